Background: an optimization exercise with open tools, aiming at small area. Do not read the settings as production practice. At most, simulation tests tie the RTL to the original design; equivalence was not proved. Order is by start time. A run may have started before the one above it ended, and the first run may already hold edits. The series may have gaps, and a smaller design here may also do less where the tests do not look. For run 4, only the layout was checked, not whether the RTL still works. Power figures rest on the tool's default switching activity, not on a simulated workload.

File: run.sh
#!/bin/bash
# synth_recipe.tcl (not shown) runs the flow's synth.tcl, then flattens the netlist and writes it again
# the make line also repeats each setting of config.mk as NAME=value (left out here)
make -C /OpenROAD-flow-scripts/flow DESIGN_CONFIG=/design/flow/config.mk WORK_HOME=/design/flow/orfs CLKGATE_MAP_FILE= SYNTH_SCRIPT=/design/flow/synth_recipe.tcl finish
File: config.mk
export PLATFORM = sky130hd
export DESIGN_NAME = zig_sampler
export DESIGN_NICKNAME = zig_sampler
export VERILOG_FILES = /design/flow/design.v
export SDC_FILE = /design/flow/constraint.sdc
export NUM_CORES = 4
export LEC_CHECK = 0
export CAP_MARGIN = 20
export CORE_MARGIN = 2
export CORE_UTILIZATION = 40
export SLEW_MARGIN = 20
File: constraint.sdc
create_clock -name core_clock -period 9.0 [get_ports {clk}]
set_input_delay 1.8000 -clock core_clock [delete_from_list [all_inputs] [get_ports {clk}]]
set_output_delay 1.8000 -clock core_clock [all_outputs]
set_load 0.01 [all_outputs]
File: design.v
module zig_sampler #(
  parameter int N     = 128,
  parameter int LOG2N = 7
) (
  input  logic              clk,
  input  logic              rst_n,
  input  logic              u_valid,
  output logic              u_ready,
  input  logic [LOG2N+32:0] u_data,
  output logic [LOG2N-1:0]  rect_idx,
  input  logic [17:0]       rmost_coord,
  input  logic [31:0]       wedge_bound_ratio,
  output logic              z_valid,
  input  logic              z_ready,
  output logic [18:0]       z_data,
  output logic              slow_valid,
  input  logic              slow_ready,
  output logic [LOG2N-1:0]  slow_idx,
  output logic [31:0]       slow_frac,
  output logic              slow_sign,
  output logic [15:0]       acc_cnt,
  output logic [15:0]       rej_cnt
);
  if (N < 1 || N > (1 << LOG2N)) begin : g_cfg_check
    $error("zig_sampler: N must lie in 1..2**LOG2N");
  end
  logic              s1_valid_r;
  logic [LOG2N-1:0]  s1_idx_r;
  logic [31:0]       s1_frac_r;
  logic              s1_sign_r;
  logic              z_valid_r;
  logic [18:0]       z_data_r;
  logic [15:0]       acc_cnt_r;
  logic [15:0]       rej_cnt_r;
  logic              fire_s;
  logic              u_ready_s;
  logic              s1_accept_s;
  logic              s1_advance_s;
  logic              acc_adv_s;
  logic              rej_adv_s;
  logic [LOG2N-1:0]  u_idx_s;
  logic [18:0]       z_next_s;
  logic [49:0]       prod_s;
  logic              slow_valid_r;
  logic [LOG2N-1:0]  slow_idx_r;
  logic [31:0]       slow_frac_r;
  logic              slow_sign_r;
  assign u_idx_s     = u_data[LOG2N+32:33];
  assign s1_accept_s = (s1_frac_r < wedge_bound_ratio);
  assign prod_s      = {18'd0, s1_frac_r} * {32'd0, rmost_coord};
  assign z_next_s    = s1_sign_r ? (19'd0 - {1'b0, prod_s[49:32]}) : {1'b0, prod_s[49:32]};
  always_comb begin
    s1_advance_s = 1'b0;
    if (!s1_valid_r) begin
      s1_advance_s = 1'b0;
    end else if (s1_accept_s) begin
      s1_advance_s = !z_valid_r || z_ready;
    end else begin
      s1_advance_s = !slow_valid_r || slow_ready;
    end
  end
  assign acc_adv_s = s1_valid_r && s1_accept_s && s1_advance_s;
  assign rej_adv_s = s1_valid_r && !s1_accept_s && s1_advance_s;
  assign u_ready_s = !s1_valid_r || s1_advance_s;
  assign fire_s    = u_valid && u_ready_s;
  assign rect_idx = fire_s ? u_idx_s : s1_idx_r;
  assign u_ready  = u_ready_s;
  always_ff @(posedge clk or negedge rst_n) begin
    if (!rst_n) begin
      s1_valid_r <= 1'b0;
      s1_idx_r   <= {LOG2N{1'b0}};
      s1_frac_r  <= 32'd0;
      s1_sign_r  <= 1'b0;
    end else if (fire_s) begin
      s1_valid_r <= 1'b1;
      s1_idx_r   <= u_idx_s;
      s1_frac_r  <= u_data[31:0];
      s1_sign_r  <= u_data[32];
    end else if (s1_advance_s) begin
      s1_valid_r <= 1'b0;
    end
  end
  always_ff @(posedge clk or negedge rst_n) begin
    if (!rst_n) begin
      z_valid_r <= 1'b0;
      z_data_r  <= 19'd0;
    end else if (acc_adv_s) begin
      z_valid_r <= 1'b1;
      z_data_r  <= z_next_s;
    end else if (z_ready) begin
      z_valid_r <= 1'b0;
    end
  end
  always_ff @(posedge clk or negedge rst_n) begin
    if (!rst_n) begin
      acc_cnt_r <= 16'd0;
      rej_cnt_r <= 16'd0;
    end else begin
      if (acc_adv_s) begin
        acc_cnt_r <= acc_cnt_r + 16'd1;
      end
      if (rej_adv_s) begin
        rej_cnt_r <= rej_cnt_r + 16'd1;
      end
    end
  end
  always_ff @(posedge clk or negedge rst_n) begin
    if (!rst_n) begin
      slow_valid_r <= 1'b0;
      slow_idx_r   <= {LOG2N{1'b0}};
      slow_frac_r  <= 32'd0;
      slow_sign_r  <= 1'b0;
    end else if (rej_adv_s) begin
      slow_valid_r <= 1'b1;
      slow_idx_r   <= s1_idx_r;
      slow_frac_r  <= s1_frac_r;
      slow_sign_r  <= s1_sign_r;
    end else if (slow_ready) begin
      slow_valid_r <= 1'b0;
    end
  end
  assign slow_valid = slow_valid_r;
  assign slow_idx   = slow_idx_r;
  assign slow_frac  = slow_frac_r;
  assign slow_sign  = slow_sign_r;
  assign z_valid = z_valid_r;
  assign z_data  = z_data_r;
  assign acc_cnt = acc_cnt_r;
  assign rej_cnt = rej_cnt_r;
endmodule
==> results of run 1 <==
==> stage by stage <==
| step | hold WS (ns) | setup TNS [ns] |
|---|---|---|
| 2_1_floorplan | 0.472 | 0 |
| 3_3_place_gp | 0.467 | -0.203 |
| 3_5_place_dp | 0.469 | -0.523 |
| 4_1_cts | 0.477 | 0 |
| 5_1_grt | 0.496 | 0 |
| 6_report | 0.483 | 0 |
==> layout make-up <==
type                       count  area (µm²)  area share (%)
multi-input combinational   1770       18200            64.3
sequential                   134        3350            11.9
clock inverter                15         203           0.718
tap                          782         978            3.47
clock buffer                  17         425            1.51
timing repair buffer         295        2940            10.4
inverter                     580        2180            7.71
==> critical path, stage by stage <==
cell             delay, ns
clkdlybuf4s50_1       0.51
buf_12                0.19
nand2_1               0.10
fa_1                  0.59
inv_1                 0.06
fa_1                  0.54
inv_1                 0.06
fa_1                  0.49
inv_1                 0.05
fa_1                  0.47
fa_1                  0.54
inv_1                 0.08
fa_1                  0.53
inv_1                 0.04
ha_1                  0.40
nand2_1               0.15
o21ai_1               0.27
a211oi_1              0.09
o31ai_1               0.32
a31oi_2               0.14
buf_4                 0.19
o31ai_1               0.37
xnor2_1               0.21
nand3_1               0.14
o41ai_2               0.25
xnor2_1               0.11
mux2_4                0.26
==> flip-flops by register name, summed over array words and instances (netlist names) <==
name and count:
acc_cnt_r 16, rej_cnt_r 16, s1_frac_r 32, s1_idx_r 7
s1_sign_r 1, s1_valid_r 1, slow_frac_r 32, slow_idx_r 7
slow_sign_r 1, slow_valid_r 1, z_data_r 19, z_valid_r 1
==> kinds of logic after synthesis <==
group	synth area share [%]
AND/OR/NAND/NOR	15.8
buffers and inverters	11.3
adder cells (fa/ha/maj)	47.5
AO/OA/AOI/OAI	5.19
flip-flops	13.8
multiplexers	4.05
XOR/XNOR	2.31
==> cell usage in the layout (no fill, tap or decap), drive strengths merged, types with 6 or more instances in the layout <==
| master | n |
|---|---|
| a211oi | 10 |
| a21o | 23 |
| a21oi | 61 |
| and2 | 213 |
| and3 | 18 |
| and4 | 6 |
| buf | 101 |
| clkbuf | 17 |
| clkdlybuf4s50 | 194 |
| dfrtp | 134 |
| fa | 478 |
| ha | 155 |
| inv | 589 |
| mux2 | 85 |
| nand2 | 425 |
| nand3 | 20 |
| nand4 | 30 |
| nor2 | 44 |
| nor2b | 6 |
| nor3 | 17 |
| o211ai | 8 |
| o21a | 6 |
| o21ai | 32 |
| o31ai | 10 |
| xnor2 | 43 |
| xor2 | 20 |
==> worst min path at each step <==
stage               slack (ns)             to     startpoint
detailed placement        0.47  rej_cnt_r[15]  rej_cnt_r[15]
finish                    0.48  rej_cnt_r[15]  rej_cnt_r[15]
global placement          0.47  rej_cnt_r[15]  rej_cnt_r[15]
CTS                       0.48  rej_cnt_r[15]  rej_cnt_r[15]
floorplan                 0.47  slow_idx_r[2]    s1_idx_r[2]
global route              0.50  acc_cnt_r[15]  acc_cnt_r[15]
==> what timing repair did <==
| action | in CTS | in global routing |
|---|---|---|
| resized for setup | 0 | 4 |
| setup buffers | 0 | 0 |
| setup endpoints to repair | 0 | 2 |
==> routing by layer <==
layer,part of all wire [%],global-route usage [%],vias to the layer above
met2,53,38.9,385
met5,0.020,0,-
met4,2.5,5.89,2
met3,3.8,3.17,90
met1,41,26.6,9524
li1,-,-,8220
==> reports/metrics.csv, run 1 <==
metric,value,unit
total wire length,63600,µm
MaxCap Viol Count,0,
root buf cell,clkbuf_16,
design area,0.0282,mm²
Yosys top cell area share,39.5,%
router iterations before antenna repair,5,
routed vias,18200,
Die Y,250,µm
crit path kind,input port to register,
synth unique cells,65,
first-pass GRT wire length,106000,µm
antenna cells,0,
latest clock arrival within the worst-skew pair,0.48,ns
WP data arrival,8.96,ns
"CTS clk-pin slew, worst paths",0.07,ns
Die X,250,µm
CTS Buffer Depth,2,
RSZ-0062 raised after global routing,false,
die area,0.0625,mm²
utilization after layout,46.9,%
CORE AREA,0.0601,mm²
total track usage,21.5,%
hold_buf cts,0,
f_max,116,MHz
CP Launch Type,input port,
clock tree sinks,134,
synthesized area,0.0242,mm²
largest net degree at the start of global routing,73,
Cell Count Post-Placement,3561,
Synth area leader,fa_1,
max-slew violations,0,
port bufs,195,
Finished Layout Cells,3593,
crit share post-route,95.6,%
Worst R2R Setup Slack,1.36,ns
"FFs w/ async S/R, synth",100,%
CP startpoint,rmost_coord[8],
YS warnings,1,
Post-synth top cells,"inv_1, fa_1, nand2_1, and2_1, ha_1",
Worst Max-Slew Pin Slew,0.975,ns
largest cells by area after synthesis,"fa_1, dfrtp_1, inv_1",
Slew headroom,35.0,%
DR DRC count,0,
RePlAce Congestion,0.941,
setup ws final,0.395,ns
Post-Route Skew,0.0180,ns
fin nets,3526,
CTS buffer count,17,
Area after DPL,0.0276,mm²
hold depth,1,
worst reg-to-reg path cell count,23,
Fillers,5777,
reg-to-reg endpoint,z_data_r[18],
Initial Utilization,40.3,%
crit path capture,z_data_r[17],
status,finished clean,
Area growth syn-to-layout,16.6,%
DP HPWL,52100,µm
Mapped Cells,2631,
vias in the first global route,20000,
number of I/O pins,196,
total grt overflow,0,
CP required,9.36,ns
worst min path class,register to register,
site row count,90,
DRT iter0 DRCs,1012,
CTS HTree Levels,4,
Wirelength per Cell,17.7,µm
worst-path maximum fanout,32,
Via-to-Cell Ratio,5.07,
top_reg_cell synth,dfrtp_1,
antenna violations before repair,1,
"FF+latch count, synth",134,
Post-Place Setup Slack,-0.162,ns
crit path time final,8.61,ns
"Seq/Total Area, Yosys",13.8,%
"EDFF count, synth",0,
most frequent cell after synthesis,inv_1,
setup violators final,0,
Final Hold Vio Count,0,
critical path capture point type,register,
critical register-to-register path startpoint,s1_frac_r[8],
"Avg Cell Area, Syn",9.20,µm²
Post-DRT Antenna Nets,0,
share of cells above drive strength 1,7.47,%
TritonCTS clock tree,built,
Power of run 1 is not shown: default switching activity piles up to over one toggle a cycle in this logic, so the estimate is an artifact.
==> inputs of run 2 (changes only) <==
==> design.v (replaced) <==
module zig_sampler (
  input  logic        clk,
  input  logic        rst_n,
  input  logic        u_valid,
  output logic        u_ready,
  input  logic [39:0] u_data,
  output logic [6:0]  rect_idx,
  input  logic [17:0] rmost_coord,
  input  logic [31:0] wedge_bound_ratio,
  output logic        z_valid,
  input  logic        z_ready,
  output logic [18:0] z_data,
  output logic        slow_valid,
  input  logic        slow_ready,
  output logic [6:0]  slow_idx,
  output logic [31:0] slow_frac,
  output logic        slow_sign,
  output logic [15:0] acc_cnt,
  output logic [15:0] rej_cnt
);
  logic        s1_valid_r;
  logic [6:0]  s1_idx_r;
  logic [31:0] s1_frac_r;
  logic        s1_sign_r;
  logic        z_valid_r;
  logic [17:0] z_mag_r;    
  logic        z_neg_r;    
  logic [15:0] acc_cnt_r;
  logic [15:0] rej_cnt_r;
  logic        slow_valid_r;
  logic [6:0]  slow_idx_r;
  logic [31:0] slow_frac_r;
  logic        slow_sign_r;
  logic        accept_s, z_free_s, slow_free_s, advance_s, acc_adv_s, rej_adv_s, u_ready_s, fire_s;
  logic [18:0] z_neg_s;
  logic [575:0] ppn;
  logic [478:0] fs, fc;
  logic [16:0] hs, hc;
  logic [50:0] ma, mb;
  genvar gi, gj;
  for (gi = 0; gi < 18; gi++) begin : g_ppr
    for (gj = 0; gj < 32; gj++) begin : g_ppc
      assign ppn[gi*32+gj] = ~(rmost_coord[gi] & s1_frac_r[gj]);
    end
  end
  zig_fa u_ha0 (.a(ppn[13]), .b(ppn[44]), .c(1'b1), .s(hs[0]), .co(hc[0]));
  zig_fa u_fa0 (.a(ppn[14]), .b(ppn[45]), .c(ppn[76]), .s(fs[0]), .co(fc[0]));
  zig_fa u_ha1 (.a(ppn[107]), .b(ppn[138]), .c(1'b1), .s(hs[1]), .co(hc[1]));
  zig_fa u_fa1 (.a(ppn[15]), .b(ppn[46]), .c(ppn[77]), .s(fs[1]), .co(fc[1]));
  zig_fa u_fa2 (.a(ppn[108]), .b(ppn[139]), .c(ppn[170]), .s(fs[2]), .co(fc[2]));
  zig_fa u_ha2 (.a(ppn[201]), .b(ppn[232]), .c(1'b1), .s(hs[2]), .co(hc[2]));
  zig_fa u_fa3 (.a(ppn[16]), .b(ppn[47]), .c(ppn[78]), .s(fs[3]), .co(fc[3]));
  zig_fa u_fa4 (.a(ppn[109]), .b(ppn[140]), .c(ppn[171]), .s(fs[4]), .co(fc[4]));
  zig_fa u_fa5 (.a(ppn[202]), .b(ppn[233]), .c(ppn[264]), .s(fs[5]), .co(fc[5]));
  zig_fa u_ha3 (.a(ppn[295]), .b(ppn[326]), .c(1'b1), .s(hs[3]), .co(hc[3]));
  zig_fa u_fa6 (.a(ppn[17]), .b(ppn[48]), .c(ppn[79]), .s(fs[6]), .co(fc[6]));
  zig_fa u_fa7 (.a(ppn[110]), .b(ppn[141]), .c(ppn[172]), .s(fs[7]), .co(fc[7]));
  zig_fa u_fa8 (.a(ppn[203]), .b(ppn[234]), .c(ppn[265]), .s(fs[8]), .co(fc[8]));
  zig_fa u_fa9 (.a(ppn[296]), .b(ppn[327]), .c(ppn[358]), .s(fs[9]), .co(fc[9]));
  zig_fa u_ha4 (.a(ppn[389]), .b(ppn[420]), .c(1'b1), .s(hs[4]), .co(hc[4]));
  zig_fa u_fa10 (.a(ppn[18]), .b(ppn[49]), .c(ppn[80]), .s(fs[10]), .co(fc[10]));
  zig_fa u_fa11 (.a(ppn[111]), .b(ppn[142]), .c(ppn[173]), .s(fs[11]), .co(fc[11]));
  zig_fa u_fa12 (.a(ppn[204]), .b(ppn[235]), .c(ppn[266]), .s(fs[12]), .co(fc[12]));
  zig_fa u_fa13 (.a(ppn[297]), .b(ppn[328]), .c(ppn[359]), .s(fs[13]), .co(fc[13]));
  zig_fa u_fa14 (.a(ppn[390]), .b(ppn[421]), .c(ppn[452]), .s(fs[14]), .co(fc[14]));
  zig_fa u_fa15 (.a(ppn[19]), .b(ppn[50]), .c(ppn[81]), .s(fs[15]), .co(fc[15]));
  zig_fa u_fa16 (.a(ppn[112]), .b(ppn[143]), .c(ppn[174]), .s(fs[16]), .co(fc[16]));
  zig_fa u_fa17 (.a(ppn[205]), .b(ppn[236]), .c(ppn[267]), .s(fs[17]), .co(fc[17]));
  zig_fa u_fa18 (.a(ppn[298]), .b(ppn[329]), .c(ppn[360]), .s(fs[18]), .co(fc[18]));
  zig_fa u_fa19 (.a(ppn[391]), .b(ppn[422]), .c(ppn[453]), .s(fs[19]), .co(fc[19]));
  zig_fa u_fa20 (.a(ppn[20]), .b(ppn[51]), .c(ppn[82]), .s(fs[20]), .co(fc[20]));
  zig_fa u_fa21 (.a(ppn[113]), .b(ppn[144]), .c(ppn[175]), .s(fs[21]), .co(fc[21]));
  zig_fa u_fa22 (.a(ppn[206]), .b(ppn[237]), .c(ppn[268]), .s(fs[22]), .co(fc[22]));
  zig_fa u_fa23 (.a(ppn[299]), .b(ppn[330]), .c(ppn[361]), .s(fs[23]), .co(fc[23]));
  zig_fa u_fa24 (.a(ppn[392]), .b(ppn[423]), .c(ppn[454]), .s(fs[24]), .co(fc[24]));
  zig_fa u_fa25 (.a(ppn[21]), .b(ppn[52]), .c(ppn[83]), .s(fs[25]), .co(fc[25]));
  zig_fa u_fa26 (.a(ppn[114]), .b(ppn[145]), .c(ppn[176]), .s(fs[26]), .co(fc[26]));
  zig_fa u_fa27 (.a(ppn[207]), .b(ppn[238]), .c(ppn[269]), .s(fs[27]), .co(fc[27]));
  zig_fa u_fa28 (.a(ppn[300]), .b(ppn[331]), .c(ppn[362]), .s(fs[28]), .co(fc[28]));
  zig_fa u_fa29 (.a(ppn[393]), .b(ppn[424]), .c(ppn[455]), .s(fs[29]), .co(fc[29]));
  zig_fa u_fa30 (.a(ppn[22]), .b(ppn[53]), .c(ppn[84]), .s(fs[30]), .co(fc[30]));
  zig_fa u_fa31 (.a(ppn[115]), .b(ppn[146]), .c(ppn[177]), .s(fs[31]), .co(fc[31]));
  zig_fa u_fa32 (.a(ppn[208]), .b(ppn[239]), .c(ppn[270]), .s(fs[32]), .co(fc[32]));
  zig_fa u_fa33 (.a(ppn[301]), .b(ppn[332]), .c(ppn[363]), .s(fs[33]), .co(fc[33]));
  zig_fa u_fa34 (.a(ppn[394]), .b(ppn[425]), .c(ppn[456]), .s(fs[34]), .co(fc[34]));
  zig_fa u_fa35 (.a(ppn[23]), .b(ppn[54]), .c(ppn[85]), .s(fs[35]), .co(fc[35]));
  zig_fa u_fa36 (.a(ppn[116]), .b(ppn[147]), .c(ppn[178]), .s(fs[36]), .co(fc[36]));
  zig_fa u_fa37 (.a(ppn[209]), .b(ppn[240]), .c(ppn[271]), .s(fs[37]), .co(fc[37]));
  zig_fa u_fa38 (.a(ppn[302]), .b(ppn[333]), .c(ppn[364]), .s(fs[38]), .co(fc[38]));
  zig_fa u_fa39 (.a(ppn[395]), .b(ppn[426]), .c(ppn[457]), .s(fs[39]), .co(fc[39]));
  zig_fa u_fa40 (.a(ppn[24]), .b(ppn[55]), .c(ppn[86]), .s(fs[40]), .co(fc[40]));
  zig_fa u_fa41 (.a(ppn[117]), .b(ppn[148]), .c(ppn[179]), .s(fs[41]), .co(fc[41]));
  zig_fa u_fa42 (.a(ppn[210]), .b(ppn[241]), .c(ppn[272]), .s(fs[42]), .co(fc[42]));
  zig_fa u_fa43 (.a(ppn[303]), .b(ppn[334]), .c(ppn[365]), .s(fs[43]), .co(fc[43]));
  zig_fa u_fa44 (.a(ppn[396]), .b(ppn[427]), .c(ppn[458]), .s(fs[44]), .co(fc[44]));
  zig_fa u_fa45 (.a(ppn[25]), .b(ppn[56]), .c(ppn[87]), .s(fs[45]), .co(fc[45]));
  zig_fa u_fa46 (.a(ppn[118]), .b(ppn[149]), .c(ppn[180]), .s(fs[46]), .co(fc[46]));
  zig_fa u_fa47 (.a(ppn[211]), .b(ppn[242]), .c(ppn[273]), .s(fs[47]), .co(fc[47]));
  zig_fa u_fa48 (.a(ppn[304]), .b(ppn[335]), .c(ppn[366]), .s(fs[48]), .co(fc[48]));
  zig_fa u_fa49 (.a(ppn[397]), .b(ppn[428]), .c(ppn[459]), .s(fs[49]), .co(fc[49]));
  zig_fa u_fa50 (.a(ppn[26]), .b(ppn[57]), .c(ppn[88]), .s(fs[50]), .co(fc[50]));
  zig_fa u_fa51 (.a(ppn[119]), .b(ppn[150]), .c(ppn[181]), .s(fs[51]), .co(fc[51]));
  zig_fa u_fa52 (.a(ppn[212]), .b(ppn[243]), .c(ppn[274]), .s(fs[52]), .co(fc[52]));
  zig_fa u_fa53 (.a(ppn[305]), .b(ppn[336]), .c(ppn[367]), .s(fs[53]), .co(fc[53]));
  zig_fa u_fa54 (.a(ppn[398]), .b(ppn[429]), .c(ppn[460]), .s(fs[54]), .co(fc[54]));
  zig_fa u_fa55 (.a(ppn[27]), .b(ppn[58]), .c(ppn[89]), .s(fs[55]), .co(fc[55]));
  zig_fa u_fa56 (.a(ppn[120]), .b(ppn[151]), .c(ppn[182]), .s(fs[56]), .co(fc[56]));
  zig_fa u_fa57 (.a(ppn[213]), .b(ppn[244]), .c(ppn[275]), .s(fs[57]), .co(fc[57]));
  zig_fa u_fa58 (.a(ppn[306]), .b(ppn[337]), .c(ppn[368]), .s(fs[58]), .co(fc[58]));
  zig_fa u_fa59 (.a(ppn[399]), .b(ppn[430]), .c(ppn[461]), .s(fs[59]), .co(fc[59]));
  zig_fa u_fa60 (.a(ppn[28]), .b(ppn[59]), .c(ppn[90]), .s(fs[60]), .co(fc[60]));
  zig_fa u_fa61 (.a(ppn[121]), .b(ppn[152]), .c(ppn[183]), .s(fs[61]), .co(fc[61]));
  zig_fa u_fa62 (.a(ppn[214]), .b(ppn[245]), .c(ppn[276]), .s(fs[62]), .co(fc[62]));
  zig_fa u_fa63 (.a(ppn[307]), .b(ppn[338]), .c(ppn[369]), .s(fs[63]), .co(fc[63]));
  zig_fa u_fa64 (.a(ppn[400]), .b(ppn[431]), .c(ppn[462]), .s(fs[64]), .co(fc[64]));
  zig_fa u_fa65 (.a(ppn[29]), .b(ppn[60]), .c(ppn[91]), .s(fs[65]), .co(fc[65]));
  zig_fa u_fa66 (.a(ppn[122]), .b(ppn[153]), .c(ppn[184]), .s(fs[66]), .co(fc[66]));
  zig_fa u_fa67 (.a(ppn[215]), .b(ppn[246]), .c(ppn[277]), .s(fs[67]), .co(fc[67]));
  zig_fa u_fa68 (.a(ppn[308]), .b(ppn[339]), .c(ppn[370]), .s(fs[68]), .co(fc[68]));
  zig_fa u_fa69 (.a(ppn[401]), .b(ppn[432]), .c(ppn[463]), .s(fs[69]), .co(fc[69]));
  zig_fa u_fa70 (.a(ppn[30]), .b(ppn[61]), .c(ppn[92]), .s(fs[70]), .co(fc[70]));
  zig_fa u_fa71 (.a(ppn[123]), .b(ppn[154]), .c(ppn[185]), .s(fs[71]), .co(fc[71]));
  zig_fa u_fa72 (.a(ppn[216]), .b(ppn[247]), .c(ppn[278]), .s(fs[72]), .co(fc[72]));
  zig_fa u_fa73 (.a(ppn[309]), .b(ppn[340]), .c(ppn[371]), .s(fs[73]), .co(fc[73]));
  zig_fa u_fa74 (.a(ppn[402]), .b(ppn[433]), .c(ppn[464]), .s(fs[74]), .co(fc[74]));
  zig_fa u_fa75 (.a(ppn[31]), .b(ppn[62]), .c(ppn[93]), .s(fs[75]), .co(fc[75]));
  zig_fa u_fa76 (.a(ppn[124]), .b(ppn[155]), .c(ppn[186]), .s(fs[76]), .co(fc[76]));
  zig_fa u_fa77 (.a(ppn[217]), .b(ppn[248]), .c(ppn[279]), .s(fs[77]), .co(fc[77]));
  zig_fa u_fa78 (.a(ppn[310]), .b(ppn[341]), .c(ppn[372]), .s(fs[78]), .co(fc[78]));
  zig_fa u_fa79 (.a(ppn[403]), .b(ppn[434]), .c(ppn[465]), .s(fs[79]), .co(fc[79]));
  zig_fa u_fa80 (.a(ppn[63]), .b(ppn[94]), .c(ppn[125]), .s(fs[80]), .co(fc[80]));
  zig_fa u_fa81 (.a(ppn[156]), .b(ppn[187]), .c(ppn[218]), .s(fs[81]), .co(fc[81]));
  zig_fa u_fa82 (.a(ppn[249]), .b(ppn[280]), .c(ppn[311]), .s(fs[82]), .co(fc[82]));
  zig_fa u_fa83 (.a(ppn[342]), .b(ppn[373]), .c(ppn[404]), .s(fs[83]), .co(fc[83]));
  zig_fa u_ha5 (.a(ppn[435]), .b(ppn[466]), .c(1'b1), .s(hs[5]), .co(hc[5]));
  zig_fa u_fa84 (.a(ppn[95]), .b(ppn[126]), .c(ppn[157]), .s(fs[84]), .co(fc[84]));
  zig_fa u_fa85 (.a(ppn[188]), .b(ppn[219]), .c(ppn[250]), .s(fs[85]), .co(fc[85]));
  zig_fa u_fa86 (.a(ppn[281]), .b(ppn[312]), .c(ppn[343]), .s(fs[86]), .co(fc[86]));
  zig_fa u_fa87 (.a(ppn[374]), .b(ppn[405]), .c(ppn[436]), .s(fs[87]), .co(fc[87]));
  zig_fa u_fa88 (.a(ppn[127]), .b(ppn[158]), .c(ppn[189]), .s(fs[88]), .co(fc[88]));
  zig_fa u_fa89 (.a(ppn[220]), .b(ppn[251]), .c(ppn[282]), .s(fs[89]), .co(fc[89]));
  zig_fa u_fa90 (.a(ppn[313]), .b(ppn[344]), .c(ppn[375]), .s(fs[90]), .co(fc[90]));
  zig_fa u_fa91 (.a(ppn[159]), .b(ppn[190]), .c(ppn[221]), .s(fs[91]), .co(fc[91]));
  zig_fa u_fa92 (.a(ppn[252]), .b(ppn[283]), .c(ppn[314]), .s(fs[92]), .co(fc[92]));
  zig_fa u_fa93 (.a(ppn[191]), .b(ppn[222]), .c(ppn[253]), .s(fs[93]), .co(fc[93]));
  zig_fa u_ha6 (.a(ppn[9]), .b(ppn[40]), .c(1'b1), .s(hs[6]), .co(hc[6]));
  zig_fa u_fa94 (.a(ppn[10]), .b(ppn[41]), .c(ppn[72]), .s(fs[94]), .co(fc[94]));
  zig_fa u_ha7 (.a(ppn[103]), .b(ppn[134]), .c(1'b1), .s(hs[7]), .co(hc[7]));
  zig_fa u_fa95 (.a(ppn[11]), .b(ppn[42]), .c(ppn[73]), .s(fs[95]), .co(fc[95]));
  zig_fa u_fa96 (.a(ppn[104]), .b(ppn[135]), .c(ppn[166]), .s(fs[96]), .co(fc[96]));
  zig_fa u_ha8 (.a(ppn[197]), .b(ppn[228]), .c(1'b1), .s(hs[8]), .co(hc[8]));
  zig_fa u_fa97 (.a(ppn[12]), .b(ppn[43]), .c(ppn[74]), .s(fs[97]), .co(fc[97]));
  zig_fa u_fa98 (.a(ppn[105]), .b(ppn[136]), .c(ppn[167]), .s(fs[98]), .co(fc[98]));
  zig_fa u_fa99 (.a(ppn[198]), .b(ppn[229]), .c(ppn[260]), .s(fs[99]), .co(fc[99]));
  zig_fa u_ha9 (.a(ppn[291]), .b(ppn[322]), .c(1'b1), .s(hs[9]), .co(hc[9]));
  zig_fa u_fa100 (.a(ppn[75]), .b(ppn[106]), .c(ppn[137]), .s(fs[100]), .co(fc[100]));
  zig_fa u_fa101 (.a(ppn[168]), .b(ppn[199]), .c(ppn[230]), .s(fs[101]), .co(fc[101]));
  zig_fa u_fa102 (.a(ppn[261]), .b(ppn[292]), .c(ppn[323]), .s(fs[102]), .co(fc[102]));
  zig_fa u_fa103 (.a(ppn[354]), .b(ppn[385]), .c(ppn[416]), .s(fs[103]), .co(fc[103]));
  zig_fa u_fa104 (.a(ppn[169]), .b(ppn[200]), .c(ppn[231]), .s(fs[104]), .co(fc[104]));
  zig_fa u_fa105 (.a(ppn[262]), .b(ppn[293]), .c(ppn[324]), .s(fs[105]), .co(fc[105]));
  zig_fa u_fa106 (.a(ppn[355]), .b(ppn[386]), .c(ppn[417]), .s(fs[106]), .co(fc[106]));
  zig_fa u_fa107 (.a(ppn[448]), .b(hc[0]), .c(hs[1]), .s(fs[107]), .co(fc[107]));
  zig_fa u_fa108 (.a(ppn[263]), .b(ppn[294]), .c(ppn[325]), .s(fs[108]), .co(fc[108]));
  zig_fa u_fa109 (.a(ppn[356]), .b(ppn[387]), .c(ppn[418]), .s(fs[109]), .co(fc[109]));
  zig_fa u_fa110 (.a(ppn[449]), .b(ppn[480]), .c(hc[1]), .s(fs[110]), .co(fc[110]));
  zig_fa u_fa111 (.a(hs[2]), .b(fc[0]), .c(fs[1]), .s(fs[111]), .co(fc[111]));
  zig_fa u_fa112 (.a(ppn[357]), .b(ppn[388]), .c(ppn[419]), .s(fs[112]), .co(fc[112]));
  zig_fa u_fa113 (.a(ppn[450]), .b(ppn[481]), .c(ppn[512]), .s(fs[113]), .co(fc[113]));
  zig_fa u_fa114 (.a(hc[2]), .b(hs[3]), .c(fc[1]), .s(fs[114]), .co(fc[114]));
  zig_fa u_fa115 (.a(fc[2]), .b(fs[3]), .c(fs[4]), .s(fs[115]), .co(fc[115]));
  zig_fa u_fa116 (.a(ppn[451]), .b(ppn[482]), .c(ppn[513]), .s(fs[116]), .co(fc[116]));
  zig_fa u_fa117 (.a(ppn[544]), .b(hc[3]), .c(hs[4]), .s(fs[117]), .co(fc[117]));
  zig_fa u_fa118 (.a(fc[3]), .b(fc[4]), .c(fc[5]), .s(fs[118]), .co(fc[118]));
  zig_fa u_fa119 (.a(fs[6]), .b(fs[7]), .c(fs[8]), .s(fs[119]), .co(fc[119]));
  zig_fa u_fa120 (.a(ppn[483]), .b(ppn[514]), .c(ppn[545]), .s(fs[120]), .co(fc[120]));
  zig_fa u_fa121 (.a(hc[4]), .b(fc[6]), .c(fc[7]), .s(fs[121]), .co(fc[121]));
  zig_fa u_fa122 (.a(fc[8]), .b(fc[9]), .c(fs[10]), .s(fs[122]), .co(fc[122]));
  zig_fa u_fa123 (.a(fs[11]), .b(fs[12]), .c(fs[13]), .s(fs[123]), .co(fc[123]));
  zig_fa u_fa124 (.a(ppn[484]), .b(ppn[515]), .c(ppn[546]), .s(fs[124]), .co(fc[124]));
  zig_fa u_fa125 (.a(fc[10]), .b(fc[11]), .c(fc[12]), .s(fs[125]), .co(fc[125]));
  zig_fa u_fa126 (.a(fc[13]), .b(fc[14]), .c(fs[15]), .s(fs[126]), .co(fc[126]));
  zig_fa u_fa127 (.a(fs[16]), .b(fs[17]), .c(fs[18]), .s(fs[127]), .co(fc[127]));
  zig_fa u_fa128 (.a(ppn[485]), .b(ppn[516]), .c(ppn[547]), .s(fs[128]), .co(fc[128]));
  zig_fa u_fa129 (.a(fc[15]), .b(fc[16]), .c(fc[17]), .s(fs[129]), .co(fc[129]));
  zig_fa u_fa130 (.a(fc[18]), .b(fc[19]), .c(fs[20]), .s(fs[130]), .co(fc[130]));
  zig_fa u_fa131 (.a(fs[21]), .b(fs[22]), .c(fs[23]), .s(fs[131]), .co(fc[131]));
  zig_fa u_fa132 (.a(ppn[486]), .b(ppn[517]), .c(ppn[548]), .s(fs[132]), .co(fc[132]));
  zig_fa u_fa133 (.a(fc[20]), .b(fc[21]), .c(fc[22]), .s(fs[133]), .co(fc[133]));
  zig_fa u_fa134 (.a(fc[23]), .b(fc[24]), .c(fs[25]), .s(fs[134]), .co(fc[134]));
  zig_fa u_fa135 (.a(fs[26]), .b(fs[27]), .c(fs[28]), .s(fs[135]), .co(fc[135]));
  zig_fa u_fa136 (.a(ppn[487]), .b(ppn[518]), .c(ppn[549]), .s(fs[136]), .co(fc[136]));
  zig_fa u_fa137 (.a(fc[25]), .b(fc[26]), .c(fc[27]), .s(fs[137]), .co(fc[137]));
  zig_fa u_fa138 (.a(fc[28]), .b(fc[29]), .c(fs[30]), .s(fs[138]), .co(fc[138]));
  zig_fa u_fa139 (.a(fs[31]), .b(fs[32]), .c(fs[33]), .s(fs[139]), .co(fc[139]));
  zig_fa u_fa140 (.a(ppn[488]), .b(ppn[519]), .c(ppn[550]), .s(fs[140]), .co(fc[140]));
  zig_fa u_fa141 (.a(fc[30]), .b(fc[31]), .c(fc[32]), .s(fs[141]), .co(fc[141]));
  zig_fa u_fa142 (.a(fc[33]), .b(fc[34]), .c(fs[35]), .s(fs[142]), .co(fc[142]));
  zig_fa u_fa143 (.a(fs[36]), .b(fs[37]), .c(fs[38]), .s(fs[143]), .co(fc[143]));
  zig_fa u_fa144 (.a(ppn[489]), .b(ppn[520]), .c(ppn[551]), .s(fs[144]), .co(fc[144]));
  zig_fa u_fa145 (.a(fc[35]), .b(fc[36]), .c(fc[37]), .s(fs[145]), .co(fc[145]));
  zig_fa u_fa146 (.a(fc[38]), .b(fc[39]), .c(fs[40]), .s(fs[146]), .co(fc[146]));
  zig_fa u_fa147 (.a(fs[41]), .b(fs[42]), .c(fs[43]), .s(fs[147]), .co(fc[147]));
  zig_fa u_fa148 (.a(ppn[490]), .b(ppn[521]), .c(ppn[552]), .s(fs[148]), .co(fc[148]));
  zig_fa u_fa149 (.a(fc[40]), .b(fc[41]), .c(fc[42]), .s(fs[149]), .co(fc[149]));
  zig_fa u_fa150 (.a(fc[43]), .b(fc[44]), .c(fs[45]), .s(fs[150]), .co(fc[150]));
  zig_fa u_fa151 (.a(fs[46]), .b(fs[47]), .c(fs[48]), .s(fs[151]), .co(fc[151]));
  zig_fa u_fa152 (.a(ppn[491]), .b(ppn[522]), .c(ppn[553]), .s(fs[152]), .co(fc[152]));
  zig_fa u_fa153 (.a(fc[45]), .b(fc[46]), .c(fc[47]), .s(fs[153]), .co(fc[153]));
  zig_fa u_fa154 (.a(fc[48]), .b(fc[49]), .c(fs[50]), .s(fs[154]), .co(fc[154]));
  zig_fa u_fa155 (.a(fs[51]), .b(fs[52]), .c(fs[53]), .s(fs[155]), .co(fc[155]));
  zig_fa u_fa156 (.a(ppn[492]), .b(ppn[523]), .c(ppn[554]), .s(fs[156]), .co(fc[156]));
  zig_fa u_fa157 (.a(fc[50]), .b(fc[51]), .c(fc[52]), .s(fs[157]), .co(fc[157]));
  zig_fa u_fa158 (.a(fc[53]), .b(fc[54]), .c(fs[55]), .s(fs[158]), .co(fc[158]));
  zig_fa u_fa159 (.a(fs[56]), .b(fs[57]), .c(fs[58]), .s(fs[159]), .co(fc[159]));
  zig_fa u_fa160 (.a(ppn[493]), .b(ppn[524]), .c(ppn[555]), .s(fs[160]), .co(fc[160]));
  zig_fa u_fa161 (.a(fc[55]), .b(fc[56]), .c(fc[57]), .s(fs[161]), .co(fc[161]));
  zig_fa u_fa162 (.a(fc[58]), .b(fc[59]), .c(fs[60]), .s(fs[162]), .co(fc[162]));
  zig_fa u_fa163 (.a(fs[61]), .b(fs[62]), .c(fs[63]), .s(fs[163]), .co(fc[163]));
  zig_fa u_fa164 (.a(ppn[494]), .b(ppn[525]), .c(ppn[556]), .s(fs[164]), .co(fc[164]));
  zig_fa u_fa165 (.a(fc[60]), .b(fc[61]), .c(fc[62]), .s(fs[165]), .co(fc[165]));
  zig_fa u_fa166 (.a(fc[63]), .b(fc[64]), .c(fs[65]), .s(fs[166]), .co(fc[166]));
  zig_fa u_fa167 (.a(fs[66]), .b(fs[67]), .c(fs[68]), .s(fs[167]), .co(fc[167]));
  zig_fa u_fa168 (.a(ppn[495]), .b(ppn[526]), .c(ppn[557]), .s(fs[168]), .co(fc[168]));
  zig_fa u_fa169 (.a(fc[65]), .b(fc[66]), .c(fc[67]), .s(fs[169]), .co(fc[169]));
  zig_fa u_fa170 (.a(fc[68]), .b(fc[69]), .c(fs[70]), .s(fs[170]), .co(fc[170]));
  zig_fa u_fa171 (.a(fs[71]), .b(fs[72]), .c(fs[73]), .s(fs[171]), .co(fc[171]));
  zig_fa u_fa172 (.a(ppn[496]), .b(ppn[527]), .c(ppn[558]), .s(fs[172]), .co(fc[172]));
  zig_fa u_fa173 (.a(fc[70]), .b(fc[71]), .c(fc[72]), .s(fs[173]), .co(fc[173]));
  zig_fa u_fa174 (.a(fc[73]), .b(fc[74]), .c(fs[75]), .s(fs[174]), .co(fc[174]));
  zig_fa u_fa175 (.a(fs[76]), .b(fs[77]), .c(fs[78]), .s(fs[175]), .co(fc[175]));
  zig_fa u_fa176 (.a(ppn[497]), .b(ppn[528]), .c(ppn[559]), .s(fs[176]), .co(fc[176]));
  zig_fa u_fa177 (.a(hs[5]), .b(fc[75]), .c(fc[76]), .s(fs[177]), .co(fc[177]));
  zig_fa u_fa178 (.a(fc[77]), .b(fc[78]), .c(fc[79]), .s(fs[178]), .co(fc[178]));
  zig_fa u_fa179 (.a(fs[80]), .b(fs[81]), .c(fs[82]), .s(fs[179]), .co(fc[179]));
  zig_fa u_fa180 (.a(ppn[467]), .b(ppn[498]), .c(ppn[529]), .s(fs[180]), .co(fc[180]));
  zig_fa u_fa181 (.a(ppn[560]), .b(hc[5]), .c(fc[80]), .s(fs[181]), .co(fc[181]));
  zig_fa u_fa182 (.a(fc[81]), .b(fc[82]), .c(fc[83]), .s(fs[182]), .co(fc[182]));
  zig_fa u_fa183 (.a(fs[84]), .b(fs[85]), .c(fs[86]), .s(fs[183]), .co(fc[183]));
  zig_fa u_fa184 (.a(ppn[406]), .b(ppn[437]), .c(ppn[468]), .s(fs[184]), .co(fc[184]));
  zig_fa u_fa185 (.a(ppn[499]), .b(ppn[530]), .c(ppn[561]), .s(fs[185]), .co(fc[185]));
  zig_fa u_fa186 (.a(fc[84]), .b(fc[85]), .c(fc[86]), .s(fs[186]), .co(fc[186]));
  zig_fa u_fa187 (.a(fc[87]), .b(fs[88]), .c(fs[89]), .s(fs[187]), .co(fc[187]));
  zig_fa u_fa188 (.a(ppn[345]), .b(ppn[376]), .c(ppn[407]), .s(fs[188]), .co(fc[188]));
  zig_fa u_fa189 (.a(ppn[438]), .b(ppn[469]), .c(ppn[500]), .s(fs[189]), .co(fc[189]));
  zig_fa u_fa190 (.a(ppn[531]), .b(ppn[562]), .c(fc[88]), .s(fs[190]), .co(fc[190]));
  zig_fa u_fa191 (.a(fc[89]), .b(fc[90]), .c(fs[91]), .s(fs[191]), .co(fc[191]));
  zig_fa u_fa192 (.a(ppn[284]), .b(ppn[315]), .c(ppn[346]), .s(fs[192]), .co(fc[192]));
  zig_fa u_fa193 (.a(ppn[377]), .b(ppn[408]), .c(ppn[439]), .s(fs[193]), .co(fc[193]));
  zig_fa u_fa194 (.a(ppn[470]), .b(ppn[501]), .c(ppn[532]), .s(fs[194]), .co(fc[194]));
  zig_fa u_fa195 (.a(ppn[563]), .b(fc[91]), .c(fc[92]), .s(fs[195]), .co(fc[195]));
  zig_fa u_fa196 (.a(ppn[223]), .b(ppn[254]), .c(ppn[285]), .s(fs[196]), .co(fc[196]));
  zig_fa u_fa197 (.a(ppn[316]), .b(ppn[347]), .c(ppn[378]), .s(fs[197]), .co(fc[197]));
  zig_fa u_fa198 (.a(ppn[409]), .b(ppn[440]), .c(ppn[471]), .s(fs[198]), .co(fc[198]));
  zig_fa u_fa199 (.a(ppn[502]), .b(ppn[533]), .c(ppn[564]), .s(fs[199]), .co(fc[199]));
  zig_fa u_fa200 (.a(ppn[255]), .b(ppn[286]), .c(ppn[317]), .s(fs[200]), .co(fc[200]));
  zig_fa u_fa201 (.a(ppn[348]), .b(ppn[379]), .c(ppn[410]), .s(fs[201]), .co(fc[201]));
  zig_fa u_fa202 (.a(ppn[441]), .b(ppn[472]), .c(ppn[503]), .s(fs[202]), .co(fc[202]));
  zig_fa u_fa203 (.a(ppn[287]), .b(ppn[318]), .c(ppn[349]), .s(fs[203]), .co(fc[203]));
  zig_fa u_fa204 (.a(ppn[380]), .b(ppn[411]), .c(ppn[442]), .s(fs[204]), .co(fc[204]));
  zig_fa u_fa205 (.a(ppn[319]), .b(ppn[350]), .c(ppn[381]), .s(fs[205]), .co(fc[205]));
  zig_fa u_ha10 (.a(ppn[6]), .b(ppn[37]), .c(1'b1), .s(hs[10]), .co(hc[10]));
  zig_fa u_fa206 (.a(ppn[7]), .b(ppn[38]), .c(ppn[69]), .s(fs[206]), .co(fc[206]));
  zig_fa u_ha11 (.a(ppn[100]), .b(ppn[131]), .c(1'b1), .s(hs[11]), .co(hc[11]));
  zig_fa u_fa207 (.a(ppn[8]), .b(ppn[39]), .c(ppn[70]), .s(fs[207]), .co(fc[207]));
  zig_fa u_fa208 (.a(ppn[101]), .b(ppn[132]), .c(ppn[163]), .s(fs[208]), .co(fc[208]));
  zig_fa u_ha12 (.a(ppn[194]), .b(ppn[225]), .c(1'b1), .s(hs[12]), .co(hc[12]));
  zig_fa u_fa209 (.a(ppn[71]), .b(ppn[102]), .c(ppn[133]), .s(fs[209]), .co(fc[209]));
  zig_fa u_fa210 (.a(ppn[164]), .b(ppn[195]), .c(ppn[226]), .s(fs[210]), .co(fc[210]));
  zig_fa u_fa211 (.a(ppn[257]), .b(ppn[288]), .c(hs[6]), .s(fs[211]), .co(fc[211]));
  zig_fa u_fa212 (.a(ppn[165]), .b(ppn[196]), .c(ppn[227]), .s(fs[212]), .co(fc[212]));
  zig_fa u_fa213 (.a(ppn[258]), .b(ppn[289]), .c(ppn[320]), .s(fs[213]), .co(fc[213]));
  zig_fa u_fa214 (.a(hc[6]), .b(hs[7]), .c(fs[94]), .s(fs[214]), .co(fc[214]));
  zig_fa u_fa215 (.a(ppn[259]), .b(ppn[290]), .c(ppn[321]), .s(fs[215]), .co(fc[215]));
  zig_fa u_fa216 (.a(ppn[352]), .b(hc[7]), .c(hs[8]), .s(fs[216]), .co(fc[216]));
  zig_fa u_fa217 (.a(fc[94]), .b(fs[95]), .c(fs[96]), .s(fs[217]), .co(fc[217]));
  zig_fa u_fa218 (.a(ppn[353]), .b(ppn[384]), .c(hc[8]), .s(fs[218]), .co(fc[218]));
  zig_fa u_fa219 (.a(hs[9]), .b(fc[95]), .c(fc[96]), .s(fs[219]), .co(fc[219]));
  zig_fa u_fa220 (.a(fs[97]), .b(fs[98]), .c(fs[99]), .s(fs[220]), .co(fc[220]));
  zig_fa u_fa221 (.a(hc[9]), .b(hs[0]), .c(fc[97]), .s(fs[221]), .co(fc[221]));
  zig_fa u_fa222 (.a(fc[98]), .b(fc[99]), .c(fs[100]), .s(fs[222]), .co(fc[222]));
  zig_fa u_fa223 (.a(fs[101]), .b(fs[102]), .c(fs[103]), .s(fs[223]), .co(fc[223]));
  zig_fa u_fa224 (.a(fc[100]), .b(fc[101]), .c(fc[102]), .s(fs[224]), .co(fc[224]));
  zig_fa u_fa225 (.a(fc[103]), .b(fs[0]), .c(fs[104]), .s(fs[225]), .co(fc[225]));
  zig_fa u_fa226 (.a(fs[105]), .b(fs[106]), .c(fs[107]), .s(fs[226]), .co(fc[226]));
  zig_fa u_fa227 (.a(fc[104]), .b(fc[105]), .c(fc[106]), .s(fs[227]), .co(fc[227]));
  zig_fa u_fa228 (.a(fs[2]), .b(fs[108]), .c(fs[109]), .s(fs[228]), .co(fc[228]));
  zig_fa u_fa229 (.a(fc[107]), .b(fs[110]), .c(fs[111]), .s(fs[229]), .co(fc[229]));
  zig_fa u_fa230 (.a(fc[108]), .b(fc[109]), .c(fs[5]), .s(fs[230]), .co(fc[230]));
  zig_fa u_fa231 (.a(fs[112]), .b(fs[113]), .c(fc[110]), .s(fs[231]), .co(fc[231]));
  zig_fa u_fa232 (.a(fc[111]), .b(fs[114]), .c(fs[115]), .s(fs[232]), .co(fc[232]));
  zig_fa u_fa233 (.a(fc[112]), .b(fc[113]), .c(fs[9]), .s(fs[233]), .co(fc[233]));
  zig_fa u_fa234 (.a(fs[116]), .b(fc[114]), .c(fs[117]), .s(fs[234]), .co(fc[234]));
  zig_fa u_fa235 (.a(fc[115]), .b(fs[118]), .c(fs[119]), .s(fs[235]), .co(fc[235]));
  zig_fa u_fa236 (.a(fc[116]), .b(fs[14]), .c(fs[120]), .s(fs[236]), .co(fc[236]));
  zig_fa u_fa237 (.a(fc[117]), .b(fc[118]), .c(fc[119]), .s(fs[237]), .co(fc[237]));
  zig_fa u_fa238 (.a(fs[121]), .b(fs[122]), .c(fs[123]), .s(fs[238]), .co(fc[238]));
  zig_fa u_fa239 (.a(fc[120]), .b(fs[19]), .c(fs[124]), .s(fs[239]), .co(fc[239]));
  zig_fa u_fa240 (.a(fc[121]), .b(fc[122]), .c(fc[123]), .s(fs[240]), .co(fc[240]));
  zig_fa u_fa241 (.a(fs[125]), .b(fs[126]), .c(fs[127]), .s(fs[241]), .co(fc[241]));
  zig_fa u_fa242 (.a(fc[124]), .b(fs[24]), .c(fs[128]), .s(fs[242]), .co(fc[242]));
  zig_fa u_fa243 (.a(fc[125]), .b(fc[126]), .c(fc[127]), .s(fs[243]), .co(fc[243]));
  zig_fa u_fa244 (.a(fs[129]), .b(fs[130]), .c(fs[131]), .s(fs[244]), .co(fc[244]));
  zig_fa u_fa245 (.a(fc[128]), .b(fs[29]), .c(fs[132]), .s(fs[245]), .co(fc[245]));
  zig_fa u_fa246 (.a(fc[129]), .b(fc[130]), .c(fc[131]), .s(fs[246]), .co(fc[246]));
  zig_fa u_fa247 (.a(fs[133]), .b(fs[134]), .c(fs[135]), .s(fs[247]), .co(fc[247]));
  zig_fa u_fa248 (.a(fc[132]), .b(fs[34]), .c(fs[136]), .s(fs[248]), .co(fc[248]));
  zig_fa u_fa249 (.a(fc[133]), .b(fc[134]), .c(fc[135]), .s(fs[249]), .co(fc[249]));
  zig_fa u_fa250 (.a(fs[137]), .b(fs[138]), .c(fs[139]), .s(fs[250]), .co(fc[250]));
  zig_fa u_fa251 (.a(fc[136]), .b(fs[39]), .c(fs[140]), .s(fs[251]), .co(fc[251]));
  zig_fa u_fa252 (.a(fc[137]), .b(fc[138]), .c(fc[139]), .s(fs[252]), .co(fc[252]));
  zig_fa u_fa253 (.a(fs[141]), .b(fs[142]), .c(fs[143]), .s(fs[253]), .co(fc[253]));
  zig_fa u_fa254 (.a(fc[140]), .b(fs[44]), .c(fs[144]), .s(fs[254]), .co(fc[254]));
  zig_fa u_fa255 (.a(fc[141]), .b(fc[142]), .c(fc[143]), .s(fs[255]), .co(fc[255]));
  zig_fa u_fa256 (.a(fs[145]), .b(fs[146]), .c(fs[147]), .s(fs[256]), .co(fc[256]));
  zig_fa u_fa257 (.a(fc[144]), .b(fs[49]), .c(fs[148]), .s(fs[257]), .co(fc[257]));
  zig_fa u_fa258 (.a(fc[145]), .b(fc[146]), .c(fc[147]), .s(fs[258]), .co(fc[258]));
  zig_fa u_fa259 (.a(fs[149]), .b(fs[150]), .c(fs[151]), .s(fs[259]), .co(fc[259]));
  zig_fa u_fa260 (.a(fc[148]), .b(fs[54]), .c(fs[152]), .s(fs[260]), .co(fc[260]));
  zig_fa u_fa261 (.a(fc[149]), .b(fc[150]), .c(fc[151]), .s(fs[261]), .co(fc[261]));
  zig_fa u_fa262 (.a(fs[153]), .b(fs[154]), .c(fs[155]), .s(fs[262]), .co(fc[262]));
  zig_fa u_fa263 (.a(fc[152]), .b(fs[59]), .c(fs[156]), .s(fs[263]), .co(fc[263]));
  zig_fa u_fa264 (.a(fc[153]), .b(fc[154]), .c(fc[155]), .s(fs[264]), .co(fc[264]));
  zig_fa u_fa265 (.a(fs[157]), .b(fs[158]), .c(fs[159]), .s(fs[265]), .co(fc[265]));
  zig_fa u_fa266 (.a(fc[156]), .b(fs[64]), .c(fs[160]), .s(fs[266]), .co(fc[266]));
  zig_fa u_fa267 (.a(fc[157]), .b(fc[158]), .c(fc[159]), .s(fs[267]), .co(fc[267]));
  zig_fa u_fa268 (.a(fs[161]), .b(fs[162]), .c(fs[163]), .s(fs[268]), .co(fc[268]));
  zig_fa u_fa269 (.a(fc[160]), .b(fs[69]), .c(fs[164]), .s(fs[269]), .co(fc[269]));
  zig_fa u_fa270 (.a(fc[161]), .b(fc[162]), .c(fc[163]), .s(fs[270]), .co(fc[270]));
  zig_fa u_fa271 (.a(fs[165]), .b(fs[166]), .c(fs[167]), .s(fs[271]), .co(fc[271]));
  zig_fa u_fa272 (.a(fc[164]), .b(fs[74]), .c(fs[168]), .s(fs[272]), .co(fc[272]));
  zig_fa u_fa273 (.a(fc[165]), .b(fc[166]), .c(fc[167]), .s(fs[273]), .co(fc[273]));
  zig_fa u_fa274 (.a(fs[169]), .b(fs[170]), .c(fs[171]), .s(fs[274]), .co(fc[274]));
  zig_fa u_fa275 (.a(fc[168]), .b(fs[79]), .c(fs[172]), .s(fs[275]), .co(fc[275]));
  zig_fa u_fa276 (.a(fc[169]), .b(fc[170]), .c(fc[171]), .s(fs[276]), .co(fc[276]));
  zig_fa u_fa277 (.a(fs[173]), .b(fs[174]), .c(fs[175]), .s(fs[277]), .co(fc[277]));
  zig_fa u_fa278 (.a(fc[172]), .b(fs[83]), .c(fs[176]), .s(fs[278]), .co(fc[278]));
  zig_fa u_fa279 (.a(fc[173]), .b(fc[174]), .c(fc[175]), .s(fs[279]), .co(fc[279]));
  zig_fa u_fa280 (.a(fs[177]), .b(fs[178]), .c(fs[179]), .s(fs[280]), .co(fc[280]));
  zig_fa u_fa281 (.a(fc[176]), .b(fs[87]), .c(fs[180]), .s(fs[281]), .co(fc[281]));
  zig_fa u_fa282 (.a(fc[177]), .b(fc[178]), .c(fc[179]), .s(fs[282]), .co(fc[282]));
  zig_fa u_fa283 (.a(fs[181]), .b(fs[182]), .c(fs[183]), .s(fs[283]), .co(fc[283]));
  zig_fa u_fa284 (.a(fc[180]), .b(fs[90]), .c(fs[184]), .s(fs[284]), .co(fc[284]));
  zig_fa u_fa285 (.a(fs[185]), .b(fc[181]), .c(fc[182]), .s(fs[285]), .co(fc[285]));
  zig_fa u_fa286 (.a(fc[183]), .b(fs[186]), .c(fs[187]), .s(fs[286]), .co(fc[286]));
  zig_fa u_fa287 (.a(fc[184]), .b(fc[185]), .c(fs[92]), .s(fs[287]), .co(fc[287]));
  zig_fa u_fa288 (.a(fs[188]), .b(fs[189]), .c(fc[186]), .s(fs[288]), .co(fc[288]));
  zig_fa u_fa289 (.a(fc[187]), .b(fs[190]), .c(fs[191]), .s(fs[289]), .co(fc[289]));
  zig_fa u_fa290 (.a(fc[188]), .b(fc[189]), .c(fs[93]), .s(fs[290]), .co(fc[290]));
  zig_fa u_fa291 (.a(fs[192]), .b(fs[193]), .c(fs[194]), .s(fs[291]), .co(fc[291]));
  zig_fa u_fa292 (.a(fc[190]), .b(fc[191]), .c(fs[195]), .s(fs[292]), .co(fc[292]));
  zig_fa u_fa293 (.a(fc[93]), .b(fc[192]), .c(fc[193]), .s(fs[293]), .co(fc[293]));
  zig_fa u_fa294 (.a(fc[194]), .b(fs[196]), .c(fs[197]), .s(fs[294]), .co(fc[294]));
  zig_fa u_fa295 (.a(fs[198]), .b(fs[199]), .c(fc[195]), .s(fs[295]), .co(fc[295]));
  zig_fa u_fa296 (.a(ppn[534]), .b(ppn[565]), .c(fc[196]), .s(fs[296]), .co(fc[296]));
  zig_fa u_fa297 (.a(fc[197]), .b(fc[198]), .c(fc[199]), .s(fs[297]), .co(fc[297]));
  zig_fa u_fa298 (.a(fs[200]), .b(fs[201]), .c(fs[202]), .s(fs[298]), .co(fc[298]));
  zig_fa u_fa299 (.a(ppn[473]), .b(ppn[504]), .c(ppn[535]), .s(fs[299]), .co(fc[299]));
  zig_fa u_fa300 (.a(ppn[566]), .b(fc[200]), .c(fc[201]), .s(fs[300]), .co(fc[300]));
  zig_fa u_fa301 (.a(fc[202]), .b(fs[203]), .c(fs[204]), .s(fs[301]), .co(fc[301]));
  zig_fa u_fa302 (.a(ppn[412]), .b(ppn[443]), .c(ppn[474]), .s(fs[302]), .co(fc[302]));
  zig_fa u_fa303 (.a(ppn[505]), .b(ppn[536]), .c(ppn[567]), .s(fs[303]), .co(fc[303]));
  zig_fa u_fa304 (.a(fc[203]), .b(fc[204]), .c(fs[205]), .s(fs[304]), .co(fc[304]));
  zig_fa u_fa305 (.a(ppn[351]), .b(ppn[382]), .c(ppn[413]), .s(fs[305]), .co(fc[305]));
  zig_fa u_fa306 (.a(ppn[444]), .b(ppn[475]), .c(ppn[506]), .s(fs[306]), .co(fc[306]));
  zig_fa u_fa307 (.a(ppn[537]), .b(ppn[568]), .c(fc[205]), .s(fs[307]), .co(fc[307]));
  zig_fa u_fa308 (.a(ppn[383]), .b(ppn[414]), .c(ppn[445]), .s(fs[308]), .co(fc[308]));
  zig_fa u_fa309 (.a(ppn[476]), .b(ppn[507]), .c(ppn[538]), .s(fs[309]), .co(fc[309]));
  zig_fa u_fa310 (.a(ppn[415]), .b(ppn[446]), .c(ppn[477]), .s(fs[310]), .co(fc[310]));
  zig_fa u_ha13 (.a(ppn[4]), .b(ppn[35]), .c(1'b1), .s(hs[13]), .co(hc[13]));
  zig_fa u_fa311 (.a(ppn[5]), .b(ppn[36]), .c(ppn[67]), .s(fs[311]), .co(fc[311]));
  zig_fa u_ha14 (.a(ppn[98]), .b(ppn[129]), .c(1'b1), .s(hs[14]), .co(hc[14]));
  zig_fa u_fa312 (.a(ppn[68]), .b(ppn[99]), .c(ppn[130]), .s(fs[312]), .co(fc[312]));
  zig_fa u_fa313 (.a(ppn[161]), .b(ppn[192]), .c(hs[10]), .s(fs[313]), .co(fc[313]));
  zig_fa u_fa314 (.a(ppn[162]), .b(ppn[193]), .c(ppn[224]), .s(fs[314]), .co(fc[314]));
  zig_fa u_fa315 (.a(hc[10]), .b(hs[11]), .c(fs[206]), .s(fs[315]), .co(fc[315]));
  zig_fa u_fa316 (.a(ppn[256]), .b(hc[11]), .c(hs[12]), .s(fs[316]), .co(fc[316]));
  zig_fa u_fa317 (.a(fc[206]), .b(fs[207]), .c(fs[208]), .s(fs[317]), .co(fc[317]));
  zig_fa u_fa318 (.a(hc[12]), .b(fc[207]), .c(fc[208]), .s(fs[318]), .co(fc[318]));
  zig_fa u_fa319 (.a(fs[209]), .b(fs[210]), .c(fs[211]), .s(fs[319]), .co(fc[319]));
  zig_fa u_fa320 (.a(fc[209]), .b(fc[210]), .c(fs[212]), .s(fs[320]), .co(fc[320]));
  zig_fa u_fa321 (.a(fs[213]), .b(fc[211]), .c(fs[214]), .s(fs[321]), .co(fc[321]));
  zig_fa u_fa322 (.a(fc[212]), .b(fc[213]), .c(fs[215]), .s(fs[322]), .co(fc[322]));
  zig_fa u_fa323 (.a(fs[216]), .b(fc[214]), .c(fs[217]), .s(fs[323]), .co(fc[323]));
  zig_fa u_fa324 (.a(fc[215]), .b(fc[216]), .c(fs[218]), .s(fs[324]), .co(fc[324]));
  zig_fa u_fa325 (.a(fc[217]), .b(fs[219]), .c(fs[220]), .s(fs[325]), .co(fc[325]));
  zig_fa u_fa326 (.a(fc[218]), .b(fc[219]), .c(fc[220]), .s(fs[326]), .co(fc[326]));
  zig_fa u_fa327 (.a(fs[221]), .b(fs[222]), .c(fs[223]), .s(fs[327]), .co(fc[327]));
  zig_fa u_fa328 (.a(fc[221]), .b(fc[222]), .c(fc[223]), .s(fs[328]), .co(fc[328]));
  zig_fa u_fa329 (.a(fs[224]), .b(fs[225]), .c(fs[226]), .s(fs[329]), .co(fc[329]));
  zig_fa u_fa330 (.a(fc[224]), .b(fc[225]), .c(fs[227]), .s(fs[330]), .co(fc[330]));
  zig_fa u_fa331 (.a(fs[228]), .b(fc[226]), .c(fs[229]), .s(fs[331]), .co(fc[331]));
  zig_fa u_fa332 (.a(fc[227]), .b(fc[228]), .c(fs[230]), .s(fs[332]), .co(fc[332]));
  zig_fa u_fa333 (.a(fs[231]), .b(fc[229]), .c(fs[232]), .s(fs[333]), .co(fc[333]));
  zig_fa u_fa334 (.a(fc[230]), .b(fc[231]), .c(fs[233]), .s(fs[334]), .co(fc[334]));
  zig_fa u_fa335 (.a(fs[234]), .b(fc[232]), .c(fs[235]), .s(fs[335]), .co(fc[335]));
  zig_fa u_fa336 (.a(fc[233]), .b(fs[236]), .c(fc[234]), .s(fs[336]), .co(fc[336]));
  zig_fa u_fa337 (.a(fc[235]), .b(fs[237]), .c(fs[238]), .s(fs[337]), .co(fc[337]));
  zig_fa u_fa338 (.a(fc[236]), .b(fs[239]), .c(fc[237]), .s(fs[338]), .co(fc[338]));
  zig_fa u_fa339 (.a(fc[238]), .b(fs[240]), .c(fs[241]), .s(fs[339]), .co(fc[339]));
  zig_fa u_fa340 (.a(fc[239]), .b(fs[242]), .c(fc[240]), .s(fs[340]), .co(fc[340]));
  zig_fa u_fa341 (.a(fc[241]), .b(fs[243]), .c(fs[244]), .s(fs[341]), .co(fc[341]));
  zig_fa u_fa342 (.a(fc[242]), .b(fs[245]), .c(fc[243]), .s(fs[342]), .co(fc[342]));
  zig_fa u_fa343 (.a(fc[244]), .b(fs[246]), .c(fs[247]), .s(fs[343]), .co(fc[343]));
  zig_fa u_fa344 (.a(fc[245]), .b(fs[248]), .c(fc[246]), .s(fs[344]), .co(fc[344]));
  zig_fa u_fa345 (.a(fc[247]), .b(fs[249]), .c(fs[250]), .s(fs[345]), .co(fc[345]));
  zig_fa u_fa346 (.a(fc[248]), .b(fs[251]), .c(fc[249]), .s(fs[346]), .co(fc[346]));
  zig_fa u_fa347 (.a(fc[250]), .b(fs[252]), .c(fs[253]), .s(fs[347]), .co(fc[347]));
  zig_fa u_fa348 (.a(fc[251]), .b(fs[254]), .c(fc[252]), .s(fs[348]), .co(fc[348]));
  zig_fa u_fa349 (.a(fc[253]), .b(fs[255]), .c(fs[256]), .s(fs[349]), .co(fc[349]));
  zig_fa u_fa350 (.a(fc[254]), .b(fs[257]), .c(fc[255]), .s(fs[350]), .co(fc[350]));
  zig_fa u_fa351 (.a(fc[256]), .b(fs[258]), .c(fs[259]), .s(fs[351]), .co(fc[351]));
  zig_fa u_fa352 (.a(fc[257]), .b(fs[260]), .c(fc[258]), .s(fs[352]), .co(fc[352]));
  zig_fa u_fa353 (.a(fc[259]), .b(fs[261]), .c(fs[262]), .s(fs[353]), .co(fc[353]));
  zig_fa u_fa354 (.a(fc[260]), .b(fs[263]), .c(fc[261]), .s(fs[354]), .co(fc[354]));
  zig_fa u_fa355 (.a(fc[262]), .b(fs[264]), .c(fs[265]), .s(fs[355]), .co(fc[355]));
  zig_fa u_fa356 (.a(fc[263]), .b(fs[266]), .c(fc[264]), .s(fs[356]), .co(fc[356]));
  zig_fa u_fa357 (.a(fc[265]), .b(fs[267]), .c(fs[268]), .s(fs[357]), .co(fc[357]));
  zig_fa u_fa358 (.a(fc[266]), .b(fs[269]), .c(fc[267]), .s(fs[358]), .co(fc[358]));
  zig_fa u_fa359 (.a(fc[268]), .b(fs[270]), .c(fs[271]), .s(fs[359]), .co(fc[359]));
  zig_fa u_fa360 (.a(fc[269]), .b(fs[272]), .c(fc[270]), .s(fs[360]), .co(fc[360]));
  zig_fa u_fa361 (.a(fc[271]), .b(fs[273]), .c(fs[274]), .s(fs[361]), .co(fc[361]));
  zig_fa u_fa362 (.a(fc[272]), .b(fs[275]), .c(fc[273]), .s(fs[362]), .co(fc[362]));
  zig_fa u_fa363 (.a(fc[274]), .b(fs[276]), .c(fs[277]), .s(fs[363]), .co(fc[363]));
  zig_fa u_fa364 (.a(fc[275]), .b(fs[278]), .c(fc[276]), .s(fs[364]), .co(fc[364]));
  zig_fa u_fa365 (.a(fc[277]), .b(fs[279]), .c(fs[280]), .s(fs[365]), .co(fc[365]));
  zig_fa u_fa366 (.a(fc[278]), .b(fs[281]), .c(fc[279]), .s(fs[366]), .co(fc[366]));
  zig_fa u_fa367 (.a(fc[280]), .b(fs[282]), .c(fs[283]), .s(fs[367]), .co(fc[367]));
  zig_fa u_fa368 (.a(fc[281]), .b(fs[284]), .c(fc[282]), .s(fs[368]), .co(fc[368]));
  zig_fa u_fa369 (.a(fs[285]), .b(fc[283]), .c(fs[286]), .s(fs[369]), .co(fc[369]));
  zig_fa u_fa370 (.a(fc[284]), .b(fs[287]), .c(fc[285]), .s(fs[370]), .co(fc[370]));
  zig_fa u_fa371 (.a(fs[288]), .b(fc[286]), .c(fs[289]), .s(fs[371]), .co(fc[371]));
  zig_fa u_fa372 (.a(fc[287]), .b(fs[290]), .c(fs[291]), .s(fs[372]), .co(fc[372]));
  zig_fa u_fa373 (.a(fc[288]), .b(fc[289]), .c(fs[292]), .s(fs[373]), .co(fc[373]));
  zig_fa u_fa374 (.a(fc[290]), .b(fc[291]), .c(fs[293]), .s(fs[374]), .co(fc[374]));
  zig_fa u_fa375 (.a(fs[294]), .b(fc[292]), .c(fs[295]), .s(fs[375]), .co(fc[375]));
  zig_fa u_fa376 (.a(fc[293]), .b(fc[294]), .c(fs[296]), .s(fs[376]), .co(fc[376]));
  zig_fa u_fa377 (.a(fs[297]), .b(fs[298]), .c(fc[295]), .s(fs[377]), .co(fc[377]));
  zig_fa u_fa378 (.a(fs[299]), .b(fc[296]), .c(fc[297]), .s(fs[378]), .co(fc[378]));
  zig_fa u_fa379 (.a(fc[298]), .b(fs[300]), .c(fs[301]), .s(fs[379]), .co(fc[379]));
  zig_fa u_fa380 (.a(fc[299]), .b(fs[302]), .c(fs[303]), .s(fs[380]), .co(fc[380]));
  zig_fa u_fa381 (.a(fc[300]), .b(fc[301]), .c(fs[304]), .s(fs[381]), .co(fc[381]));
  zig_fa u_fa382 (.a(fc[302]), .b(fc[303]), .c(fs[305]), .s(fs[382]), .co(fc[382]));
  zig_fa u_fa383 (.a(fs[306]), .b(fc[304]), .c(fs[307]), .s(fs[383]), .co(fc[383]));
  zig_fa u_fa384 (.a(ppn[569]), .b(fc[305]), .c(fc[306]), .s(fs[384]), .co(fc[384]));
  zig_fa u_fa385 (.a(fs[308]), .b(fs[309]), .c(fc[307]), .s(fs[385]), .co(fc[385]));
  zig_fa u_fa386 (.a(ppn[508]), .b(ppn[539]), .c(ppn[570]), .s(fs[386]), .co(fc[386]));
  zig_fa u_fa387 (.a(fc[308]), .b(fc[309]), .c(fs[310]), .s(fs[387]), .co(fc[387]));
  zig_fa u_fa388 (.a(ppn[447]), .b(ppn[478]), .c(ppn[509]), .s(fs[388]), .co(fc[388]));
  zig_fa u_fa389 (.a(ppn[540]), .b(ppn[571]), .c(fc[310]), .s(fs[389]), .co(fc[389]));
  zig_fa u_fa390 (.a(ppn[479]), .b(ppn[510]), .c(ppn[541]), .s(fs[390]), .co(fc[390]));
  zig_fa u_ha15 (.a(ppn[3]), .b(ppn[34]), .c(1'b1), .s(hs[15]), .co(hc[15]));
  zig_fa u_fa391 (.a(ppn[66]), .b(ppn[97]), .c(ppn[128]), .s(fs[391]), .co(fc[391]));
  zig_fa u_fa392 (.a(ppn[160]), .b(hc[13]), .c(hs[14]), .s(fs[392]), .co(fc[392]));
  zig_fa u_fa393 (.a(hc[14]), .b(fc[311]), .c(fs[312]), .s(fs[393]), .co(fc[393]));
  zig_fa u_fa394 (.a(fc[312]), .b(fs[314]), .c(fc[313]), .s(fs[394]), .co(fc[394]));
  zig_fa u_fa395 (.a(fc[314]), .b(fs[316]), .c(fc[315]), .s(fs[395]), .co(fc[395]));
  zig_fa u_fa396 (.a(fc[316]), .b(fc[317]), .c(fs[318]), .s(fs[396]), .co(fc[396]));
  zig_fa u_fa397 (.a(fc[318]), .b(fs[320]), .c(fc[319]), .s(fs[397]), .co(fc[397]));
  zig_fa u_fa398 (.a(fc[320]), .b(fs[322]), .c(fc[321]), .s(fs[398]), .co(fc[398]));
  zig_fa u_fa399 (.a(fc[322]), .b(fs[324]), .c(fc[323]), .s(fs[399]), .co(fc[399]));
  zig_fa u_fa400 (.a(fc[324]), .b(fc[325]), .c(fs[326]), .s(fs[400]), .co(fc[400]));
  zig_fa u_fa401 (.a(fc[326]), .b(fc[327]), .c(fs[328]), .s(fs[401]), .co(fc[401]));
  zig_fa u_fa402 (.a(fc[328]), .b(fs[330]), .c(fc[329]), .s(fs[402]), .co(fc[402]));
  zig_fa u_fa403 (.a(fc[330]), .b(fs[332]), .c(fc[331]), .s(fs[403]), .co(fc[403]));
  zig_fa u_fa404 (.a(fc[332]), .b(fs[334]), .c(fc[333]), .s(fs[404]), .co(fc[404]));
  zig_fa u_fa405 (.a(fc[334]), .b(fs[336]), .c(fc[335]), .s(fs[405]), .co(fc[405]));
  zig_fa u_fa406 (.a(fc[336]), .b(fs[338]), .c(fc[337]), .s(fs[406]), .co(fc[406]));
  zig_fa u_fa407 (.a(fc[338]), .b(fs[340]), .c(fc[339]), .s(fs[407]), .co(fc[407]));
  zig_fa u_fa408 (.a(fc[340]), .b(fs[342]), .c(fc[341]), .s(fs[408]), .co(fc[408]));
  zig_fa u_fa409 (.a(fc[342]), .b(fs[344]), .c(fc[343]), .s(fs[409]), .co(fc[409]));
  zig_fa u_fa410 (.a(fc[344]), .b(fs[346]), .c(fc[345]), .s(fs[410]), .co(fc[410]));
  zig_fa u_fa411 (.a(fc[346]), .b(fs[348]), .c(fc[347]), .s(fs[411]), .co(fc[411]));
  zig_fa u_fa412 (.a(fc[348]), .b(fs[350]), .c(fc[349]), .s(fs[412]), .co(fc[412]));
  zig_fa u_fa413 (.a(fc[350]), .b(fs[352]), .c(fc[351]), .s(fs[413]), .co(fc[413]));
  zig_fa u_fa414 (.a(fc[352]), .b(fs[354]), .c(fc[353]), .s(fs[414]), .co(fc[414]));
  zig_fa u_fa415 (.a(fc[354]), .b(fs[356]), .c(fc[355]), .s(fs[415]), .co(fc[415]));
  zig_fa u_fa416 (.a(fc[356]), .b(fs[358]), .c(fc[357]), .s(fs[416]), .co(fc[416]));
  zig_fa u_fa417 (.a(fc[358]), .b(fs[360]), .c(fc[359]), .s(fs[417]), .co(fc[417]));
  zig_fa u_fa418 (.a(fc[360]), .b(fs[362]), .c(fc[361]), .s(fs[418]), .co(fc[418]));
  zig_fa u_fa419 (.a(fc[362]), .b(fs[364]), .c(fc[363]), .s(fs[419]), .co(fc[419]));
  zig_fa u_fa420 (.a(fc[364]), .b(fs[366]), .c(fc[365]), .s(fs[420]), .co(fc[420]));
  zig_fa u_fa421 (.a(fc[366]), .b(fs[368]), .c(fc[367]), .s(fs[421]), .co(fc[421]));
  zig_fa u_fa422 (.a(fc[368]), .b(fs[370]), .c(fc[369]), .s(fs[422]), .co(fc[422]));
  zig_fa u_fa423 (.a(fs[372]), .b(fc[370]), .c(fc[371]), .s(fs[423]), .co(fc[423]));
  zig_fa u_fa424 (.a(fc[372]), .b(fs[374]), .c(fc[373]), .s(fs[424]), .co(fc[424]));
  zig_fa u_fa425 (.a(fc[374]), .b(fs[376]), .c(fc[375]), .s(fs[425]), .co(fc[425]));
  zig_fa u_fa426 (.a(fc[376]), .b(fs[378]), .c(fs[379]), .s(fs[426]), .co(fc[426]));
  zig_fa u_fa427 (.a(fs[380]), .b(fc[378]), .c(fc[379]), .s(fs[427]), .co(fc[427]));
  zig_fa u_fa428 (.a(fc[380]), .b(fs[382]), .c(fc[381]), .s(fs[428]), .co(fc[428]));
  zig_fa u_fa429 (.a(fc[382]), .b(fs[384]), .c(fc[383]), .s(fs[429]), .co(fc[429]));
  zig_fa u_fa430 (.a(fs[386]), .b(fc[384]), .c(fs[387]), .s(fs[430]), .co(fc[430]));
  zig_fa u_fa431 (.a(fc[386]), .b(fs[388]), .c(fc[387]), .s(fs[431]), .co(fc[431]));
  zig_fa u_fa432 (.a(ppn[572]), .b(fc[388]), .c(fs[390]), .s(fs[432]), .co(fc[432]));
  zig_fa u_fa433 (.a(ppn[511]), .b(ppn[542]), .c(ppn[573]), .s(fs[433]), .co(fc[433]));
  zig_fa u_ha16 (.a(ppn[2]), .b(ppn[33]), .c(1'b1), .s(hs[16]), .co(hc[16]));
  zig_fa u_fa434 (.a(ppn[65]), .b(ppn[96]), .c(hs[15]), .s(fs[434]), .co(fc[434]));
  zig_fa u_fa435 (.a(hc[15]), .b(hs[13]), .c(fs[391]), .s(fs[435]), .co(fc[435]));
  zig_fa u_fa436 (.a(fc[391]), .b(fs[311]), .c(fs[392]), .s(fs[436]), .co(fc[436]));
  zig_fa u_fa437 (.a(fc[392]), .b(fs[313]), .c(fs[393]), .s(fs[437]), .co(fc[437]));
  zig_fa u_fa438 (.a(fc[393]), .b(fs[315]), .c(fs[394]), .s(fs[438]), .co(fc[438]));
  zig_fa u_fa439 (.a(fs[317]), .b(fc[394]), .c(fs[395]), .s(fs[439]), .co(fc[439]));
  zig_fa u_fa440 (.a(fs[319]), .b(fc[395]), .c(fs[396]), .s(fs[440]), .co(fc[440]));
  zig_fa u_fa441 (.a(fc[396]), .b(fs[321]), .c(fs[397]), .s(fs[441]), .co(fc[441]));
  zig_fa u_fa442 (.a(fs[323]), .b(fc[397]), .c(fs[398]), .s(fs[442]), .co(fc[442]));
  zig_fa u_fa443 (.a(fs[325]), .b(fc[398]), .c(fs[399]), .s(fs[443]), .co(fc[443]));
  zig_fa u_fa444 (.a(fs[327]), .b(fc[399]), .c(fs[400]), .s(fs[444]), .co(fc[444]));
  zig_fa u_fa445 (.a(fc[400]), .b(fs[329]), .c(fs[401]), .s(fs[445]), .co(fc[445]));
  zig_fa u_fa446 (.a(fc[401]), .b(fs[331]), .c(fs[402]), .s(fs[446]), .co(fc[446]));
  zig_fa u_fa447 (.a(fs[333]), .b(fc[402]), .c(fs[403]), .s(fs[447]), .co(fc[447]));
  zig_fa u_fa448 (.a(fs[335]), .b(fc[403]), .c(fs[404]), .s(fs[448]), .co(fc[448]));
  zig_fa u_fa449 (.a(fs[337]), .b(fc[404]), .c(fs[405]), .s(fs[449]), .co(fc[449]));
  zig_fa u_fa450 (.a(fs[339]), .b(fc[405]), .c(fs[406]), .s(fs[450]), .co(fc[450]));
  zig_fa u_fa451 (.a(fs[341]), .b(fc[406]), .c(fs[407]), .s(fs[451]), .co(fc[451]));
  zig_fa u_fa452 (.a(fs[343]), .b(fc[407]), .c(fs[408]), .s(fs[452]), .co(fc[452]));
  zig_fa u_fa453 (.a(fs[345]), .b(fc[408]), .c(fs[409]), .s(fs[453]), .co(fc[453]));
  zig_fa u_fa454 (.a(fs[347]), .b(fc[409]), .c(fs[410]), .s(fs[454]), .co(fc[454]));
  zig_fa u_fa455 (.a(fs[349]), .b(fc[410]), .c(fs[411]), .s(fs[455]), .co(fc[455]));
  zig_fa u_fa456 (.a(fs[351]), .b(fc[411]), .c(fs[412]), .s(fs[456]), .co(fc[456]));
  zig_fa u_fa457 (.a(fs[353]), .b(fc[412]), .c(fs[413]), .s(fs[457]), .co(fc[457]));
  zig_fa u_fa458 (.a(fs[355]), .b(fc[413]), .c(fs[414]), .s(fs[458]), .co(fc[458]));
  zig_fa u_fa459 (.a(fs[357]), .b(fc[414]), .c(fs[415]), .s(fs[459]), .co(fc[459]));
  zig_fa u_fa460 (.a(fs[359]), .b(fc[415]), .c(fs[416]), .s(fs[460]), .co(fc[460]));
  zig_fa u_fa461 (.a(fs[361]), .b(fc[416]), .c(fs[417]), .s(fs[461]), .co(fc[461]));
  zig_fa u_fa462 (.a(fs[363]), .b(fc[417]), .c(fs[418]), .s(fs[462]), .co(fc[462]));
  zig_fa u_fa463 (.a(fs[365]), .b(fc[418]), .c(fs[419]), .s(fs[463]), .co(fc[463]));
  zig_fa u_fa464 (.a(fs[367]), .b(fc[419]), .c(fs[420]), .s(fs[464]), .co(fc[464]));
  zig_fa u_fa465 (.a(fs[369]), .b(fc[420]), .c(fs[421]), .s(fs[465]), .co(fc[465]));
  zig_fa u_fa466 (.a(fs[371]), .b(fc[421]), .c(fs[422]), .s(fs[466]), .co(fc[466]));
  zig_fa u_fa467 (.a(fs[373]), .b(fc[422]), .c(fs[423]), .s(fs[467]), .co(fc[467]));
  zig_fa u_fa468 (.a(fs[375]), .b(fc[423]), .c(fs[424]), .s(fs[468]), .co(fc[468]));
  zig_fa u_fa469 (.a(fs[377]), .b(fc[424]), .c(fs[425]), .s(fs[469]), .co(fc[469]));
  zig_fa u_fa470 (.a(fc[377]), .b(fs[426]), .c(fc[425]), .s(fs[470]), .co(fc[470]));
  zig_fa u_fa471 (.a(fs[381]), .b(fc[426]), .c(fs[427]), .s(fs[471]), .co(fc[471]));
  zig_fa u_fa472 (.a(fs[383]), .b(fc[427]), .c(fs[428]), .s(fs[472]), .co(fc[472]));
  zig_fa u_fa473 (.a(fs[385]), .b(fc[428]), .c(fs[429]), .s(fs[473]), .co(fc[473]));
  zig_fa u_fa474 (.a(fc[385]), .b(fs[430]), .c(fc[429]), .s(fs[474]), .co(fc[474]));
  zig_fa u_fa475 (.a(fs[389]), .b(fc[430]), .c(fs[431]), .s(fs[475]), .co(fc[475]));
  zig_fa u_fa476 (.a(fc[389]), .b(fs[432]), .c(fc[431]), .s(fs[476]), .co(fc[476]));
  zig_fa u_fa477 (.a(fc[390]), .b(fs[433]), .c(fc[432]), .s(fs[477]), .co(fc[477]));
  zig_fa u_fa478 (.a(ppn[543]), .b(ppn[574]), .c(fc[433]), .s(fs[478]), .co(fc[478]));
  assign ma[0] = ppn[0];
  assign mb[0] = 1'b1;
  assign ma[1] = ppn[1];
  assign mb[1] = ppn[32];
  assign ma[2] = ppn[64];
  assign mb[2] = hs[16];
  assign ma[3] = hc[16];
  assign mb[3] = fs[434];
  assign ma[4] = fc[434];
  assign mb[4] = fs[435];
  assign ma[5] = fc[435];
  assign mb[5] = fs[436];
  assign ma[6] = fc[436];
  assign mb[6] = fs[437];
  assign ma[7] = fc[437];
  assign mb[7] = fs[438];
  assign ma[8] = fc[438];
  assign mb[8] = fs[439];
  assign ma[9] = fc[439];
  assign mb[9] = fs[440];
  assign ma[10] = fc[440];
  assign mb[10] = fs[441];
  assign ma[11] = fc[441];
  assign mb[11] = fs[442];
  assign ma[12] = fc[442];
  assign mb[12] = fs[443];
  assign ma[13] = fc[443];
  assign mb[13] = fs[444];
  assign ma[14] = fc[444];
  assign mb[14] = fs[445];
  assign ma[15] = fc[445];
  assign mb[15] = fs[446];
  assign ma[16] = fc[446];
  assign mb[16] = fs[447];
  assign ma[17] = fc[447];
  assign mb[17] = fs[448];
  assign ma[18] = fc[448];
  assign mb[18] = fs[449];
  assign ma[19] = fc[449];
  assign mb[19] = fs[450];
  assign ma[20] = fc[450];
  assign mb[20] = fs[451];
  assign ma[21] = fc[451];
  assign mb[21] = fs[452];
  assign ma[22] = fc[452];
  assign mb[22] = fs[453];
  assign ma[23] = fc[453];
  assign mb[23] = fs[454];
  assign ma[24] = fc[454];
  assign mb[24] = fs[455];
  assign ma[25] = fc[455];
  assign mb[25] = fs[456];
  assign ma[26] = fc[456];
  assign mb[26] = fs[457];
  assign ma[27] = fc[457];
  assign mb[27] = fs[458];
  assign ma[28] = fc[458];
  assign mb[28] = fs[459];
  assign ma[29] = fc[459];
  assign mb[29] = fs[460];
  assign ma[30] = fc[460];
  assign mb[30] = fs[461];
  assign ma[31] = fc[461];
  assign mb[31] = fs[462];
  assign ma[32] = fc[462];
  assign mb[32] = fs[463];
  assign ma[33] = fc[463];
  assign mb[33] = fs[464];
  assign ma[34] = fc[464];
  assign mb[34] = fs[465];
  assign ma[35] = fc[465];
  assign mb[35] = fs[466];
  assign ma[36] = fc[466];
  assign mb[36] = fs[467];
  assign ma[37] = fc[467];
  assign mb[37] = fs[468];
  assign ma[38] = fc[468];
  assign mb[38] = fs[469];
  assign ma[39] = fc[469];
  assign mb[39] = fs[470];
  assign ma[40] = fc[470];
  assign mb[40] = fs[471];
  assign ma[41] = fc[471];
  assign mb[41] = fs[472];
  assign ma[42] = fc[472];
  assign mb[42] = fs[473];
  assign ma[43] = fc[473];
  assign mb[43] = fs[474];
  assign ma[44] = fc[474];
  assign mb[44] = fs[475];
  assign ma[45] = fc[475];
  assign mb[45] = fs[476];
  assign ma[46] = fc[476];
  assign mb[46] = fs[477];
  assign ma[47] = fc[477];
  assign mb[47] = fs[478];
  assign ma[48] = ppn[575];
  assign mb[48] = fc[478];
  assign ma[49] = 1'b1;
  assign mb[49] = 1'b1;
  assign ma[50] = 1'b1;
  assign mb[50] = 1'b1;
  logic [32:0] lo_s;
  logic        c32_s;
  logic [17:0] mag_s;
  assign lo_s  = {1'b0, ma[31:0]} + {1'b0, mb[31:0]} + 33'd1;
  assign c32_s = ~lo_s[32];
  assign mag_s = ~ma[49:32] + ~mb[49:32] + {17'd0, c32_s};
  assign accept_s    = (s1_frac_r < wedge_bound_ratio);
  assign z_free_s    = !z_valid_r || z_ready;
  assign slow_free_s = !slow_valid_r || slow_ready;
  assign advance_s   = s1_valid_r && (accept_s ? z_free_s : slow_free_s);
  assign acc_adv_s   = advance_s && accept_s;
  assign rej_adv_s   = advance_s && !accept_s;
  assign u_ready_s   = !s1_valid_r || advance_s;
  assign fire_s      = u_valid && u_ready_s;
  assign u_ready  = u_ready_s;
  assign rect_idx = fire_s ? u_data[39:33] : s1_idx_r;
  always_ff @(posedge clk or negedge rst_n) begin
    if (!rst_n) begin
      s1_valid_r <= 1'b0;
      s1_idx_r   <= 7'd0;
    end else if (fire_s) begin
      s1_valid_r <= 1'b1;
      s1_idx_r   <= u_data[39:33];
    end else if (advance_s) begin
      s1_valid_r <= 1'b0;
    end
  end
  always_ff @(posedge clk) begin
    if (fire_s) begin
      s1_frac_r <= u_data[31:0];
      s1_sign_r <= u_data[32];
    end
  end
  always_ff @(posedge clk or negedge rst_n) begin
    if (!rst_n) begin
      z_valid_r <= 1'b0;
    end else if (acc_adv_s) begin
      z_valid_r <= 1'b1;
    end else if (z_ready) begin
      z_valid_r <= 1'b0;
    end
  end
  always_ff @(posedge clk) begin
    if (z_free_s) begin
      z_mag_r <= mag_s;
      z_neg_r <= s1_sign_r;
    end
  end
  logic [18:0] z_any_s;
  assign z_any_s[0] = 1'b0;
  for (genvar k = 0; k < 18; k++) begin : g_neg
    assign z_any_s[k+1] = z_any_s[k] | (z_neg_r & z_mag_r[k]);
  end
  assign z_neg_s = {1'b0, z_mag_r} ^ z_any_s;
  always_ff @(posedge clk or negedge rst_n) begin
    if (!rst_n) begin
      acc_cnt_r <= 16'd0;
      rej_cnt_r <= 16'd0;
    end else begin
      if (acc_adv_s) acc_cnt_r <= acc_cnt_r + 16'd1;
      if (rej_adv_s) rej_cnt_r <= rej_cnt_r + 16'd1;
    end
  end
  always_ff @(posedge clk or negedge rst_n) begin
    if (!rst_n) begin
      slow_valid_r <= 1'b0;
    end else if (rej_adv_s) begin
      slow_valid_r <= 1'b1;
    end else if (slow_ready) begin
      slow_valid_r <= 1'b0;
    end
  end
  always_ff @(posedge clk) begin
    if (slow_free_s) begin
      slow_idx_r  <= s1_idx_r;
      slow_frac_r <= s1_frac_r;
      slow_sign_r <= s1_sign_r;
    end
  end
  assign z_valid    = z_valid_r;
  assign z_data     = z_neg_s;
  assign slow_valid = slow_valid_r;
  assign slow_idx   = slow_idx_r;
  assign slow_frac  = slow_frac_r;
  assign slow_sign  = slow_sign_r;
  assign acc_cnt    = acc_cnt_r;
  assign rej_cnt    = rej_cnt_r;
endmodule
module zig_fa (
  input  logic a,
  input  logic b,
  input  logic c,
  output logic s,
  output logic co
);
  assign s  = a ^ b ^ c;
  assign co = (a & b) | (a & c) | (b & c);
endmodule
--- a/config.mk
+++ b/config.mk
@@ -11 +11,2 @@
 export SLEW_MARGIN = 20
+export SYNTH_HIERARCHICAL = 1
==> run 2 against run 1 <==
  * Highest routed layer unchanged
  * Core utilization up 2.6 points
  * Routed wire length is 5.8% lower
  * Critical path depth is 1 higher
  * Via count down 20%
  * Largest cell class unchanged
  * Final cell count is 24% lower
  * Final area is 14% lower
==> reports/metrics.csv, run 2 <==
metric,value,unit
Mapped Cells,1819,
total track usage,24.6,%
DR DRC count,0,
adder-cell area share of the yosys netlist,55.1,%
crit path kind,input port to register,
first-pass GRT wire length,94400,µm
max-slew violations,0,
clock tree sinks,134,
WP data arrival,8.96,ns
design area,0.0243,mm²
vias in the first global route,16300,
root buf cell,clkbuf_16,
Die Y,227,µm
CTS Buffer Depth,2,
Initial Utilization,40.6,%
Crit path largest cell delay,0.53,ns
status,finished clean,
antenna violations before repair,3,
"most common cell after layout, fill and taps aside",nand2_1,
"Avg Cell Area, Syn",10.9,µm²
routed vias,14500,
RSZ-0062 raised after global routing,true,
RePlAce Congestion,0.932,
Crit-path slowest cell,fa_1,
crit share post-route,97.3,%
setup ws final,0.242,ns
Yosys top cell area share,50.2,%
"FFs w/ async S/R, synth",31.3,%
Die X,227,µm
site row count,81,
most frequent cell after synthesis,nand2_1,
Compound-Gate Fraction of Synth Area,3.51,%
Post-Place Setup Slack,-0.556,ns
largest family of logic cells by synthesized area,adder cells,
Post-synth top cells,"nand2_1, fa_1, clkbuf_1, edfxtp_1, ha_1",
number of I/O pins,196,
synth unique cells,60,
CORE AREA,0.0490,mm²
TritonCTS clock tree,built,
Simple-Gate Fraction of Synth Area,15.0,%
post-synthesis mux area share,0.743,%
GR met2 Demand/Resource,41.5,%
xor and xnor area share after synthesis,2.47,%
Final Hold Vio Count,0,
GRT met1 Usage,31.6,%
"CTS clk-pin slew, worst paths",0.07,ns
total grt overflow,0,
"FF+latch count, synth",134,
share of cells above drive strength 1,9.94,%
Worst Max-Slew Pin Slew,1.16,ns
"EDFF count, synth",92,
CP required,9.20,ns
biggest regs,"s1_frac_r (32), slow_frac_r (32), z_mag_r (18)",
f_max,114,MHz
CP Launch Type,input port,
Wirelength per Cell,22.0,µm
DP HPWL,47500,µm
Synth area leader,fa_1,
YS warnings,7,
largest net degree at the start of global routing,44,
synthesized area,0.0199,mm²
CTS HTree Levels,4,
Via-to-Cell Ratio,5.34,
"Seq/Total Area, Yosys",19.2,%
met3 usage,5.24,%
router iterations before antenna repair,5,
die area,0.0515,mm²
Cell Count Post-Placement,2681,
DRT iter0 DRCs,1045,
critical path capture point type,register,
Area after DPL,0.0234,mm²
fin nets,2712,
grt peak-use layer,met2,
worst min path class,register to register,
Post-Route Skew,0.0240,ns
Post-DRT Antenna Nets,0,
latest clock arrival within the worst-skew pair,0.45,ns
Area growth syn-to-layout,22.0,%
largest cells by area after synthesis,"fa_1, edfxtp_1, nand2_1",
most frequent cells in the layout,"nand2_1, fa_1, clkdlybuf4s50_1",
setup violators final,0,
port bufs,195,
crit path time final,8.76,ns
utilization after layout,49.5,%
MaxCap Viol Count,0,
top_reg_cell synth,edfxtp_1,
crit-path most repeated cell,fa_1,
CTS buffer count,17,
Finished Layout Cells,2719,
worst-path maximum fanout,10,
Slew headroom,22.7,%
total wire length,59900,µm
run 2: cell count changes after synthesis, sizes merged, moves of 23 or more:
cell,before,now
mux2,85,9
ha,155,79
inv,580,73
nand2,425,608
and2,213,3
edfxtp,0,92
dfrtp,134,42
a21oi,61,38
run 2: critical path: cells and delay by family:
kind,cells,cell delay [ns]
buffers and inverters,4,0.95
adders and majority gates,9,3.92
and+or+nand+nor,3,0.24
AOI/OAI and AO/OA,12,2.06
run 2: routing by layer:
metal	vias up	wire, µm
li1	6159	-
met1	7559	23500
met2	682	29900
met3	123	4650
met4	2	1870
met5	-	14
run 2: cell type report:
class                      count  area [µm²]
antenna                        2        5.00
clock buffer                  17         425
clock inverter                15         176
fill                        4392       24700
inverter                      73         274
multi-input combinational   1499       15500
sequential                   134        3810
tap                          664         831
timing repair buffer         315        3240
run 2: path summary, 6_finish.rpt:
check                          startpoint      endpoint  slack, ns  cells after the start
max                        rmost_coord[7]   z_mag_r[16]       0.24                     28
max reg2reg                 s1_frac_r[14]   z_mag_r[16]       1.14                     25
min                             s1_sign_r   slow_sign_r       0.45                      0
max in group asynchronous           rst_n  acc_cnt_r[3]       6.91                      1
min reg2reg                     s1_sign_r   slow_sign_r       0.45                      0
min in group asynchronous           rst_n  rej_cnt_r[1]       1.48                      1
run 2: modules after synthesis, one instance, submodules excluded:
module       cells inside  times used  flip-flops and latches
zig_sampler          1323           1                     134
zig_fa                  1         496                       0
run 2: repair_timing:
item                                    CTS  global route
hold endpoints to repair                  0             0
endpoints found under the setup margin    2            13
hold buffers                              0             0
resized for setup                         7            39
setup buffers                             0             3
pin swaps                                 5            19
gates cloned                              0             1
run 2: logic make-up after synthesis:
| group | count (synthesis) |
|---|---|
| AOI/OAI and AO/OA | 106 |
| xor gates and xnor gates | 56 |
| adders and majority gates | 577 |
| buffers and inverters | 202 |
| DFF | 134 |
| muxes | 11 |
| other | 1 |
| and+or+nand+nor | 732 |
run 2: through the flow:
stage	hold slack (ns)	TNS (ns)
after floorplan	0.421	0
after global placement	0.429	-2.19
after detailed placement	0.438	-3.41
after CTS	0.454	0
after global routing	0.478	-0.0193
final	0.455	0
Power of run 2 is not shown: the default activity estimate is doubtful for this run.
## Run 3: large edit since run 2, in outline
design.v: 741 -> 1038 lines; modules unchanged: 1
  zig_sampler: edited, 731 -> 1018 lines, shown in part
  zig_bsel: new, 10 lines
==> module zig_sampler as of run 3, first 47 of 1018 lines <==
module zig_sampler (
  input  logic        clk,
  input  logic        rst_n,
  input  logic        u_valid,
  output logic        u_ready,
  input  logic [39:0] u_data,
  output logic [6:0]  rect_idx,
  input  logic [17:0] rmost_coord,
  input  logic [31:0] wedge_bound_ratio,
  output logic        z_valid,
  input  logic        z_ready,
  output logic [18:0] z_data,
  output logic        slow_valid,
  input  logic        slow_ready,
  output logic [6:0]  slow_idx,
  output logic [31:0] slow_frac,
  output logic        slow_sign,
  output logic [15:0] acc_cnt,
  output logic [15:0] rej_cnt
);
  logic        s1_valid_r;
  logic [6:0]  s1_idx_r;
  logic [31:0] s1_frac_r;
  logic        s1_sign_r;
  logic        z_valid_r;
  logic [17:0] z_hi_r;     
  logic        z_c_r;      
  logic        z_neg_r;    
  logic [15:0] acc_cnt_r;
  logic [15:0] rej_cnt_r;
  logic        slow_valid_r;
  logic [6:0]  slow_idx_r;
  logic [31:0] slow_frac_r;
  logic        slow_sign_r;
  logic        accept_s, z_free_s, slow_free_s, advance_s, acc_adv_s, rej_adv_s, u_ready_s, fire_s;
  logic [18:0] z_neg_s;
  logic [346:0] ppn;
  logic [255:0] fs, fc;
  logic [24:0] hs, hc;
  logic [49:0] ma, mb;
  logic [8:0] bo_s, bt_s, bn_s;
  assign bo_s[0] = rmost_coord[0] ^ 1'b0;
  assign bt_s[0] = (rmost_coord[1] & ~rmost_coord[0] & ~1'b0) | (~rmost_coord[1] & rmost_coord[0] & 1'b0);
  assign bn_s[0] = rmost_coord[1];
  assign ppn[0] = ~(((bo_s[0] & s1_frac_r[0])) ^ bn_s[0]);
  zig_bsel u_bs1 (.one(bo_s[0]), .two(bt_s[0]), .neg(bn_s[0]), .x1(s1_frac_r[1]), .x0(s1_frac_r[0]), .pn(ppn[1]));
  zig_bsel u_bs2 (.one(bo_s[0]), .two(bt_s[0]), .neg(bn_s[0]), .x1(s1_frac_r[2]), .x0(s1_frac_r[1]), .pn(ppn[2]));
==> module zig_bsel as of run 3 <==
module zig_bsel (
  input  logic one,
  input  logic two,
  input  logic neg,
  input  logic x1,
  input  logic x0,
  output logic pn
);
  assign pn = ~(((one & x1) | (two & x0)) ^ neg);
endmodule
removed: run.sh
==> flow/run.sh (new file) <==
#!/bin/bash
# Own flow: the standard synthesis, an area-oriented re-mapping of its combinational cells
# (registers untouched), then the standard layout with buf_1 as the port buffer.
set -euo pipefail
W=$(pwd)
R=$W/orfs/results/$FLOW_PLATFORM/zig_sampler/base
YOSYS=$FLOW_HOME/../tools/install/yosys/bin/yosys
LIB=$FLOW_HOME/platforms/$FLOW_PLATFORM/lib/sky130_fd_sc_hd__tt_025C_1v80.lib

bash standard.sh synth > "$W/1_standard_synth.log" 2>&1
cp "$R/1_2_yosys.v" "$W/1_2_yosys_standard.v"

REMAP_LIB=$LIB REMAP_IN=$W/1_2_yosys_standard.v REMAP_OUT=$R/1_2_yosys.v REMAP_TOP=$FLOW_TOP \
  REMAP_SCRIPT=$W/flow/area.abc "$YOSYS" -c "$W/flow/remap.tcl" > "$W/2_remap.log" 2>&1
rm -f "$R/1_synth.odb" "$R/1_synth.sdc"

bash standard.sh "BUFFER_PORTS_ARGS=-buffer_cell sky130_fd_sc_hd__buf_1" finish > "$W/3_standard_layout.log" 2>&1
==> flow/area.abc (new file) <==
strash
dch
amap
topo
==> flow/remap.tcl (new file) <==
# Re-map the combinational standard cells of the standard synthesis for area.
# Registers, full/half adders and tie cells are kept as they are (same instances, same names).
yosys -import
set lib $::env(REMAP_LIB)
read_liberty -ignore_miss_func -ignore_miss_dir $lib
read_verilog -overwrite $::env(REMAP_IN)
hierarchy -top $::env(REMAP_TOP)
foreach pat {sky130_fd_sc_hd__df* sky130_fd_sc_hd__edf* sky130_fd_sc_hd__sdf* sky130_fd_sc_hd__fa_* sky130_fd_sc_hd__ha_* sky130_fd_sc_hd__conb_*} {
  catch { setattr -mod -set keep_hierarchy 1 $pat }
}
flatten
opt_clean -purge
abc -liberty $lib -script $::env(REMAP_SCRIPT) -dont_use sky130_fd_sc_hd__lpflow_* -dont_use sky130_fd_sc_hd__probe*
opt_clean -purge
hilomap -singleton -hicell sky130_fd_sc_hd__conb_1 HI -locell sky130_fd_sc_hd__conb_1 LO
setattr -mod -unset keep_hierarchy
select $::env(REMAP_TOP)
stat -liberty $lib
write_verilog -noattr -noexpr -nohex -nodec -selected $::env(REMAP_OUT)
==> standard.sh (new file) <==
#!/bin/bash
# synth_recipe.tcl (not shown) runs the flow's synth.tcl, then flattens the netlist and writes it again
# the make line also repeats each setting of config.mk as NAME=value (left out here)
make -C /OpenROAD-flow-scripts/flow DESIGN_CONFIG=/design/flow/config.mk WORK_HOME=/design/flow/orfs CLKGATE_MAP_FILE= SYNTH_SCRIPT=/design/flow/synth_recipe.tcl "${@:-finish}"
==> run 3 against run 2 <==
  * Core utilization decreased by 3.1 points
  * Critical path depth grew 1
  * First-iteration DRC count increased by 75%
  * Die area is 13% lower
  * Routed wire length increased by 1.1%
  * Final cell count down 0.33%
  * Critical endpoint is now z_hi_r[16]
  * Largest cell class unchanged
==> reports/metrics.csv, run 3 <==
metric,value,unit
worst reg-to-reg path cell count,27,
crit path time final,8.11,ns
CP Launch Type,input port,
Cell Count Post-Placement,2678,
"Avg Cell Area, Syn",9.48,µm²
most frequent cells in the layout,"nor2_1, a21oi_1, fa_1",
f_max,123,MHz
die area,0.0449,mm²
power per cell area,336,mW/mm²
Area after DPL,0.0193,mm²
Final Hold Vio Count,0,
Crit-path slowest cell,fa_1,
status,finished clean,
crit path capture,z_hi_r[16],
Via-to-Cell Ratio,6.00,
grt peak-use layer,met2,
Slew headroom,38.8,%
crit share post-route,90.1,%
TritonCTS clock tree,built,
synthesized area,0.0173,mm²
leakage power,7.23,nW
Stages on worst setup path,29,
"most common cell after layout, fill and taps aside",nor2_1,
CTS buffer count,17,
design area,0.0199,mm²
CP top delay family,adder cells,
antenna cells,0,
Worst R2R Setup Slack,1.79,ns
"Buf+Inv Stages, Crit Path",5,
first-pass GRT wire length,93400,µm
total wire length,60600,µm
antenna violations before repair,2,
Post-Route Skew,0.00732,ns
total track usage,27.6,%
clock tree sinks,135,
CTS HTree Levels,4,
hold_buf cts,0,
DRT iter0 DRCs,1824,
Die Y,212,µm
total grt overflow,0,
GR met2 Demand/Resource,43.3,%
CORE AREA,0.0429,mm²
port bufs,195,
GRT met1 Usage,37.8,%
reg-to-reg endpoint,z_hi_r[17],
worst min path class,register to register,
worst-path maximum fanout,27,
crit path kind,input port to register,
RePlAce Congestion,0.951,
max-slew violations,0,
WP data arrival,8.29,ns
Die X,212,µm
MaxCap Viol Count,0,
root buf cell,clkbuf_16,
Area growth syn-to-layout,15.1,%
DR DRC count,0,
CTS Buffer Depth,2,
Post-DRT Antenna Nets,0,
critical path capture point type,register,
"CTS clk-pin slew, worst paths",0.06,ns
DP HPWL,44800,µm
Initial Utilization,40.3,%
Finished Layout Cells,2710,
met3 usage,8.19,%
share of cells above drive strength 1,4.61,%
CP required,9.18,ns
setup violators final,0,
Mapped Cells,1823,
vias in the first global route,15800,
total power,6.69,mW
maximum vdd drop,0.000271,V
number of I/O pins,196,
Sum Neg Setup Slack,0,ns
Post-CTS Resized,0,
routed vias,16300,
Crit path largest cell delay,0.49,ns
YS warnings,7,
post-CTS setup buffer count,0,
largest net degree at the start of global routing,68,
site row count,76,
critical register-to-register path startpoint,s1_frac_r[28],
Wirelength per Cell,22.4,µm
RSZ-0062 raised after global routing,false,
biggest regs,"s1_frac_r (32), slow_frac_r (32), z_hi_r (18)",
fin nets,2573,
min-delay src,s1_idx_r[1],
router iterations before antenna repair,6,
latest clock arrival within the worst-skew pair,0.44,ns
Worst Max-Slew Pin Slew,0.918,ns
CP startpoint,rmost_coord[1],
crit-path most repeated cell,fa_1,
run 3: worst min-delay path by stage:
| stage | end | depth (start not counted) |
|---|---|---|
| final | slow_idx_r[1] | 0 |
| after global routing | slow_idx_r[6] | 0 |
| after CTS | slow_idx_r[4] | 0 |
| after detailed placement | slow_idx_r[1] | 0 |
| after global placement | slow_idx_r[6] | 0 |
| after floorplan | slow_sign_r | 0 |
run 3: cell type report:
| type | instances | area, µm² |
|---|---|---|
| flip-flops and latches | 135 | 3840 |
| repair buffers | 238 | 1080 |
| well taps | 585 | 732 |
| inverters | 140 | 534 |
| fillers | 4096 | 23000 |
| clock inverters | 12 | 118 |
| multi-input cells | 1580 | 13100 |
| clock buffers | 20 | 489 |
run 3: layer usage:
metal | share of wire [%] | up-vias
li1 | - | 7356
met1 | 41 | 7906
met2 | 46 | 888
met3 | 11 | 104
met4 | 1.8 | 4
met5 | 0.054 | -
run 3: power breakdown:
part | leakage (nW) | total, mW | internal [mW] | switching (mW)
Combinational | 5.44 | 4.90 | 2.07 | 2.83
Clock | 0.304 | 0.718 | 0.406 | 0.312
Sequential | 1.49 | 1.07 | 0.967 | 0.107
run 3: worst reg2reg max path, stage by stage (launching register included):
cell	delay, ns
edfxtp_1	0.61
clkinv_1	0.66
o22ai_1	0.41
nor2_1	0.07
a21oi_1	0.22
fa_1	0.47
fa_1	0.50
fa_1	0.40
fa_1	0.46
fa_1	0.50
clkinv_1	0.10
ha_1	0.29
nor2b_1	0.14
o32a_1	0.32
nand2_1	0.10
nand3b_1	0.09
a31o_1	0.26
a21oi_1	0.16
nor2b_1	0.08
nor3_1	0.15
o21bai_1	0.12
nand3_1	0.10
nand2_1	0.08
nand3_1	0.09
nand2_1	0.06
fa_1	0.38
nor2_1	0.11
a21oi_1	0.05
run 3: per-stage QoR:
step | hold slack [ns] | setup slack (ns) | util, %
CTS | 0.459 | 0.941 | 46.4
floorplan | 0.421 | 0.00292 | -
global placement | 0.438 | 0.491 | 45.0
finish | 0.455 | 0.890 | 46.4
detailed placement | 0.440 | 0.488 | 45.0
global route | 0.475 | 0.320 | 46.4
==> inputs of run 4 (changes only) <==
--- a/design.v
+++ b/design.v
@@ -37,4 +37,5 @@
   logic [346:0] ppn;
+  logic [8:0] cn;
   logic [255:0] fs, fc;
-  logic [24:0] hs, hc;
+  logic [15:0] hs, hc;
   logic [49:0] ma, mb;
@@ -415,4 +416,15 @@
   assign ppn[346] = ~(rmost_coord[17] & s1_frac_r[31]);
-  zig_fa u_ha0 (.a(ppn[313]), .b(ppn[16]), .c(1'b1), .s(hs[0]), .co(hc[0]));
-  zig_fa u_ha1 (.a(ppn[17]), .b(ppn[50]), .c(1'b1), .s(hs[1]), .co(hc[1]));
+  assign cn[0] = ~ppn[34];
+  assign cn[1] = ~ppn[67];
+  assign cn[2] = ~ppn[102];
+  assign cn[3] = ~ppn[137];
+  assign cn[4] = ~ppn[172];
+  assign cn[5] = ~ppn[207];
+  assign cn[6] = ~ppn[242];
+  assign cn[7] = ~ppn[277];
+  assign cn[8] = ~ppn[312];
+  assign hs[0] = ~(ppn[313] ^ ppn[16]);
+  assign hc[0] = ppn[313] | ppn[16];
+  assign hs[1] = ~(ppn[17] ^ ppn[50]);
+  assign hc[1] = ppn[17] | ppn[50];
   zig_fa u_fa0 (.a(ppn[315]), .b(ppn[18]), .c(ppn[51]), .s(fs[0]), .co(fc[0]));
@@ -432,20 +444,23 @@
   zig_fa u_fa14 (.a(ppn[329]), .b(ppn[32]), .c(ppn[65]), .s(fs[14]), .co(fc[14]));
-  zig_fa u_fa15 (.a(ppn[330]), .b(ppn[34]), .c(ppn[66]), .s(fs[15]), .co(fc[15]));
-  zig_fa u_ha2 (.a(ppn[99]), .b(ppn[132]), .c(1'b1), .s(hs[2]), .co(hc[2]));
-  zig_fa u_fa16 (.a(ppn[331]), .b(ppn[67]), .c(ppn[100]), .s(fs[16]), .co(fc[16]));
-  zig_fa u_ha3 (.a(ppn[133]), .b(ppn[166]), .c(1'b1), .s(hs[3]), .co(hc[3]));
+  zig_fa u_fa15 (.a(ppn[330]), .b(cn[0]), .c(ppn[66]), .s(fs[15]), .co(fc[15]));
+  zig_fa u_fa16 (.a(ppn[331]), .b(ppn[34]), .c(cn[1]), .s(fs[16]), .co(fc[16]));
   zig_fa u_fa17 (.a(ppn[332]), .b(ppn[69]), .c(ppn[101]), .s(fs[17]), .co(fc[17]));
-  zig_fa u_ha4 (.a(ppn[333]), .b(ppn[102]), .c(1'b1), .s(hs[4]), .co(hc[4]));
-  zig_fa u_ha5 (.a(ppn[208]), .b(ppn[10]), .c(1'b1), .s(hs[5]), .co(hc[5]));
-  zig_fa u_ha6 (.a(ppn[11]), .b(ppn[44]), .c(1'b1), .s(hs[6]), .co(hc[6]));
+  assign hs[2] = ~(ppn[208] ^ ppn[10]);
+  assign hc[2] = ppn[208] | ppn[10];
+  assign hs[3] = ~(ppn[11] ^ ppn[44]);
+  assign hc[3] = ppn[11] | ppn[44];
   zig_fa u_fa18 (.a(ppn[243]), .b(ppn[12]), .c(ppn[45]), .s(fs[18]), .co(fc[18]));
-  zig_fa u_ha7 (.a(ppn[78]), .b(ppn[111]), .c(1'b1), .s(hs[7]), .co(hc[7]));
+  assign hs[4] = ~(ppn[78] ^ ppn[111]);
+  assign hc[4] = ppn[78] | ppn[111];
   zig_fa u_fa19 (.a(ppn[13]), .b(ppn[46]), .c(ppn[79]), .s(fs[19]), .co(fc[19]));
-  zig_fa u_ha8 (.a(ppn[112]), .b(ppn[145]), .c(1'b1), .s(hs[8]), .co(hc[8]));
+  assign hs[5] = ~(ppn[112] ^ ppn[145]);
+  assign hc[5] = ppn[112] | ppn[145];
   zig_fa u_fa20 (.a(ppn[278]), .b(ppn[14]), .c(ppn[47]), .s(fs[20]), .co(fc[20]));
   zig_fa u_fa21 (.a(ppn[80]), .b(ppn[113]), .c(ppn[146]), .s(fs[21]), .co(fc[21]));
-  zig_fa u_ha9 (.a(ppn[179]), .b(ppn[212]), .c(1'b1), .s(hs[9]), .co(hc[9]));
+  assign hs[6] = ~(ppn[179] ^ ppn[212]);
+  assign hc[6] = ppn[179] | ppn[212];
   zig_fa u_fa22 (.a(ppn[15]), .b(ppn[48]), .c(ppn[81]), .s(fs[22]), .co(fc[22]));
   zig_fa u_fa23 (.a(ppn[114]), .b(ppn[147]), .c(ppn[180]), .s(fs[23]), .co(fc[23]));
-  zig_fa u_ha10 (.a(ppn[213]), .b(ppn[246]), .c(1'b1), .s(hs[10]), .co(hc[10]));
+  assign hs[7] = ~(ppn[213] ^ ppn[246]);
+  assign hc[7] = ppn[213] | ppn[246];
   zig_fa u_fa24 (.a(ppn[49]), .b(ppn[82]), .c(ppn[115]), .s(fs[24]), .co(fc[24]));
@@ -501,45 +516,46 @@
   zig_fa u_fa74 (.a(ppn[296]), .b(fc[13]), .c(fs[14]), .s(fs[74]), .co(fc[74]));
-  zig_fa u_fa75 (.a(ppn[165]), .b(ppn[198]), .c(ppn[231]), .s(fs[75]), .co(fc[75]));
-  zig_fa u_fa76 (.a(ppn[264]), .b(ppn[297]), .c(fc[14]), .s(fs[76]), .co(fc[76]));
-  zig_fa u_fa77 (.a(fs[15]), .b(hs[2]), .c(1'b0), .s(fs[77]), .co(fc[77]));
-  zig_fa u_fa78 (.a(ppn[199]), .b(ppn[232]), .c(ppn[265]), .s(fs[78]), .co(fc[78]));
-  zig_fa u_fa79 (.a(ppn[298]), .b(fc[15]), .c(hc[2]), .s(fs[79]), .co(fc[79]));
-  zig_fa u_fa80 (.a(fs[16]), .b(hs[3]), .c(1'b0), .s(fs[80]), .co(fc[80]));
+  zig_fa u_fa75 (.a(ppn[99]), .b(ppn[132]), .c(ppn[165]), .s(fs[75]), .co(fc[75]));
+  zig_fa u_fa76 (.a(ppn[198]), .b(ppn[231]), .c(ppn[264]), .s(fs[76]), .co(fc[76]));
+  zig_fa u_fa77 (.a(ppn[297]), .b(fc[14]), .c(fs[15]), .s(fs[77]), .co(fc[77]));
+  zig_fa u_fa78 (.a(ppn[100]), .b(ppn[133]), .c(ppn[166]), .s(fs[78]), .co(fc[78]));
+  zig_fa u_fa79 (.a(ppn[199]), .b(ppn[232]), .c(ppn[265]), .s(fs[79]), .co(fc[79]));
+  zig_fa u_fa80 (.a(ppn[298]), .b(fc[15]), .c(fs[16]), .s(fs[80]), .co(fc[80]));
   zig_fa u_fa81 (.a(ppn[134]), .b(ppn[167]), .c(ppn[200]), .s(fs[81]), .co(fc[81]));
   zig_fa u_fa82 (.a(ppn[233]), .b(ppn[266]), .c(ppn[299]), .s(fs[82]), .co(fc[82]));
-  zig_fa u_fa83 (.a(fc[16]), .b(hc[3]), .c(fs[17]), .s(fs[83]), .co(fc[83]));
-  zig_fa u_fa84 (.a(ppn[135]), .b(ppn[168]), .c(ppn[201]), .s(fs[84]), .co(fc[84]));
-  zig_fa u_fa85 (.a(ppn[234]), .b(ppn[267]), .c(ppn[300]), .s(fs[85]), .co(fc[85]));
-  zig_fa u_fa86 (.a(fc[17]), .b(hs[4]), .c(1'b0), .s(fs[86]), .co(fc[86]));
+  zig_fa u_fa83 (.a(ppn[67]), .b(fc[16]), .c(fs[17]), .s(fs[83]), .co(fc[83]));
+  zig_fa u_fa84 (.a(ppn[333]), .b(cn[2]), .c(ppn[135]), .s(fs[84]), .co(fc[84]));
+  zig_fa u_fa85 (.a(ppn[168]), .b(ppn[201]), .c(ppn[234]), .s(fs[85]), .co(fc[85]));
+  zig_fa u_fa86 (.a(ppn[267]), .b(ppn[300]), .c(fc[17]), .s(fs[86]), .co(fc[86]));
   zig_fa u_fa87 (.a(ppn[334]), .b(ppn[104]), .c(ppn[136]), .s(fs[87]), .co(fc[87]));
   zig_fa u_fa88 (.a(ppn[169]), .b(ppn[202]), .c(ppn[235]), .s(fs[88]), .co(fc[88]));
-  zig_fa u_fa89 (.a(ppn[268]), .b(ppn[301]), .c(hc[4]), .s(fs[89]), .co(fc[89]));
-  zig_fa u_fa90 (.a(ppn[335]), .b(ppn[137]), .c(ppn[170]), .s(fs[90]), .co(fc[90]));
+  zig_fa u_fa89 (.a(ppn[268]), .b(ppn[301]), .c(ppn[102]), .s(fs[89]), .co(fc[89]));
+  zig_fa u_fa90 (.a(ppn[335]), .b(cn[3]), .c(ppn[170]), .s(fs[90]), .co(fc[90]));
   zig_fa u_fa91 (.a(ppn[203]), .b(ppn[236]), .c(ppn[269]), .s(fs[91]), .co(fc[91]));
-  zig_fa u_ha11 (.a(ppn[302]), .b(1'b0), .c(1'b1), .s(hs[11]), .co(hc[11]));
   zig_fa u_fa92 (.a(ppn[336]), .b(ppn[139]), .c(ppn[171]), .s(fs[92]), .co(fc[92]));
   zig_fa u_fa93 (.a(ppn[204]), .b(ppn[237]), .c(ppn[270]), .s(fs[93]), .co(fc[93]));
-  zig_fa u_fa94 (.a(ppn[337]), .b(ppn[172]), .c(ppn[205]), .s(fs[94]), .co(fc[94]));
-  zig_fa u_ha12 (.a(ppn[238]), .b(ppn[271]), .c(1'b1), .s(hs[12]), .co(hc[12]));
+  zig_fa u_fa94 (.a(ppn[337]), .b(cn[4]), .c(ppn[205]), .s(fs[94]), .co(fc[94]));
   zig_fa u_fa95 (.a(ppn[338]), .b(ppn[174]), .c(ppn[206]), .s(fs[95]), .co(fc[95]));
-  zig_fa u_ha13 (.a(ppn[339]), .b(ppn[207]), .c(1'b1), .s(hs[13]), .co(hc[13]));
-  zig_fa u_ha14 (.a(ppn[138]), .b(ppn[6]), .c(1'b1), .s(hs[14]), .co(hc[14]));
-  zig_fa u_ha15 (.a(ppn[7]), .b(ppn[40]), .c(1'b1), .s(hs[15]), .co(hc[15]));
+  assign hs[8] = ~(ppn[138] ^ ppn[6]);
+  assign hc[8] = ppn[138] | ppn[6];
+  assign hs[9] = ~(ppn[7] ^ ppn[40]);
+  assign hc[9] = ppn[7] | ppn[40];
   zig_fa u_fa96 (.a(ppn[173]), .b(ppn[8]), .c(ppn[41]), .s(fs[96]), .co(fc[96]));
-  zig_fa u_ha16 (.a(ppn[74]), .b(ppn[107]), .c(1'b1), .s(hs[16]), .co(hc[16]));
+  assign hs[10] = ~(ppn[74] ^ ppn[107]);
+  assign hc[10] = ppn[74] | ppn[107];
   zig_fa u_fa97 (.a(ppn[9]), .b(ppn[42]), .c(ppn[75]), .s(fs[97]), .co(fc[97]));
-  zig_fa u_ha17 (.a(ppn[108]), .b(ppn[141]), .c(1'b1), .s(hs[17]), .co(hc[17]));
+  assign hs[11] = ~(ppn[108] ^ ppn[141]);
+  assign hc[11] = ppn[108] | ppn[141];
   zig_fa u_fa98 (.a(ppn[43]), .b(ppn[76]), .c(ppn[109]), .s(fs[98]), .co(fc[98]));
-  zig_fa u_fa99 (.a(ppn[142]), .b(ppn[175]), .c(hs[5]), .s(fs[99]), .co(fc[99]));
+  zig_fa u_fa99 (.a(ppn[142]), .b(ppn[175]), .c(hs[2]), .s(fs[99]), .co(fc[99]));
   zig_fa u_fa100 (.a(ppn[77]), .b(ppn[110]), .c(ppn[143]), .s(fs[100]), .co(fc[100]));
-  zig_fa u_fa101 (.a(ppn[176]), .b(hc[5]), .c(hs[6]), .s(fs[101]), .co(fc[101]));
+  zig_fa u_fa101 (.a(ppn[176]), .b(hc[2]), .c(hs[3]), .s(fs[101]), .co(fc[101]));
   zig_fa u_fa102 (.a(ppn[144]), .b(ppn[177]), .c(ppn[210]), .s(fs[102]), .co(fc[102]));
-  zig_fa u_fa103 (.a(hc[6]), .b(fs[18]), .c(hs[7]), .s(fs[103]), .co(fc[103]));
+  zig_fa u_fa103 (.a(hc[3]), .b(fs[18]), .c(hs[4]), .s(fs[103]), .co(fc[103]));
   zig_fa u_fa104 (.a(ppn[178]), .b(ppn[211]), .c(fc[18]), .s(fs[104]), .co(fc[104]));
-  zig_fa u_fa105 (.a(hc[7]), .b(fs[19]), .c(hs[8]), .s(fs[105]), .co(fc[105]));
-  zig_fa u_fa106 (.a(ppn[245]), .b(fc[19]), .c(hc[8]), .s(fs[106]), .co(fc[106]));
-  zig_fa u_fa107 (.a(fs[20]), .b(fs[21]), .c(hs[9]), .s(fs[107]), .co(fc[107]));
-  zig_fa u_fa108 (.a(fc[20]), .b(fc[21]), .c(hc[9]), .s(fs[108]), .co(fc[108]));
-  zig_fa u_fa109 (.a(fs[22]), .b(fs[23]), .c(hs[10]), .s(fs[109]), .co(fc[109]));
-  zig_fa u_fa110 (.a(fc[22]), .b(fc[23]), .c(hc[10]), .s(fs[110]), .co(fc[110]));
+  zig_fa u_fa105 (.a(hc[4]), .b(fs[19]), .c(hs[5]), .s(fs[105]), .co(fc[105]));
+  zig_fa u_fa106 (.a(ppn[245]), .b(fc[19]), .c(hc[5]), .s(fs[106]), .co(fc[106]));
+  zig_fa u_fa107 (.a(fs[20]), .b(fs[21]), .c(hs[6]), .s(fs[107]), .co(fc[107]));
+  zig_fa u_fa108 (.a(fc[20]), .b(fc[21]), .c(hc[6]), .s(fs[108]), .co(fc[108]));
+  zig_fa u_fa109 (.a(fs[22]), .b(fs[23]), .c(hs[7]), .s(fs[109]), .co(fc[109]));
+  zig_fa u_fa110 (.a(fc[22]), .b(fc[23]), .c(hc[7]), .s(fs[110]), .co(fc[110]));
   zig_fa u_fa111 (.a(fs[24]), .b(fs[25]), .c(fs[26]), .s(fs[111]), .co(fc[111]));
@@ -578,7 +594,7 @@
   zig_fa u_fa144 (.a(fc[72]), .b(fc[73]), .c(fs[75]), .s(fs[144]), .co(fc[144]));
-  zig_fa u_fa145 (.a(fc[74]), .b(fs[76]), .c(fs[77]), .s(fs[145]), .co(fc[145]));
-  zig_fa u_fa146 (.a(fc[75]), .b(fs[78]), .c(fc[76]), .s(fs[146]), .co(fc[146]));
-  zig_fa u_fa147 (.a(fc[77]), .b(fs[79]), .c(fs[80]), .s(fs[147]), .co(fc[147]));
-  zig_fa u_fa148 (.a(fc[78]), .b(fs[81]), .c(fs[82]), .s(fs[148]), .co(fc[148]));
-  zig_fa u_fa149 (.a(fc[79]), .b(fc[80]), .c(fs[83]), .s(fs[149]), .co(fc[149]));
+  zig_fa u_fa145 (.a(fs[76]), .b(fc[74]), .c(fs[77]), .s(fs[145]), .co(fc[145]));
+  zig_fa u_fa146 (.a(fc[75]), .b(fc[76]), .c(fs[78]), .s(fs[146]), .co(fc[146]));
+  zig_fa u_fa147 (.a(fs[79]), .b(fc[77]), .c(fs[80]), .s(fs[147]), .co(fc[147]));
+  zig_fa u_fa148 (.a(fc[78]), .b(fc[79]), .c(fs[81]), .s(fs[148]), .co(fc[148]));
+  zig_fa u_fa149 (.a(fs[82]), .b(fc[80]), .c(fs[83]), .s(fs[149]), .co(fc[149]));
   zig_fa u_fa150 (.a(fc[81]), .b(fc[82]), .c(fs[84]), .s(fs[150]), .co(fc[150]));
@@ -586,26 +602,26 @@
   zig_fa u_fa152 (.a(fc[84]), .b(fc[85]), .c(fs[87]), .s(fs[152]), .co(fc[152]));
-  zig_fa u_fa153 (.a(fs[88]), .b(fc[86]), .c(fs[89]), .s(fs[153]), .co(fc[153]));
-  zig_fa u_fa154 (.a(fc[87]), .b(fc[88]), .c(fs[90]), .s(fs[154]), .co(fc[154]));
-  zig_fa u_fa155 (.a(fs[91]), .b(fc[89]), .c(hs[11]), .s(fs[155]), .co(fc[155]));
-  zig_fa u_fa156 (.a(ppn[303]), .b(fc[90]), .c(fc[91]), .s(fs[156]), .co(fc[156]));
-  zig_fa u_fa157 (.a(fs[92]), .b(fs[93]), .c(hc[11]), .s(fs[157]), .co(fc[157]));
-  zig_fa u_fa158 (.a(ppn[304]), .b(fc[92]), .c(fc[93]), .s(fs[158]), .co(fc[158]));
-  zig_fa u_fa159 (.a(fs[94]), .b(hs[12]), .c(1'b0), .s(fs[159]), .co(fc[159]));
+  zig_fa u_fa153 (.a(fs[88]), .b(fs[89]), .c(fc[86]), .s(fs[153]), .co(fc[153]));
+  zig_fa u_fa154 (.a(ppn[302]), .b(fc[87]), .c(fc[88]), .s(fs[154]), .co(fc[154]));
+  zig_fa u_fa155 (.a(fc[89]), .b(fs[90]), .c(fs[91]), .s(fs[155]), .co(fc[155]));
+  zig_fa u_fa156 (.a(ppn[303]), .b(ppn[137]), .c(fc[90]), .s(fs[156]), .co(fc[156]));
+  zig_fa u_fa157 (.a(fc[91]), .b(fs[92]), .c(fs[93]), .s(fs[157]), .co(fc[157]));
+  zig_fa u_fa158 (.a(ppn[238]), .b(ppn[271]), .c(ppn[304]), .s(fs[158]), .co(fc[158]));
+  zig_fa u_fa159 (.a(fc[92]), .b(fc[93]), .c(fs[94]), .s(fs[159]), .co(fc[159]));
   zig_fa u_fa160 (.a(ppn[239]), .b(ppn[272]), .c(ppn[305]), .s(fs[160]), .co(fc[160]));
-  zig_fa u_fa161 (.a(fc[94]), .b(hc[12]), .c(fs[95]), .s(fs[161]), .co(fc[161]));
-  zig_fa u_fa162 (.a(ppn[240]), .b(ppn[273]), .c(ppn[306]), .s(fs[162]), .co(fc[162]));
-  zig_fa u_fa163 (.a(fc[95]), .b(hs[13]), .c(1'b0), .s(fs[163]), .co(fc[163]));
+  zig_fa u_fa161 (.a(ppn[172]), .b(fc[94]), .c(fs[95]), .s(fs[161]), .co(fc[161]));
+  zig_fa u_fa162 (.a(ppn[339]), .b(cn[5]), .c(ppn[240]), .s(fs[162]), .co(fc[162]));
+  zig_fa u_fa163 (.a(ppn[273]), .b(ppn[306]), .c(fc[95]), .s(fs[163]), .co(fc[163]));
   zig_fa u_fa164 (.a(ppn[340]), .b(ppn[209]), .c(ppn[241]), .s(fs[164]), .co(fc[164]));
-  zig_fa u_fa165 (.a(ppn[274]), .b(ppn[307]), .c(hc[13]), .s(fs[165]), .co(fc[165]));
-  zig_fa u_fa166 (.a(ppn[341]), .b(ppn[242]), .c(ppn[275]), .s(fs[166]), .co(fc[166]));
-  zig_fa u_ha18 (.a(ppn[308]), .b(1'b0), .c(1'b1), .s(hs[18]), .co(hc[18]));
+  zig_fa u_fa165 (.a(ppn[274]), .b(ppn[307]), .c(ppn[207]), .s(fs[165]), .co(fc[165]));
+  zig_fa u_fa166 (.a(ppn[341]), .b(cn[6]), .c(ppn[275]), .s(fs[166]), .co(fc[166]));
   zig_fa u_fa167 (.a(ppn[342]), .b(ppn[244]), .c(ppn[276]), .s(fs[167]), .co(fc[167]));
-  zig_fa u_ha19 (.a(ppn[343]), .b(ppn[277]), .c(1'b1), .s(hs[19]), .co(hc[19]));
-  zig_fa u_ha20 (.a(ppn[103]), .b(ppn[4]), .c(1'b1), .s(hs[20]), .co(hc[20]));
-  zig_fa u_ha21 (.a(ppn[5]), .b(ppn[38]), .c(1'b1), .s(hs[21]), .co(hc[21]));
+  assign hs[12] = ~(ppn[103] ^ ppn[4]);
+  assign hc[12] = ppn[103] | ppn[4];
+  assign hs[13] = ~(ppn[5] ^ ppn[38]);
+  assign hc[13] = ppn[5] | ppn[38];
   zig_fa u_fa168 (.a(ppn[39]), .b(ppn[72]), .c(ppn[105]), .s(fs[168]), .co(fc[168]));
-  zig_fa u_fa169 (.a(ppn[73]), .b(ppn[106]), .c(hc[14]), .s(fs[169]), .co(fc[169]));
-  zig_fa u_fa170 (.a(ppn[140]), .b(hc[15]), .c(fs[96]), .s(fs[170]), .co(fc[170]));
-  zig_fa u_fa171 (.a(fc[96]), .b(hc[16]), .c(fs[97]), .s(fs[171]), .co(fc[171]));
-  zig_fa u_fa172 (.a(fc[97]), .b(hc[17]), .c(fs[98]), .s(fs[172]), .co(fc[172]));
+  zig_fa u_fa169 (.a(ppn[73]), .b(ppn[106]), .c(hc[8]), .s(fs[169]), .co(fc[169]));
+  zig_fa u_fa170 (.a(ppn[140]), .b(hc[9]), .c(fs[96]), .s(fs[170]), .co(fc[170]));
+  zig_fa u_fa171 (.a(fc[96]), .b(hc[10]), .c(fs[97]), .s(fs[171]), .co(fc[171]));
+  zig_fa u_fa172 (.a(fc[97]), .b(hc[11]), .c(fs[98]), .s(fs[172]), .co(fc[172]));
   zig_fa u_fa173 (.a(fc[98]), .b(fs[100]), .c(fc[99]), .s(fs[173]), .co(fc[173]));
@@ -634,24 +650,25 @@
   zig_fa u_fa196 (.a(fc[144]), .b(fs[146]), .c(fc[145]), .s(fs[196]), .co(fc[196]));
-  zig_fa u_fa197 (.a(fs[148]), .b(fc[146]), .c(fc[147]), .s(fs[197]), .co(fc[197]));
+  zig_fa u_fa197 (.a(fc[146]), .b(fs[148]), .c(fc[147]), .s(fs[197]), .co(fc[197]));
   zig_fa u_fa198 (.a(fc[148]), .b(fs[150]), .c(fc[149]), .s(fs[198]), .co(fc[198]));
   zig_fa u_fa199 (.a(fc[150]), .b(fs[152]), .c(fc[151]), .s(fs[199]), .co(fc[199]));
-  zig_fa u_fa200 (.a(fc[152]), .b(fs[154]), .c(fc[153]), .s(fs[200]), .co(fc[200]));
-  zig_fa u_fa201 (.a(fc[154]), .b(fs[156]), .c(fs[157]), .s(fs[201]), .co(fc[201]));
-  zig_fa u_fa202 (.a(fc[156]), .b(fc[157]), .c(fs[158]), .s(fs[202]), .co(fc[202]));
-  zig_fa u_fa203 (.a(fs[160]), .b(fc[158]), .c(fc[159]), .s(fs[203]), .co(fc[203]));
+  zig_fa u_fa200 (.a(fc[152]), .b(fs[154]), .c(fs[155]), .s(fs[200]), .co(fc[200]));
+  zig_fa u_fa201 (.a(fc[154]), .b(fc[155]), .c(fs[156]), .s(fs[201]), .co(fc[201]));
+  zig_fa u_fa202 (.a(fs[158]), .b(fc[156]), .c(fc[157]), .s(fs[202]), .co(fc[202]));
+  zig_fa u_fa203 (.a(fc[158]), .b(fs[160]), .c(fc[159]), .s(fs[203]), .co(fc[203]));
   zig_fa u_fa204 (.a(fc[160]), .b(fs[162]), .c(fc[161]), .s(fs[204]), .co(fc[204]));
-  zig_fa u_fa205 (.a(fc[162]), .b(fs[164]), .c(fc[163]), .s(fs[205]), .co(fc[205]));
-  zig_fa u_fa206 (.a(fc[164]), .b(fs[166]), .c(fc[165]), .s(fs[206]), .co(fc[206]));
-  zig_fa u_fa207 (.a(ppn[309]), .b(fc[166]), .c(fs[167]), .s(fs[207]), .co(fc[207]));
-  zig_fa u_fa208 (.a(ppn[310]), .b(fc[167]), .c(hs[19]), .s(fs[208]), .co(fc[208]));
+  zig_fa u_fa205 (.a(fc[162]), .b(fs[164]), .c(fs[165]), .s(fs[205]), .co(fc[205]));
+  zig_fa u_fa206 (.a(ppn[308]), .b(fc[164]), .c(fc[165]), .s(fs[206]), .co(fc[206]));
+  zig_fa u_fa207 (.a(ppn[309]), .b(ppn[242]), .c(fc[166]), .s(fs[207]), .co(fc[207]));
+  zig_fa u_fa208 (.a(ppn[343]), .b(cn[7]), .c(ppn[310]), .s(fs[208]), .co(fc[208]));
   zig_fa u_fa209 (.a(ppn[344]), .b(ppn[279]), .c(ppn[311]), .s(fs[209]), .co(fc[209]));
-  zig_fa u_ha22 (.a(ppn[345]), .b(ppn[312]), .c(1'b1), .s(hs[22]), .co(hc[22]));
-  zig_fa u_ha23 (.a(ppn[68]), .b(ppn[2]), .c(1'b1), .s(hs[23]), .co(hc[23]));
-  zig_fa u_ha24 (.a(ppn[3]), .b(ppn[36]), .c(1'b1), .s(hs[24]), .co(hc[24]));
-  zig_fa u_fa210 (.a(ppn[37]), .b(ppn[70]), .c(hs[20]), .s(fs[210]), .co(fc[210]));
-  zig_fa u_fa211 (.a(ppn[71]), .b(hc[20]), .c(hs[21]), .s(fs[211]), .co(fc[211]));
-  zig_fa u_fa212 (.a(hc[21]), .b(hs[14]), .c(fs[168]), .s(fs[212]), .co(fc[212]));
-  zig_fa u_fa213 (.a(fc[168]), .b(hs[15]), .c(fs[169]), .s(fs[213]), .co(fc[213]));
-  zig_fa u_fa214 (.a(hs[16]), .b(fc[169]), .c(fs[170]), .s(fs[214]), .co(fc[214]));
-  zig_fa u_fa215 (.a(hs[17]), .b(fc[170]), .c(fs[171]), .s(fs[215]), .co(fc[215]));
+  assign hs[14] = ~(ppn[68] ^ ppn[2]);
+  assign hc[14] = ppn[68] | ppn[2];
+  assign hs[15] = ~(ppn[3] ^ ppn[36]);
+  assign hc[15] = ppn[3] | ppn[36];
+  zig_fa u_fa210 (.a(ppn[37]), .b(ppn[70]), .c(hs[12]), .s(fs[210]), .co(fc[210]));
+  zig_fa u_fa211 (.a(ppn[71]), .b(hc[12]), .c(hs[13]), .s(fs[211]), .co(fc[211]));
+  zig_fa u_fa212 (.a(hc[13]), .b(hs[8]), .c(fs[168]), .s(fs[212]), .co(fc[212]));
+  zig_fa u_fa213 (.a(fc[168]), .b(hs[9]), .c(fs[169]), .s(fs[213]), .co(fc[213]));
+  zig_fa u_fa214 (.a(hs[10]), .b(fc[169]), .c(fs[170]), .s(fs[214]), .co(fc[214]));
+  zig_fa u_fa215 (.a(hs[11]), .b(fc[170]), .c(fs[171]), .s(fs[215]), .co(fc[215]));
   zig_fa u_fa216 (.a(fc[171]), .b(fs[99]), .c(fs[172]), .s(fs[216]), .co(fc[216]));
@@ -684,4 +701,4 @@
   zig_fa u_fa243 (.a(fs[153]), .b(fc[198]), .c(fs[199]), .s(fs[243]), .co(fc[243]));
-  zig_fa u_fa244 (.a(fs[155]), .b(fc[199]), .c(fs[200]), .s(fs[244]), .co(fc[244]));
-  zig_fa u_fa245 (.a(fc[155]), .b(fs[201]), .c(fc[200]), .s(fs[245]), .co(fc[245]));
+  zig_fa u_fa244 (.a(fc[153]), .b(fs[200]), .c(fc[199]), .s(fs[244]), .co(fc[244]));
+  zig_fa u_fa245 (.a(fs[157]), .b(fc[200]), .c(fs[201]), .s(fs[245]), .co(fc[245]));
   zig_fa u_fa246 (.a(fs[159]), .b(fc[201]), .c(fs[202]), .s(fs[246]), .co(fc[246]));
@@ -689,9 +706,9 @@
   zig_fa u_fa248 (.a(fs[163]), .b(fc[203]), .c(fs[204]), .s(fs[248]), .co(fc[248]));
-  zig_fa u_fa249 (.a(fs[165]), .b(fc[204]), .c(fs[205]), .s(fs[249]), .co(fc[249]));
-  zig_fa u_fa250 (.a(fc[205]), .b(fs[206]), .c(hs[18]), .s(fs[250]), .co(fc[250]));
-  zig_fa u_fa251 (.a(fs[207]), .b(fc[206]), .c(hc[18]), .s(fs[251]), .co(fc[251]));
-  zig_fa u_fa252 (.a(fc[207]), .b(fs[208]), .c(1'b0), .s(fs[252]), .co(fc[252]));
-  zig_fa u_fa253 (.a(hc[19]), .b(fs[209]), .c(fc[208]), .s(fs[253]), .co(fc[253]));
-  zig_fa u_fa254 (.a(fc[209]), .b(hs[22]), .c(1'b0), .s(fs[254]), .co(fc[254]));
-  zig_fa u_fa255 (.a(ppn[346]), .b(ppn[314]), .c(hc[22]), .s(fs[255]), .co(fc[255]));
+  zig_fa u_fa249 (.a(fc[163]), .b(fs[205]), .c(fc[204]), .s(fs[249]), .co(fc[249]));
+  zig_fa u_fa250 (.a(fs[166]), .b(fc[205]), .c(fs[206]), .s(fs[250]), .co(fc[250]));
+  zig_fa u_fa251 (.a(fs[167]), .b(fc[206]), .c(fs[207]), .s(fs[251]), .co(fc[251]));
+  zig_fa u_fa252 (.a(fc[167]), .b(fs[208]), .c(fc[207]), .s(fs[252]), .co(fc[252]));
+  zig_fa u_fa253 (.a(ppn[277]), .b(fc[208]), .c(fs[209]), .s(fs[253]), .co(fc[253]));
+  zig_fa u_fa254 (.a(ppn[345]), .b(cn[8]), .c(fc[209]), .s(fs[254]), .co(fc[254]));
+  zig_fa u_fa255 (.a(ppn[346]), .b(ppn[314]), .c(ppn[312]), .s(fs[255]), .co(fc[255]));
   assign ma[0] = ppn[33];
@@ -701,6 +718,6 @@
   assign ma[2] = ppn[35];
-  assign mb[2] = hs[23];
-  assign ma[3] = hc[23];
-  assign mb[3] = hs[24];
-  assign ma[4] = hc[24];
+  assign mb[2] = hs[14];
+  assign ma[3] = hc[14];
+  assign mb[3] = hs[15];
+  assign ma[4] = hc[15];
   assign mb[4] = fs[210];
--- a/config.mk
+++ b/config.mk
@@ -9,3 +9,5 @@
 export CORE_MARGIN = 2
-export CORE_UTILIZATION = 40
+export CORE_UTILIZATION = 65
+export CTS_BUF_LIST = sky130_fd_sc_hd__clkbuf_8
+export PLACE_DENSITY = 0.75
 export SLEW_MARGIN = 20
==> run 4 against run 3 <==
  * Power down 5.0%
  * Sequential power barely moved
  * Global-route usage rose by 14 points
  * Largest cell class unchanged
  * Highest routed layer unchanged
==> reports/metrics.csv, run 4 <==
metric,value,unit
root buf cell,clkbuf_8,
crit-path most repeated cell,fa_1,
Post-Place Setup Slack,0.204,ns
power per cell area,331,mW/mm²
worst min path class,register to register,
Final Hold Vio Count,0,
crit path time final,8.35,ns
worst reg-to-reg path cell count,27,
clock power share,8.6,%
CORE AREA,0.0260,mm²
RSZ-0062 raised after global routing,false,
Worst R2R Setup Slack,1.58,ns
CTS buffer count,17,
fin nets,2598,
max-slew violations,0,
Area after DPL,0.0188,mm²
f_max,120,MHz
"CTS clk-pin slew, worst paths",0.11,ns
synthesized area,0.0171,mm²
hold depth,0,
most frequent cells in the layout,"nor2_1, a21oi_1, fa_1",
P_int,3.18,mW
leakage power,7.14,nW
Flop pwr share,16.7,%
router iterations before antenna repair,9,
DRT iter0 DRCs,2245,
setup ws final,0.646,ns
Hold Crit Endpoint,slow_idx_r[2],
Crit-path slowest cell,fa_1,
crit share post-route,92.8,%
clock tree sinks,135,
Sum Neg Setup Slack,0,ns
Worst Max-Slew Pin Slew,0.927,ns
MaxCap Viol Count,0,
maximum vdd drop,0.000342,V
first-pass GRT wire length,90400,µm
Post-Route Skew,0.0240,ns
worst-path maximum fanout,14,
Initial Utilization,66.0,%
port bufs,195,
site row count,59,
critical register-to-register path startpoint,s1_frac_r[28],
Post-DRT Antenna Nets,0,
CP Launch Type,input port,
CTS Buffer Depth,2,
Crit path largest cell delay,0.50,ns
largest net degree at the start of global routing,66,
die area,0.0277,mm²
min-delay src,s1_idx_r[2],
biggest regs,"s1_frac_r (32), slow_frac_r (32), z_hi_r (18)",
post-CTS setup buffer count,0,
Fillers,1969,
CP required,9.22,ns
antenna violations before repair,2,
WP data arrival,8.58,ns
Die Y,166,µm
setup violators final,0,
design area,0.0192,mm²
Switching Fraction,49.9,%
TritonCTS clock tree,built,
total wire length,56900,µm
number of I/O pins,196,
vias in the first global route,17100,
Slew headroom,38.2,%
total grt overflow,0,
CTS HTree Levels,4,
Post-CTS Resized,0,
routed vias,16700,
status,finished clean,
latest clock arrival within the worst-skew pair,0.47,ns
"Avg Cell Area, Syn",9.12,µm²
Comb power frac,74.7,%
DP HPWL,41900,µm
critical path capture point type,register,
share of cells above drive strength 1,4.91,%
Via-to-Cell Ratio,6.70,
crit path kind,input port to register,
hold_buf cts,0,
reg-to-reg endpoint,z_hi_r[17],
Mapped Cells,1880,
Die X,166,µm
total track usage,41.6,%
DR DRC count,0,
sw power,3.17,mW
"most common cell after layout, fill and taps aside",nor2_1,
Area growth syn-to-layout,12.1,%
Wirelength per Cell,22.8,µm
YS warnings,7,
RePlAce Congestion,0.982,
-- run 4: changes by cell type in the layout (fill, tap and decap cells not counted), moves of 13 or more --
| cell | previous run | this run |
|---|---|---|
| a21oi_1 | 296 | 280 |
| a31oi_1 | 40 | 27 |
| clkbuf_16 | 19 | 0 |
| clkbuf_8 | 1 | 17 |
| clkinv_1 | 132 | 176 |
| conb_1 | 34 | 0 |
| fa_1 | 290 | 265 |
| ha_1 | 76 | 92 |
| nand2_1 | 82 | 112 |
| o21ai_0 | 19 | 56 |
-- run 4: area by class of cell --
cell class	instances	area (µm²)	area share, %
diodes	1	2.50	0.0130
clock buffers	17	234	1.22
clock inverters	15	180	0.937
inverters	184	708	3.68
multi-input cells	1561	12700	66.0
flip-flops and latches	135	3840	20.0
well taps	335	419	2.18
repair buffers	247	1150	5.99
-- run 4: how the worst max path moves through the flow --
stage,cells past startpoint,end,slack (ns),startpoint
after floorplan,26,z_hi_r[17],0.03,rmost_coord[7]
after CTS,30,z_hi_r[17],0.71,rmost_coord[1]
after global placement,30,z_hi_r[17],0.33,rmost_coord[1]
after global routing,30,z_hi_r[17],0.22,rmost_coord[1]
final,30,z_hi_r[17],0.65,rmost_coord[1]
after detailed placement,30,z_hi_r[17],0.20,rmost_coord[1]
-- run 4: stage by stage --
stage	power (mW)	util (%)	cells	hold WS [ns]
floorplan	4.40	-	1880	0.421
global placement	5.58	72.4	2462	0.429
detailed placement	5.78	72.4	2462	0.438
CTS	6.32	74.0	2494	0.469
global route	6.96	74.0	2494	0.480
finish	6.36	74.0	2495	0.471
-- run 4: power by group through the flow --
stage                     clock network [mW]  logic, mW  registers [mW]
after global routing                   0.565       5.31            1.08
after global placement                     0       4.51            1.07
after CTS                              0.543       4.72            1.06
after detailed placement                   0       4.71            1.07
final                                  0.544       4.75            1.06
after floorplan                            0       3.34            1.06
-- run 4: critical path: cells and delay by family --
family	cells	cell delay, ns
AO/OA/AOI/OAI	14	2.70
adder cells (fa/ha/maj)	8	2.97
AND/OR/NAND/NOR	3	0.34
buffers and inverters	5	0.74
-- run 4: metal layers --
layer / GRT usage (%) / vias up / routed length [µm]
li1: - / 7434 / -
met1: 51.4 / 7881 / 19900
met2: 69.6 / 1130 / 27500
met3: 8.84 / 266 / 6100
met5: 0 / - / 28
met4: 21.3 / 4 / 3300
==> inputs of run 5 (changes only) <==
--- a/design.v
+++ b/design.v
@@ -36,2 +36,4 @@
   logic [18:0] z_neg_s;
+  logic        c32_s;
+  logic [17:0] hi_s;
   logic [346:0] ppn;
@@ -425,6 +427,6 @@
   assign cn[8] = ~ppn[312];
-  assign hs[0] = ~(ppn[313] ^ ppn[16]);
-  assign hc[0] = ppn[313] | ppn[16];
-  assign hs[1] = ~(ppn[17] ^ ppn[50]);
-  assign hc[1] = ppn[17] | ppn[50];
+  zig_ihs u_hs0 (.a(ppn[313]), .b(ppn[16]), .s(hs[0]));
+  zig_ihc u_hc0 (.a(ppn[313]), .b(ppn[16]), .co(hc[0]));
+  zig_ihs u_hs1 (.a(ppn[17]), .b(ppn[50]), .s(hs[1]));
+  zig_ihc u_hc1 (.a(ppn[17]), .b(ppn[50]), .co(hc[1]));
   zig_fa u_fa0 (.a(ppn[315]), .b(ppn[18]), .c(ppn[51]), .s(fs[0]), .co(fc[0]));
@@ -447,20 +449,20 @@
   zig_fa u_fa17 (.a(ppn[332]), .b(ppn[69]), .c(ppn[101]), .s(fs[17]), .co(fc[17]));
-  assign hs[2] = ~(ppn[208] ^ ppn[10]);
-  assign hc[2] = ppn[208] | ppn[10];
-  assign hs[3] = ~(ppn[11] ^ ppn[44]);
-  assign hc[3] = ppn[11] | ppn[44];
+  zig_ihs u_hs2 (.a(ppn[208]), .b(ppn[10]), .s(hs[2]));
+  zig_ihc u_hc2 (.a(ppn[208]), .b(ppn[10]), .co(hc[2]));
+  zig_ihs u_hs3 (.a(ppn[11]), .b(ppn[44]), .s(hs[3]));
+  zig_ihc u_hc3 (.a(ppn[11]), .b(ppn[44]), .co(hc[3]));
   zig_fa u_fa18 (.a(ppn[243]), .b(ppn[12]), .c(ppn[45]), .s(fs[18]), .co(fc[18]));
-  assign hs[4] = ~(ppn[78] ^ ppn[111]);
-  assign hc[4] = ppn[78] | ppn[111];
+  zig_ihs u_hs4 (.a(ppn[78]), .b(ppn[111]), .s(hs[4]));
+  zig_ihc u_hc4 (.a(ppn[78]), .b(ppn[111]), .co(hc[4]));
   zig_fa u_fa19 (.a(ppn[13]), .b(ppn[46]), .c(ppn[79]), .s(fs[19]), .co(fc[19]));
-  assign hs[5] = ~(ppn[112] ^ ppn[145]);
-  assign hc[5] = ppn[112] | ppn[145];
+  zig_ihs u_hs5 (.a(ppn[112]), .b(ppn[145]), .s(hs[5]));
+  zig_ihc u_hc5 (.a(ppn[112]), .b(ppn[145]), .co(hc[5]));
   zig_fa u_fa20 (.a(ppn[278]), .b(ppn[14]), .c(ppn[47]), .s(fs[20]), .co(fc[20]));
   zig_fa u_fa21 (.a(ppn[80]), .b(ppn[113]), .c(ppn[146]), .s(fs[21]), .co(fc[21]));
-  assign hs[6] = ~(ppn[179] ^ ppn[212]);
-  assign hc[6] = ppn[179] | ppn[212];
+  zig_ihs u_hs6 (.a(ppn[179]), .b(ppn[212]), .s(hs[6]));
+  zig_ihc u_hc6 (.a(ppn[179]), .b(ppn[212]), .co(hc[6]));
   zig_fa u_fa22 (.a(ppn[15]), .b(ppn[48]), .c(ppn[81]), .s(fs[22]), .co(fc[22]));
   zig_fa u_fa23 (.a(ppn[114]), .b(ppn[147]), .c(ppn[180]), .s(fs[23]), .co(fc[23]));
-  assign hs[7] = ~(ppn[213] ^ ppn[246]);
-  assign hc[7] = ppn[213] | ppn[246];
+  zig_ihs u_hs7 (.a(ppn[213]), .b(ppn[246]), .s(hs[7]));
+  zig_ihc u_hc7 (.a(ppn[213]), .b(ppn[246]), .co(hc[7]));
   zig_fa u_fa24 (.a(ppn[49]), .b(ppn[82]), .c(ppn[115]), .s(fs[24]), .co(fc[24]));
@@ -537,12 +539,12 @@
   zig_fa u_fa95 (.a(ppn[338]), .b(ppn[174]), .c(ppn[206]), .s(fs[95]), .co(fc[95]));
-  assign hs[8] = ~(ppn[138] ^ ppn[6]);
-  assign hc[8] = ppn[138] | ppn[6];
-  assign hs[9] = ~(ppn[7] ^ ppn[40]);
-  assign hc[9] = ppn[7] | ppn[40];
+  zig_ihs u_hs8 (.a(ppn[138]), .b(ppn[6]), .s(hs[8]));
+  zig_ihc u_hc8 (.a(ppn[138]), .b(ppn[6]), .co(hc[8]));
+  zig_ihs u_hs9 (.a(ppn[7]), .b(ppn[40]), .s(hs[9]));
+  zig_ihc u_hc9 (.a(ppn[7]), .b(ppn[40]), .co(hc[9]));
   zig_fa u_fa96 (.a(ppn[173]), .b(ppn[8]), .c(ppn[41]), .s(fs[96]), .co(fc[96]));
-  assign hs[10] = ~(ppn[74] ^ ppn[107]);
-  assign hc[10] = ppn[74] | ppn[107];
+  zig_ihs u_hs10 (.a(ppn[74]), .b(ppn[107]), .s(hs[10]));
+  zig_ihc u_hc10 (.a(ppn[74]), .b(ppn[107]), .co(hc[10]));
   zig_fa u_fa97 (.a(ppn[9]), .b(ppn[42]), .c(ppn[75]), .s(fs[97]), .co(fc[97]));
-  assign hs[11] = ~(ppn[108] ^ ppn[141]);
-  assign hc[11] = ppn[108] | ppn[141];
+  zig_ihs u_hs11 (.a(ppn[108]), .b(ppn[141]), .s(hs[11]));
+  zig_ihc u_hc11 (.a(ppn[108]), .b(ppn[141]), .co(hc[11]));
   zig_fa u_fa98 (.a(ppn[43]), .b(ppn[76]), .c(ppn[109]), .s(fs[98]), .co(fc[98]));
@@ -617,6 +619,6 @@
   zig_fa u_fa167 (.a(ppn[342]), .b(ppn[244]), .c(ppn[276]), .s(fs[167]), .co(fc[167]));
-  assign hs[12] = ~(ppn[103] ^ ppn[4]);
-  assign hc[12] = ppn[103] | ppn[4];
-  assign hs[13] = ~(ppn[5] ^ ppn[38]);
-  assign hc[13] = ppn[5] | ppn[38];
+  zig_ihs u_hs12 (.a(ppn[103]), .b(ppn[4]), .s(hs[12]));
+  zig_ihc u_hc12 (.a(ppn[103]), .b(ppn[4]), .co(hc[12]));
+  zig_ihs u_hs13 (.a(ppn[5]), .b(ppn[38]), .s(hs[13]));
+  zig_ihc u_hc13 (.a(ppn[5]), .b(ppn[38]), .co(hc[13]));
   zig_fa u_fa168 (.a(ppn[39]), .b(ppn[72]), .c(ppn[105]), .s(fs[168]), .co(fc[168]));
@@ -663,6 +665,6 @@
   zig_fa u_fa209 (.a(ppn[344]), .b(ppn[279]), .c(ppn[311]), .s(fs[209]), .co(fc[209]));
-  assign hs[14] = ~(ppn[68] ^ ppn[2]);
-  assign hc[14] = ppn[68] | ppn[2];
-  assign hs[15] = ~(ppn[3] ^ ppn[36]);
-  assign hc[15] = ppn[3] | ppn[36];
+  zig_ihs u_hs14 (.a(ppn[68]), .b(ppn[2]), .s(hs[14]));
+  zig_ihc u_hc14 (.a(ppn[68]), .b(ppn[2]), .co(hc[14]));
+  zig_ihs u_hs15 (.a(ppn[3]), .b(ppn[36]), .s(hs[15]));
+  zig_ihc u_hc15 (.a(ppn[3]), .b(ppn[36]), .co(hc[15]));
   zig_fa u_fa210 (.a(ppn[37]), .b(ppn[70]), .c(hs[12]), .s(fs[210]), .co(fc[210]));
@@ -814,6 +816,23 @@
   logic [17:0] hg_s, hp_s;
-  logic [31:0] lg_s, lp_s;
-  logic [59:0] pg_g, pg_p;
+  logic [31:0] lg_s, lp_s, cg_s, cp_s;
+  logic [90:0] pg_g, pg_p;
   assign hg_s = ~(ma[49:32] | mb[49:32]);
-  assign hp_s = ma[49:32] ^ mb[49:32];
+  zig_xor u_hp0 (.a(ma[32]), .b(mb[32]), .y(hp_s[0]));
+  zig_xor u_hp1 (.a(ma[33]), .b(mb[33]), .y(hp_s[1]));
+  zig_xor u_hp2 (.a(ma[34]), .b(mb[34]), .y(hp_s[2]));
+  zig_xor u_hp3 (.a(ma[35]), .b(mb[35]), .y(hp_s[3]));
+  zig_xor u_hp4 (.a(ma[36]), .b(mb[36]), .y(hp_s[4]));
+  zig_xor u_hp5 (.a(ma[37]), .b(mb[37]), .y(hp_s[5]));
+  zig_xor u_hp6 (.a(ma[38]), .b(mb[38]), .y(hp_s[6]));
+  zig_xor u_hp7 (.a(ma[39]), .b(mb[39]), .y(hp_s[7]));
+  zig_xor u_hp8 (.a(ma[40]), .b(mb[40]), .y(hp_s[8]));
+  zig_xor u_hp9 (.a(ma[41]), .b(mb[41]), .y(hp_s[9]));
+  zig_xor u_hp10 (.a(ma[42]), .b(mb[42]), .y(hp_s[10]));
+  zig_xor u_hp11 (.a(ma[43]), .b(mb[43]), .y(hp_s[11]));
+  zig_xor u_hp12 (.a(ma[44]), .b(mb[44]), .y(hp_s[12]));
+  zig_xor u_hp13 (.a(ma[45]), .b(mb[45]), .y(hp_s[13]));
+  zig_xor u_hp14 (.a(ma[46]), .b(mb[46]), .y(hp_s[14]));
+  zig_xor u_hp15 (.a(ma[47]), .b(mb[47]), .y(hp_s[15]));
+  zig_xor u_hp16 (.a(ma[48]), .b(mb[48]), .y(hp_s[16]));
+  zig_xor u_hp17 (.a(ma[49]), .b(mb[49]), .y(hp_s[17]));
   assign lg_s = {ma[31:1] & mb[31:1], ma[0] | mb[0]};
@@ -940,7 +959,69 @@
   assign pg_p[59] = pg_p[58] & pg_p[57];
+  assign pg_g[60] = cg_s[1] | (cp_s[1] & cg_s[0]);
+  assign pg_p[60] = cp_s[1] & cp_s[0];
+  assign pg_g[61] = cg_s[3] | (cp_s[3] & cg_s[2]);
+  assign pg_p[61] = cp_s[3] & cp_s[2];
+  assign pg_g[62] = cg_s[5] | (cp_s[5] & cg_s[4]);
+  assign pg_p[62] = cp_s[5] & cp_s[4];
+  assign pg_g[63] = cg_s[7] | (cp_s[7] & cg_s[6]);
+  assign pg_p[63] = cp_s[7] & cp_s[6];
+  assign pg_g[64] = cg_s[9] | (cp_s[9] & cg_s[8]);
+  assign pg_p[64] = cp_s[9] & cp_s[8];
+  assign pg_g[65] = cg_s[11] | (cp_s[11] & cg_s[10]);
+  assign pg_p[65] = cp_s[11] & cp_s[10];
+  assign pg_g[66] = cg_s[13] | (cp_s[13] & cg_s[12]);
+  assign pg_p[66] = cp_s[13] & cp_s[12];
+  assign pg_g[67] = cg_s[15] | (cp_s[15] & cg_s[14]);
+  assign pg_p[67] = cp_s[15] & cp_s[14];
+  assign pg_g[68] = cg_s[17] | (cp_s[17] & cg_s[16]);
+  assign pg_p[68] = cp_s[17] & cp_s[16];
+  assign pg_g[69] = cg_s[19] | (cp_s[19] & cg_s[18]);
+  assign pg_p[69] = cp_s[19] & cp_s[18];
+  assign pg_g[70] = cg_s[21] | (cp_s[21] & cg_s[20]);
+  assign pg_p[70] = cp_s[21] & cp_s[20];
+  assign pg_g[71] = cg_s[23] | (cp_s[23] & cg_s[22]);
+  assign pg_p[71] = cp_s[23] & cp_s[22];
+  assign pg_g[72] = cg_s[25] | (cp_s[25] & cg_s[24]);
+  assign pg_p[72] = cp_s[25] & cp_s[24];
+  assign pg_g[73] = cg_s[27] | (cp_s[27] & cg_s[26]);
+  assign pg_p[73] = cp_s[27] & cp_s[26];
+  assign pg_g[74] = cg_s[29] | (cp_s[29] & cg_s[28]);
+  assign pg_p[74] = cp_s[29] & cp_s[28];
+  assign pg_g[75] = cg_s[31] | (cp_s[31] & cg_s[30]);
+  assign pg_p[75] = cp_s[31] & cp_s[30];
+  assign pg_g[76] = pg_g[61] | (pg_p[61] & pg_g[60]);
+  assign pg_p[76] = pg_p[61] & pg_p[60];
+  assign pg_g[77] = pg_g[63] | (pg_p[63] & pg_g[62]);
+  assign pg_p[77] = pg_p[63] & pg_p[62];
+  assign pg_g[78] = pg_g[65] | (pg_p[65] & pg_g[64]);
+  assign pg_p[78] = pg_p[65] & pg_p[64];
+  assign pg_g[79] = pg_g[67] | (pg_p[67] & pg_g[66]);
+  assign pg_p[79] = pg_p[67] & pg_p[66];
+  assign pg_g[80] = pg_g[69] | (pg_p[69] & pg_g[68]);
+  assign pg_p[80] = pg_p[69] & pg_p[68];
+  assign pg_g[81] = pg_g[71] | (pg_p[71] & pg_g[70]);
+  assign pg_p[81] = pg_p[71] & pg_p[70];
+  assign pg_g[82] = pg_g[73] | (pg_p[73] & pg_g[72]);
+  assign pg_p[82] = pg_p[73] & pg_p[72];
+  assign pg_g[83] = pg_g[75] | (pg_p[75] & pg_g[74]);
+  assign pg_p[83] = pg_p[75] & pg_p[74];
+  assign pg_g[84] = pg_g[77] | (pg_p[77] & pg_g[76]);
+  assign pg_p[84] = pg_p[77] & pg_p[76];
+  assign pg_g[85] = pg_g[79] | (pg_p[79] & pg_g[78]);
+  assign pg_p[85] = pg_p[79] & pg_p[78];
+  assign pg_g[86] = pg_g[81] | (pg_p[81] & pg_g[80]);
+  assign pg_p[86] = pg_p[81] & pg_p[80];
+  assign pg_g[87] = pg_g[83] | (pg_p[83] & pg_g[82]);
+  assign pg_p[87] = pg_p[83] & pg_p[82];
+  assign pg_g[88] = pg_g[85] | (pg_p[85] & pg_g[84]);
+  assign pg_p[88] = pg_p[85] & pg_p[84];
+  assign pg_g[89] = pg_g[87] | (pg_p[87] & pg_g[86]);
+  assign pg_p[89] = pg_p[87] & pg_p[86];
+  assign pg_g[90] = pg_g[89] | (pg_p[89] & pg_g[88]);
+  assign pg_p[90] = pg_p[89] & pg_p[88];
   assign c32_s = ~pg_g[59];
+  assign cg_s = ~s1_frac_r & wedge_bound_ratio;
+  assign cp_s = ~s1_frac_r | wedge_bound_ratio;
+  assign accept_s = pg_g[90];
   assign hi_s = hp_s ^ {pg_g[28], pg_g[15], pg_g[27], pg_g[19], pg_g[26], pg_g[16], pg_g[25], pg_g[18], pg_g[24], pg_g[13], pg_g[23], pg_g[17], pg_g[22], pg_g[9], pg_g[21], pg_g[0], hg_s[0], 1'b0};
-  logic        c32_s;
-  logic [17:0] hi_s;
-  assign accept_s    = (s1_frac_r < wedge_bound_ratio);
   assign z_free_s    = !z_valid_r || z_ready;
@@ -1045,2 +1126,23 @@
 endmodule
+module zig_ihs (
+  input  logic a,
+  input  logic b,
+  output logic s
+);
+  assign s = ~(a ^ b);
+endmodule
+module zig_ihc (
+  input  logic a,
+  input  logic b,
+  output logic co
+);
+  assign co = a | b;
+endmodule
+module zig_xor (
+  input  logic a,
+  input  logic b,
+  output logic y
+);
+  assign y = a ^ b;
+endmodule
 module zig_fa (
--- a/flow/run.sh
+++ b/flow/run.sh
@@ -2,3 +2,4 @@
 # Own flow: the standard synthesis, an area-oriented re-mapping of its combinational cells
-# (registers untouched), then the standard layout with buf_1 as the port buffer.
+# (registers untouched), then the standard layout with buf_1 as the port buffer and a
+# clock tree of clkbuf_8 without dummy loads.
 set -euo pipefail
@@ -16,2 +17,4 @@
 
-bash standard.sh "BUFFER_PORTS_ARGS=-buffer_cell sky130_fd_sc_hd__buf_1" finish > "$W/3_standard_layout.log" 2>&1
+bash standard.sh "BUFFER_PORTS_ARGS=-buffer_cell sky130_fd_sc_hd__buf_1" \
+  "CTS_ARGS=-sink_clustering_enable -repair_clock_nets -buf_list sky130_fd_sc_hd__clkbuf_8 -dont_use_dummy_load" \
+  finish > "$W/3_standard_layout.log" 2>&1
--- a/config.mk
+++ b/config.mk
@@ -9,5 +9,5 @@
 export CORE_MARGIN = 2
-export CORE_UTILIZATION = 65
+export CORE_UTILIZATION = 55
 export CTS_BUF_LIST = sky130_fd_sc_hd__clkbuf_8
-export PLACE_DENSITY = 0.75
+export PLACE_DENSITY = 0.65
 export SLEW_MARGIN = 20
==> run 5 against run 4 <==
  * Still clean
  * Sequential share of layout area up 0.90 points
  * Routed wire length down 1.3%
  * Critical endpoint unchanged
  * Critical path type unchanged
  * Largest power group unchanged
  * Clock power down 27%
==> reports/metrics.csv, run 5 <==
metric,value,unit
Fillers,2618,
CTS Buffer Depth,2,
Via-to-Cell Ratio,6.51,
Area growth syn-to-layout,11.8,%
Post-Place Setup Slack,0.528,ns
crit share post-route,89.6,%
"Avg Cell Area, Syn",9.02,µm²
total grt overflow,0,
Crit path largest cell delay,0.50,ns
Initial Utilization,55.7,%
YS warnings,7,
worst min path class,register to register,
"CTS clk-pin slew, worst paths",0.08,ns
Crit-path slowest cell,fa_1,
Sum Neg Setup Slack,0,ns
DR DRC count,0,
clock tree sinks,135,
f_max,124,MHz
port bufs,195,
fin nets,2483,
Post-CTS Resized,0,
setup ws final,0.939,ns
most frequent cells in the layout,"nor2_1, a21oi_1, o22ai_1",
post-CTS setup buffer count,0,
CTS buffer count,17,
site row count,63,
Wirelength per Cell,22.6,µm
Mapped Cells,1824,
Die X,177,µm
FF/Latch Area,0.00384,mm²
largest net degree at the start of global routing,68,
Cell Count Post-Placement,2464,
die area,0.0313,mm²
status,finished clean,
Post-Route Skew,0.0389,ns
crit path kind,input port to register,
CP required,9.22,ns
DP HPWL,39800,µm
first-pass GRT wire length,87900,µm
maximum vdd drop,0.000221,V
setup violators final,0,
total track usage,36.9,%
total power,5.96,mW
synthesized area,0.0165,mm²
Final Hold Vio Count,0,
worst-path maximum fanout,15,
biggest regs,"s1_frac_r (32), slow_frac_r (32), z_hi_r (18)",
MaxCap Viol Count,0,
share of cells above drive strength 1,4.50,%
Post-DRT Antenna Nets,0,
total wire length,56100,µm
area of the multi-input gates,0.0123,mm²
crit path time final,8.06,ns
max-slew violations,0,
Finished Layout Cells,2481,
number of I/O pins,196,
RSZ-0062 raised after global routing,false,
WP data arrival,8.28,ns
hold_buf cts,0,
Area after DPL,0.0182,mm²
CP Launch Type,input port,
RePlAce Congestion,0.959,
antenna cells,0,
DRT iter0 DRCs,1725,
power per cell area,324,mW/mm²
Worst Max-Slew Pin Slew,1.01,ns
design area,0.0184,mm²
vias in the first global route,15600,
CTS HTree Levels,4,
antenna violations before repair,0,
critical path capture point type,register,
root buf cell,clkbuf_8,
TritonCTS clock tree,built,
latest clock arrival within the worst-skew pair,0.49,ns
Slew headroom,32.6,%
"most common cell after layout, fill and taps aside",nor2_1,
routed vias,16100,
router iterations before antenna repair,6,
leakage power,6.54,nW
CORE AREA,0.0296,mm²
Die Y,177,µm
run 5: stage by stage:
| step | hold slack, ns | util, % |
|---|---|---|
| 6_report | 0.461 | 62.2 |
| 4_1_cts | 0.462 | 62.2 |
| 5_1_grt | 0.473 | 62.2 |
| 2_1_floorplan | 0.421 | - |
| 3_5_place_dp | 0.436 | 61.4 |
| 3_3_place_gp | 0.430 | 61.4 |
run 5: final cells by class:
type | count | share of cell area, %
Tap cell | 390 | 2.65
Clock buffer | 17 | 1.27
Multi-Input combinational cell | 1596 | 67.0
Sequential cell | 135 | 20.9
Inverter | 93 | 1.93
Timing Repair Buffer | 250 | 6.24
run 5: final timing paths:
kind	endpoint	cells past startpoint	slack [ns]	start
setup / recovery	z_hi_r[17]	30	0.94	rmost_coord[3]
hold / removal	slow_idx_r[4]	0	0.46	s1_idx_r[4]
setup reg to reg	z_hi_r[17]	28	1.64	s1_frac_r[31]
hold reg to reg	slow_idx_r[4]	0	0.46	s1_idx_r[4]
max in group asynchronous	rej_cnt_r[15]	1	6.97	rst_n
min in group asynchronous	acc_cnt_r[14]	1	1.43	rst_n
run 5: routing by layer:
layer	share of wire [%]	wire length [µm]	vias to the layer above	track usage, %
met5	0	0	-	0
met4	3.3	1880	0	13.9
met3	12	6640	119	9.15
met2	46	25600	1027	58.1
met1	39	22000	7597	49.6
li1	-	-	7399	-
run 5: critical path: cells and delay by family:
kind | cells | cell delay (ns)
buffers and inverters | 1 | 0.37
adder cells (fa/ha/maj) | 7 | 2.62
AND/OR/NAND/NOR | 13 | 1.92
AO/OA/AOI/OAI | 9 | 1.55
run 5: where the power goes:
group / switching (mW) / internal, mW
combinational: 2.65 / 1.87
clock: 0.230 / 0.166
sequential: 0.0996 / 0.942
total: 2.98 / 2.98
==> inputs of run 6 (changes only) <==
--- a/flow/run.sh
+++ b/flow/run.sh
@@ -2,4 +2,3 @@
 # Own flow: the standard synthesis, an area-oriented re-mapping of its combinational cells
-# (registers untouched), then the standard layout with buf_1 as the port buffer and a
-# clock tree of clkbuf_8 without dummy loads.
+# (registers untouched), then the standard layout with buf_1 as the port buffer.
 set -euo pipefail
@@ -17,4 +16,2 @@
 
-bash standard.sh "BUFFER_PORTS_ARGS=-buffer_cell sky130_fd_sc_hd__buf_1" \
-  "CTS_ARGS=-sink_clustering_enable -repair_clock_nets -buf_list sky130_fd_sc_hd__clkbuf_8 -dont_use_dummy_load" \
-  finish > "$W/3_standard_layout.log" 2>&1
+bash standard.sh "BUFFER_PORTS_ARGS=-buffer_cell sky130_fd_sc_hd__buf_1" finish > "$W/3_standard_layout.log" 2>&1
==> run 6 against run 5 <==
  * Still clean on timing, DRC and antenna
  * Final area up 1.1%
  * Clock power up 45%
  * Die area is the same
  * Final cell count is 0.60% higher
  * Synthesized cell count unchanged
  * Power up 2.9%
  * Register-to-register slack better by 0.04 ns
==> reports/metrics.csv, run 6 <==
metric,value,unit
status,finished clean,
die area,0.0313,mm²
"most common cell after layout, fill and taps aside",nor2_1,
Sum Neg Setup Slack,0,ns
routed vias,16200,
Wirelength per Cell,22.6,µm
max-slew violations,0,
Worst Max-Slew Pin Slew,0.980,ns
CP required,9.24,ns
WP data arrival,8.33,ns
vias in the first global route,15700,
largest net degree at the start of global routing,68,
"Avg Cell Area, Syn",9.02,µm²
total track usage,37.1,%
Slew headroom,34.5,%
clock tree sinks,135,
post-CTS setup buffer count,0,
f_max,124,MHz
crit path time final,8.09,ns
RePlAce Congestion,0.959,
Switching Fraction,49.8,%
CTS Buffer Depth,2,
Finished Layout Cells,2496,
TritonCTS clock tree,built,
Crit path largest cell delay,0.54,ns
CORE AREA,0.0296,mm²
Final Hold Vio Count,0,
biggest regs,"s1_frac_r (32), slow_frac_r (32), z_hi_r (18)",
"CTS clk-pin slew, worst paths",0.10,ns
Comb power frac,73.7,%
MaxCap Viol Count,0,
latest clock arrival within the worst-skew pair,0.50,ns
YS warnings,7,
DP HPWL,39800,µm
CTS buffer count,17,
Area growth syn-to-layout,12.9,%
synthesized area,0.0165,mm²
crit-path most repeated cell,nor2_1,
number of I/O pins,196,
CTS HTree Levels,4,
Die Y,177,µm
Flop pwr share,17.0,%
min-delay src,s1_idx_r[1],
Post-Route Skew,0.0271,ns
share of cells above drive strength 1,5.18,%
port bufs,195,
DR DRC count,0,
Cell Count Post-Placement,2464,
total wire length,56500,µm
leakage power,6.63,nW
Mapped Cells,1824,
setup violators final,0,
Fillers,2590,
Post-CTS Resized,0,
utilization after layout,62.9,%
maximum vdd drop,0.000220,V
most frequent cells in the layout,"nor2_1, a21oi_1, o22ai_1",
RSZ-0062 raised after global routing,false,
fin nets,2483,
CP Launch Type,input port,
"Buf+Inv Stages, Crit Path",2,
Die X,177,µm
Crit-path slowest cell,fa_1,
antenna violations before repair,0,
router iterations before antenna repair,6,
DRT iter0 DRCs,1772,
sw power,3.05,mW
Post-DRT Antenna Nets,0,
antenna cells,0,
crit share post-route,89.9,%
Initial Utilization,55.7,%
P_int,3.08,mW
worst-path maximum fanout,17,
critical register-to-register path startpoint,s1_frac_r[31],
total grt overflow,0,
Via-to-Cell Ratio,6.50,
CP startpoint,rmost_coord[3],
CP top delay family,adder cells,
power per cell area,330,mW/mm²
clock power share,9.3,%
critical path capture point type,register,
crit path kind,input port to register,
first-pass GRT wire length,88300,µm
worst min path class,register to register,
root buf cell,clkbuf_8,
site row count,63,
hold_buf cts,0,
==> run 6: worst paths after layout <==
kind | end | slack, ns | depth (start not counted)
min | slow_idx_r[1] | 0.46 | 0
min in group asynchronous | acc_cnt_r[14] | 1.43 | 1
min reg2reg | slow_idx_r[1] | 0.46 | 0
max | z_hi_r[17] | 0.91 | 30
max reg2reg | z_hi_r[17] | 1.68 | 28
max in group asynchronous | rej_cnt_r[15] | 6.99 | 1
==> run 6: cell type report <==
cell class | count | area (µm²) | area share [%]
Timing Repair Buffer | 250 | 1150 | 6.18
Tap cell | 390 | 488 | 2.62
Sequential cell | 135 | 3840 | 20.7
Inverter | 93 | 355 | 1.91
Multi-Input combinational cell | 1596 | 12300 | 66.3
Clock buffer | 18 | 248 | 1.33
Clock inverter | 14 | 180 | 0.969
==> run 6: metrics by stage <==
stage	total power [mW]	hold WS (ns)	cell area (µm²)	setup WS [ns]
finish	6.13	0.462	18600	0.907
global route	6.77	0.473	18600	0.536
CTS	6.11	0.462	18600	1.04
detailed placement	5.48	0.436	18200	0.528
global placement	5.41	0.430	18200	0.632
floorplan	4.22	0.421	16500	0.0225
==> run 6: worst reg2reg max path: cells and delay by family (launching register included) <==
kind,cells,cell delay (ns)
adder cells (fa/ha/maj),7,2.65
buffers and inverters,1,0.71
flip-flops,1,0.80
AO/OA/AOI/OAI,8,1.06
AND/OR/NAND/NOR,12,1.85
==> run 6: power groups by stage <==
stage	Clock, mW	Sequential [mW]	Combinational, mW
5_1_grt	0.601	1.06	5.11
3_3_place_gp	0	1.05	4.36
3_5_place_dp	0	1.05	4.43
4_1_cts	0.587	1.04	4.48
6_report	0.573	1.04	4.51
2_1_floorplan	0	1.05	3.17
==> run 6: per-layer routing <==
| layer | up-vias | part of all wire, % | track usage (%) |
|---|---|---|---|
| met5 | - | 0 | 0 |
| met4 | 0 | 3.8 | 14.4 |
| met3 | 143 | 12 | 8.85 |
| met2 | 1053 | 45 | 58.3 |
| met1 | 7633 | 39 | 49.9 |
| li1 | 7403 | - | - |
==> inputs of run 7 (changes only) <==
--- a/flow/run.sh
+++ b/flow/run.sh
@@ -2,3 +2,4 @@
 # Own flow: the standard synthesis, an area-oriented re-mapping of its combinational cells
-# (registers untouched), then the standard layout with buf_1 as the port buffer.
+# (registers untouched), then the standard layout with buf_1 as the port buffer and a
+# clock tree of clkbuf_8 without dummy loads.
 set -euo pipefail
@@ -16,2 +17,4 @@
 
-bash standard.sh "BUFFER_PORTS_ARGS=-buffer_cell sky130_fd_sc_hd__buf_1" finish > "$W/3_standard_layout.log" 2>&1
+bash standard.sh "BUFFER_PORTS_ARGS=-buffer_cell sky130_fd_sc_hd__buf_1" \
+  "CTS_ARGS=-sink_clustering_enable -repair_clock_nets -buf_list sky130_fd_sc_hd__clkbuf_8 -dont_use_dummy_load" \
+  finish > "$W/3_standard_layout.log" 2>&1
==> flow/area.abc (replaced) <==
strash
&get -n
&deepsyn -I 10 -J 3
&put
dc2
dch -f
amap
topo
==> run 7 against run 6 <==
  * Maximum frequency fell by 1.3%
  * Die area shrank 1.2%
  * Combinational power decreased by 5.1%
  * Final area shrank 1.7%
  * Clock-buffer cell count is 1 lower
  * Via count down 3.5%
  * Sequential power about the same
  * Power decreased by 7.5%
  * Register-to-register slack worse by 0.41 ns
  * First-iteration DRC count up 1.2%
  * Critical path depth is 5 higher
  * Flip-flop and latch count is the same
  * Critical path type unchanged
  * Largest power group unchanged
==> reports/metrics.csv, run 7 <==
metric,value,unit
Finished Layout Cells,2480,
DR DRC count,0,
fin nets,2488,
router iterations before antenna repair,6,
Area growth syn-to-layout,12.4,%
total wire length,53500,µm
CP top delay family,adder cells,
max-slew violations,0,
site row count,62,
CP Launch Type,input port,
Die X,176,µm
first-pass GRT wire length,84000,µm
min-delay src,s1_idx_r[6],
CTS Buffer Depth,2,
CTS HTree Levels,4,
critical path capture point type,register,
setup ws final,0.798,ns
Wirelength per Cell,21.6,µm
largest net degree at the start of global routing,66,
leakage power,6.69,nW
WP data arrival,8.40,ns
worst-path maximum fanout,61,
design area,0.0183,mm²
Sum Neg Setup Slack,0,ns
Post-CTS Resized,0,
Switching Fraction,48.6,%
most frequent cells in the layout,"nand2_1, o21ai_0, o22ai_1",
crit path kind,input port to register,
Post-DRT Antenna Nets,0,
YS warnings,7,
Cell Count Post-Placement,2463,
Met1 Wirelength,21700,µm
Worst Max-Slew Pin Slew,0.998,ns
maximum vdd drop,0.000203,V
crit share post-route,91.1,%
RePlAce Congestion,0.923,
port bufs,195,
total track usage,35.7,%
hold depth,0,
CP startpoint,rmost_coord[1],
antenna cells,0,
DRT iter0 DRCs,1794,
RSZ-0062 raised after global routing,false,
met2 WL,23900,µm
"Avg Cell Area, Syn",8.95,µm²
MaxCap Viol Count,0,
Flop pwr share,17.9,%
f_max,122,MHz
Slew headroom,33.0,%
share of cells above drive strength 1,4.96,%
Final Hold Vio Count,0,
Initial Utilization,56.2,%
"CTS clk-pin slew, worst paths",0.08,ns
Hold Crit Endpoint,slow_idx_r[6],
max layer used,met4,
biggest regs,"s1_frac_r (32), slow_frac_r (32), z_hi_r (18)",
utilization after layout,63.2,%
crit path time final,8.20,ns
CTS buffer count,17,
number of I/O pins,196,
Comb power frac,75.5,%
clock tree sinks,135,
"most common cell after layout, fill and taps aside",nand2_1,
post-CTS setup buffer count,0,
status,finished clean,
Detail Route met3 WL,6050,µm
antenna violations before repair,0,
hold_buf cts,0,
worst hold slack,0.464,ns
DP HPWL,39200,µm
"Buf+Inv Stages, Crit Path",3,
Via-to-Cell Ratio,6.31,
reg-to-reg endpoint,acc_cnt_r[15],
worst reg-to-reg path cell count,43,
total power,5.67,mW
root buf cell,clkbuf_8,
sw power,2.76,mW
CORE AREA,0.0289,mm²
critical register-to-register path startpoint,s1_frac_r[2],
Post-Place Setup Slack,0.385,ns
clock power share,6.6,%
P_int,2.91,mW
Post-Route Skew,0.0344,ns
Area after DPL,0.0180,mm²
Crit-path slowest cell,fa_1,
Mapped Cells,1817,
synthesized area,0.0163,mm²
Worst R2R Setup Slack,1.27,ns
power per cell area,310,mW/mm²
total grt overflow,0,
die area,0.0310,mm²
setup violators final,0,
routed vias,15700,
TritonCTS clock tree,built,
Crit path largest cell delay,0.56,ns
Die Y,176,µm
vias in the first global route,15100,
worst min path class,register to register,
latest clock arrival within the worst-skew pair,0.48,ns
CP required,9.19,ns
==> run 7: worst register-to-register path, delay by kind of cell (launching register included) <==
kind,cells,cell delay [ns]
AOI/OAI and AO/OA,18,2.86
adders and majority gates,15,2.77
and+or+nand+nor,9,0.85
buffers and inverters,1,0.70
DFF,1,0.46
==> run 7: per-layer routing <==
layer  up-vias  track usage (%)
met1      7344             49.4
met3       121             8.83
met4         0             12.1
met2       936             55.6
li1       7255                -
met5         -                0
==> run 7: power by group through the flow <==
stage / combinational [mW] / sequential (mW) / clock, mW
floorplan: 3.04 / 1.04 / 0
global placement: 4.10 / 1.02 / 0
detailed placement: 4.19 / 1.03 / 0
CTS: 4.24 / 1.02 / 0.388
global route: 4.87 / 1.03 / 0.405
finish: 4.28 / 1.02 / 0.375
==> run 7: how the worst max path moves through the flow <==
stage	endpoint	slack, ns	depth (start not counted)
3_5_place_dp	z_hi_r[17]	0.39	35
5_1_grt	rect_idx[0]	0.29	30
4_1_cts	z_hi_r[17]	0.86	35
2_1_floorplan	rect_idx[0]	0.23	28
3_3_place_gp	z_hi_r[17]	0.59	35
6_report	z_hi_r[17]	0.80	35
==> run 7: cell type report <==
type / count / area (µm²)
sequential: 135 / 3840
multi-input combinational: 1592 / 12100
timing repair buffer: 262 / 1260
clock buffer: 17 / 234
fill: 2552 / 10700
tap: 384 / 480
inverter: 90 / 338
==> inputs of run 8 (changes only) <==
--- a/flow/run.sh
+++ b/flow/run.sh
@@ -18,3 +18,3 @@
 bash standard.sh "BUFFER_PORTS_ARGS=-buffer_cell sky130_fd_sc_hd__buf_1" \
-  "CTS_ARGS=-sink_clustering_enable -repair_clock_nets -buf_list sky130_fd_sc_hd__clkbuf_8 -dont_use_dummy_load" \
+  "CTS_ARGS=-sink_clustering_enable -repair_clock_nets -buf_list sky130_fd_sc_hd__clkbuf_8 -dont_use_dummy_load -sink_clustering_size 16" \
   finish > "$W/3_standard_layout.log" 2>&1
==> run 8 against run 7 <==
  * Worst setup slack did not move
  * Critical path depth did not move
  * Sequential power barely moved
  * Final cell count did not move
  * Final area did not move
  * First-iteration DRC count did not move
  * Sequential share of layout area did not move
  * Via count did not move
  * Critical endpoint unchanged
  * Hold slack did not move
==> reports/metrics.csv, run 8 <==
metric,value,unit
RSZ-0062 raised after global routing,false,
crit share post-route,91.1,%
router iterations before antenna repair,6,
most frequent cells in the layout,"nand2_1, o21ai_0, o22ai_1",
DR DRC count,0,
sw power,2.76,mW
Post-CTS Resized,0,
power per cell area,310,mW/mm²
Initial Utilization,56.2,%
DP HPWL,39200,µm
total grt overflow,0,
"most common cell after layout, fill and taps aside",nand2_1,
critical path capture point type,register,
maximum vdd drop,0.000203,V
die area,0.0310,mm²
Via-to-Cell Ratio,6.31,
Flop pwr share,17.9,%
"Avg Cell Area, Syn",8.95,µm²
Post-Route Skew,0.0344,ns
antenna cells,0,
MaxCap Viol Count,0,
total track usage,35.7,%
YS warnings,7,
largest net degree at the start of global routing,66,
leakage power,6.69,nW
Final Hold Vio Count,0,
CORE AREA,0.0289,mm²
synthesized area,0.0163,mm²
setup violators final,0,
Die Y,176,µm
Switching Fraction,48.6,%
worst-path maximum fanout,61,
Post-DRT Antenna Nets,0,
max-slew violations,0,
DRT iter0 DRCs,1794,
vias in the first global route,15100,
RePlAce Congestion,0.923,
Die X,176,µm
CTS buffer count,17,
CTS HTree Levels,4,
latest clock arrival within the worst-skew pair,0.48,ns
CP required,9.19,ns
TritonCTS clock tree,built,
port bufs,195,
fin nets,2488,
Area growth syn-to-layout,12.4,%
share of cells above drive strength 1,4.96,%
Sum Neg Setup Slack,0,ns
Crit path largest cell delay,0.56,ns
routed vias,15700,
total wire length,53500,µm
clock tree sinks,135,
hold_buf cts,0,
worst min path class,register to register,
f_max,122,MHz
"CTS clk-pin slew, worst paths",0.08,ns
biggest regs,"s1_frac_r (32), slow_frac_r (32), z_hi_r (18)",
site row count,62,
Slew headroom,33.0,%
Mapped Cells,1817,
CP Launch Type,input port,
antenna violations before repair,0,
WP data arrival,8.40,ns
crit path kind,input port to register,
post-CTS setup buffer count,0,
clock power share,6.6,%
Comb power frac,75.5,%
status,finished clean,
root buf cell,clkbuf_8,
utilization after layout,63.2,%
CTS Buffer Depth,2,
crit path time final,8.20,ns
number of I/O pins,196,
P_int,2.91,mW
first-pass GRT wire length,84000,µm
Crit-path slowest cell,fa_1,
Worst Max-Slew Pin Slew,0.998,ns
Wirelength per Cell,21.6,µm
run 8: path summary, 6_finish.rpt:
| check | startpoint | slack (ns) | cells after the start | end |
|---|---|---|---|---|
| worst max register to register | s1_frac_r[2] | 1.27 | 43 | acc_cnt_r[15] |
| worst min-delay path | s1_idx_r[6] | 0.46 | 0 | slow_idx_r[6] |
| max in group asynchronous | rst_n | 6.98 | 1 | s1_valid_r |
| worst min register to register | s1_idx_r[6] | 0.46 | 0 | slow_idx_r[6] |
| worst max-delay path | rmost_coord[1] | 0.80 | 35 | z_hi_r[17] |
| min in group asynchronous | rst_n | 1.44 | 1 | acc_cnt_r[6] |
run 8: critical path: cells and delay by family:
| kind | cells | cell delay (ns) |
|---|---|---|
| AO/OA/AOI/OAI | 14 | 1.87 |
| adder cells (fa/ha/maj) | 7 | 2.64 |
| buffers and inverters | 3 | 0.90 |
| AND/OR/NAND/NOR | 11 | 1.14 |
run 8: area by class of cell:
type | instances | area (µm²)
Timing Repair Buffer | 262 | 1260
Inverter | 90 | 338
Multi-Input combinational cell | 1592 | 12100
Fill cell | 2552 | 10700
Tap cell | 384 | 480
Sequential cell | 135 | 3840
Clock buffer | 17 | 234
run 8: power groups by stage:
stage / clock [mW] / combinational [mW] / sequential, mW
floorplan: 0 / 3.04 / 1.04
global placement: 0 / 4.10 / 1.02
detailed placement: 0 / 4.19 / 1.03
CTS: 0.388 / 4.24 / 1.02
global route: 0.405 / 4.87 / 1.03
finish: 0.375 / 4.28 / 1.02
run 8: layer usage:
metal  up-vias  track usage [%]  wire length (µm)
li1       7255                -                 -
met1      7344             49.4             21700
met3       121             8.83              6050
met4         0             12.1              1830
met2       936             55.6             23900
met5         -                0                 0
run 8: stage by stage:
step                      cells  setup slack, ns  cell area [µm²]  hold WS (ns)  power [mW]
after global routing       2480            0.288            18300         0.479        6.31
after floorplan            1817            0.230            16300         0.421        4.08
after CTS                  2480            0.861            18300         0.468        5.64
after detailed placement   2463            0.385            18000         0.438        5.22
after global placement     2463            0.593            18000         0.427        5.12
final                      2480            0.798            18300         0.464        5.67
==> inputs of run 9 (changes only) <==
--- a/flow/run.sh
+++ b/flow/run.sh
@@ -18,3 +18,3 @@
 bash standard.sh "BUFFER_PORTS_ARGS=-buffer_cell sky130_fd_sc_hd__buf_1" \
-  "CTS_ARGS=-sink_clustering_enable -repair_clock_nets -buf_list sky130_fd_sc_hd__clkbuf_8 -dont_use_dummy_load -sink_clustering_size 16" \
+  "CTS_ARGS=-sink_clustering_enable -repair_clock_nets -buf_list sky130_fd_sc_hd__clkbuf_8 -dont_use_dummy_load -sink_clustering_size 24 -sink_clustering_max_diameter 150" \
   finish > "$W/3_standard_layout.log" 2>&1
--- a/config.mk
+++ b/config.mk
@@ -7,3 +7,3 @@
 export LEC_CHECK = 0
-export CAP_MARGIN = 20
+export CAP_MARGIN = 5
 export CORE_MARGIN = 2
@@ -12,3 +12,3 @@
 export PLACE_DENSITY = 0.65
-export SLEW_MARGIN = 20
+export SLEW_MARGIN = 5
 export SYNTH_HIERARCHICAL = 1
==> run 9 against run 8 <==
  * Register-to-register slack barely moved
  * Largest power group unchanged
  * Sequential share of layout area is the same
  * Critical endpoint unchanged
  * Final area stayed put
  * Via count stayed put
==> reports/metrics.csv, run 9 <==
metric,value,unit
min-delay src,s1_idx_r[6],
Mapped Cells,1817,
TritonCTS clock tree,built,
antenna violations before repair,0,
Crit-path slowest cell,fa_1,
worst min path class,register to register,
f_max,122,MHz
post-CTS setup buffer count,0,
CORE AREA,0.0289,mm²
CP Launch Type,input port,
Post-Route Skew,0.0344,ns
Area growth syn-to-layout,12.4,%
Worst R2R Setup Slack,1.27,ns
setup violators final,0,
sw power,2.76,mW
CTS Buffer Depth,2,
YS warnings,7,
Flop pwr share,17.9,%
Wirelength per Cell,21.6,µm
share of cells above drive strength 1,4.96,%
leakage power,6.69,nW
Worst Max-Slew Pin Slew,1.01,ns
largest net degree at the start of global routing,66,
DR DRC count,0,
Crit path largest cell delay,0.56,ns
Die Y,176,µm
critical register-to-register path startpoint,s1_frac_r[2],
maximum vdd drop,0.000203,V
RePlAce Congestion,0.923,
reg-to-reg endpoint,acc_cnt_r[15],
P_int,2.91,mW
Post-DRT Antenna Nets,0,
"Avg Cell Area, Syn",8.95,µm²
root buf cell,clkbuf_8,
Fillers,2552,
total wire length,53500,µm
Hold Crit Endpoint,slow_idx_r[6],
site row count,62,
CTS HTree Levels,4,
total grt overflow,0,
most frequent cells in the layout,"nand2_1, o21ai_0, o22ai_1",
hold depth,0,
design area,0.0183,mm²
MaxCap Viol Count,0,
worst reg-to-reg path cell count,43,
Die X,176,µm
WP data arrival,8.40,ns
RSZ-0062 raised after global routing,false,
CP required,9.19,ns
fin nets,2488,
"CTS clk-pin slew, worst paths",0.08,ns
Sum Neg Setup Slack,0,ns
synthesized area,0.0163,mm²
CTS buffer count,17,
hold_buf cts,0,
total track usage,35.7,%
crit path kind,input port to register,
Switching Fraction,48.6,%
worst hold slack,0.464,ns
crit path time final,8.20,ns
DP HPWL,39200,µm
"most common cell after layout, fill and taps aside",nand2_1,
power per cell area,310,mW/mm²
port bufs,195,
die area,0.0310,mm²
Area after DPL,0.0180,mm²
Slew headroom,32.6,%
worst-path maximum fanout,61,
crit share post-route,91.1,%
antenna cells,0,
number of I/O pins,196,
DRT iter0 DRCs,1794,
status,finished clean,
Initial Utilization,56.2,%
clock tree sinks,135,
biggest regs,"s1_frac_r (32), slow_frac_r (32), z_hi_r (18)",
router iterations before antenna repair,6,
vias in the first global route,15100,
routed vias,15700,
clock power share,6.6,%
latest clock arrival within the worst-skew pair,0.48,ns
Final Hold Vio Count,0,
Via-to-Cell Ratio,6.31,
critical path capture point type,register,
Comb power frac,75.5,%
first-pass GRT wire length,84000,µm
Post-CTS Resized,0,
max-slew violations,0,
-- run 9: changes by cell type in the layout (fill, tap and decap cells not counted), sizes merged --
cell	before	now
buf	253	252
clkbuf	26	27
-- run 9: power groups by stage --
stage          sequential (mW)  clock, mW  combinational (mW)
6_report                  1.02      0.375                4.28
2_1_floorplan             1.04          0                3.04
5_1_grt                   1.03      0.405                4.87
3_5_place_dp              1.03          0                4.19
4_1_cts                   1.02      0.388                4.24
3_3_place_gp              1.02          0                4.10
-- run 9: routing by layer --
| layer | vias to the layer above | global-route usage [%] | share of wire, % |
|---|---|---|---|
| met5 | - | 0 | 0 |
| met4 | 0 | 12.1 | 3.4 |
| met3 | 121 | 8.83 | 11 |
| met2 | 936 | 55.6 | 45 |
| met1 | 7344 | 49.4 | 41 |
| li1 | 7255 | - | - |
-- run 9: per-stage QoR --
stage / total power, mW / setup slack, ns / cells / util, %
floorplan: 4.08 / 0.230 / 1817 / -
global placement: 5.12 / 0.593 / 2463 / 62.3
detailed placement: 5.22 / 0.385 / 2463 / 62.3
CTS: 5.64 / 0.861 / 2480 / 63.2
global route: 6.31 / 0.288 / 2480 / 63.2
finish: 5.67 / 0.798 / 2480 / 63.2
-- run 9: cell type report --
class                   instances  area, µm²  share of cell area [%]
flip-flops and latches        135       3840                    21.0
well taps                     384        480                    2.63
multi-input cells            1592      12100                    66.3
repair buffers                262       1260                    6.91
clock buffers                  17        234                    1.28
inverters                      90        338                    1.85
-- run 9: worst max-delay path by stage --
stage / start / to / cells after the start
after floorplan: wedge_bound_ratio[2] / rect_idx[0] / 28
after global placement: rmost_coord[1] / z_hi_r[17] / 35
after detailed placement: rmost_coord[1] / z_hi_r[17] / 35
after CTS: rmost_coord[1] / z_hi_r[17] / 35
after global routing: s1_frac_r[2] / rect_idx[0] / 30
final: rmost_coord[1] / z_hi_r[17] / 35
-- run 9: critical path: cells and delay by family --
| kind | cells | cell delay, ns |
|---|---|---|
| AOI/OAI and AO/OA | 14 | 1.87 |
| adders and majority gates | 7 | 2.64 |
| buffers and inverters | 3 | 0.90 |
| and+or+nand+nor | 11 | 1.14 |
==> inputs of run 10 (changes only) <==
--- a/design.v
+++ b/design.v
@@ -38,8 +38,8 @@
   logic [17:0] hi_s;
-  logic [346:0] ppn;
-  logic [8:0] cn;
-  logic [255:0] fs, fc;
-  logic [15:0] hs, hc;
+  logic [344:0] ppn;
+  logic [9:0] cn;
+  logic [254:0] fs, fc;
+  logic [14:0] hs, hc;
   logic [49:0] ma, mb;
-  logic [8:0] bo_s, bt_s, bn_s;
+  logic [7:0] bo_s, bt_s, bn_s;
   assign bo_s[0] = rmost_coord[0] ^ 1'b0;
@@ -348,72 +348,70 @@
   assign ppn[279] = bn_s[7];
-  assign bo_s[8] = rmost_coord[16] ^ rmost_coord[15];
-  assign bt_s[8] = (rmost_coord[17] & ~rmost_coord[16] & ~rmost_coord[15]) | (~rmost_coord[17] & rmost_coord[16] & rmost_coord[15]);
-  assign bn_s[8] = rmost_coord[17];
-  assign ppn[280] = ~(((bo_s[8] & s1_frac_r[0])) ^ bn_s[8]);
-  zig_bsel u_bs281 (.one(bo_s[8]), .two(bt_s[8]), .neg(bn_s[8]), .x1(s1_frac_r[1]), .x0(s1_frac_r[0]), .pn(ppn[281]));
-  zig_bsel u_bs282 (.one(bo_s[8]), .two(bt_s[8]), .neg(bn_s[8]), .x1(s1_frac_r[2]), .x0(s1_frac_r[1]), .pn(ppn[282]));
-  zig_bsel u_bs283 (.one(bo_s[8]), .two(bt_s[8]), .neg(bn_s[8]), .x1(s1_frac_r[3]), .x0(s1_frac_r[2]), .pn(ppn[283]));
-  zig_bsel u_bs284 (.one(bo_s[8]), .two(bt_s[8]), .neg(bn_s[8]), .x1(s1_frac_r[4]), .x0(s1_frac_r[3]), .pn(ppn[284]));
-  zig_bsel u_bs285 (.one(bo_s[8]), .two(bt_s[8]), .neg(bn_s[8]), .x1(s1_frac_r[5]), .x0(s1_frac_r[4]), .pn(ppn[285]));
-  zig_bsel u_bs286 (.one(bo_s[8]), .two(bt_s[8]), .neg(bn_s[8]), .x1(s1_frac_r[6]), .x0(s1_frac_r[5]), .pn(ppn[286]));
-  zig_bsel u_bs287 (.one(bo_s[8]), .two(bt_s[8]), .neg(bn_s[8]), .x1(s1_frac_r[7]), .x0(s1_frac_r[6]), .pn(ppn[287]));
-  zig_bsel u_bs288 (.one(bo_s[8]), .two(bt_s[8]), .neg(bn_s[8]), .x1(s1_frac_r[8]), .x0(s1_frac_r[7]), .pn(ppn[288]));
-  zig_bsel u_bs289 (.one(bo_s[8]), .two(bt_s[8]), .neg(bn_s[8]), .x1(s1_frac_r[9]), .x0(s1_frac_r[8]), .pn(ppn[289]));
-  zig_bsel u_bs290 (.one(bo_s[8]), .two(bt_s[8]), .neg(bn_s[8]), .x1(s1_frac_r[10]), .x0(s1_frac_r[9]), .pn(ppn[290]));
-  zig_bsel u_bs291 (.one(bo_s[8]), .two(bt_s[8]), .neg(bn_s[8]), .x1(s1_frac_r[11]), .x0(s1_frac_r[10]), .pn(ppn[291]));
-  zig_bsel u_bs292 (.one(bo_s[8]), .two(bt_s[8]), .neg(bn_s[8]), .x1(s1_frac_r[12]), .x0(s1_frac_r[11]), .pn(ppn[292]));
-  zig_bsel u_bs293 (.one(bo_s[8]), .two(bt_s[8]), .neg(bn_s[8]), .x1(s1_frac_r[13]), .x0(s1_frac_r[12]), .pn(ppn[293]));
-  zig_bsel u_bs294 (.one(bo_s[8]), .two(bt_s[8]), .neg(bn_s[8]), .x1(s1_frac_r[14]), .x0(s1_frac_r[13]), .pn(ppn[294]));
-  zig_bsel u_bs295 (.one(bo_s[8]), .two(bt_s[8]), .neg(bn_s[8]), .x1(s1_frac_r[15]), .x0(s1_frac_r[14]), .pn(ppn[295]));
-  zig_bsel u_bs296 (.one(bo_s[8]), .two(bt_s[8]), .neg(bn_s[8]), .x1(s1_frac_r[16]), .x0(s1_frac_r[15]), .pn(ppn[296]));
-  zig_bsel u_bs297 (.one(bo_s[8]), .two(bt_s[8]), .neg(bn_s[8]), .x1(s1_frac_r[17]), .x0(s1_frac_r[16]), .pn(ppn[297]));
-  zig_bsel u_bs298 (.one(bo_s[8]), .two(bt_s[8]), .neg(bn_s[8]), .x1(s1_frac_r[18]), .x0(s1_frac_r[17]), .pn(ppn[298]));
-  zig_bsel u_bs299 (.one(bo_s[8]), .two(bt_s[8]), .neg(bn_s[8]), .x1(s1_frac_r[19]), .x0(s1_frac_r[18]), .pn(ppn[299]));
-  zig_bsel u_bs300 (.one(bo_s[8]), .two(bt_s[8]), .neg(bn_s[8]), .x1(s1_frac_r[20]), .x0(s1_frac_r[19]), .pn(ppn[300]));
-  zig_bsel u_bs301 (.one(bo_s[8]), .two(bt_s[8]), .neg(bn_s[8]), .x1(s1_frac_r[21]), .x0(s1_frac_r[20]), .pn(ppn[301]));
-  zig_bsel u_bs302 (.one(bo_s[8]), .two(bt_s[8]), .neg(bn_s[8]), .x1(s1_frac_r[22]), .x0(s1_frac_r[21]), .pn(ppn[302]));
-  zig_bsel u_bs303 (.one(bo_s[8]), .two(bt_s[8]), .neg(bn_s[8]), .x1(s1_frac_r[23]), .x0(s1_frac_r[22]), .pn(ppn[303]));
-  zig_bsel u_bs304 (.one(bo_s[8]), .two(bt_s[8]), .neg(bn_s[8]), .x1(s1_frac_r[24]), .x0(s1_frac_r[23]), .pn(ppn[304]));
-  zig_bsel u_bs305 (.one(bo_s[8]), .two(bt_s[8]), .neg(bn_s[8]), .x1(s1_frac_r[25]), .x0(s1_frac_r[24]), .pn(ppn[305]));
-  zig_bsel u_bs306 (.one(bo_s[8]), .two(bt_s[8]), .neg(bn_s[8]), .x1(s1_frac_r[26]), .x0(s1_frac_r[25]), .pn(ppn[306]));
-  zig_bsel u_bs307 (.one(bo_s[8]), .two(bt_s[8]), .neg(bn_s[8]), .x1(s1_frac_r[27]), .x0(s1_frac_r[26]), .pn(ppn[307]));
-  zig_bsel u_bs308 (.one(bo_s[8]), .two(bt_s[8]), .neg(bn_s[8]), .x1(s1_frac_r[28]), .x0(s1_frac_r[27]), .pn(ppn[308]));
-  zig_bsel u_bs309 (.one(bo_s[8]), .two(bt_s[8]), .neg(bn_s[8]), .x1(s1_frac_r[29]), .x0(s1_frac_r[28]), .pn(ppn[309]));
-  zig_bsel u_bs310 (.one(bo_s[8]), .two(bt_s[8]), .neg(bn_s[8]), .x1(s1_frac_r[30]), .x0(s1_frac_r[29]), .pn(ppn[310]));
-  zig_bsel u_bs311 (.one(bo_s[8]), .two(bt_s[8]), .neg(bn_s[8]), .x1(s1_frac_r[31]), .x0(s1_frac_r[30]), .pn(ppn[311]));
-  assign ppn[312] = ~(((bt_s[8] & s1_frac_r[31])) ^ bn_s[8]);
-  assign ppn[313] = ~bn_s[8];
-  assign ppn[314] = bn_s[8];
-  assign ppn[315] = ~(rmost_coord[17] & s1_frac_r[0]);
-  assign ppn[316] = ~(rmost_coord[17] & s1_frac_r[1]);
-  assign ppn[317] = ~(rmost_coord[17] & s1_frac_r[2]);
-  assign ppn[318] = ~(rmost_coord[17] & s1_frac_r[3]);
-  assign ppn[319] = ~(rmost_coord[17] & s1_frac_r[4]);
-  assign ppn[320] = ~(rmost_coord[17] & s1_frac_r[5]);
-  assign ppn[321] = ~(rmost_coord[17] & s1_frac_r[6]);
-  assign ppn[322] = ~(rmost_coord[17] & s1_frac_r[7]);
-  assign ppn[323] = ~(rmost_coord[17] & s1_frac_r[8]);
-  assign ppn[324] = ~(rmost_coord[17] & s1_frac_r[9]);
-  assign ppn[325] = ~(rmost_coord[17] & s1_frac_r[10]);
-  assign ppn[326] = ~(rmost_coord[17] & s1_frac_r[11]);
-  assign ppn[327] = ~(rmost_coord[17] & s1_frac_r[12]);
-  assign ppn[328] = ~(rmost_coord[17] & s1_frac_r[13]);
-  assign ppn[329] = ~(rmost_coord[17] & s1_frac_r[14]);
-  assign ppn[330] = ~(rmost_coord[17] & s1_frac_r[15]);
-  assign ppn[331] = ~(rmost_coord[17] & s1_frac_r[16]);
-  assign ppn[332] = ~(rmost_coord[17] & s1_frac_r[17]);
-  assign ppn[333] = ~(rmost_coord[17] & s1_frac_r[18]);
-  assign ppn[334] = ~(rmost_coord[17] & s1_frac_r[19]);
-  assign ppn[335] = ~(rmost_coord[17] & s1_frac_r[20]);
-  assign ppn[336] = ~(rmost_coord[17] & s1_frac_r[21]);
-  assign ppn[337] = ~(rmost_coord[17] & s1_frac_r[22]);
-  assign ppn[338] = ~(rmost_coord[17] & s1_frac_r[23]);
-  assign ppn[339] = ~(rmost_coord[17] & s1_frac_r[24]);
-  assign ppn[340] = ~(rmost_coord[17] & s1_frac_r[25]);
-  assign ppn[341] = ~(rmost_coord[17] & s1_frac_r[26]);
-  assign ppn[342] = ~(rmost_coord[17] & s1_frac_r[27]);
-  assign ppn[343] = ~(rmost_coord[17] & s1_frac_r[28]);
-  assign ppn[344] = ~(rmost_coord[17] & s1_frac_r[29]);
-  assign ppn[345] = ~(rmost_coord[17] & s1_frac_r[30]);
-  assign ppn[346] = ~(rmost_coord[17] & s1_frac_r[31]);
+  logic po_s, pt_s;
+  assign po_s = rmost_coord[15] ^ rmost_coord[16];
+  assign pt_s = rmost_coord[15] & rmost_coord[16];
+  assign ppn[280] = ~((po_s & s1_frac_r[0]));
+  assign ppn[281] = ~((po_s & s1_frac_r[1]) | (pt_s & s1_frac_r[0]));
+  assign ppn[282] = ~((po_s & s1_frac_r[2]) | (pt_s & s1_frac_r[1]));
+  assign ppn[283] = ~((po_s & s1_frac_r[3]) | (pt_s & s1_frac_r[2]));
+  assign ppn[284] = ~((po_s & s1_frac_r[4]) | (pt_s & s1_frac_r[3]));
+  assign ppn[285] = ~((po_s & s1_frac_r[5]) | (pt_s & s1_frac_r[4]));
+  assign ppn[286] = ~((po_s & s1_frac_r[6]) | (pt_s & s1_frac_r[5]));
+  assign ppn[287] = ~((po_s & s1_frac_r[7]) | (pt_s & s1_frac_r[6]));
+  assign ppn[288] = ~((po_s & s1_frac_r[8]) | (pt_s & s1_frac_r[7]));
+  assign ppn[289] = ~((po_s & s1_frac_r[9]) | (pt_s & s1_frac_r[8]));
+  assign ppn[290] = ~((po_s & s1_frac_r[10]) | (pt_s & s1_frac_r[9]));
+  assign ppn[291] = ~((po_s & s1_frac_r[11]) | (pt_s & s1_frac_r[10]));
+  assign ppn[292] = ~((po_s & s1_frac_r[12]) | (pt_s & s1_frac_r[11]));
+  assign ppn[293] = ~((po_s & s1_frac_r[13]) | (pt_s & s1_frac_r[12]));
+  assign ppn[294] = ~((po_s & s1_frac_r[14]) | (pt_s & s1_frac_r[13]));
+  assign ppn[295] = ~((po_s & s1_frac_r[15]) | (pt_s & s1_frac_r[14]));
+  assign ppn[296] = ~((po_s & s1_frac_r[16]) | (pt_s & s1_frac_r[15]));
+  assign ppn[297] = ~((po_s & s1_frac_r[17]) | (pt_s & s1_frac_r[16]));
+  assign ppn[298] = ~((po_s & s1_frac_r[18]) | (pt_s & s1_frac_r[17]));
+  assign ppn[299] = ~((po_s & s1_frac_r[19]) | (pt_s & s1_frac_r[18]));
+  assign ppn[300] = ~((po_s & s1_frac_r[20]) | (pt_s & s1_frac_r[19]));
+  assign ppn[301] = ~((po_s & s1_frac_r[21]) | (pt_s & s1_frac_r[20]));
+  assign ppn[302] = ~((po_s & s1_frac_r[22]) | (pt_s & s1_frac_r[21]));
+  assign ppn[303] = ~((po_s & s1_frac_r[23]) | (pt_s & s1_frac_r[22]));
+  assign ppn[304] = ~((po_s & s1_frac_r[24]) | (pt_s & s1_frac_r[23]));
+  assign ppn[305] = ~((po_s & s1_frac_r[25]) | (pt_s & s1_frac_r[24]));
+  assign ppn[306] = ~((po_s & s1_frac_r[26]) | (pt_s & s1_frac_r[25]));
+  assign ppn[307] = ~((po_s & s1_frac_r[27]) | (pt_s & s1_frac_r[26]));
+  assign ppn[308] = ~((po_s & s1_frac_r[28]) | (pt_s & s1_frac_r[27]));
+  assign ppn[309] = ~((po_s & s1_frac_r[29]) | (pt_s & s1_frac_r[28]));
+  assign ppn[310] = ~((po_s & s1_frac_r[30]) | (pt_s & s1_frac_r[29]));
+  assign ppn[311] = ~((po_s & s1_frac_r[31]) | (pt_s & s1_frac_r[30]));
+  assign ppn[312] = ~((pt_s & s1_frac_r[31]));
+  assign ppn[313] = ~(rmost_coord[17] & s1_frac_r[0]);
+  assign ppn[314] = ~(rmost_coord[17] & s1_frac_r[1]);
+  assign ppn[315] = ~(rmost_coord[17] & s1_frac_r[2]);
+  assign ppn[316] = ~(rmost_coord[17] & s1_frac_r[3]);
+  assign ppn[317] = ~(rmost_coord[17] & s1_frac_r[4]);
+  assign ppn[318] = ~(rmost_coord[17] & s1_frac_r[5]);
+  assign ppn[319] = ~(rmost_coord[17] & s1_frac_r[6]);
+  assign ppn[320] = ~(rmost_coord[17] & s1_frac_r[7]);
+  assign ppn[321] = ~(rmost_coord[17] & s1_frac_r[8]);
+  assign ppn[322] = ~(rmost_coord[17] & s1_frac_r[9]);
+  assign ppn[323] = ~(rmost_coord[17] & s1_frac_r[10]);
+  assign ppn[324] = ~(rmost_coord[17] & s1_frac_r[11]);
+  assign ppn[325] = ~(rmost_coord[17] & s1_frac_r[12]);
+  assign ppn[326] = ~(rmost_coord[17] & s1_frac_r[13]);
+  assign ppn[327] = ~(rmost_coord[17] & s1_frac_r[14]);
+  assign ppn[328] = ~(rmost_coord[17] & s1_frac_r[15]);
+  assign ppn[329] = ~(rmost_coord[17] & s1_frac_r[16]);
+  assign ppn[330] = ~(rmost_coord[17] & s1_frac_r[17]);
+  assign ppn[331] = ~(rmost_coord[17] & s1_frac_r[18]);
+  assign ppn[332] = ~(rmost_coord[17] & s1_frac_r[19]);
+  assign ppn[333] = ~(rmost_coord[17] & s1_frac_r[20]);
+  assign ppn[334] = ~(rmost_coord[17] & s1_frac_r[21]);
+  assign ppn[335] = ~(rmost_coord[17] & s1_frac_r[22]);
+  assign ppn[336] = ~(rmost_coord[17] & s1_frac_r[23]);
+  assign ppn[337] = ~(rmost_coord[17] & s1_frac_r[24]);
+  assign ppn[338] = ~(rmost_coord[17] & s1_frac_r[25]);
+  assign ppn[339] = ~(rmost_coord[17] & s1_frac_r[26]);
+  assign ppn[340] = ~(rmost_coord[17] & s1_frac_r[27]);
+  assign ppn[341] = ~(rmost_coord[17] & s1_frac_r[28]);
+  assign ppn[342] = ~(rmost_coord[17] & s1_frac_r[29]);
+  assign ppn[343] = ~(rmost_coord[17] & s1_frac_r[30]);
+  assign ppn[344] = ~(rmost_coord[17] & s1_frac_r[31]);
   assign cn[0] = ~ppn[34];
@@ -427,51 +425,50 @@
   assign cn[8] = ~ppn[312];
-  zig_ihs u_hs0 (.a(ppn[313]), .b(ppn[16]), .s(hs[0]));
-  zig_ihc u_hc0 (.a(ppn[313]), .b(ppn[16]), .co(hc[0]));
-  zig_ihs u_hs1 (.a(ppn[17]), .b(ppn[50]), .s(hs[1]));
-  zig_ihc u_hc1 (.a(ppn[17]), .b(ppn[50]), .co(hc[1]));
-  zig_fa u_fa0 (.a(ppn[315]), .b(ppn[18]), .c(ppn[51]), .s(fs[0]), .co(fc[0]));
-  zig_fa u_fa1 (.a(ppn[316]), .b(ppn[19]), .c(ppn[52]), .s(fs[1]), .co(fc[1]));
-  zig_fa u_fa2 (.a(ppn[317]), .b(ppn[20]), .c(ppn[53]), .s(fs[2]), .co(fc[2]));
-  zig_fa u_fa3 (.a(ppn[318]), .b(ppn[21]), .c(ppn[54]), .s(fs[3]), .co(fc[3]));
-  zig_fa u_fa4 (.a(ppn[319]), .b(ppn[22]), .c(ppn[55]), .s(fs[4]), .co(fc[4]));
-  zig_fa u_fa5 (.a(ppn[320]), .b(ppn[23]), .c(ppn[56]), .s(fs[5]), .co(fc[5]));
-  zig_fa u_fa6 (.a(ppn[321]), .b(ppn[24]), .c(ppn[57]), .s(fs[6]), .co(fc[6]));
-  zig_fa u_fa7 (.a(ppn[322]), .b(ppn[25]), .c(ppn[58]), .s(fs[7]), .co(fc[7]));
-  zig_fa u_fa8 (.a(ppn[323]), .b(ppn[26]), .c(ppn[59]), .s(fs[8]), .co(fc[8]));
-  zig_fa u_fa9 (.a(ppn[324]), .b(ppn[27]), .c(ppn[60]), .s(fs[9]), .co(fc[9]));
-  zig_fa u_fa10 (.a(ppn[325]), .b(ppn[28]), .c(ppn[61]), .s(fs[10]), .co(fc[10]));
-  zig_fa u_fa11 (.a(ppn[326]), .b(ppn[29]), .c(ppn[62]), .s(fs[11]), .co(fc[11]));
-  zig_fa u_fa12 (.a(ppn[327]), .b(ppn[30]), .c(ppn[63]), .s(fs[12]), .co(fc[12]));
-  zig_fa u_fa13 (.a(ppn[328]), .b(ppn[31]), .c(ppn[64]), .s(fs[13]), .co(fc[13]));
-  zig_fa u_fa14 (.a(ppn[329]), .b(ppn[32]), .c(ppn[65]), .s(fs[14]), .co(fc[14]));
-  zig_fa u_fa15 (.a(ppn[330]), .b(cn[0]), .c(ppn[66]), .s(fs[15]), .co(fc[15]));
-  zig_fa u_fa16 (.a(ppn[331]), .b(ppn[34]), .c(cn[1]), .s(fs[16]), .co(fc[16]));
-  zig_fa u_fa17 (.a(ppn[332]), .b(ppn[69]), .c(ppn[101]), .s(fs[17]), .co(fc[17]));
-  zig_ihs u_hs2 (.a(ppn[208]), .b(ppn[10]), .s(hs[2]));
-  zig_ihc u_hc2 (.a(ppn[208]), .b(ppn[10]), .co(hc[2]));
-  zig_ihs u_hs3 (.a(ppn[11]), .b(ppn[44]), .s(hs[3]));
-  zig_ihc u_hc3 (.a(ppn[11]), .b(ppn[44]), .co(hc[3]));
+  assign cn[9] = ~ppn[312];
+  zig_ihs u_hs0 (.a(ppn[313]), .b(ppn[17]), .s(hs[0]));
+  zig_ihc u_hc0 (.a(ppn[313]), .b(ppn[17]), .co(hc[0]));
+  zig_fa u_fa0 (.a(ppn[314]), .b(ppn[18]), .c(ppn[51]), .s(fs[0]), .co(fc[0]));
+  zig_fa u_fa1 (.a(ppn[315]), .b(ppn[19]), .c(ppn[52]), .s(fs[1]), .co(fc[1]));
+  zig_fa u_fa2 (.a(ppn[316]), .b(ppn[20]), .c(ppn[53]), .s(fs[2]), .co(fc[2]));
+  zig_fa u_fa3 (.a(ppn[317]), .b(ppn[21]), .c(ppn[54]), .s(fs[3]), .co(fc[3]));
+  zig_fa u_fa4 (.a(ppn[318]), .b(ppn[22]), .c(ppn[55]), .s(fs[4]), .co(fc[4]));
+  zig_fa u_fa5 (.a(ppn[319]), .b(ppn[23]), .c(ppn[56]), .s(fs[5]), .co(fc[5]));
+  zig_fa u_fa6 (.a(ppn[320]), .b(ppn[24]), .c(ppn[57]), .s(fs[6]), .co(fc[6]));
+  zig_fa u_fa7 (.a(ppn[321]), .b(ppn[25]), .c(ppn[58]), .s(fs[7]), .co(fc[7]));
+  zig_fa u_fa8 (.a(ppn[322]), .b(ppn[26]), .c(ppn[59]), .s(fs[8]), .co(fc[8]));
+  zig_fa u_fa9 (.a(ppn[323]), .b(ppn[27]), .c(ppn[60]), .s(fs[9]), .co(fc[9]));
+  zig_fa u_fa10 (.a(ppn[324]), .b(ppn[28]), .c(ppn[61]), .s(fs[10]), .co(fc[10]));
+  zig_fa u_fa11 (.a(ppn[325]), .b(ppn[29]), .c(ppn[62]), .s(fs[11]), .co(fc[11]));
+  zig_fa u_fa12 (.a(ppn[326]), .b(ppn[30]), .c(ppn[63]), .s(fs[12]), .co(fc[12]));
+  zig_fa u_fa13 (.a(ppn[327]), .b(ppn[31]), .c(ppn[64]), .s(fs[13]), .co(fc[13]));
+  zig_fa u_fa14 (.a(ppn[328]), .b(ppn[32]), .c(ppn[65]), .s(fs[14]), .co(fc[14]));
+  zig_fa u_fa15 (.a(ppn[329]), .b(cn[0]), .c(ppn[66]), .s(fs[15]), .co(fc[15]));
+  zig_fa u_fa16 (.a(ppn[330]), .b(ppn[34]), .c(cn[1]), .s(fs[16]), .co(fc[16]));
+  zig_fa u_fa17 (.a(ppn[331]), .b(ppn[69]), .c(ppn[101]), .s(fs[17]), .co(fc[17]));
+  zig_ihs u_hs1 (.a(ppn[208]), .b(ppn[10]), .s(hs[1]));
+  zig_ihc u_hc1 (.a(ppn[208]), .b(ppn[10]), .co(hc[1]));
+  zig_ihs u_hs2 (.a(ppn[11]), .b(ppn[44]), .s(hs[2]));
+  zig_ihc u_hc2 (.a(ppn[11]), .b(ppn[44]), .co(hc[2]));
   zig_fa u_fa18 (.a(ppn[243]), .b(ppn[12]), .c(ppn[45]), .s(fs[18]), .co(fc[18]));
-  zig_ihs u_hs4 (.a(ppn[78]), .b(ppn[111]), .s(hs[4]));
-  zig_ihc u_hc4 (.a(ppn[78]), .b(ppn[111]), .co(hc[4]));
+  zig_ihs u_hs3 (.a(ppn[78]), .b(ppn[111]), .s(hs[3]));
+  zig_ihc u_hc3 (.a(ppn[78]), .b(ppn[111]), .co(hc[3]));
   zig_fa u_fa19 (.a(ppn[13]), .b(ppn[46]), .c(ppn[79]), .s(fs[19]), .co(fc[19]));
-  zig_ihs u_hs5 (.a(ppn[112]), .b(ppn[145]), .s(hs[5]));
-  zig_ihc u_hc5 (.a(ppn[112]), .b(ppn[145]), .co(hc[5]));
+  zig_ihs u_hs4 (.a(ppn[112]), .b(ppn[145]), .s(hs[4]));
+  zig_ihc u_hc4 (.a(ppn[112]), .b(ppn[145]), .co(hc[4]));
   zig_fa u_fa20 (.a(ppn[278]), .b(ppn[14]), .c(ppn[47]), .s(fs[20]), .co(fc[20]));
   zig_fa u_fa21 (.a(ppn[80]), .b(ppn[113]), .c(ppn[146]), .s(fs[21]), .co(fc[21]));
-  zig_ihs u_hs6 (.a(ppn[179]), .b(ppn[212]), .s(hs[6]));
-  zig_ihc u_hc6 (.a(ppn[179]), .b(ppn[212]), .co(hc[6]));
+  zig_ihs u_hs5 (.a(ppn[179]), .b(ppn[212]), .s(hs[5]));
+  zig_ihc u_hc5 (.a(ppn[179]), .b(ppn[212]), .co(hc[5]));
   zig_fa u_fa22 (.a(ppn[15]), .b(ppn[48]), .c(ppn[81]), .s(fs[22]), .co(fc[22]));
   zig_fa u_fa23 (.a(ppn[114]), .b(ppn[147]), .c(ppn[180]), .s(fs[23]), .co(fc[23]));
-  zig_ihs u_hs7 (.a(ppn[213]), .b(ppn[246]), .s(hs[7]));
-  zig_ihc u_hc7 (.a(ppn[213]), .b(ppn[246]), .co(hc[7]));
-  zig_fa u_fa24 (.a(ppn[49]), .b(ppn[82]), .c(ppn[115]), .s(fs[24]), .co(fc[24]));
-  zig_fa u_fa25 (.a(ppn[148]), .b(ppn[181]), .c(ppn[214]), .s(fs[25]), .co(fc[25]));
-  zig_fa u_fa26 (.a(ppn[247]), .b(ppn[280]), .c(hs[0]), .s(fs[26]), .co(fc[26]));
-  zig_fa u_fa27 (.a(ppn[83]), .b(ppn[116]), .c(ppn[149]), .s(fs[27]), .co(fc[27]));
-  zig_fa u_fa28 (.a(ppn[182]), .b(ppn[215]), .c(ppn[248]), .s(fs[28]), .co(fc[28]));
-  zig_fa u_fa29 (.a(ppn[281]), .b(hc[0]), .c(hs[1]), .s(fs[29]), .co(fc[29]));
+  zig_ihs u_hs6 (.a(ppn[213]), .b(ppn[246]), .s(hs[6]));
+  zig_ihc u_hc6 (.a(ppn[213]), .b(ppn[246]), .co(hc[6]));
+  zig_fa u_fa24 (.a(ppn[16]), .b(ppn[49]), .c(ppn[82]), .s(fs[24]), .co(fc[24]));
+  zig_fa u_fa25 (.a(ppn[115]), .b(ppn[148]), .c(ppn[181]), .s(fs[25]), .co(fc[25]));
+  zig_fa u_fa26 (.a(ppn[214]), .b(ppn[247]), .c(ppn[280]), .s(fs[26]), .co(fc[26]));
+  zig_fa u_fa27 (.a(ppn[50]), .b(ppn[83]), .c(ppn[116]), .s(fs[27]), .co(fc[27]));
+  zig_fa u_fa28 (.a(ppn[149]), .b(ppn[182]), .c(ppn[215]), .s(fs[28]), .co(fc[28]));
+  zig_fa u_fa29 (.a(ppn[248]), .b(ppn[281]), .c(hs[0]), .s(fs[29]), .co(fc[29]));
   zig_fa u_fa30 (.a(ppn[84]), .b(ppn[117]), .c(ppn[150]), .s(fs[30]), .co(fc[30]));
   zig_fa u_fa31 (.a(ppn[183]), .b(ppn[216]), .c(ppn[249]), .s(fs[31]), .co(fc[31]));
-  zig_fa u_fa32 (.a(ppn[282]), .b(hc[1]), .c(fs[0]), .s(fs[32]), .co(fc[32]));
+  zig_fa u_fa32 (.a(ppn[282]), .b(hc[0]), .c(fs[0]), .s(fs[32]), .co(fc[32]));
   zig_fa u_fa33 (.a(ppn[85]), .b(ppn[118]), .c(ppn[151]), .s(fs[33]), .co(fc[33]));
@@ -527,40 +524,40 @@
   zig_fa u_fa83 (.a(ppn[67]), .b(fc[16]), .c(fs[17]), .s(fs[83]), .co(fc[83]));
-  zig_fa u_fa84 (.a(ppn[333]), .b(cn[2]), .c(ppn[135]), .s(fs[84]), .co(fc[84]));
+  zig_fa u_fa84 (.a(ppn[332]), .b(cn[2]), .c(ppn[135]), .s(fs[84]), .co(fc[84]));
   zig_fa u_fa85 (.a(ppn[168]), .b(ppn[201]), .c(ppn[234]), .s(fs[85]), .co(fc[85]));
   zig_fa u_fa86 (.a(ppn[267]), .b(ppn[300]), .c(fc[17]), .s(fs[86]), .co(fc[86]));
-  zig_fa u_fa87 (.a(ppn[334]), .b(ppn[104]), .c(ppn[136]), .s(fs[87]), .co(fc[87]));
+  zig_fa u_fa87 (.a(ppn[333]), .b(ppn[104]), .c(ppn[136]), .s(fs[87]), .co(fc[87]));
   zig_fa u_fa88 (.a(ppn[169]), .b(ppn[202]), .c(ppn[235]), .s(fs[88]), .co(fc[88]));
   zig_fa u_fa89 (.a(ppn[268]), .b(ppn[301]), .c(ppn[102]), .s(fs[89]), .co(fc[89]));
-  zig_fa u_fa90 (.a(ppn[335]), .b(cn[3]), .c(ppn[170]), .s(fs[90]), .co(fc[90]));
+  zig_fa u_fa90 (.a(ppn[334]), .b(cn[3]), .c(ppn[170]), .s(fs[90]), .co(fc[90]));
   zig_fa u_fa91 (.a(ppn[203]), .b(ppn[236]), .c(ppn[269]), .s(fs[91]), .co(fc[91]));
-  zig_fa u_fa92 (.a(ppn[336]), .b(ppn[139]), .c(ppn[171]), .s(fs[92]), .co(fc[92]));
+  zig_fa u_fa92 (.a(ppn[335]), .b(ppn[139]), .c(ppn[171]), .s(fs[92]), .co(fc[92]));
   zig_fa u_fa93 (.a(ppn[204]), .b(ppn[237]), .c(ppn[270]), .s(fs[93]), .co(fc[93]));
-  zig_fa u_fa94 (.a(ppn[337]), .b(cn[4]), .c(ppn[205]), .s(fs[94]), .co(fc[94]));
-  zig_fa u_fa95 (.a(ppn[338]), .b(ppn[174]), .c(ppn[206]), .s(fs[95]), .co(fc[95]));
-  zig_ihs u_hs8 (.a(ppn[138]), .b(ppn[6]), .s(hs[8]));
-  zig_ihc u_hc8 (.a(ppn[138]), .b(ppn[6]), .co(hc[8]));
-  zig_ihs u_hs9 (.a(ppn[7]), .b(ppn[40]), .s(hs[9]));
-  zig_ihc u_hc9 (.a(ppn[7]), .b(ppn[40]), .co(hc[9]));
+  zig_fa u_fa94 (.a(ppn[336]), .b(cn[4]), .c(ppn[205]), .s(fs[94]), .co(fc[94]));
+  zig_fa u_fa95 (.a(ppn[337]), .b(ppn[174]), .c(ppn[206]), .s(fs[95]), .co(fc[95]));
+  zig_ihs u_hs7 (.a(ppn[138]), .b(ppn[6]), .s(hs[7]));
+  zig_ihc u_hc7 (.a(ppn[138]), .b(ppn[6]), .co(hc[7]));
+  zig_ihs u_hs8 (.a(ppn[7]), .b(ppn[40]), .s(hs[8]));
+  zig_ihc u_hc8 (.a(ppn[7]), .b(ppn[40]), .co(hc[8]));
   zig_fa u_fa96 (.a(ppn[173]), .b(ppn[8]), .c(ppn[41]), .s(fs[96]), .co(fc[96]));
-  zig_ihs u_hs10 (.a(ppn[74]), .b(ppn[107]), .s(hs[10]));
-  zig_ihc u_hc10 (.a(ppn[74]), .b(ppn[107]), .co(hc[10]));
+  zig_ihs u_hs9 (.a(ppn[74]), .b(ppn[107]), .s(hs[9]));
+  zig_ihc u_hc9 (.a(ppn[74]), .b(ppn[107]), .co(hc[9]));
   zig_fa u_fa97 (.a(ppn[9]), .b(ppn[42]), .c(ppn[75]), .s(fs[97]), .co(fc[97]));
-  zig_ihs u_hs11 (.a(ppn[108]), .b(ppn[141]), .s(hs[11]));
-  zig_ihc u_hc11 (.a(ppn[108]), .b(ppn[141]), .co(hc[11]));
+  zig_ihs u_hs10 (.a(ppn[108]), .b(ppn[141]), .s(hs[10]));
+  zig_ihc u_hc10 (.a(ppn[108]), .b(ppn[141]), .co(hc[10]));
   zig_fa u_fa98 (.a(ppn[43]), .b(ppn[76]), .c(ppn[109]), .s(fs[98]), .co(fc[98]));
-  zig_fa u_fa99 (.a(ppn[142]), .b(ppn[175]), .c(hs[2]), .s(fs[99]), .co(fc[99]));
+  zig_fa u_fa99 (.a(ppn[142]), .b(ppn[175]), .c(hs[1]), .s(fs[99]), .co(fc[99]));
   zig_fa u_fa100 (.a(ppn[77]), .b(ppn[110]), .c(ppn[143]), .s(fs[100]), .co(fc[100]));
-  zig_fa u_fa101 (.a(ppn[176]), .b(hc[2]), .c(hs[3]), .s(fs[101]), .co(fc[101]));
+  zig_fa u_fa101 (.a(ppn[176]), .b(hc[1]), .c(hs[2]), .s(fs[101]), .co(fc[101]));
   zig_fa u_fa102 (.a(ppn[144]), .b(ppn[177]), .c(ppn[210]), .s(fs[102]), .co(fc[102]));
-  zig_fa u_fa103 (.a(hc[3]), .b(fs[18]), .c(hs[4]), .s(fs[103]), .co(fc[103]));
+  zig_fa u_fa103 (.a(hc[2]), .b(fs[18]), .c(hs[3]), .s(fs[103]), .co(fc[103]));
   zig_fa u_fa104 (.a(ppn[178]), .b(ppn[211]), .c(fc[18]), .s(fs[104]), .co(fc[104]));
-  zig_fa u_fa105 (.a(hc[4]), .b(fs[19]), .c(hs[5]), .s(fs[105]), .co(fc[105]));
-  zig_fa u_fa106 (.a(ppn[245]), .b(fc[19]), .c(hc[5]), .s(fs[106]), .co(fc[106]));
-  zig_fa u_fa107 (.a(fs[20]), .b(fs[21]), .c(hs[6]), .s(fs[107]), .co(fc[107]));
-  zig_fa u_fa108 (.a(fc[20]), .b(fc[21]), .c(hc[6]), .s(fs[108]), .co(fc[108]));
-  zig_fa u_fa109 (.a(fs[22]), .b(fs[23]), .c(hs[7]), .s(fs[109]), .co(fc[109]));
-  zig_fa u_fa110 (.a(fc[22]), .b(fc[23]), .c(hc[7]), .s(fs[110]), .co(fc[110]));
+  zig_fa u_fa105 (.a(hc[3]), .b(fs[19]), .c(hs[4]), .s(fs[105]), .co(fc[105]));
+  zig_fa u_fa106 (.a(ppn[245]), .b(fc[19]), .c(hc[4]), .s(fs[106]), .co(fc[106]));
+  zig_fa u_fa107 (.a(fs[20]), .b(fs[21]), .c(hs[5]), .s(fs[107]), .co(fc[107]));
+  zig_fa u_fa108 (.a(fc[20]), .b(fc[21]), .c(hc[5]), .s(fs[108]), .co(fc[108]));
+  zig_fa u_fa109 (.a(fs[22]), .b(fs[23]), .c(hs[6]), .s(fs[109]), .co(fc[109]));
+  zig_fa u_fa110 (.a(fc[22]), .b(fc[23]), .c(hc[6]), .s(fs[110]), .co(fc[110]));
   zig_fa u_fa111 (.a(fs[24]), .b(fs[25]), .c(fs[26]), .s(fs[111]), .co(fc[111]));
-  zig_fa u_fa112 (.a(fc[24]), .b(fc[25]), .c(fs[27]), .s(fs[112]), .co(fc[112]));
-  zig_fa u_fa113 (.a(fs[28]), .b(fc[26]), .c(fs[29]), .s(fs[113]), .co(fc[113]));
+  zig_fa u_fa112 (.a(fc[24]), .b(fc[25]), .c(fc[26]), .s(fs[112]), .co(fc[112]));
+  zig_fa u_fa113 (.a(fs[27]), .b(fs[28]), .c(fs[29]), .s(fs[113]), .co(fc[113]));
   zig_fa u_fa114 (.a(fc[27]), .b(fc[28]), .c(fs[30]), .s(fs[114]), .co(fc[114]));
@@ -613,17 +610,17 @@
   zig_fa u_fa161 (.a(ppn[172]), .b(fc[94]), .c(fs[95]), .s(fs[161]), .co(fc[161]));
-  zig_fa u_fa162 (.a(ppn[339]), .b(cn[5]), .c(ppn[240]), .s(fs[162]), .co(fc[162]));
+  zig_fa u_fa162 (.a(ppn[338]), .b(cn[5]), .c(ppn[240]), .s(fs[162]), .co(fc[162]));
   zig_fa u_fa163 (.a(ppn[273]), .b(ppn[306]), .c(fc[95]), .s(fs[163]), .co(fc[163]));
-  zig_fa u_fa164 (.a(ppn[340]), .b(ppn[209]), .c(ppn[241]), .s(fs[164]), .co(fc[164]));
+  zig_fa u_fa164 (.a(ppn[339]), .b(ppn[209]), .c(ppn[241]), .s(fs[164]), .co(fc[164]));
   zig_fa u_fa165 (.a(ppn[274]), .b(ppn[307]), .c(ppn[207]), .s(fs[165]), .co(fc[165]));
-  zig_fa u_fa166 (.a(ppn[341]), .b(cn[6]), .c(ppn[275]), .s(fs[166]), .co(fc[166]));
-  zig_fa u_fa167 (.a(ppn[342]), .b(ppn[244]), .c(ppn[276]), .s(fs[167]), .co(fc[167]));
-  zig_ihs u_hs12 (.a(ppn[103]), .b(ppn[4]), .s(hs[12]));
-  zig_ihc u_hc12 (.a(ppn[103]), .b(ppn[4]), .co(hc[12]));
-  zig_ihs u_hs13 (.a(ppn[5]), .b(ppn[38]), .s(hs[13]));
-  zig_ihc u_hc13 (.a(ppn[5]), .b(ppn[38]), .co(hc[13]));
+  zig_fa u_fa166 (.a(ppn[340]), .b(cn[6]), .c(ppn[275]), .s(fs[166]), .co(fc[166]));
+  zig_fa u_fa167 (.a(ppn[341]), .b(ppn[244]), .c(ppn[276]), .s(fs[167]), .co(fc[167]));
+  zig_ihs u_hs11 (.a(ppn[103]), .b(ppn[4]), .s(hs[11]));
+  zig_ihc u_hc11 (.a(ppn[103]), .b(ppn[4]), .co(hc[11]));
+  zig_ihs u_hs12 (.a(ppn[5]), .b(ppn[38]), .s(hs[12]));
+  zig_ihc u_hc12 (.a(ppn[5]), .b(ppn[38]), .co(hc[12]));
   zig_fa u_fa168 (.a(ppn[39]), .b(ppn[72]), .c(ppn[105]), .s(fs[168]), .co(fc[168]));
-  zig_fa u_fa169 (.a(ppn[73]), .b(ppn[106]), .c(hc[8]), .s(fs[169]), .co(fc[169]));
-  zig_fa u_fa170 (.a(ppn[140]), .b(hc[9]), .c(fs[96]), .s(fs[170]), .co(fc[170]));
-  zig_fa u_fa171 (.a(fc[96]), .b(hc[10]), .c(fs[97]), .s(fs[171]), .co(fc[171]));
-  zig_fa u_fa172 (.a(fc[97]), .b(hc[11]), .c(fs[98]), .s(fs[172]), .co(fc[172]));
+  zig_fa u_fa169 (.a(ppn[73]), .b(ppn[106]), .c(hc[7]), .s(fs[169]), .co(fc[169]));
+  zig_fa u_fa170 (.a(ppn[140]), .b(hc[8]), .c(fs[96]), .s(fs[170]), .co(fc[170]));
+  zig_fa u_fa171 (.a(fc[96]), .b(hc[9]), .c(fs[97]), .s(fs[171]), .co(fc[171]));
+  zig_fa u_fa172 (.a(fc[97]), .b(hc[10]), .c(fs[98]), .s(fs[172]), .co(fc[172]));
   zig_fa u_fa173 (.a(fc[98]), .b(fs[100]), .c(fc[99]), .s(fs[173]), .co(fc[173]));
@@ -634,3 +631,3 @@
   zig_fa u_fa178 (.a(fc[108]), .b(fc[109]), .c(fs[110]), .s(fs[178]), .co(fc[178]));
-  zig_fa u_fa179 (.a(fc[110]), .b(fs[112]), .c(fc[111]), .s(fs[179]), .co(fc[179]));
+  zig_fa u_fa179 (.a(fc[110]), .b(fc[111]), .c(fs[112]), .s(fs[179]), .co(fc[179]));
   zig_fa u_fa180 (.a(fc[112]), .b(fs[114]), .c(fc[113]), .s(fs[180]), .co(fc[180]));
@@ -663,14 +660,14 @@
   zig_fa u_fa207 (.a(ppn[309]), .b(ppn[242]), .c(fc[166]), .s(fs[207]), .co(fc[207]));
-  zig_fa u_fa208 (.a(ppn[343]), .b(cn[7]), .c(ppn[310]), .s(fs[208]), .co(fc[208]));
-  zig_fa u_fa209 (.a(ppn[344]), .b(ppn[279]), .c(ppn[311]), .s(fs[209]), .co(fc[209]));
-  zig_ihs u_hs14 (.a(ppn[68]), .b(ppn[2]), .s(hs[14]));
-  zig_ihc u_hc14 (.a(ppn[68]), .b(ppn[2]), .co(hc[14]));
-  zig_ihs u_hs15 (.a(ppn[3]), .b(ppn[36]), .s(hs[15]));
-  zig_ihc u_hc15 (.a(ppn[3]), .b(ppn[36]), .co(hc[15]));
-  zig_fa u_fa210 (.a(ppn[37]), .b(ppn[70]), .c(hs[12]), .s(fs[210]), .co(fc[210]));
-  zig_fa u_fa211 (.a(ppn[71]), .b(hc[12]), .c(hs[13]), .s(fs[211]), .co(fc[211]));
-  zig_fa u_fa212 (.a(hc[13]), .b(hs[8]), .c(fs[168]), .s(fs[212]), .co(fc[212]));
-  zig_fa u_fa213 (.a(fc[168]), .b(hs[9]), .c(fs[169]), .s(fs[213]), .co(fc[213]));
-  zig_fa u_fa214 (.a(hs[10]), .b(fc[169]), .c(fs[170]), .s(fs[214]), .co(fc[214]));
-  zig_fa u_fa215 (.a(hs[11]), .b(fc[170]), .c(fs[171]), .s(fs[215]), .co(fc[215]));
+  zig_fa u_fa208 (.a(ppn[342]), .b(cn[7]), .c(ppn[310]), .s(fs[208]), .co(fc[208]));
+  zig_fa u_fa209 (.a(ppn[343]), .b(ppn[279]), .c(ppn[311]), .s(fs[209]), .co(fc[209]));
+  zig_ihs u_hs13 (.a(ppn[68]), .b(ppn[2]), .s(hs[13]));
+  zig_ihc u_hc13 (.a(ppn[68]), .b(ppn[2]), .co(hc[13]));
+  zig_ihs u_hs14 (.a(ppn[3]), .b(ppn[36]), .s(hs[14]));
+  zig_ihc u_hc14 (.a(ppn[3]), .b(ppn[36]), .co(hc[14]));
+  zig_fa u_fa210 (.a(ppn[37]), .b(ppn[70]), .c(hs[11]), .s(fs[210]), .co(fc[210]));
+  zig_fa u_fa211 (.a(ppn[71]), .b(hc[11]), .c(hs[12]), .s(fs[211]), .co(fc[211]));
+  zig_fa u_fa212 (.a(hc[12]), .b(hs[7]), .c(fs[168]), .s(fs[212]), .co(fc[212]));
+  zig_fa u_fa213 (.a(fc[168]), .b(hs[8]), .c(fs[169]), .s(fs[213]), .co(fc[213]));
+  zig_fa u_fa214 (.a(hs[9]), .b(fc[169]), .c(fs[170]), .s(fs[214]), .co(fc[214]));
+  zig_fa u_fa215 (.a(hs[10]), .b(fc[170]), .c(fs[171]), .s(fs[215]), .co(fc[215]));
   zig_fa u_fa216 (.a(fc[171]), .b(fs[99]), .c(fs[172]), .s(fs[216]), .co(fc[216]));
@@ -681,5 +678,5 @@
   zig_fa u_fa221 (.a(fs[109]), .b(fc[176]), .c(fs[177]), .s(fs[221]), .co(fc[221]));
-  zig_fa u_fa222 (.a(fc[177]), .b(fs[178]), .c(fs[111]), .s(fs[222]), .co(fc[222]));
-  zig_fa u_fa223 (.a(fc[178]), .b(fs[113]), .c(fs[179]), .s(fs[223]), .co(fc[223]));
-  zig_fa u_fa224 (.a(fs[115]), .b(fc[179]), .c(fs[180]), .s(fs[224]), .co(fc[224]));
+  zig_fa u_fa222 (.a(fs[111]), .b(fc[177]), .c(fs[178]), .s(fs[222]), .co(fc[222]));
+  zig_fa u_fa223 (.a(fc[178]), .b(fs[179]), .c(fs[113]), .s(fs[223]), .co(fc[223]));
+  zig_fa u_fa224 (.a(fc[179]), .b(fs[115]), .c(fs[180]), .s(fs[224]), .co(fc[224]));
   zig_fa u_fa225 (.a(fs[117]), .b(fc[180]), .c(fs[181]), .s(fs[225]), .co(fc[225]));
@@ -713,4 +710,3 @@
   zig_fa u_fa253 (.a(ppn[277]), .b(fc[208]), .c(fs[209]), .s(fs[253]), .co(fc[253]));
-  zig_fa u_fa254 (.a(ppn[345]), .b(cn[8]), .c(fc[209]), .s(fs[254]), .co(fc[254]));
-  zig_fa u_fa255 (.a(ppn[346]), .b(ppn[314]), .c(ppn[312]), .s(fs[255]), .co(fc[255]));
+  zig_fa u_fa254 (.a(ppn[344]), .b(cn[8]), .c(fc[209]), .s(fs[254]), .co(fc[254]));
   assign ma[0] = ppn[33];
@@ -720,6 +716,6 @@
   assign ma[2] = ppn[35];
-  assign mb[2] = hs[14];
-  assign ma[3] = hc[14];
-  assign mb[3] = hs[15];
-  assign ma[4] = hc[15];
+  assign mb[2] = hs[13];
+  assign ma[3] = hc[13];
+  assign mb[3] = hs[14];
+  assign ma[4] = hc[14];
   assign mb[4] = fs[210];
@@ -813,4 +809,4 @@
   assign mb[48] = fs[254];
-  assign ma[49] = fc[254];
-  assign mb[49] = fs[255];
+  assign ma[49] = cn[9];
+  assign mb[49] = fc[254];
   logic [17:0] hg_s, hp_s;
--- a/flow/run.sh
+++ b/flow/run.sh
@@ -18,3 +18,3 @@
 bash standard.sh "BUFFER_PORTS_ARGS=-buffer_cell sky130_fd_sc_hd__buf_1" \
-  "CTS_ARGS=-sink_clustering_enable -repair_clock_nets -buf_list sky130_fd_sc_hd__clkbuf_8 -dont_use_dummy_load -sink_clustering_size 24 -sink_clustering_max_diameter 150" \
+  "CTS_ARGS=-sink_clustering_enable -repair_clock_nets -buf_list sky130_fd_sc_hd__clkbuf_8 -dont_use_dummy_load" \
   finish > "$W/3_standard_layout.log" 2>&1
--- a/config.mk
+++ b/config.mk
@@ -7,3 +7,3 @@
 export LEC_CHECK = 0
-export CAP_MARGIN = 5
+export CAP_MARGIN = 20
 export CORE_MARGIN = 2
@@ -12,3 +12,3 @@
 export PLACE_DENSITY = 0.65
-export SLEW_MARGIN = 5
+export SLEW_MARGIN = 20
 export SYNTH_HIERARCHICAL = 1
==> run 10 against run 9 <==
  * Still clean on timing, DRC and antenna
  * Area after synthesis fell by 1.8%
  * Worst setup slack about the same
  * Flip-flop and latch count unchanged
  * Final area shrank 1.5%
  * Critical path depth down 6
  * Routed wire length increased by 2.6%
  * Clock skew fell by 0.0053 ns
  * Sequential power about the same
  * Critical path type is now input port to output pin
  * Largest power group unchanged
==> reports/metrics.csv, run 10 <==
metric,value,unit
status,finished clean,
f_max,122,MHz
worst min path class,register to register,
YS warnings,7,
worst-path maximum fanout,10,
CP required,7.20,ns
synthesized area,0.0160,mm²
largest net degree at the start of global routing,68,
port bufs,195,
critical register-to-register path startpoint,s1_frac_r[30],
WP data arrival,6.40,ns
crit share post-route,91.1,%
CTS buffer count,17,
DRT iter0 DRCs,1914,
MaxCap Viol Count,0,
routed vias,15600,
critical path capture point type,output pin,
biggest regs,"s1_frac_r (32), slow_frac_r (32), z_hi_r (18)",
"most common cell after layout, fill and taps aside",nand2_1,
most frequent cells in the layout,"nand2_1, o21ai_0, fa_1",
GRT met1 Usage,52.0,%
reg-to-reg endpoint,z_hi_r[17],
CTS HTree Levels,4,
root buf cell,clkbuf_8,
router iterations before antenna repair,9,
Initial Utilization,55.8,%
min-delay src,s1_idx_r[5],
grt peak-use layer,met2,
die area,0.0304,mm²
met3 usage,10.3,%
DP HPWL,39600,µm
hold depth,0,
setup violators final,0,
RePlAce Congestion,0.922,
total wire length,54800,µm
CP startpoint,wedge_bound_ratio[2],
DR DRC count,0,
maximum vdd drop,0.000194,V
Worst R2R Setup Slack,1.48,ns
Post-Route Skew,0.0291,ns
crit path time final,8.20,ns
setup ws final,0.798,ns
Final Hold Vio Count,0,
hold_buf cts,0,
CP Launch Type,input port,
"CTS clk-pin slew, worst paths",0.07,ns
Crit-path slowest cell,o21bai_1,
GR met2 Demand/Resource,54.5,%
leakage power,6.57,nW
crit-path most repeated cell,o21ai_0,
Sum Neg Setup Slack,0,ns
RSZ-0062 raised after global routing,false,
Worst Max-Slew Pin Slew,0.943,ns
utilization after layout,62.9,%
worst reg-to-reg path cell count,37,
antenna violations before repair,4,
Wirelength per Cell,22.8,µm
number of I/O pins,196,
fin nets,2410,
Slew headroom,37.1,%
first-pass GRT wire length,85600,µm
vias in the first global route,15300,
CTS Buffer Depth,2,
power per cell area,330,mW/mm²
Post-Place Setup Slack,0.453,ns
CORE AREA,0.0286,mm²
max-slew violations,0,
FF/Latch Area,0.00384,mm²
Post-DRT Antenna Nets,0,
area of the multi-input gates,0.0119,mm²
Fillers,2545,
Die X,174,µm
total grt overflow,0,
Crit path largest cell delay,0.36,ns
crit path kind,input port to output pin,
share of cells above drive strength 1,5.00,%
"Avg Cell Area, Syn",9.18,µm²
Area growth syn-to-layout,12.7,%
worst hold slack,0.455,ns
total track usage,37.0,%
latest clock arrival within the worst-skew pair,0.50,ns
clock tree sinks,135,
Hold Crit Endpoint,slow_idx_r[5],
Die Y,174,µm
site row count,62,
TritonCTS clock tree,built,
Via-to-Cell Ratio,6.50,
Mapped Cells,1740,
## run 10: worst max path at each step
stage,end,cells after the start
floorplan,rect_idx[0],26
global placement,z_hi_r[17],40
detailed placement,z_hi_r[17],40
CTS,rect_idx[3],28
global route,z_hi_r[17],40
finish,rect_idx[3],29
## run 10: power breakdown
part | total, mW | leakage (nW) | switching, mW | internal, mW
logic | 4.54 | 4.96 | 2.69 | 1.85
registers | 1.03 | 1.49 | 0.0963 | 0.933
clock network | 0.383 | 0.122 | 0.217 | 0.166
## run 10: per-stage QoR
stage	power, mW	cell area (µm²)	std cells
after floorplan	4.07	16000	1740
after global placement	5.33	17700	2381
after detailed placement	5.43	17700	2381
after CTS	5.84	18000	2398
after global routing	6.53	18000	2404
final	5.95	18000	2404
## run 10: repair_timing
action | 4_1_cts | 5_1_grt
setup endpoints to repair | 0 | 7
gates resized for setup | 0 | 0
setup buffers | 0 | 4
## run 10: area by class of cell
type | instances | share of cell area, %
multi-input cells | 1526 | 65.9
clock buffers | 17 | 1.30
diodes | 2 | 0.0278
flip-flops and latches | 135 | 21.3
inverters | 79 | 1.65
well taps | 384 | 2.67
repair buffers | 261 | 7.09
## run 10: metal layers
| metal | share of wire, % | wire, µm | up-vias |
|---|---|---|---|
| met3 | 13 | 7290 | 158 |
| met5 | 0.046 | 25 | - |
| met2 | 43 | 23500 | 1046 |
| met4 | 3.7 | 2020 | 4 |
| li1 | - | - | 6999 |
| met1 | 40 | 22000 | 7425 |
## run 10: worst max-delay path: cells and delay by family
family / cells / cell delay (ns)
AOI/OAI and AO/OA: 18 / 3.33
and+or+nand+nor: 7 / 0.75
buffers and inverters: 4 / 0.52
## Run 11: large edit since run 10, in outline
design.v: 1153 -> 1139 lines; modules unchanged: 5
  zig_sampler: edited, 1112 -> 1098 lines, shown in part
==> module zig_sampler as of run 11, first 50 of 1098 lines <==
module zig_sampler (
  input  logic        clk,
  input  logic        rst_n,
  input  logic        u_valid,
  output logic        u_ready,
  input  logic [39:0] u_data,
  output logic [6:0]  rect_idx,
  input  logic [17:0] rmost_coord,
  input  logic [31:0] wedge_bound_ratio,
  output logic        z_valid,
  input  logic        z_ready,
  output logic [18:0] z_data,
  output logic        slow_valid,
  input  logic        slow_ready,
  output logic [6:0]  slow_idx,
  output logic [31:0] slow_frac,
  output logic        slow_sign,
  output logic [15:0] acc_cnt,
  output logic [15:0] rej_cnt
);
  logic        s1_valid_r;
  logic [6:0]  s1_idx_r;
  logic [31:0] s1_frac_r;
  logic        s1_sign_r;
  logic        z_valid_r;
  logic [17:0] z_hi_r;     
  logic        z_c_r;      
  logic        z_neg_r;    
  logic [15:0] acc_cnt_r;
  logic [15:0] rej_cnt_r;
  logic        slow_valid_r;
  logic [6:0]  slow_idx_r;
  logic [31:0] slow_frac_r;
  logic        slow_sign_r;
  logic        accept_s, z_free_s, slow_free_s, advance_s, acc_adv_s, rej_adv_s, u_ready_s, fire_s;
  logic [18:0] z_neg_s;
  logic        c32_s;
  logic [17:0] hi_s;
  logic [344:0] ppn;
  logic [9:0] cn;
  logic [254:0] fs, fc;
  logic [7:0] hs, hc;
  logic [49:0] ma, mb;
  logic [7:0] bo_s, bt_s, bn_s;
  assign bo_s[0] = rmost_coord[0] ^ 1'b0;
  assign bt_s[0] = (rmost_coord[1] & ~rmost_coord[0] & ~1'b0) | (~rmost_coord[1] & rmost_coord[0] & 1'b0);
  assign bn_s[0] = rmost_coord[1];
  assign ppn[0] = ~(bo_s[0] & s1_frac_r[0]);
  assign ppn[1] = ~(bn_s[0] & ~(bo_s[0] & s1_frac_r[0]));
  zig_bsel u_bs2 (.one(bo_s[0]), .two(bt_s[0]), .neg(bn_s[0]), .x1(s1_frac_r[1]), .x0(s1_frac_r[0]), .pn(ppn[2]));
==> run 11 against run 10 <==
  * Die area decreased by 0.82%
  * Combinational power is 2% lower
  * Area after synthesis shrank 0.84%
  * First-iteration DRC count up 1.4%
  * Maximum frequency down 3.5%
  * Non-clock buffer count is 9 higher
  * Register-to-register slack better by 0.17 ns
  * Flip-flop and latch count unchanged
==> reports/metrics.csv, run 11 <==
metric,value,unit
DP HPWL,40400,µm
Wirelength per Cell,22.5,µm
CP Launch Type,input port,
site row count,62,
Via-to-Cell Ratio,6.44,
vias in the first global route,14900,
synthesized area,0.0158,mm²
Mapped Cells,1702,
routed vias,15300,
Slew headroom,28.9,%
power per cell area,327,mW/mm²
Worst Max-Slew Pin Slew,1.07,ns
CTS Buffer Depth,2,
Sum Neg Setup Slack,0,ns
DRT iter0 DRCs,1940,
Die Y,174,µm
"CTS clk-pin slew, worst paths",0.05,ns
"Avg Cell Area, Syn",9.31,µm²
antenna violations before repair,3,
critical path capture point type,output pin,
crit path time final,8.50,ns
leakage power,6.57,nW
Final Hold Vio Count,0,
RePlAce Congestion,0.972,
worst-path maximum fanout,23,
hold_buf cts,0,
CTS buffer count,17,
WP data arrival,6.70,ns
die area,0.0302,mm²
maximum vdd drop,0.000210,V
Post-Route Skew,0.0498,ns
Initial Utilization,55.5,%
"most common cell after layout, fill and taps aside",nand2_1,
RSZ-0062 raised after global routing,false,
MaxCap Viol Count,0,
Fillers,2525,
f_max,118,MHz
router iterations before antenna repair,6,
YS warnings,7,
latest clock arrival within the worst-skew pair,0.49,ns
CTS HTree Levels,4,
CORE AREA,0.0285,mm²
DR DRC count,0,
CP required,7.20,ns
setup ws final,0.498,ns
total wire length,53400,µm
total grt overflow,0,
worst min path class,register to register,
max-slew violations,0,
most frequent cells in the layout,"nand2_1, o21ai_0, fa_1",
port bufs,195,
largest net degree at the start of global routing,53,
setup violators final,0,
FF/Latch Area,0.00384,mm²
total track usage,36.3,%
crit path kind,input port to output pin,
crit share post-route,94.5,%
fin nets,2381,
status,finished clean,
area of the multi-input gates,0.0117,mm²
Area growth syn-to-layout,13.1,%
post-CTS setup buffer count,0,
number of I/O pins,196,
Die X,174,µm
root buf cell,clkbuf_8,
Post-Place Setup Slack,0.334,ns
first-pass GRT wire length,83800,µm
clock tree sinks,135,
Post-DRT Antenna Nets,0,
TritonCTS clock tree,built,
biggest regs,"s1_frac_r (32), slow_frac_r (32), z_hi_r (18)",
share of cells above drive strength 1,5.53,%
Post-CTS Resized,0,
-- run 11: area by class of cell --
class,instances,share of cell area [%]
antenna,1,0.0140
multi-input combinational,1488,65.5
tap,384,2.68
inverter,79,1.66
sequential,135,21.5
timing repair buffer,270,7.36
clock buffer,17,1.31
-- run 11: through the flow --
step                hold slack [ns]  power (mW)  instance area, µm²  utilization (%)  cells
floorplan                     0.421        4.00               15800                -   1702
global placement              0.423        5.26               17700             61.9   2356
detailed placement            0.437        5.38               17700             61.9   2356
CTS                           0.453        5.79               17900             62.7   2373
global route                  0.460        6.42               17900             62.7   2373
finish                        0.449        5.85               17900             62.7   2374
-- run 11: path summary, 6_finish.rpt --
kind	cells past startpoint	start	slack, ns	end
worst max-delay path	27	wedge_bound_ratio[1]	0.50	rect_idx[1]
worst min-delay path	0	s1_sign_r	0.45	slow_sign_r
worst max register to register	34	s1_frac_r[26]	1.65	z_hi_r[17]
worst min register to register	0	s1_sign_r	0.45	slow_sign_r
max in group asynchronous	1	rst_n	6.96	s1_idx_r[2]
min in group asynchronous	1	rst_n	1.44	rej_cnt_r[7]
-- run 11: worst max-delay path: stages --
cell and delay, ns:
buf_1 0.09, a22o_1 0.23, o221a_1 0.12, a221oi_1 0.21, nor3_1 0.09, a221oi_1 0.21
nor3_1 0.10, a221oi_1 0.23, nor2_1 0.07, o21ai_0 0.07, nand2_1 0.07, a21o_1 0.15
and3b_1 0.17, a311oi_1 0.22, o21bai_1 0.34, o21ai_0 0.18, o221a_1 0.16, a221oi_1 0.25
nor4_1 0.08, nor2_1 0.11, o21ai_0 0.11, nand2_1 0.12, o22ai_1 0.15, nor2_4 0.56
clkinv_1 0.36, a22o_1 0.32, buf_1 0.14
-- run 11: per-layer routing --
| layer | global-route usage (%) | share of wire (%) |
|---|---|---|
| met1 | 50.9 | 41 |
| met2 | 53.8 | 43 |
| met3 | 11.2 | 12 |
| met4 | 13.3 | 3.6 |
| met5 | 0 | 0.051 |
-- run 11: power breakdown --
part | leakage (nW) | internal [mW] | switching (mW)
sequential | 1.49 | 0.933 | 0.0860
clock | 0.122 | 0.165 | 0.208
combinational | 4.96 | 1.86 | 2.59
total | 6.57 | 2.96 | 2.89
==> inputs of run 12 (changes only) <==
==> flow/area.abc (replaced) <==
strash
&get -n
&deepsyn -I 10 -J 3
&put
dc2
dch -f
amap
topo
buffer -N 40 -G 1000 -S 800
topo
==> run 12 against run 11 <==
  * Final cell count is 0.42% lower
  * Clock-buffer cell count is the same
  * Sequential share of layout area about the same
  * Register-to-register slack got worse by 0.05 ns
  * Routed wire length up 0.45%
  * Core utilization shrank 0.24 points
  * Highest routed layer unchanged
  * Hold slack better by 0.016 ns
  * Maximum frequency up 1.0%
  * Clock skew increased by 0.0032 ns
  * Flip-flop and latch count unchanged
  * Power decreased by 2.3%
  * Combinational power down 3%
==> reports/metrics.csv, run 12 <==
metric,value,unit
Die X,174,µm
post-CTS setup buffer count,0,
total track usage,36.1,%
root buf cell,clkbuf_8,
largest net degree at the start of global routing,50,
f_max,119,MHz
biggest regs,"s1_frac_r (32), slow_frac_r (32), z_hi_r (18)",
DR DRC count,0,
Worst Max-Slew Pin Slew,1.05,ns
Crit path largest cell delay,0.57,ns
Post-Route Skew,0.0530,ns
YS warnings,7,
Sum Neg Setup Slack,0,ns
fin nets,2372,
number of I/O pins,196,
first-pass GRT wire length,83600,µm
site row count,62,
power per cell area,319,mW/mm²
Cell Count Post-Placement,2347,
CP Launch Type,input port,
WP data arrival,6.62,ns
RePlAce Congestion,0.972,
crit-path most repeated cell,a221oi_1,
synthesized area,0.0159,mm²
crit path kind,input port to output pin,
share of cells above drive strength 1,7.32,%
worst-path maximum fanout,24,
sw power,2.81,mW
Slew headroom,29.6,%
routed vias,15300,
Die Y,174,µm
grt peak-use layer,met2,
Final Hold Vio Count,0,
Post-DRT Antenna Nets,0,
Switching Fraction,49.2,%
latest clock arrival within the worst-skew pair,0.47,ns
GRT met1 Usage,50.2,%
Via-to-Cell Ratio,6.49,
Mapped Cells,1702,
critical path capture point type,output pin,
router iterations before antenna repair,6,
antenna violations before repair,2,
utilization after layout,62.5,%
crit path time final,8.42,ns
worst min path class,register to register,
"Buf+Inv Stages, Crit Path",3,
Finished Layout Cells,2364,
Area growth syn-to-layout,12.5,%
crit share post-route,93.5,%
clock power share,6.6,%
DRT iter0 DRCs,1688,
P_int,2.90,mW
port bufs,195,
clock tree sinks,135,
CTS Buffer Depth,2,
met3 usage,9.23,%
"most common cell after layout, fill and taps aside",nand2_1,
RSZ-0062 raised after global routing,false,
setup violators final,0,
total wire length,53600,µm
Crit-path slowest cell,nor2_4,
hold_buf cts,0,
most frequent cells in the layout,"nand2_1, o21ai_0, fa_1",
Initial Utilization,55.6,%
Flop pwr share,17.8,%
worst hold slack,0.465,ns
"CTS clk-pin slew, worst paths",0.07,ns
max-slew violations,0,
Wirelength per Cell,22.7,µm
Comb power frac,75.6,%
DP HPWL,40500,µm
CP top delay family,compound AO/OA/AOI/OAI gates,
maximum vdd drop,0.000184,V
GR met2 Demand/Resource,55.6,%
status,finished clean,
total grt overflow,0,
Post-CTS Resized,0,
vias in the first global route,15000,
CTS buffer count,17,
CORE AREA,0.0286,mm²
CTS HTree Levels,4,
MaxCap Viol Count,0,
antenna cells,0,
leakage power,6.85,nW
die area,0.0303,mm²
TritonCTS clock tree,built,
"Avg Cell Area, Syn",9.34,µm²
CP required,7.20,ns
-- run 12: changes by cell type in the layout (fill, tap and decap cells not counted), moves of 5 or more --
cell      previous run  this run
and2b_2              0         9
a22o_2               0        11
and2_0               5         0
buf_4               74        66
inv_1                0        78
nor2b_1              9         0
and2_2               0         5
clkinv_1            78         0
a22o_1              11         0
-- run 12: area by class of cell --
cell class	instances	area, µm²
sequential	135	3840
inverter	79	297
timing repair buffer	261	1240
multi-input combinational	1488	11800
clock buffer	17	234
fill	2465	10700
tap	384	480
-- run 12: stage by stage --
step | area, µm² | worst slack [ns] | power (mW)
2_1_floorplan | 15900 | 0.141 | 4.01
3_3_place_gp | 17700 | 0.570 | 5.18
3_5_place_dp | 17700 | 0.471 | 5.23
4_1_cts | 17900 | 0.574 | 5.65
5_1_grt | 17900 | 0.101 | 6.30
6_report | 17900 | 0.582 | 5.71
-- run 12: routing by layer --
layer	part of all wire (%)	routed length [µm]	vias up
met4	3.2	1710	2
met1	41	21900	7346
met5	0.024	13	-
met3	11	5920	127
met2	45	24100	981
li1	-	-	6882
-- run 12: power groups by stage --
stage               registers, mW  logic [mW]  clock network (mW)
floorplan                    1.03        2.98                   0
global placement             1.02        4.15                   0
detailed placement           1.03        4.21                   0
CTS                          1.02        4.25               0.392
global route                 1.03        4.87               0.403
finish                       1.02        4.32               0.378
-- run 12: final timing paths --
kind	startpoint	to	slack [ns]	depth (start not counted)
worst min register to register	s1_sign_r	slow_sign_r	0.46	0
max in group asynchronous	rst_n	acc_cnt_r[7]	6.93	1
worst min-delay path	s1_sign_r	slow_sign_r	0.46	0
worst max register to register	s1_frac_r[1]	acc_cnt_r[15]	1.60	40
min in group asynchronous	rst_n	rej_cnt_r[8]	1.45	1
worst max-delay path	wedge_bound_ratio[1]	rect_idx[4]	0.58	27
==> inputs of run 13 (changes only) <==
--- a/config.mk
+++ b/config.mk
@@ -9,5 +9,5 @@
 export CORE_MARGIN = 2
-export CORE_UTILIZATION = 55
+export CORE_UTILIZATION = 60
 export CTS_BUF_LIST = sky130_fd_sc_hd__clkbuf_8
-export PLACE_DENSITY = 0.65
+export PLACE_DENSITY = 0.7
 export SLEW_MARGIN = 20
==> run 13 against run 12 <==
  * Synthesized cell count did not move
  * Final area shrank 0.70%
  * Clock power rose by 7.7%
  * Power grew 1.1%
  * Global-route usage is 2.3 points higher
  * Die area fell by 8.1%
  * Highest routed layer unchanged
  * Largest cell class unchanged
  * Sequential share of layout area up 0.15 points
  * Non-clock buffer count is 10 lower
  * Hold slack worse by 0.048 ns
==> reports/metrics.csv, run 13 <==
metric,value,unit
status,finished clean,
Crit-path slowest cell,nor2_4,
clock tree sinks,135,
power per cell area,325,mW/mm²
synthesized area,0.0159,mm²
Post-DRT Antenna Nets,0,
Comb power frac,75.4,%
CP Launch Type,input port,
router iterations before antenna repair,6,
crit path time final,8.41,ns
worst min path class,register to register,
MaxCap Viol Count,0,
hold_buf cts,0,
"CTS clk-pin slew, worst paths",0.12,ns
number of I/O pins,196,
vias in the first global route,15100,
site row count,59,
Die X,167,µm
root buf cell,clkbuf_8,
P_int,2.90,mW
biggest regs,"s1_frac_r (32), slow_frac_r (32), z_hi_r (18)",
Worst Max-Slew Pin Slew,1.00,ns
crit-path most repeated cell,a221oi_1,
port bufs,195,
WP data arrival,6.61,ns
Initial Utilization,61.0,%
Sum Neg Setup Slack,0,ns
crit share post-route,93.5,%
maximum vdd drop,0.000384,V
CORE AREA,0.0261,mm²
utilization after layout,68.2,%
largest net degree at the start of global routing,65,
Mapped Cells,1702,
antenna violations before repair,5,
Slew headroom,33.0,%
"most common cell after layout, fill and taps aside",nand2_1,
Crit path largest cell delay,0.53,ns
fin nets,2362,
YS warnings,7,
CTS buffer count,17,
RSZ-0062 raised after global routing,false,
post-CTS setup buffer count,0,
first-pass GRT wire length,82800,µm
sw power,2.87,mW
routed vias,15500,
total track usage,38.5,%
TritonCTS clock tree,built,
setup violators final,0,
DP HPWL,39100,µm
worst-path maximum fanout,21,
clock power share,7.0,%
leakage power,6.80,nW
CTS Buffer Depth,2,
latest clock arrival within the worst-skew pair,0.48,ns
total power,5.77,mW
Area growth syn-to-layout,11.7,%
DRT iter0 DRCs,2015,
max-slew violations,0,
Via-to-Cell Ratio,6.73,
"Avg Cell Area, Syn",9.34,µm²
critical path capture point type,output pin,
RePlAce Congestion,0.990,
Switching Fraction,49.7,%
Fillers,2133,
die area,0.0278,mm²
total grt overflow,0,
total wire length,53000,µm
CTS HTree Levels,4,
DR DRC count,0,
f_max,119,MHz
most frequent cells in the layout,"nand2_1, o21ai_0, fa_1",
Flop pwr share,17.6,%
Post-Route Skew,0.0578,ns
worst hold slack,0.417,ns
Final Hold Vio Count,0,
CP required,7.20,ns
Wirelength per Cell,23.0,µm
crit path kind,input port to output pin,
share of cells above drive strength 1,6.85,%
Die Y,167,µm
run 13: timing repair:
item	CTS	global route
hold endpoints to repair	0	0
endpoints found under the setup margin	0	1
resized for setup	0	1
run 13: area by class of cell:
class                      instances  area (µm²)  share of cell area, %
clock buffer                      17         234                   1.32
timing repair buffer             251        1160                   6.55
multi-input combinational       1488       11800                   66.4
inverter                          79         297                   1.67
tap                              335         419                   2.36
sequential                       135        3840                   21.6
antenna                            4        10.0                 0.0563
run 13: layer usage:
metal	track usage (%)	up-vias	part of all wire, %
met1	51.9	7286	37
li1	-	6855	-
met5	0	-	0.026
met2	58.5	1226	45
met4	15.2	2	3.8
met3	12.4	174	14
run 13: worst max-delay path: cells and delay by family:
| family | cells | cell delay, ns |
|---|---|---|
| AOI/OAI and AO/OA | 15 | 2.97 |
| and+or+nand+nor | 9 | 1.39 |
| buffers and inverters | 3 | 0.48 |
run 13: worst paths after layout:
path                       depth (start not counted)             to                 start  slack (ns)
setup / recovery                                  27    rect_idx[4]  wedge_bound_ratio[1]        0.59
hold / removal                                     0  slow_idx_r[2]           s1_idx_r[2]        0.42
setup reg to reg                                  40  acc_cnt_r[15]          s1_frac_r[0]        1.59
hold reg to reg                                    0  slow_idx_r[2]           s1_idx_r[2]        0.42
max in group asynchronous                          1    s1_idx_r[3]                 rst_n        6.93
min in group asynchronous                          1   rej_cnt_r[7]                 rst_n        1.44
run 13: metrics by stage:
| step | setup slack (ns) | area, µm² | cells |
|---|---|---|---|
| final | 0.587 | 17800 | 2309 |
| after detailed placement | 0.342 | 17500 | 2288 |
| after floorplan | 0.141 | 15900 | 1702 |
| after global routing | 0.0113 | 17800 | 2308 |
| after global placement | 0.504 | 17500 | 2288 |
| after CTS | 0.619 | 17800 | 2305 |
run 13: power groups by stage:
stage | clock [mW] | sequential, mW | combinational, mW
after floorplan | 0 | 1.03 | 2.98
after global placement | 0 | 1.02 | 4.12
after detailed placement | 0 | 1.02 | 4.23
after CTS | 0.410 | 1.01 | 4.27
after global routing | 0.430 | 1.03 | 4.84
final | 0.407 | 1.01 | 4.35

[what the ideal ports hide]
Ports are ideal in the flow. The routed layouts listed here were re-timed in OpenROAD.
Step 1, drivers: a clkbuf_16 drives clk and a buf_2 each remaining input, both assumed.
Step 2 adds t to the input delays and takes it off the output delays; t is the mean of the earliest and latest rising clock arrival at the registers after step 1. Input paths then give back, and output paths get back, about the clock's delay inside the block.
Three values: ideal ports, drivers, drivers and shift; two values: the first two.
run	t (ns)	setup WS [ns]	worst setup path at the end
run 1	0.534	0.395 / 0.428 / -0.106	input to register
run 2	0.498	0.242 / 0.268 / -0.230	input to register
run 3	0.493	0.890 / 0.866 / 0.373	input to register
run 4	0.502	0.646 / 0.640 / 0.138	input to register
run 5	0.526	0.939 / 0.968 / 0.441	input to register
run 6	0.540	0.907 / 0.935 / 0.395	input to register
run 7	0.508	0.798 / 0.803 / 0.295	input to register
run 8	0.508	0.798 / 0.803 / 0.295	input to register
run 9	0.508	0.798 / 0.803 / 0.295	input to register
run 10	0.532	0.798 / 0.778 / 0.264	input to register
run 11	0.514	0.498 / 0.479 / 0.236	input to register
run 12	0.496	0.582 / 0.562 / 0.362	input to register
run 13	0.502	0.587 / 0.564 / 0.193	input to register
With both steps, setup timing fails in run 1 and run 2, where it was met with ideal ports. The setup slack of run 10, which loses most, moves by -0.020 ns with the drivers and by -0.534 ns with both steps.
